Source: an optimization exercise on an open RTL-to-GDS flow (aim: small area, a short achievable clock period and few clock cycles per item). Production flows keep margins and buffers that such runs may drop. Where RTL was checked, it was by simulation tests only, not by an equivalence proof against the original. The runs stand in the order in which they began. Some may have run side by side, so a run need not build on the results above it, and the first need not be the original design. Some runs may be left out. An edit can pass the tests and still lose a function that they never use. No functional check of the RTL was part of runs 7 and 9.

File: design.v
package pe_array_pkg;
    localparam int FEATURE_WD = 8;
    localparam int WEIGHT_WD  = 8;
    localparam int PROD_WD    = FEATURE_WD + WEIGHT_WD;    
    localparam int ACC_WD     = 18;
    localparam int PE_COL_NUM = 4;
    localparam int PE_H_NUM   = 2;     
    localparam int PE_OC_NUM  = 2;
    localparam int PE_GRP_NUM = 2;     
    localparam int TAP_NUM    = 9;
    localparam int TAP_CNT_WD = 4;
    localparam int GRP_W_WD  = PE_OC_NUM * WEIGHT_WD;
    localparam int GRP_IN_WD = PE_H_NUM * PE_COL_NUM * FEATURE_WD + GRP_W_WD;
    localparam int BEAT_WD   = PE_GRP_NUM * GRP_IN_WD + PE_COL_NUM + PE_GRP_NUM;
    localparam int ROW_ACC_WD = PE_COL_NUM * ACC_WD;                         
    localparam int GRP_ACC_WD = PE_OC_NUM * PE_H_NUM * ROW_ACC_WD;           
    localparam int RESULT_WD  = PE_GRP_NUM * GRP_ACC_WD;                     
endpackage
`timescale 1ns/1ps
module pe_ctrl_fsm (
    input  logic clk,
    input  logic rstn,
    input  logic beat_valid,
    input  logic row_done,
    input  logic result_ready,
    output logic beat_ready,
    output logic result_valid,
    output logic beat_fire,
    output logic acc_clr
);
    typedef enum logic {
        ACCUM   = 1'b0,
        PE_DONE = 1'b1
    } state_e;
    state_e state;
    state_e state_nxt;
    always_ff @(posedge clk or negedge rstn) begin
        if (!rstn) begin
            state <= ACCUM;
        end else begin
            state <= state_nxt;
        end
    end
    always_comb begin
        state_nxt = state;
        case (state)
            ACCUM: begin
                if (row_done) state_nxt = PE_DONE;    
            end
            PE_DONE: begin
                if (result_ready) state_nxt = ACCUM;
            end
            default: state_nxt = ACCUM;
        endcase
    end
    assign beat_ready   = (state == ACCUM);
    assign result_valid = (state == PE_DONE);
    assign beat_fire    = beat_valid & beat_ready;
    assign acc_clr      = result_valid & result_ready;    
endmodule
`timescale 1ns/1ps
module tap_counter (
    input  logic clk,
    input  logic rstn,
    input  logic beat_fire,
    output logic row_done
);
    logic [pe_array_pkg::TAP_CNT_WD-1:0] tap_cnt;
    logic                  last_tap;
    assign last_tap = (tap_cnt == pe_array_pkg::TAP_CNT_WD'(pe_array_pkg::TAP_NUM - 1));
    assign row_done = beat_fire & last_tap;
    always_ff @(posedge clk or negedge rstn) begin
        if (!rstn) begin
            tap_cnt <= '0;
        end else if (beat_fire) begin
            if (last_tap) begin
                tap_cnt <= '0;
            end else begin
                tap_cnt <= tap_cnt + 1'b1;
            end
        end
    end
endmodule
`timescale 1ns/1ps
module pe_row (
    input  logic                                                              clk,
    input  logic                                                              rstn,
    input  logic                                                              beat_fire,
    input  logic                                                              acc_clr,
    input  logic                                                              en,
    input  logic [pe_array_pkg::PE_COL_NUM*pe_array_pkg::FEATURE_WD-1:0]      features,
    input  logic [pe_array_pkg::WEIGHT_WD-1:0]                                weight,
    input  logic [pe_array_pkg::PE_COL_NUM-1:0]                               col_vld,
    output logic [pe_array_pkg::ROW_ACC_WD-1:0]                               acc
);
    localparam int COL_NUM = pe_array_pkg::PE_COL_NUM;
    localparam int F_WD    = pe_array_pkg::FEATURE_WD;
    localparam int P_WD    = pe_array_pkg::PROD_WD;
    localparam int A_WD    = pe_array_pkg::ACC_WD;
    logic [COL_NUM*A_WD-1:0] prod_ext;    
    for (genvar c = 0; c < COL_NUM; c++) begin : g_mul
        logic signed [P_WD-1:0] prod;
        assign prod                  = $signed(features[F_WD*c +: F_WD]) * $signed(weight);
        assign prod_ext[A_WD*c +: A_WD] = {{(A_WD - P_WD){prod[P_WD-1]}}, prod};
    end
    always_ff @(posedge clk or negedge rstn) begin
        if (!rstn) begin
            acc <= '0;
        end else if (acc_clr) begin
            acc <= '0;
        end else if (beat_fire && en) begin
            for (int c = 0; c < COL_NUM; c++) begin
                if (col_vld[c]) begin
                    acc[A_WD*c +: A_WD] <= acc[A_WD*c +: A_WD] + prod_ext[A_WD*c +: A_WD];    
                end
            end
        end
    end
endmodule
`timescale 1ns/1ps
module pe_ic_group (
    input  logic                                clk,
    input  logic                                rstn,
    input  logic                                beat_fire,
    input  logic                                acc_clr,
    input  logic                                grp_vld,
    input  logic [pe_array_pkg::GRP_IN_WD-1:0]  grp_in,
    input  logic [pe_array_pkg::PE_COL_NUM-1:0] col_vld,
    output logic [pe_array_pkg::GRP_ACC_WD-1:0] grp_acc
);
    localparam int OC_NUM = pe_array_pkg::PE_OC_NUM;
    localparam int H_NUM  = pe_array_pkg::PE_H_NUM;
    localparam int W_WD   = pe_array_pkg::WEIGHT_WD;
    localparam int FR_WD  = pe_array_pkg::PE_COL_NUM * pe_array_pkg::FEATURE_WD;
    localparam int WS_WD  = pe_array_pkg::GRP_W_WD;
    localparam int ROW_WD = pe_array_pkg::ROW_ACC_WD;
    for (genvar oc = 0; oc < OC_NUM; oc++) begin : g_oc
        for (genvar h = 0; h < H_NUM; h++) begin : g_h
            pe_row u_row (
                .clk       (clk),
                .rstn      (rstn),
                .beat_fire (beat_fire),
                .acc_clr   (acc_clr),
                .en        (grp_vld),
                .features  (grp_in[WS_WD + FR_WD*h +: FR_WD]),    
                .weight    (grp_in[W_WD*oc +: W_WD]),            
                .col_vld   (col_vld),
                .acc       (grp_acc[ROW_WD*(H_NUM*oc + h) +: ROW_WD])
            );
        end
    end
endmodule
`timescale 1ns/1ps
module pe_array_top (
    input  logic                                   clk,
    input  logic                                   rstn,
    input  logic [pe_array_pkg::BEAT_WD-1:0]       beat,
    input  logic                                   beat_valid,
    output logic                                   beat_ready,
    output logic [pe_array_pkg::RESULT_WD-1:0]     result,
    output logic                                   result_valid,
    input  logic                                   result_ready
);
    localparam int GRP_NUM = pe_array_pkg::PE_GRP_NUM;
    localparam int COL_NUM = pe_array_pkg::PE_COL_NUM;
    localparam int IN_WD   = pe_array_pkg::GRP_IN_WD;
    localparam int ACC_WD  = pe_array_pkg::GRP_ACC_WD;
    logic beat_fire;
    logic acc_clr;
    logic row_done;
    pe_ctrl_fsm u_ctrl (
        .clk          (clk),
        .rstn         (rstn),
        .beat_valid   (beat_valid),
        .row_done     (row_done),
        .result_ready (result_ready),
        .beat_ready   (beat_ready),
        .result_valid (result_valid),
        .beat_fire    (beat_fire),
        .acc_clr      (acc_clr)
    );
    tap_counter u_tap (
        .clk       (clk),
        .rstn      (rstn),
        .beat_fire (beat_fire),
        .row_done  (row_done)
    );
    for (genvar g = 0; g < GRP_NUM; g++) begin : g_grp
        pe_ic_group u_grp (
            .clk       (clk),
            .rstn      (rstn),
            .beat_fire (beat_fire),
            .acc_clr   (acc_clr),
            .grp_vld   (beat[g]),
            .grp_in    (beat[GRP_NUM + COL_NUM + IN_WD*g +: IN_WD]),
            .col_vld   (beat[GRP_NUM +: COL_NUM]),    
            .grp_acc   (result[ACC_WD*g +: ACC_WD])
        );
    end
endmodule
File: run.sh
#!/bin/bash
# synth_recipe.tcl (not shown) runs the flow's synth.tcl, then flattens the netlist and writes it again
# the make line also repeats each setting of config.mk as NAME=value (left out here)
make -C /OpenROAD-flow-scripts/flow DESIGN_CONFIG=/design/flow/config.mk WORK_HOME=/design/flow/orfs CLKGATE_MAP_FILE= SYNTH_SCRIPT=/design/flow/synth_recipe.tcl finish
File: config.mk
export PLATFORM = sky130hd
export DESIGN_NAME = pe_array_top
export DESIGN_NICKNAME = pe_array_top
export VERILOG_FILES = /design/flow/design.v
export SDC_FILE = /design/flow/constraint.sdc
export NUM_CORES = 4
export LEC_CHECK = 0
export CAP_MARGIN = 20
export CORE_MARGIN = 2
export CORE_UTILIZATION = 40
export SLEW_MARGIN = 20
File: constraint.sdc
create_clock -name core_clock -period 7.5 [get_ports {clk}]
set_input_delay 1.5000 -clock core_clock [delete_from_list [all_inputs] [get_ports {clk}]]
set_output_delay 1.5000 -clock core_clock [all_outputs]
set_load 0.01 [all_outputs]
==> metrics.md, run 1 <==
| Metric | Value |
|---|---|
| Most common cell after layout, fill and taps aside | inv_1 |
| Mapped Area | between 100000 and 150000 sq um |
| Distinct cells, synth | slightly above 80 |
| Fin crit share | 94.2% |
| Asr flop ratio synth | 100% |
| Largest net degree at the start of global routing | 124 |
| Share of cells above drive strength 1 | 10.1% |
| Gr ovfl total | 0 |
| Area growth syn-to-layout | 20.4% |
| Cell count after placement | 20500 |
| Met2 GRT Util | a little under two fifths |
| Synth Instances | around 15000 |
| Final GP Congestion | 0.886 |
| Worst path arrival time | 7.78 ns |
| Relative slew slack | roughly a third |
| Yosys top cell area share | ~29% |
| Worst-path fanout max | 7 |
| Worst Tran Pin Value | roughly 1.0 ns |
| Routed Antenna Nets | 0 |
| Post-synth net total | 18100 |
| Routed vias/inst | roughly 5 |
| Detailed placement HPWL | a little under 300000 microns |
| Max Freq | ~140 MHz |
| Grt met1 use | 30.9% |
| Final hold vios | 0 |
| Most frequent cells in the layout | 2939 x inv_1, 1792 x fa_1, 1474 x ha_1, 1333 x and2_1, 1287 x buf_4 |
| IO Count | 748 |
| H-tree depth | 3 |
| CTS Hold Bufs | 0 |
| Pre-antenna DRT Iters | 6 |
| Ys flop type | dfrtp_1 |
| Filler Cell Count | 30200 |
| Max_cap viols | 0 |
| Mean Syn Cell Area | approximately 8.5 sq um |
| Sequential fraction of the synthesis area | around an eighth |
| RSZ-0062 raised after global routing | false |
| TritonCTS Sinks | 581 |
| CTS tree | done |
| Synth area leaders | fa_1 29%, ha_1 15%, dfrtp_1 12% |
| Initial Util | around 40% |
| #FFs+latches synth | 581 |
| Final Critical Period | 7.07 ns |
| Routed wire length | around 360000 microns |
| Initial antenna violation count | 41 |
| Die area | between 300000 and 400000 sq um |
| Fin. max-slew vios | 0 |
| Vias in the first global route | around 100k |
| Setup crit end kind | flip-flop |
| Clock skew | between 0.04 and 0.05 ns |
| Post-synth EDFFs | 0 |
| Clock-pin slew on the worst setup and hold paths | 0.06 ns |
| Global-route wire length before repair | 578000 microns |
| Final nets | ~20000 |
| Post-route DRC violation count | 0 |
| Area of the core | slightly above 300000 sq um |
| Worst skew pair latency | approximately 0.83 ns |
| CTS buffer count | 89 |
| Worst Setup Path Type | in2reg |
| DIE HEIGHT | approximately 560 microns |
| Hold Path Class | reg2reg |
| All-layer global routing usage | 22.9% |
| Register area | 14500 sq um |
| Die X | 563 microns |
| Site Rows | about 200 |
| Final setup viols | 0 |
| Port Buffers | between 700 and 800 |
| DR WL/cell | between 15 and 20 microns |
| Synth area leader | fa_1 |
| Grt met3 use | 3.13% |
| Drt first-iter violations | 5296 |
| Most used routing layer | met2 |
| CP startpoint kind | input port |
| Slowest CP cell | clkdlybuf4s50_1 |
| Synth warn | 3 |
| Max clock buf depth | 4 |
| Non-Filler Instances | roughly 21000 |
| Post-CTS Setup Bufs | 0 |
| Resized cells post-CTS | 0 |
| Worst EP required | between 8 and 9 ns |
| Slowest cell delay on critical path | around 0.58 ns |
| DR vias | roughly 100k |
| Multi-input gate area | roughly 98000 sq um |
| Status | finished clean |
| CTS root buf | clkbuf_16 |
## metrics by stage
stage          instance area [sq um]  hold WS (ns)  setup TNS (ns)  worst slack [ns]  utilization [%]
2_1_floorplan                 125000         0.509               0             0.198                -
3_3_place_gp                  147000         0.462           -5.36            -0.383             47.4
3_5_place_dp                  147000         0.464           -6.78            -0.372             47.4
4_1_cts                       151000         0.480               0             0.506             48.3
5_1_grt                       151000         0.494               0            0.0402             48.4
6_report                      151000         0.476               0             0.432             48.4
## cells by family (layout without fill, tap and decap cells)
| family | count (synthesis) | in the layout | synth area share (%) |
|---|---|---|---|
| other cells | 0 | 10 | 0 |
| xor+xnor | 852 | 852 | 5.98 |
| buf+inv | 3487 | 5246 | 10.5 |
| fa+ha+maj | 3266 | 3266 | 43.4 |
| compound gates | 2233 | 2233 | 11.1 |
| simple gates | 4279 | 4279 | 17.3 |
| mux | 15 | 15 | 0.121 |
| flops | 581 | 581 | 11.6 |
## flip-flops by register name, indices dropped and copies added (netlist names)
register and flops:
u_ctrl.state 1, g_grp.u_grp.g_oc.g_h.u_row.acc 576, u_tap.tap_cnt 4
## area by class of cell
class                   instances  area share (%)
repair buffers               2143            12.7
well taps                    4140            3.44
clock buffers                 126            1.69
diodes                         10          0.0166
inverters                    2943            7.34
multi-input cells           10600            64.8
flip-flops and latches        581            9.66
clock inverters                34           0.341
## critical path, delay by kind of cell
family | cells | cell delay [ns]
fa+ha+maj | 6 | 2.62
compound gates | 7 | 1.32
simple gates | 5 | 1.06
buf+inv | 6 | 0.94
xor+xnor | 2 | 0.32
## metal layers
| metal | vias to the layer above | part of all wire, % |
|---|---|---|
| met5 | - | 0.025 |
| met3 | 366 | 4.8 |
| met1 | 50400 | 45 |
| met2 | 1801 | 47 |
| li1 | 50000 | - |
| met4 | 14 | 3.1 |
## Yosys cell counts, drive strengths merged (8+ instances only)
cell type	instances
nor3b	28
a2111oi	8
dfrtp	581
o31a	19
nand4	16
nand3b	24
o31ai	47
a211oi	124
nand2b	128
or2	27
ha	1474
nand2	1069
o21bai	109
o311ai	10
nand3	390
o21ba	10
inv	2943
and2	1334
nor2	720
o21a	61
nor3	273
buf	30
o21ai	606
a31oi	53
clkbuf	514
a21boi	33
fa	1792
a41oi	21
nor2b	82
or3	95
or4	10
a21o	165
a21oi	771
o2111ai	42
nor4	12
o2111a	11
o41ai	49
xnor2	609
xor2	243
o211ai	37
mux2i	14
and3	49
## worst paths after layout
kind	to	cells after the start	slack (ns)	start
min in group asynchronous	g_grp[1].u_grp.g_oc[0].g_h[1].u_row.acc[26]	1	0.66	rstn
hold reg to reg	g_grp[0].u_grp.g_oc[1].g_h[0].u_row.acc[35]	1	0.48	g_grp[0].u_grp.g_oc[1].g_h[0].u_row.acc[35]
setup / recovery	g_grp[0].u_grp.g_oc[1].g_h[1].u_row.acc[35]	26	0.43	beat[66]
setup reg to reg	g_grp[0].u_grp.g_oc[0].g_h[0].u_row.acc[71]	5	4.22	u_ctrl.state
hold / removal	g_grp[0].u_grp.g_oc[1].g_h[0].u_row.acc[35]	1	0.48	g_grp[0].u_grp.g_oc[1].g_h[0].u_row.acc[35]
max in group asynchronous	g_grp[0].u_grp.g_oc[0].g_h[0].u_row.acc[22]	3	5.38	rstn
Testbench counts, summed over its fixed seeds: cycles 12,000, rows 1,200.
Power of run 1 is not shown: the default activity estimate is doubtful for this run.
==> run 2: changes to the inputs <==
==> design.v (replaced) <==
package pe_array_pkg;
    localparam int FEATURE_WD = 8;
    localparam int WEIGHT_WD  = 8;
    localparam int PROD_WD    = FEATURE_WD + WEIGHT_WD;    
    localparam int ACC_WD     = 18;
    localparam int PE_COL_NUM = 4;
    localparam int PE_H_NUM   = 2;     
    localparam int PE_OC_NUM  = 2;
    localparam int PE_GRP_NUM = 2;     
    localparam int TAP_NUM    = 9;
    localparam int TAP_CNT_WD = 4;
    localparam int GRP_W_WD  = PE_OC_NUM * WEIGHT_WD;
    localparam int GRP_IN_WD = PE_H_NUM * PE_COL_NUM * FEATURE_WD + GRP_W_WD;
    localparam int BEAT_WD   = PE_GRP_NUM * GRP_IN_WD + PE_COL_NUM + PE_GRP_NUM;
    localparam int ROW_ACC_WD = PE_COL_NUM * ACC_WD;                         
    localparam int GRP_ACC_WD = PE_OC_NUM * PE_H_NUM * ROW_ACC_WD;           
    localparam int RESULT_WD  = PE_GRP_NUM * GRP_ACC_WD;                     
endpackage
`timescale 1ns/1ps
module pe_ctrl_fsm (
    input  logic clk,
    input  logic rstn,
    input  logic beat_valid,
    input  logic row_done,
    input  logic first,
    input  logic result_ready,
    output logic beat_ready,
    output logic result_valid,
    output logic beat_fire,
    output logic acc_clr
);
    logic done;
    always_ff @(posedge clk or negedge rstn) begin
        if (!rstn) begin
            done <= 1'b0;
        end else if (row_done) begin
            done <= 1'b1;                  
        end else if (result_ready) begin
            done <= 1'b0;                  
        end
    end
    assign result_valid = done;
    assign beat_ready   = ~done | result_ready;
    assign beat_fire    = beat_valid & beat_ready;
    assign acc_clr      = beat_fire & first;    
endmodule
`timescale 1ns/1ps
module tap_counter (
    input  logic clk,
    input  logic rstn,
    input  logic beat_fire,
    output logic first,
    output logic row_done
);
    logic [pe_array_pkg::TAP_CNT_WD-1:0] tap_cnt;
    logic                                last_tap;
    assign last_tap = (tap_cnt == pe_array_pkg::TAP_CNT_WD'(pe_array_pkg::TAP_NUM - 1));
    assign first    = (tap_cnt == '0);
    assign row_done = beat_fire & last_tap;
    always_ff @(posedge clk or negedge rstn) begin
        if (!rstn) begin
            tap_cnt <= '0;
        end else if (beat_fire) begin
            if (last_tap) begin
                tap_cnt <= '0;
            end else begin
                tap_cnt <= tap_cnt + 1'b1;
            end
        end
    end
endmodule
`timescale 1ns/1ps
module pe_row (
    input  logic                                                              clk,
    input  logic                                                              acc_clr,
    input  logic [pe_array_pkg::PE_COL_NUM*pe_array_pkg::FEATURE_WD-1:0]      features,
    input  logic [3:0]                                                        one,
    input  logic [3:0]                                                        two,
    input  logic [3:0]                                                        neg,
    output logic [pe_array_pkg::ROW_ACC_WD-1:0]                               acc
);
    localparam int COL_NUM = pe_array_pkg::PE_COL_NUM;
    localparam int F_WD    = pe_array_pkg::FEATURE_WD;
    localparam int A_WD    = pe_array_pkg::ACC_WD;
    logic [COL_NUM*A_WD-1:0] acc_nxt;
    for (genvar c = 0; c < COL_NUM; c++) begin : g_mac
        pe_mac u_mac (
            .f   (features[F_WD*c +: F_WD]),
            .one (one),
            .two (two),
            .neg (neg),
            .a   (acc[A_WD*c +: A_WD] & ~{A_WD{acc_clr}}),
            .s   (acc_nxt[A_WD*c +: A_WD])
        );
    end
    always_ff @(posedge clk) begin
        acc <= acc_nxt;
    end
endmodule
module pe_mac (
    input  logic [7:0]  f,
    input  logic [3:0]  one,
    input  logic [3:0]  two,
    input  logic [3:0]  neg,
    input  logic [17:0] a,
    output logic [17:0] s
);
    logic pp0_0;
    logic pp0_1;
    logic pp0_2;
    logic pp0_3;
    logic pp0_4;
    logic pp0_5;
    logic pp0_6;
    logic pp0_7;
    logic pp0_8;
    logic pp1_0;
    logic pp1_1;
    logic pp1_2;
    logic pp1_3;
    logic pp1_4;
    logic pp1_5;
    logic pp1_6;
    logic pp1_7;
    logic pp1_8;
    logic pp2_0;
    logic pp2_1;
    logic pp2_2;
    logic pp2_3;
    logic pp2_4;
    logic pp2_5;
    logic pp2_6;
    logic pp2_7;
    logic pp2_8;
    logic pp3_0;
    logic pp3_1;
    logic pp3_2;
    logic pp3_3;
    logic pp3_4;
    logic pp3_5;
    logic pp3_6;
    logic pp3_7;
    logic pp3_8;
    logic s0;
    logic c0;
    logic s1;
    logic c1;
    logic s2;
    logic c2;
    logic s3;
    logic c3;
    logic s4;
    logic c4;
    logic s5;
    logic c5;
    logic s6;
    logic c6;
    logic s7;
    logic c7;
    logic s8;
    logic c8;
    logic s9;
    logic c9;
    logic s10;
    logic c10;
    logic s11;
    logic c11;
    logic s12;
    logic c12;
    logic s13;
    logic c13;
    logic s14;
    logic c14;
    logic s15;
    logic c15;
    logic s16;
    logic c16;
    logic s17;
    logic c17;
    logic s18;
    logic c18;
    logic s19;
    logic c19;
    logic s20;
    logic c20;
    logic s21;
    logic c21;
    logic s22;
    logic c22;
    logic s23;
    logic c23;
    logic s24;
    logic c24;
    logic s25;
    logic c25;
    logic s26;
    logic c26;
    logic s27;
    logic c27;
    logic s28;
    logic c28;
    logic s29;
    logic c29;
    logic s30;
    logic c30;
    logic s31;
    logic c31;
    logic s32;
    logic c32;
    logic s33;
    logic c33;
    logic s34;
    logic c34;
    logic s35;
    logic c35;
    logic s36;
    logic c36;
    logic s37;
    logic c37;
    logic s38;
    logic c38;
    logic s39;
    logic c39;
    logic s40;
    logic c40;
    logic s41;
    assign pp0_0 = (one[0] & f[0]) ^ neg[0];
    assign pp0_1 = ((one[0] & f[1]) | (two[0] & f[0])) ^ neg[0];
    assign pp0_2 = ((one[0] & f[2]) | (two[0] & f[1])) ^ neg[0];
    assign pp0_3 = ((one[0] & f[3]) | (two[0] & f[2])) ^ neg[0];
    assign pp0_4 = ((one[0] & f[4]) | (two[0] & f[3])) ^ neg[0];
    assign pp0_5 = ((one[0] & f[5]) | (two[0] & f[4])) ^ neg[0];
    assign pp0_6 = ((one[0] & f[6]) | (two[0] & f[5])) ^ neg[0];
    assign pp0_7 = ((one[0] & f[7]) | (two[0] & f[6])) ^ neg[0];
    assign pp0_8 = ~(((one[0] | two[0]) & f[7]) ^ neg[0]);
    assign pp1_0 = (one[1] & f[0]) ^ neg[1];
    assign pp1_1 = ((one[1] & f[1]) | (two[1] & f[0])) ^ neg[1];
    assign pp1_2 = ((one[1] & f[2]) | (two[1] & f[1])) ^ neg[1];
    assign pp1_3 = ((one[1] & f[3]) | (two[1] & f[2])) ^ neg[1];
    assign pp1_4 = ((one[1] & f[4]) | (two[1] & f[3])) ^ neg[1];
    assign pp1_5 = ((one[1] & f[5]) | (two[1] & f[4])) ^ neg[1];
    assign pp1_6 = ((one[1] & f[6]) | (two[1] & f[5])) ^ neg[1];
    assign pp1_7 = ((one[1] & f[7]) | (two[1] & f[6])) ^ neg[1];
    assign pp1_8 = ~(((one[1] | two[1]) & f[7]) ^ neg[1]);
    assign pp2_0 = (one[2] & f[0]) ^ neg[2];
    assign pp2_1 = ((one[2] & f[1]) | (two[2] & f[0])) ^ neg[2];
    assign pp2_2 = ((one[2] & f[2]) | (two[2] & f[1])) ^ neg[2];
    assign pp2_3 = ((one[2] & f[3]) | (two[2] & f[2])) ^ neg[2];
    assign pp2_4 = ((one[2] & f[4]) | (two[2] & f[3])) ^ neg[2];
    assign pp2_5 = ((one[2] & f[5]) | (two[2] & f[4])) ^ neg[2];
    assign pp2_6 = ((one[2] & f[6]) | (two[2] & f[5])) ^ neg[2];
    assign pp2_7 = ((one[2] & f[7]) | (two[2] & f[6])) ^ neg[2];
    assign pp2_8 = ~(((one[2] | two[2]) & f[7]) ^ neg[2]);
    assign pp3_0 = (one[3] & f[0]) ^ neg[3];
    assign pp3_1 = ((one[3] & f[1]) | (two[3] & f[0])) ^ neg[3];
    assign pp3_2 = ((one[3] & f[2]) | (two[3] & f[1])) ^ neg[3];
    assign pp3_3 = ((one[3] & f[3]) | (two[3] & f[2])) ^ neg[3];
    assign pp3_4 = ((one[3] & f[4]) | (two[3] & f[3])) ^ neg[3];
    assign pp3_5 = ((one[3] & f[5]) | (two[3] & f[4])) ^ neg[3];
    assign pp3_6 = ((one[3] & f[6]) | (two[3] & f[5])) ^ neg[3];
    assign pp3_7 = ((one[3] & f[7]) | (two[3] & f[6])) ^ neg[3];
    assign pp3_8 = ~(((one[3] | two[3]) & f[7]) ^ neg[3]);
    assign s0 = a[4] ^ neg[2];
    assign c0 = a[4] & neg[2];
    assign s1 = a[5] ^ pp0_5;
    assign c1 = a[5] & pp0_5;
    assign s2 = a[6] ^ neg[3] ^ pp0_6;
    assign c2 = (a[6] & neg[3]) | (a[6] & pp0_6) | (neg[3] & pp0_6);
    assign s3 = pp1_4 ^ pp2_2;
    assign c3 = pp1_4 & pp2_2;
    assign s4 = a[7] ^ pp0_7 ^ pp1_5;
    assign c4 = (a[7] & pp0_7) | (a[7] & pp1_5) | (pp0_7 & pp1_5);
    assign s5 = pp2_3 ^ pp3_1;
    assign c5 = pp2_3 & pp3_1;
    assign s6 = 1'b1 ^ a[8] ^ pp0_8;
    assign c6 = (1'b1 & a[8]) | (1'b1 & pp0_8) | (a[8] & pp0_8);
    assign s7 = pp1_6 ^ pp2_4 ^ pp3_2;
    assign c7 = (pp1_6 & pp2_4) | (pp1_6 & pp3_2) | (pp2_4 & pp3_2);
    assign s8 = 1'b1 ^ a[9] ^ pp1_7;
    assign c8 = (1'b1 & a[9]) | (1'b1 & pp1_7) | (a[9] & pp1_7);
    assign s9 = pp2_5 ^ pp3_3;
    assign c9 = pp2_5 & pp3_3;
    assign s10 = a[10] ^ pp1_8 ^ pp2_6;
    assign c10 = (a[10] & pp1_8) | (a[10] & pp2_6) | (pp1_8 & pp2_6);
    assign s11 = 1'b1 ^ a[11];
    assign c11 = 1'b1 & a[11];
    assign s12 = a[2] ^ neg[1];
    assign c12 = a[2] & neg[1];
    assign s13 = a[3] ^ pp0_3;
    assign c13 = a[3] & pp0_3;
    assign s14 = s0 ^ pp0_4 ^ pp1_2;
    assign c14 = (s0 & pp0_4) | (s0 & pp1_2) | (pp0_4 & pp1_2);
    assign s15 = c0 ^ pp1_3 ^ pp2_1;
    assign c15 = (c0 & pp1_3) | (c0 & pp2_1) | (pp1_3 & pp2_1);
    assign s16 = pp3_0 ^ c1 ^ s3;
    assign c16 = (pp3_0 & c1) | (pp3_0 & s3) | (c1 & s3);
    assign s17 = c3 ^ s5 ^ c2;
    assign c17 = (c3 & s5) | (c3 & c2) | (s5 & c2);
    assign s18 = c5 ^ c4 ^ s6;
    assign c18 = (c5 & c4) | (c5 & s6) | (c4 & s6);
    assign s19 = s9 ^ c6 ^ c7;
    assign c19 = (s9 & c6) | (s9 & c7) | (c6 & c7);
    assign s20 = pp3_4 ^ c9 ^ c8;
    assign c20 = (pp3_4 & c9) | (pp3_4 & c8) | (c9 & c8);
    assign s21 = s11 ^ pp2_7 ^ pp3_5;
    assign c21 = (s11 & pp2_7) | (s11 & pp3_5) | (pp2_7 & pp3_5);
    assign s22 = a[12] ^ c11 ^ pp2_8;
    assign c22 = (a[12] & c11) | (a[12] & pp2_8) | (c11 & pp2_8);
    assign s23 = 1'b1 ^ a[13];
    assign c23 = 1'b1 & a[13];
    assign s24 = a[0] ^ neg[0];
    assign c24 = a[0] & neg[0];
    assign s25 = a[1] ^ pp0_1;
    assign c25 = a[1] & pp0_1;
    assign s26 = s12 ^ pp0_2 ^ pp1_0;
    assign c26 = (s12 & pp0_2) | (s12 & pp1_0) | (pp0_2 & pp1_0);
    assign s27 = c12 ^ pp1_1 ^ s13;
    assign c27 = (c12 & pp1_1) | (c12 & s13) | (pp1_1 & s13);
    assign s28 = pp2_0 ^ c13 ^ s14;
    assign c28 = (pp2_0 & c13) | (pp2_0 & s14) | (c13 & s14);
    assign s29 = s1 ^ c14 ^ s15;
    assign c29 = (s1 & c14) | (s1 & s15) | (c14 & s15);
    assign s30 = c15 ^ s2 ^ s16;
    assign c30 = (c15 & s2) | (c15 & s16) | (s2 & s16);
    assign s31 = s4 ^ c16 ^ s17;
    assign c31 = (s4 & c16) | (s4 & s17) | (c16 & s17);
    assign s32 = s7 ^ c17 ^ s18;
    assign c32 = (s7 & c17) | (s7 & s18) | (c17 & s18);
    assign s33 = s8 ^ c18 ^ s19;
    assign c33 = (s8 & c18) | (s8 & s19) | (c18 & s19);
    assign s34 = s10 ^ c19 ^ s20;
    assign c34 = (s10 & c19) | (s10 & s20) | (c19 & s20);
    assign s35 = c10 ^ s21 ^ c20;
    assign c35 = (c10 & s21) | (c10 & c20) | (s21 & c20);
    assign s36 = pp3_6 ^ c21 ^ s22;
    assign c36 = (pp3_6 & c21) | (pp3_6 & s22) | (c21 & s22);
    assign s37 = s23 ^ pp3_7 ^ c22;
    assign c37 = (s23 & pp3_7) | (s23 & c22) | (pp3_7 & c22);
    assign s38 = a[14] ^ c23 ^ pp3_8;
    assign c38 = (a[14] & c23) | (a[14] & pp3_8) | (c23 & pp3_8);
    assign s39 = 1'b1 ^ a[15];
    assign c39 = 1'b1 & a[15];
    assign s40 = 1'b1 ^ a[16];
    assign c40 = 1'b1 & a[16];
    assign s41 = 1'b1 ^ a[17];
    assign s = {c40, c39, c38, c37, c36, c35, c34, c33, c32, c31, c30, c29, c28, c27, c26, c25, c24, s24} + {s41, s40, s39, s38, s37, s36, s35, s34, s33, s32, s31, s30, s29, s28, s27, s26, s25, pp0_0};
endmodule
`timescale 1ns/1ps
module pe_ic_group (
    input  logic                                clk,
    input  logic                                beat_fire,
    input  logic                                acc_clr,
    input  logic                                grp_vld,
    input  logic [pe_array_pkg::GRP_IN_WD-1:0]  grp_in,
    input  logic [pe_array_pkg::PE_COL_NUM-1:0] col_vld,
    output logic [pe_array_pkg::GRP_ACC_WD-1:0] grp_acc
);
    localparam int OC_NUM  = pe_array_pkg::PE_OC_NUM;
    localparam int H_NUM   = pe_array_pkg::PE_H_NUM;
    localparam int COL_NUM = pe_array_pkg::PE_COL_NUM;
    localparam int F_WD    = pe_array_pkg::FEATURE_WD;
    localparam int W_WD    = pe_array_pkg::WEIGHT_WD;
    localparam int FR_WD   = COL_NUM * F_WD;
    localparam int WS_WD   = pe_array_pkg::GRP_W_WD;
    localparam int ROW_WD  = pe_array_pkg::ROW_ACC_WD;
    logic [H_NUM*FR_WD-1:0] feat_m;
    for (genvar h = 0; h < H_NUM; h++) begin : g_fm
        for (genvar c = 0; c < COL_NUM; c++) begin : g_c
            assign feat_m[FR_WD*h + F_WD*c +: F_WD] =
                grp_in[WS_WD + FR_WD*h + F_WD*c +: F_WD] & {F_WD{beat_fire & grp_vld & col_vld[c]}};
        end
    end
    for (genvar oc = 0; oc < OC_NUM; oc++) begin : g_oc
        logic [W_WD-1:0] w;
        logic [W_WD:0]   wx;         
        logic [3:0]      one;        
        logic [3:0]      two;        
        logic [3:0]      neg;        
        assign w  = grp_in[W_WD*oc +: W_WD];
        assign wx = {w, 1'b0};
        for (genvar k = 0; k < 4; k++) begin : g_booth
            assign one[k] = wx[2*k+1] ^ wx[2*k];
            assign two[k] = (wx[2*k+2] & ~wx[2*k+1] & ~wx[2*k]) | (~wx[2*k+2] & wx[2*k+1] & wx[2*k]);
            assign neg[k] = wx[2*k+2];
        end
        for (genvar h = 0; h < H_NUM; h++) begin : g_h
            pe_row u_row (
                .clk      (clk),
                .acc_clr  (acc_clr),
                .features (feat_m[FR_WD*h +: FR_WD]),    
                .one      (one),                       
                .two      (two),
                .neg      (neg),
                .acc      (grp_acc[ROW_WD*(H_NUM*oc + h) +: ROW_WD])
            );
        end
    end
endmodule
`timescale 1ns/1ps
module pe_array_top (
    input  logic                                   clk,
    input  logic                                   rstn,
    input  logic [pe_array_pkg::BEAT_WD-1:0]       beat,
    input  logic                                   beat_valid,
    output logic                                   beat_ready,
    output logic [pe_array_pkg::RESULT_WD-1:0]     result,
    output logic                                   result_valid,
    input  logic                                   result_ready
);
    localparam int GRP_NUM = pe_array_pkg::PE_GRP_NUM;
    localparam int COL_NUM = pe_array_pkg::PE_COL_NUM;
    localparam int IN_WD   = pe_array_pkg::GRP_IN_WD;
    localparam int ACC_WD  = pe_array_pkg::GRP_ACC_WD;
    logic beat_fire;
    logic acc_clr;
    logic row_done;
    logic first;
    pe_ctrl_fsm u_ctrl (
        .clk          (clk),
        .rstn         (rstn),
        .beat_valid   (beat_valid),
        .row_done     (row_done),
        .first        (first),
        .result_ready (result_ready),
        .beat_ready   (beat_ready),
        .result_valid (result_valid),
        .beat_fire    (beat_fire),
        .acc_clr      (acc_clr)
    );
    tap_counter u_tap (
        .clk       (clk),
        .rstn      (rstn),
        .beat_fire (beat_fire),
        .first     (first),
        .row_done  (row_done)
    );
    for (genvar g = 0; g < GRP_NUM; g++) begin : g_grp
        pe_ic_group u_grp (
            .clk       (clk),
            .beat_fire (beat_fire),
            .acc_clr   (acc_clr),
            .grp_vld   (beat[g]),
            .grp_in    (beat[GRP_NUM + COL_NUM + IN_WD*g +: IN_WD]),
            .col_vld   (beat[GRP_NUM +: COL_NUM]),    
            .grp_acc   (result[ACC_WD*g +: ACC_WD])
        );
    end
endmodule
==> run 2 against run 1 <==
Final cell count fell by 18%. Still clean. Critical path depth fell by 5. Utilization fell by 1.6 points. Die area fell by 20%.
==> metrics.md, run 2 <==
| Metric | Value |
|---|---|
| Hold_ws | roughly 0.53 ns |
| Fin. max-slew vios | 0 |
| Die X | around 500 microns |
| Most used routing layer | met1 |
| Final setup viols | 0 |
| Share of cells above drive strength 1 | between 7 and 8% |
| Drt first-iter violations | around 12000 |
| Final hold vios | 0 |
| Routed vias/inst | about 5.9 |
| RSZ-0062 raised after global routing | false |
| Post-DP Area | about 110000 sq um |
| Most common cell after layout, fill and taps aside | nand2_1 |
| Slowest CP cell | clkdlybuf4s50_1 |
| DR WL/cell | ~24 microns |
| End of the worst register-to-register path | g_grp[1].u_grp.g_oc[0].g_h[0].u_row.acc[52] |
| Worst-path fanout max | 25 |
| Hold-critical path endpoint | u_tap.tap_cnt[2] |
| DIE HEIGHT | ~500 microns |
| IO Count | roughly 750 |
| Slowest cell delay on critical path | 0.94 ns |
| CTS tree | done |
| Hold Path Class | reg2reg |
| #FFs+latches synth | 581 |
| Mean Syn Cell Area | 7.63 sq um |
| Yosys top cell area share | between 10% and 20% |
| Gr ovfl total | 0 |
| R2r setup slk | ~1.6 ns |
| Min-delay src | u_tap.tap_cnt[2] |
| Synth top cells by count | 1166 x nand2_1, 1124 x nor2_1, 1026 x a21oi_1 |
| Setup crit end kind | flip-flop |
| Fin crit share | approximately nine tenths |
| Distinct cells, synth | about 90 |
| Asr flop ratio synth | 0.861% |
| Status | finished clean |
| Worst EP required | ~8.2 ns |
| Resized cells post-CTS | 0 |
| CTS root buf | clkbuf_16 |
| Initial Util | a little over 40% |
| Top Registers | g_grp.u_grp.g_oc.g_h.u_row.acc (576), u_tap.tap_cnt (4), u_ctrl.done (1) |
| H-tree depth | 3 |
| Synth Instances | 13100 |
| Non-Filler Instances | 16900 |
| Final GP Congestion | 1.01 |
| Worst R2R Path Depth | 18 |
| Met2 GRT Util | 40.0% |
| Port Buffers | between 700 and 800 |
| Initial antenna violation count | 60 |
| Post-CTS Setup Bufs | 0 |
| All-layer global routing usage | a little under a third |
| Cell count after placement | approximately 17000 |
| CTS buffer count | 85 |
| Site Rows | approximately 180 |
| Mapped Area | 99900 sq um |
| Vias in the first global route | 89600 |
| Synth area leader | fa_1 |
| CTS Hold Bufs | 0 |
| Worst skew pair latency | about 0.76 ns |
| Most frequent cells in the layout | 1158 x nand2_1, 1116 x nor2_1, 1024 x a21oi_1, 934 x inv_1, 898 x ha_1 |
| Grt met3 use | 8.89% |
| Post-synth net total | ~15000 |
| Ys flop type | dfxtp_1 |
| Post-route DRC violation count | 0 |
| Post-synth EDFFs | 0 |
| Area growth syn-to-layout | 16.3% |
| Post-route cell area | between 100000 and 150000 sq um |
| CP startpoint kind | input port |
| Largest net degree at the start of global routing | approximately 150 |
| Area of the core | between 200000 and 250000 sq um |
| Routed wire length | slightly above 400000 microns |
| R2R Path Start | u_ctrl.done |
| Max Freq | between 100 and 150 MHz |
| Worst path arrival time | 7.53 ns |
| Synth area leaders | fa_1 17%, dfxtp_1 12%, ha_1 11% |
| Grt met1 use | between 40% and 50% |
| Clock skew | ~0.035 ns |
| Relative slew slack | about 28% |
| Sequential fraction of the synthesis area | between 10% and 20% |
| Pre-antenna DRT Iters | 7 |
| Die area | 254000 sq um |
| Hold path cells | 1 |
| Max clock buf depth | 3 |
| DR vias | roughly 100000 |
| Worst Setup Path Type | in2reg |
| Detailed placement HPWL | 318000 microns |
| Max_cap viols | 0 |
| Worst Tran Pin Value | between 1 and 1.5 ns |
| Biggest register | g_grp.u_grp.g_oc.g_h.u_row.acc |
| Crit path cell chain | clkdlybuf4s50_1 > and4_2 > buf_4 > and2_1 > buf_4 > o22ai_1 > nor2_1 > nor2_1 > a221oi_1 > ha_1 > inv_1 > fa_1 > fa_1 > inv_1 > ha_1 > o211ai_1 > a31oi_1 > o21ai_0 > a21oi_1 > or4b_2 > nand3_1 |
| Final nets | 15400 |
| Most numerous cell in the Yosys netlist | nand2_1 |
| Routed Antenna Nets | 0 |
| Final Critical Period | ~7 ns |
| Global-route wire length before repair | 603000 microns |
| Max reg flops | about 580 |
| TritonCTS Sinks | roughly 580 |
| Core Util, Final | between 40% and 50% |
| Clock-pin slew on the worst setup and hold paths | 0.06 ns |
| Synth warn | 3 |
==> run 2: layer usage <==
| metal | up-vias | wire length [microns] |
|---|---|---|
| met5 | - | 34 |
| li1 | 46900 | - |
| met2 | 5069 | 155000 |
| met3 | 616 | 49100 |
| met4 | 6 | 20200 |
| met1 | 47400 | 185000 |
==> run 2: worst max-delay path by stage <==
stage / startpoint / to / slack (ns) / cells past startpoint
2_1_floorplan: result_ready / g_grp[0].u_grp.g_oc[0].g_h[0].u_row.acc[13] / 1.21 / 23
3_3_place_gp: beat_valid / g_grp[0].u_grp.g_oc[0].g_h[0].u_row.acc[13] / -0.009 / 21
3_5_place_dp: beat_valid / g_grp[0].u_grp.g_oc[0].g_h[0].u_row.acc[13] / -0.03 / 21
4_1_cts: beat_valid / g_grp[0].u_grp.g_oc[0].g_h[0].u_row.acc[13] / 0.74 / 21
5_1_grt: beat_valid / g_grp[0].u_grp.g_oc[0].g_h[0].u_row.acc[34] / 0.29 / 19
6_report: beat_valid / g_grp[0].u_grp.g_oc[0].g_h[0].u_row.acc[13] / 0.65 / 21
==> run 2: area by class of cell <==
class,instances,area (sq um)
Timing Repair Buffer,1514,14200
Sequential cell,581,11700
Multi-Input combinational cell,10300,79600
Tap cell,3330,4170
Clock buffer,119,2470
Inverter,937,3520
Fill cell,24700,132000
Clock inverter,32,469
Antenna cell,51,128
==> run 2: critical path, delay by kind of cell <==
kind / cells / cell delay (ns)
simple gates: 6 / 1.64
compound gates: 6 / 1.20
buf+inv: 5 / 1.53
fa+ha+maj: 4 / 1.59
==> run 2: cells by family after synthesis <==
group,after synthesis,synth area share [%]
compound gates,4199,27.2
xor+xnor,673,5.90
fa+ha+maj,1978,30.7
buf+inv,2204,8.79
flops,581,11.7
mux,12,0.128
simple gates,3446,15.6
==> run 2: per-stage QoR <==
step,setup TNS (ns),setup slack [ns]
5_1_grt,0,0.287
2_1_floorplan,0,1.21
6_report,0,0.649
4_1_cts,0,0.743
3_3_place_gp,-0.00939,-0.00939
3_5_place_dp,-0.0300,-0.0300
Testbench counts for the RTL of run 2, summed over its fixed seeds: cycles 10,808, rows 1,200.
Power of run 2 is not shown: the default activity estimate is doubtful for this run.
==> run 3: changes to the inputs <==
--- a/design.v
+++ b/design.v
@@ -21,28 +21,44 @@
     input  logic clk,
     input  logic rstn,
     input  logic beat_valid,
-    input  logic row_done,
-    input  logic first,
+    input  logic first,         
+    input  logic last,          
     input  logic result_ready,
     output logic beat_ready,
     output logic result_valid,
     output logic beat_fire,
-    output logic acc_clr
+    output logic in_hold,       
+    output logic acc_clr,       
+    output logic acc_hold       
 );
-    logic done;
+    logic done;                 
+    logic in_vld;               
+    logic in_last;              
+    assign acc_hold     = done & ~result_ready;
+    assign in_hold      = in_vld & acc_hold;
+    assign beat_ready   = ~in_hold;
+    assign beat_fire    = beat_valid & beat_ready;
+    assign result_valid = done;
+    always_ff @(posedge clk or negedge rstn) begin
+        if (!rstn) begin
+            in_vld  <= 1'b0;
+            in_last <= 1'b0;
+            acc_clr <= 1'b0;
+        end else if (!in_hold) begin
+            in_vld  <= beat_fire;
+            in_last <= beat_fire & last;
+            acc_clr <= beat_fire & first;
+        end
+    end
     always_ff @(posedge clk or negedge rstn) begin
         if (!rstn) begin
             done <= 1'b0;
-        end else if (row_done) begin
+        end else if (in_vld & in_last & ~acc_hold) begin
             done <= 1'b1;                  
         end else if (result_ready) begin
             done <= 1'b0;                  
         end
     end
-    assign result_valid = done;
-    assign beat_ready   = ~done | result_ready;
-    assign beat_fire    = beat_valid & beat_ready;
-    assign acc_clr      = beat_fire & first;    
 endmodule
 `timescale 1ns/1ps
 module tap_counter (
@@ -50,18 +66,16 @@
     input  logic rstn,
     input  logic beat_fire,
     output logic first,
-    output logic row_done
+    output logic last
 );
     logic [pe_array_pkg::TAP_CNT_WD-1:0] tap_cnt;
-    logic                                last_tap;
-    assign last_tap = (tap_cnt == pe_array_pkg::TAP_CNT_WD'(pe_array_pkg::TAP_NUM - 1));
-    assign first    = (tap_cnt == '0);
-    assign row_done = beat_fire & last_tap;
+    assign last  = (tap_cnt == pe_array_pkg::TAP_CNT_WD'(pe_array_pkg::TAP_NUM - 1));
+    assign first = (tap_cnt == '0);
     always_ff @(posedge clk or negedge rstn) begin
         if (!rstn) begin
             tap_cnt <= '0;
         end else if (beat_fire) begin
-            if (last_tap) begin
+            if (last) begin
                 tap_cnt <= '0;
             end else begin
                 tap_cnt <= tap_cnt + 1'b1;
@@ -73,6 +87,7 @@
 module pe_row (
     input  logic                                                              clk,
     input  logic                                                              acc_clr,
+    input  logic                                                              acc_hold,
     input  logic [pe_array_pkg::PE_COL_NUM*pe_array_pkg::FEATURE_WD-1:0]      features,
     input  logic [3:0]                                                        one,
     input  logic [3:0]                                                        two,
@@ -94,7 +109,9 @@
         );
     end
     always_ff @(posedge clk) begin
-        acc <= acc_nxt;
+        if (!acc_hold) begin
+            acc <= acc_nxt;
+        end
     end
 endmodule
 module pe_mac (
@@ -349,7 +366,9 @@
 module pe_ic_group (
     input  logic                                clk,
     input  logic                                beat_fire,
+    input  logic                                in_hold,
     input  logic                                acc_clr,
+    input  logic                                acc_hold,
     input  logic                                grp_vld,
     input  logic [pe_array_pkg::GRP_IN_WD-1:0]  grp_in,
     input  logic [pe_array_pkg::PE_COL_NUM-1:0] col_vld,
@@ -364,12 +383,18 @@
     localparam int WS_WD   = pe_array_pkg::GRP_W_WD;
     localparam int ROW_WD  = pe_array_pkg::ROW_ACC_WD;
     logic [H_NUM*FR_WD-1:0] feat_m;
+    logic [H_NUM*FR_WD-1:0] feat_q;
     for (genvar h = 0; h < H_NUM; h++) begin : g_fm
         for (genvar c = 0; c < COL_NUM; c++) begin : g_c
             assign feat_m[FR_WD*h + F_WD*c +: F_WD] =
                 grp_in[WS_WD + FR_WD*h + F_WD*c +: F_WD] & {F_WD{beat_fire & grp_vld & col_vld[c]}};
         end
     end
+    always_ff @(posedge clk) begin
+        if (!in_hold) begin
+            feat_q <= feat_m;
+        end
+    end
     for (genvar oc = 0; oc < OC_NUM; oc++) begin : g_oc
         logic [W_WD-1:0] w;
         logic [W_WD:0]   wx;         
@@ -379,15 +404,20 @@
         assign w  = grp_in[W_WD*oc +: W_WD];
         assign wx = {w, 1'b0};
         for (genvar k = 0; k < 4; k++) begin : g_booth
-            assign one[k] = wx[2*k+1] ^ wx[2*k];
-            assign two[k] = (wx[2*k+2] & ~wx[2*k+1] & ~wx[2*k]) | (~wx[2*k+2] & wx[2*k+1] & wx[2*k]);
-            assign neg[k] = wx[2*k+2];
+            always_ff @(posedge clk) begin
+                if (!in_hold) begin
+                    one[k] <= wx[2*k+1] ^ wx[2*k];
+                    two[k] <= (wx[2*k+2] & ~wx[2*k+1] & ~wx[2*k]) | (~wx[2*k+2] & wx[2*k+1] & wx[2*k]);
+                    neg[k] <= wx[2*k+2];
+                end
+            end
         end
         for (genvar h = 0; h < H_NUM; h++) begin : g_h
             pe_row u_row (
                 .clk      (clk),
                 .acc_clr  (acc_clr),
-                .features (feat_m[FR_WD*h +: FR_WD]),    
+                .acc_hold (acc_hold),
+                .features (feat_q[FR_WD*h +: FR_WD]),    
                 .one      (one),                       
                 .two      (two),
                 .neg      (neg),
@@ -412,33 +442,39 @@
     localparam int IN_WD   = pe_array_pkg::GRP_IN_WD;
     localparam int ACC_WD  = pe_array_pkg::GRP_ACC_WD;
     logic beat_fire;
+    logic in_hold;
     logic acc_clr;
-    logic row_done;
+    logic acc_hold;
     logic first;
+    logic last;
     pe_ctrl_fsm u_ctrl (
         .clk          (clk),
         .rstn         (rstn),
         .beat_valid   (beat_valid),
-        .row_done     (row_done),
         .first        (first),
+        .last         (last),
         .result_ready (result_ready),
         .beat_ready   (beat_ready),
         .result_valid (result_valid),
         .beat_fire    (beat_fire),
-        .acc_clr      (acc_clr)
+        .in_hold      (in_hold),
+        .acc_clr      (acc_clr),
+        .acc_hold     (acc_hold)
     );
     tap_counter u_tap (
         .clk       (clk),
         .rstn      (rstn),
         .beat_fire (beat_fire),
         .first     (first),
-        .row_done  (row_done)
+        .last      (last)
     );
     for (genvar g = 0; g < GRP_NUM; g++) begin : g_grp
         pe_ic_group u_grp (
             .clk       (clk),
             .beat_fire (beat_fire),
+            .in_hold   (in_hold),
             .acc_clr   (acc_clr),
+            .acc_hold  (acc_hold),
             .grp_vld   (beat[g]),
             .grp_in    (beat[GRP_NUM + COL_NUM + IN_WD*g +: IN_WD]),
             .col_vld   (beat[GRP_NUM +: COL_NUM]),    
--- a/config.mk
+++ b/config.mk
@@ -8,4 +8,5 @@
 export CAP_MARGIN = 20
 export CORE_MARGIN = 2
 export CORE_UTILIZATION = 40
+export SETUP_SLACK_MARGIN = 3.5
 export SLEW_MARGIN = 20
==> run 3 against run 2 <==
Non-clock buffer count grew 673. Sequential share of layout area grew 6.7 points. Register-to-register slack gained 1.5 ns. Clock skew grew 0.025 ns. Final cell count shrank 13%. Setup slack gained 2.5 ns. Worst hold slack lost 0.026 ns. Global-route usage grew 0.41 points. Synthesized cell count shrank 25%. Flip-flop and latch count grew 179. Die area shrank 3.4%. Critical path type is now reg2reg.
==> metrics.md, run 3 <==
| Metric | Value |
|---|---|
| Most numerous cell in the Yosys netlist | xnor2_1 |
| Stages on the worst setup path | 17 |
| Worst Setup Path Type | reg2reg |
| Max reg flops | roughly 580 |
| Largest net degree at the start of global routing | 148 |
| Final Critical Period | around 4.4 ns |
| Mean Syn Cell Area | slightly below 10 sq um |
| Hold Path Class | reg2reg |
| Worst R2R Path Depth | 17 |
| TritonCTS Sinks | between 700 and 800 |
| Routed vias/inst | around 5.9 |
| Clock skew | around 0.06 ns |
| Most used routing layer | met2 |
| Worst-path fanout max | 6 |
| Grt met1 use | roughly 40% |
| Max Freq | between 200 and 250 MHz |
| Final hold vios | 0 |
| Synth area leader | edfxtp_1 |
| Gr ovfl total | 0 |
| CTS root buf | clkbuf_16 |
| Biggest register | g_grp.u_grp.g_oc.g_h.u_row.acc |
| Ys flop type | edfxtp_1 |
| Setup crit end kind | flip-flop |
| Routed wire length | 408000 microns |
| Fin crit share | approximately three fifths |
| Slowest cell delay on critical path | about 0.6 ns |
| Clock-pin slew on the worst setup and hold paths | 0.06 ns |
| Port Buffers | about 750 |
| Worst EP required | ~8.1 ns |
| Post-synth net total | roughly 12000 |
| Die X | between 400 and 500 microns |
| Drt first-iter violations | between 9000 and 10000 |
| Crit path buffers/inverters | 3 |
| Final GP Congestion | between 0.9 and 1 |
| Final nets | between 10000 and 15000 |
| RSZ-0062 raised after global routing | true |
| Grt met3 use | under 10% |
| Worst Tran Pin Value | around 1.2 ns |
| Pre-antenna DRT Iters | 7 |
| DR WL/cell | between 20 and 30 microns |
| Vias in the first global route | 86700 |
| H-tree depth | 3 |
| Area of the core | about 240000 sq um |
| Most common cell after layout, fill and taps aside | xnor2_1 |
| Final setup TNS | 0 ns |
| Relative slew slack | about a fifth |
| Area growth syn-to-layout | 41.0% |
| DIE HEIGHT | between 400 and 500 microns |
| Top Registers | g_grp.u_grp.g_oc.g_h.u_row.acc (576), g_grp.u_grp.feat_q (128) |
| Status | finished clean |
| Synth Instances | slightly below 10000 |
| CTS buffer count | approximately 110 |
| All-layer global routing usage | a little under a third |
| Synth warn | 4 |
| #FFs+latches synth | 760 |
| Initial antenna violation count | 26 |
| Post-synth EDFFs | ~750 |
| Synth top cells by count | 1173 x xnor2_1, 899 x a22oi_1, 898 x ha_1 |
| Top Family by Delay on Critical Path | adder cells |
| Max clock buf depth | 3 |
| Crit path cell chain | buf_12 > or2_4 > buf_12 > nand2_2 > xnor2_2 > ha_2 > inv_2 > fa_2 > fa_2 > ha_4 > a21o_1 > a21o_1 > a21oi_2 > nor3b_1 > a2111oi_2 > o21bai_1 > xor2_1 |
| Worst slack, placed | 2.21 ns |
| Post-route DRC violation count | 0 |
| Share of cells above drive strength 1 | 29.5% |
| Final setup viols | 0 |
| Yosys top cell area share | 23.4% |
| Met2 GRT Util | 47.1% |
| Site Rows | 180 |
| Die area | around 250000 sq um |
| Synth area leaders | edfxtp_1 23%, fa_1 18%, ha_1 12% |
| Worst skew pair latency | around 0.8 ns |
| IO Count | 748 |
| Hold path cells | 2 |
| Worst setup margin | approximately 3.1 ns |
| Initial Util | between 40 and 50% |
| Max_cap viols | 0 |
| Worst path arrival time | between 4 and 5 ns |
| Sequential fraction of the synthesis area | about a quarter |
| CP startpoint kind | flip-flop |
| Distinct cells, synth | just over 80 |
| CTS tree | done |
| DR vias | roughly 87000 |
| Routed Antenna Nets | 0 |
| Asr flop ratio synth | approximately 1.1% |
| Slowest CP cell | fa_2 |
| Most frequent cells in the layout | 1105 x xnor2_1, 901 x buf_4, 752 x edfxtp_1, 748 x inv_1, 745 x clkdlybuf4s50_1 |
| Detailed placement HPWL | roughly 250000 microns |
| Global-route wire length before repair | between 500000 and 600000 microns |
| Fin. max-slew vios | 0 |
| Mapped Area | slightly below 100000 sq um |
[run 3: routing by layer]
layer	share of wire [%]	wire length [microns]
met3	11	46000
met2	43	176000
met1	38	154000
met5	0.029	118
met4	7.9	32100
[run 3: repair_timing]
item / in CTS / in global routing
gates cloned: 60 / 17
hold buffers: 0 / 0
setup buffers: 910 / 292
pin swaps: 712 / 890
endpoints found under the setup margin: 365 / 296
resized for setup: 1526 / 1262
[run 3: worst register-to-register path, delay by kind of cell (launching register included)]
family	cells	cell delay [ns]
flip-flops	1	0.45
AO/OA/AOI/OAI	5	0.97
XOR/XNOR	2	0.27
AND/OR/NAND/NOR	3	0.44
adder cells (fa/ha/maj)	4	1.58
buffers and inverters	3	0.40
[run 3: worst paths after layout]
| check | start | end | slack [ns] |
|---|---|---|---|
| max | g_grp[0].u_grp.g_oc[0].one[0] | g_grp[0].u_grp.g_oc[0].g_h[1].u_row.acc[51] | 3.14 |
| min | u_ctrl.in_vld | u_ctrl.done | 0.51 |
| max reg2reg | g_grp[0].u_grp.g_oc[0].one[0] | g_grp[0].u_grp.g_oc[0].g_h[1].u_row.acc[51] | 3.14 |
| min reg2reg | u_ctrl.in_vld | u_ctrl.done | 0.51 |
| max in group asynchronous | rstn | u_ctrl.acc_clr | 6.22 |
| min in group asynchronous | rstn | u_ctrl.in_vld | 0.98 |
[run 3: logic make-up after synthesis]
group | after synthesis | synth area share, %
AO/OA/AOI/OAI | 2214 | 15.7
AND/OR/NAND/NOR | 1879 | 9.80
adder cells (fa/ha/maj) | 1762 | 29.6
XOR/XNOR | 1638 | 14.9
buffers and inverters | 1608 | 6.26
flip-flops | 760 | 23.6
multiplexers | 15 | 0.161
[run 3: final cells by class]
class	instances	area, sq um
fill	19800	104000
tap	3185	3990
inverter	887	3410
timing repair buffer	2187	23600
sequential	760	22800
clock inverter	77	846
timing repair inverter	10	238
antenna	11	27.5
clock buffer	119	2700
multi-input combinational	7508	78400
[run 3: per-stage QoR]
stage | instances | instance area [sq um] | hold slack (ns) | utilization, %
floorplan | 9876 | 96500 | 0.446 | -
global placement | 13300 | 107000 | 0.462 | 44.5
CTS | 14400 | 127000 | 0.493 | 53.1
global route | 14700 | 136000 | 0.524 | 56.6
detailed placement | 13300 | 107000 | 0.481 | 44.5
finish | 14700 | 136000 | 0.505 | 56.6
Testbench counts for the RTL of run 3, summed over its fixed seeds: cycles 10,816, rows 1,200.
Power of run 3 is left out: the tool's default activity adds up to more than one toggle a clock period on the data nets, which glitch-free logic cannot reach.
==> run 4: changes to the inputs <==
--- a/config.mk
+++ b/config.mk
@@ -8,5 +8,5 @@
 export CAP_MARGIN = 20
 export CORE_MARGIN = 2
 export CORE_UTILIZATION = 40
-export SETUP_SLACK_MARGIN = 3.5
+export SETUP_SLACK_MARGIN = 2.5
 export SLEW_MARGIN = 20
==> run 4 against run 3 <==
Register-to-register slack got worse by 0.51 ns. Final cell count is 6.7% lower. Global-route usage shrank 4.0 points. Clock skew is 0.0024 ns higher. Synthesized area is the same. Via count fell by 9.2%. Setup slack worse by 0.58 ns. Count of clock-buffer cells in the layout is the same. Wire length shrank 15%. Synthesized cell count unchanged. Largest cell class unchanged.
==> metrics.md, run 4 <==
| Metric | Value |
|---|---|
| Fin crit share | approximately two thirds |
| Clock skew | approximately 0.063 ns |
| CTS Hold Bufs | 0 |
| IO Count | approximately 750 |
| Setup crit end kind | output port |
| Slowest cell delay on critical path | 0.70 ns |
| Max reg flops | 576 |
| Most used routing layer | met2 |
| Area growth syn-to-layout | 17.9% |
| Synth area leader | edfxtp_1 |
| CTS root buf | clkbuf_16 |
| Adder-cell area share of the yosys netlist | between 20% and 30% |
| Routed wire length | around 350000 microns |
| Core Util, Final | 47.4% |
| Slowest CP cell | nand3b_1 |
| Final Critical Period | 4.94 ns |
| Most numerous cell in the Yosys netlist | xnor2_1 |
| Post-route DRC violation count | 0 |
| Final setup viols | 0 |
| Yosys top cell area share | a little under a quarter |
| Max Freq | ~200 MHz |
| Die area | about 250000 sq um |
| Synth top cells by count | 1173 x xnor2_1, 899 x a22oi_1, 898 x ha_1 |
| Worst Setup Path Type | in2out |
| Routed Antenna Nets | 0 |
| Die X | 495 microns |
| Top Registers | g_grp.u_grp.g_oc.g_h.u_row.acc (576), g_grp.u_grp.feat_q (128) |
| Gr ovfl total | 0 |
| Biggest register | g_grp.u_grp.g_oc.g_h.u_row.acc |
| Fin. max-slew vios | 0 |
| Pre-antenna DRT Iters | 6 |
| Post-synth net total | around 12000 |
| Area of the core | 240000 sq um |
| DR vias | 79100 |
| Routed vias/inst | around 5.7 |
| Crit path cell chain | clkdlybuf4s50_1 > nand3b_1 > clkdlybuf4s50_1 |
| Initial antenna violation count | 18 |
| Largest family of logic cells by synthesized area | adder cells |
| Grt met3 use | under 10% |
| Worst path arrival time | between 3 and 4 ns |
| Max clock buf depth | 3 |
| Grt met1 use | a little over a third |
| Non-Filler Instances | roughly 14000 |
| CTS tree | done |
| Worst EP required | 6.00 ns |
| Synth area leaders | edfxtp_1 23%, fa_1 18%, ha_1 12% |
| Distinct cells, synth | just over 80 |
| TritonCTS Sinks | 760 |
| Mapped Area | ~96000 sq um |
| Worst slack, placed | 2.21 ns |
| Share of cells above drive strength 1 | under 10% |
| Global-route wire length before repair | roughly 500000 microns |
| Synth Instances | 9876 |
| Simple-Gate Fraction of Synth Area | 9.80% |
| DR WL/cell | 25.2 microns |
| Post-synthesis xor/xnor area fraction | 14.9% |
| Site Rows | 180 |
| Worst setup margin | roughly 2.6 ns |
| Most common cell after layout, fill and taps aside | xnor2_1 |
| Detailed placement HPWL | 255000 microns |
| Hold_ws | 0.492 ns |
| Port Buffers | roughly 750 |
| Ys flop type | edfxtp_1 |
| Final nets | 12400 |
| Max_cap viols | 0 |
| DIE HEIGHT | ~500 microns |
| Worst Tran Pin Value | 1.21 ns |
| Worst skew pair latency | slightly below 0.8 ns |
| Final hold vios | 0 |
| Vias in the first global route | 79000 |
| Asr flop ratio synth | under 10% |
| Post-synth EDFFs | around 750 |
| Largest net degree at the start of global routing | approximately 150 |
| Drt first-iter violations | 7573 |
| Relative slew slack | roughly 19% |
| RSZ-0062 raised after global routing | true |
| Clock-pin slew on the worst setup and hold paths | 0.06 ns |
| Initial Util | about two fifths |
| Final GP Congestion | 0.956 |
| Status | finished clean |
| Hold Path Class | reg2reg |
| Most common cell on crit path | clkdlybuf4s50_1 |
| Post-synthesis compound-gate area fraction | between 15 and 20% |
| Met2 GRT Util | 41.6% |
| Sequential fraction of the synthesis area | a little under a quarter |
| Mux cell area share after synthesis | less than 1% |
| H-tree depth | 3 |
| #FFs+latches synth | 760 |
| Worst-path fanout max | 6 |
| CP startpoint kind | input port |
| Cell count after placement | between 10000 and 15000 |
| CTS buffer count | around 110 |
| Synth warn | 4 |
| Filler Cell Count | between 20000 and 25000 |
| All-layer global routing usage | 27.4% |
| Most frequent cells in the layout | 1173 x xnor2_1, 899 x a22oi_1, 898 x ha_1, 882 x inv_1, 864 x fa_1 |
| Mean Syn Cell Area | 9.77 sq um |
==> run 4: cell type report <==
type	instances	area, sq um	area share, %
Multi-Input combinational cell	7508	67700	59.5
Sequential cell	760	22800	20.0
Timing Repair inverter	1	11.3	0.00990
Clock inverter	77	846	0.743
Inverter	887	3360	2.95
Tap cell	3185	3990	3.50
Clock buffer	119	2700	2.37
Timing Repair Buffer	1217	12400	10.9
Antenna cell	3	7.51	0.00660
==> run 4: critical path: cells and delay by family <==
family,cells,cell delay [ns]
buffers and inverters,2,1.22
AND/OR/NAND/NOR,1,0.70
==> run 4: metrics by stage <==
stage               area (sq um)  setup TNS (ns)
finish                    114000               0
global route              114000               0
CTS                       111000               0
detailed placement        107000               0
global placement          107000               0
floorplan                  96500          -44.55
==> run 4: path summary, 6_finish.rpt <==
check | start | endpoint | slack, ns | cells past startpoint
max | result_ready | beat_ready | 2.56 | 3
min | u_ctrl.in_last | u_ctrl.done | 0.49 | 2
max reg2reg | g_grp[0].u_grp.feat_q[5] | g_grp[0].u_grp.g_oc[1].g_h[0].u_row.acc[15] | 2.63 | 13
min reg2reg | u_ctrl.in_last | u_ctrl.done | 0.49 | 2
max in group asynchronous | rstn | u_ctrl.acc_clr | 6.20 | 1
min in group asynchronous | rstn | u_ctrl.in_vld | 1.00 | 1
==> run 4: per-layer routing <==
metal | routed length [microns] | share of wire [%]
met1 | 141000 | 41
met2 | 151000 | 44
met3 | 33900 | 9.8
met4 | 20500 | 5.9
met5 | 97 | 0.028
==> run 4: cell families after synthesis <==
kind of cell	after synthesis
AO/OA/AOI/OAI	2214
XOR/XNOR	1638
adder cells (fa/ha/maj)	1762
buffers and inverters	1608
flip-flops	760
multiplexers	15
AND/OR/NAND/NOR	1879
==> run 4: what timing repair did <==
item,in CTS,in global routing
setup endpoints to repair,77,81
pin swaps,0,5
setup buffers,63,233
cloned,1,3
resized for setup,7,37
Power of run 4 is left out for the same reason.
==> run 5: changes to the inputs <==
--- a/design.v
+++ b/design.v
@@ -97,20 +97,29 @@
     localparam int COL_NUM = pe_array_pkg::PE_COL_NUM;
     localparam int F_WD    = pe_array_pkg::FEATURE_WD;
     localparam int A_WD    = pe_array_pkg::ACC_WD;
-    logic [COL_NUM*A_WD-1:0] acc_nxt;
+    localparam int SPLIT   = 9;    
+    logic [COL_NUM*A_WD-1:0] acc_s;         
+    logic [COL_NUM*A_WD-1:0] acc_s_nxt;
+    logic [COL_NUM-1:0]      acc_c;         
+    logic [COL_NUM-1:0]      acc_c_nxt;
     for (genvar c = 0; c < COL_NUM; c++) begin : g_mac
         pe_mac u_mac (
             .f   (features[F_WD*c +: F_WD]),
             .one (one),
             .two (two),
             .neg (neg),
-            .a   (acc[A_WD*c +: A_WD] & ~{A_WD{acc_clr}}),
-            .s   (acc_nxt[A_WD*c +: A_WD])
+            .a   (acc_s[A_WD*c +: A_WD] & ~{A_WD{acc_clr}}),
+            .ci  (acc_c[c] & ~acc_clr),
+            .s   (acc_s_nxt[A_WD*c +: A_WD]),
+            .co  (acc_c_nxt[c])
         );
+        assign acc[A_WD*c +: A_WD] = {acc_s[A_WD*c + SPLIT +: A_WD - SPLIT] + (A_WD - SPLIT)'(acc_c[c]),
+                                      acc_s[A_WD*c +: SPLIT]};
     end
     always_ff @(posedge clk) begin
         if (!acc_hold) begin
-            acc <= acc_nxt;
+            acc_s <= acc_s_nxt;
+            acc_c <= acc_c_nxt;
         end
     end
 endmodule
@@ -120,6 +129,8 @@
     input  logic [3:0]  two,
     input  logic [3:0]  neg,
     input  logic [17:0] a,
+    input  logic        ci,
+    output logic        co,
     output logic [17:0] s
 );
     logic pp0_0;
@@ -277,90 +288,93 @@
     assign pp3_6 = ((one[3] & f[6]) | (two[3] & f[5])) ^ neg[3];
     assign pp3_7 = ((one[3] & f[7]) | (two[3] & f[6])) ^ neg[3];
     assign pp3_8 = ~(((one[3] | two[3]) & f[7]) ^ neg[3]);
-    assign s0 = a[4] ^ neg[2];
-    assign c0 = a[4] & neg[2];
-    assign s1 = a[5] ^ pp0_5;
-    assign c1 = a[5] & pp0_5;
-    assign s2 = a[6] ^ neg[3] ^ pp0_6;
-    assign c2 = (a[6] & neg[3]) | (a[6] & pp0_6) | (neg[3] & pp0_6);
-    assign s3 = pp1_4 ^ pp2_2;
-    assign c3 = pp1_4 & pp2_2;
-    assign s4 = a[7] ^ pp0_7 ^ pp1_5;
-    assign c4 = (a[7] & pp0_7) | (a[7] & pp1_5) | (pp0_7 & pp1_5);
-    assign s5 = pp2_3 ^ pp3_1;
-    assign c5 = pp2_3 & pp3_1;
-    assign s6 = 1'b1 ^ a[8] ^ pp0_8;
-    assign c6 = (1'b1 & a[8]) | (1'b1 & pp0_8) | (a[8] & pp0_8);
-    assign s7 = pp1_6 ^ pp2_4 ^ pp3_2;
-    assign c7 = (pp1_6 & pp2_4) | (pp1_6 & pp3_2) | (pp2_4 & pp3_2);
-    assign s8 = 1'b1 ^ a[9] ^ pp1_7;
-    assign c8 = (1'b1 & a[9]) | (1'b1 & pp1_7) | (a[9] & pp1_7);
-    assign s9 = pp2_5 ^ pp3_3;
-    assign c9 = pp2_5 & pp3_3;
-    assign s10 = a[10] ^ pp1_8 ^ pp2_6;
-    assign c10 = (a[10] & pp1_8) | (a[10] & pp2_6) | (pp1_8 & pp2_6);
-    assign s11 = 1'b1 ^ a[11];
-    assign c11 = 1'b1 & a[11];
-    assign s12 = a[2] ^ neg[1];
-    assign c12 = a[2] & neg[1];
-    assign s13 = a[3] ^ pp0_3;
-    assign c13 = a[3] & pp0_3;
-    assign s14 = s0 ^ pp0_4 ^ pp1_2;
-    assign c14 = (s0 & pp0_4) | (s0 & pp1_2) | (pp0_4 & pp1_2);
-    assign s15 = c0 ^ pp1_3 ^ pp2_1;
-    assign c15 = (c0 & pp1_3) | (c0 & pp2_1) | (pp1_3 & pp2_1);
-    assign s16 = pp3_0 ^ c1 ^ s3;
-    assign c16 = (pp3_0 & c1) | (pp3_0 & s3) | (c1 & s3);
-    assign s17 = c3 ^ s5 ^ c2;
-    assign c17 = (c3 & s5) | (c3 & c2) | (s5 & c2);
+    assign s0 = neg[2] ^ pp0_4;
+    assign c0 = neg[2] & pp0_4;
+    assign s1 = pp0_5 ^ pp1_3;
+    assign c1 = pp0_5 & pp1_3;
+    assign s2 = neg[3] ^ pp0_6 ^ pp1_4;
+    assign c2 = (neg[3] & pp0_6) | (neg[3] & pp1_4) | (pp0_6 & pp1_4);
+    assign s3 = pp2_2 ^ pp3_0;
+    assign c3 = pp2_2 & pp3_0;
+    assign s4 = pp0_7 ^ pp1_5 ^ pp2_3;
+    assign c4 = (pp0_7 & pp1_5) | (pp0_7 & pp2_3) | (pp1_5 & pp2_3);
+    assign s5 = pp3_1 ^ a[7];
+    assign c5 = pp3_1 & a[7];
+    assign s6 = 1'b1 ^ pp0_8 ^ pp1_6;
+    assign c6 = (1'b1 & pp0_8) | (1'b1 & pp1_6) | (pp0_8 & pp1_6);
+    assign s7 = pp2_4 ^ pp3_2 ^ a[8];
+    assign c7 = (pp2_4 & pp3_2) | (pp2_4 & a[8]) | (pp3_2 & a[8]);
+    assign s8 = 1'b1 ^ pp1_7 ^ pp2_5;
+    assign c8 = (1'b1 & pp1_7) | (1'b1 & pp2_5) | (pp1_7 & pp2_5);
+    assign s9 = pp3_3 ^ a[9] ^ ci;
+    assign c9 = (pp3_3 & a[9]) | (pp3_3 & ci) | (a[9] & ci);
+    assign s10 = pp1_8 ^ pp2_6 ^ pp3_4;
+    assign c10 = (pp1_8 & pp2_6) | (pp1_8 & pp3_4) | (pp2_6 & pp3_4);
+    assign s11 = 1'b1 ^ pp2_7;
+    assign c11 = 1'b1 & pp2_7;
+    assign s12 = neg[1] ^ pp0_2;
+    assign c12 = neg[1] & pp0_2;
+    assign s13 = pp0_3 ^ pp1_1;
+    assign c13 = pp0_3 & pp1_1;
+    assign s14 = pp1_2 ^ pp2_0 ^ a[4];
+    assign c14 = (pp1_2 & pp2_0) | (pp1_2 & a[4]) | (pp2_0 & a[4]);
+    assign s15 = pp2_1 ^ a[5] ^ c0;
+    assign c15 = (pp2_1 & a[5]) | (pp2_1 & c0) | (a[5] & c0);
+    assign s16 = a[6] ^ c1 ^ s3;
+    assign c16 = (a[6] & c1) | (a[6] & s3) | (c1 & s3);
+    assign s17 = c3 ^ c2 ^ s5;
+    assign c17 = (c3 & c2) | (c3 & s5) | (c2 & s5);
     assign s18 = c5 ^ c4 ^ s6;
     assign c18 = (c5 & c4) | (c5 & s6) | (c4 & s6);
-    assign s19 = s9 ^ c6 ^ c7;
-    assign c19 = (s9 & c6) | (s9 & c7) | (c6 & c7);
-    assign s20 = pp3_4 ^ c9 ^ c8;
-    assign c20 = (pp3_4 & c9) | (pp3_4 & c8) | (c9 & c8);
-    assign s21 = s11 ^ pp2_7 ^ pp3_5;
-    assign c21 = (s11 & pp2_7) | (s11 & pp3_5) | (pp2_7 & pp3_5);
-    assign s22 = a[12] ^ c11 ^ pp2_8;
-    assign c22 = (a[12] & c11) | (a[12] & pp2_8) | (c11 & pp2_8);
-    assign s23 = 1'b1 ^ a[13];
-    assign c23 = 1'b1 & a[13];
-    assign s24 = a[0] ^ neg[0];
-    assign c24 = a[0] & neg[0];
-    assign s25 = a[1] ^ pp0_1;
-    assign c25 = a[1] & pp0_1;
-    assign s26 = s12 ^ pp0_2 ^ pp1_0;
-    assign c26 = (s12 & pp0_2) | (s12 & pp1_0) | (pp0_2 & pp1_0);
-    assign s27 = c12 ^ pp1_1 ^ s13;
-    assign c27 = (c12 & pp1_1) | (c12 & s13) | (pp1_1 & s13);
-    assign s28 = pp2_0 ^ c13 ^ s14;
-    assign c28 = (pp2_0 & c13) | (pp2_0 & s14) | (c13 & s14);
+    assign s19 = c6 ^ s8 ^ c7;
+    assign c19 = (c6 & s8) | (c6 & c7) | (s8 & c7);
+    assign s20 = a[10] ^ c8 ^ s10;
+    assign c20 = (a[10] & c8) | (a[10] & s10) | (c8 & s10);
+    assign s21 = pp3_5 ^ a[11] ^ s11;
+    assign c21 = (pp3_5 & a[11]) | (pp3_5 & s11) | (a[11] & s11);
+    assign s22 = pp2_8 ^ pp3_6 ^ a[12];
+    assign c22 = (pp2_8 & pp3_6) | (pp2_8 & a[12]) | (pp3_6 & a[12]);
+    assign s23 = 1'b1 ^ pp3_7;
+    assign c23 = 1'b1 & pp3_7;
+    assign s24 = neg[0] ^ pp0_0;
+    assign c24 = neg[0] & pp0_0;
+    assign s25 = pp0_1 ^ a[1];
+    assign c25 = pp0_1 & a[1];
+    assign s26 = pp1_0 ^ a[2] ^ s12;
+    assign c26 = (pp1_0 & a[2]) | (pp1_0 & s12) | (a[2] & s12);
+    assign s27 = a[3] ^ c12 ^ s13;
+    assign c27 = (a[3] & c12) | (a[3] & s13) | (c12 & s13);
+    assign s28 = c13 ^ s0 ^ s14;
+    assign c28 = (c13 & s0) | (c13 & s14) | (s0 & s14);
     assign s29 = s1 ^ c14 ^ s15;
     assign c29 = (s1 & c14) | (s1 & s15) | (c14 & s15);
-    assign s30 = c15 ^ s2 ^ s16;
-    assign c30 = (c15 & s2) | (c15 & s16) | (s2 & s16);
+    assign s30 = s2 ^ c15 ^ s16;
+    assign c30 = (s2 & c15) | (s2 & s16) | (c15 & s16);
     assign s31 = s4 ^ c16 ^ s17;
     assign c31 = (s4 & c16) | (s4 & s17) | (c16 & s17);
     assign s32 = s7 ^ c17 ^ s18;
     assign c32 = (s7 & c17) | (s7 & s18) | (c17 & s18);
-    assign s33 = s8 ^ c18 ^ s19;
-    assign c33 = (s8 & c18) | (s8 & s19) | (c18 & s19);
-    assign s34 = s10 ^ c19 ^ s20;
-    assign c34 = (s10 & c19) | (s10 & s20) | (c19 & s20);
+    assign s33 = s9 ^ c18 ^ s19;
+    assign c33 = (s9 & c18) | (s9 & s19) | (c18 & s19);
+    assign s34 = c9 ^ c19 ^ s20;
+    assign c34 = (c9 & c19) | (c9 & s20) | (c19 & s20);
     assign s35 = c10 ^ s21 ^ c20;
     assign c35 = (c10 & s21) | (c10 & c20) | (s21 & c20);
-    assign s36 = pp3_6 ^ c21 ^ s22;
-    assign c36 = (pp3_6 & c21) | (pp3_6 & s22) | (c21 & s22);
-    assign s37 = s23 ^ pp3_7 ^ c22;
-    assign c37 = (s23 & pp3_7) | (s23 & c22) | (pp3_7 & c22);
-    assign s38 = a[14] ^ c23 ^ pp3_8;
-    assign c38 = (a[14] & c23) | (a[14] & pp3_8) | (c23 & pp3_8);
+    assign s36 = c11 ^ s22 ^ c21;
+    assign c36 = (c11 & s22) | (c11 & c21) | (s22 & c21);
+    assign s37 = a[13] ^ s23 ^ c22;
+    assign c37 = (a[13] & s23) | (a[13] & c22) | (s23 & c22);
+    assign s38 = pp3_8 ^ a[14] ^ c23;
+    assign c38 = (pp3_8 & a[14]) | (pp3_8 & c23) | (a[14] & c23);
     assign s39 = 1'b1 ^ a[15];
     assign c39 = 1'b1 & a[15];
     assign s40 = 1'b1 ^ a[16];
     assign c40 = 1'b1 & a[16];
     assign s41 = 1'b1 ^ a[17];
-    assign s = {c40, c39, c38, c37, c36, c35, c34, c33, c32, c31, c30, c29, c28, c27, c26, c25, c24, s24} + {s41, s40, s39, s38, s37, s36, s35, s34, s33, s32, s31, s30, s29, s28, s27, s26, s25, pp0_0};
+    logic [9:0] s_lo;
+    assign s_lo = {c31, c30, c29, c28, c27, c26, c25, c24, s24} + {s32, s31, s30, s29, s28, s27, s26, s25, a[0]};
+    assign co   = s_lo[9];
+    assign s    = {{c40, c39, c38, c37, c36, c35, c34, c33, c32} + {s41, s40, s39, s38, s37, s36, s35, s34, s33}, s_lo[8:0]};
 endmodule
 `timescale 1ns/1ps
 module pe_ic_group (
--- a/config.mk
+++ b/config.mk
@@ -8,5 +8,5 @@
 export CAP_MARGIN = 20
 export CORE_MARGIN = 2
 export CORE_UTILIZATION = 40
-export SETUP_SLACK_MARGIN = 2.5
+export SETUP_SLACK_MARGIN = 3.5
 export SLEW_MARGIN = 20
==> run 5 against run 4 <==
Fmax rose by 15%. Critical path type is now reg2reg. Still clean. Largest cell class unchanged. Final cell count rose by 8.3%. Via count increased by 8.6%. Global-route usage is 1.9 points higher. Non-clock buffer count increased by 446. Count of clock-buffer cells in the layout rose by 10. Worst hold slack improved by 0.00094 ns. First-iteration DRC count grew 24%. Die area is 7.3% higher. Synthesized cell count grew 7.3%. Synthesized area increased by 7.3%. Final area grew 16%.
==> metrics.md, run 5 <==
| Metric | Value |
|---|---|
| Fin crit share | between 50% and 60% |
| Die area | roughly 260000 sq um |
| Most used routing layer | met2 |
| Filler Cell Count | around 23000 |
| Worst EP required | about 8 ns |
| IO Count | roughly 750 |
| CTS Hold Bufs | 0 |
| Clock skew | 0.0890 ns |
| Relative slew slack | a little over a quarter |
| Synth top cells by count | 1342 x xnor2_1, 1205 x inv_1, 928 x fa_1 |
| Worst path arrival time | roughly 4.8 ns |
| Synth warn | 4 |
| Max_cap viols | 0 |
| Mapped Area | approximately 100000 sq um |
| Sequential fraction of the synthesis area | a little under a quarter |
| Vias in the first global route | between 80000 and 90000 |
| Site Rows | about 190 |
| Routed wire length | between 400000 and 500000 microns |
| CTS buffer count | between 100 and 150 |
| Detailed placement HPWL | 267000 microns |
| Share of cells above drive strength 1 | roughly a fifth |
| Most numerous cell in the Yosys netlist | xnor2_1 |
| DR WL/cell | roughly 27 microns |
| Fin. max-slew vios | 0 |
| Worst Setup Path Type | reg2reg |
| Post-route DRC violation count | 0 |
| Met2 GRT Util | approximately 42% |
| Drt first-iter violations | ~9400 |
| Status | finished clean |
| Final nets | between 10000 and 15000 |
| Final hold vios | 0 |
| CP startpoint kind | flip-flop |
| Register area | 23700 sq um |
| Worst-path fanout max | 6 |
| Final Critical Period | about 4.3 ns |
| Global-route wire length before repair | 576000 microns |
| Routed Antenna Nets | 0 |
| Grt met3 use | 6.91% |
| Worst skew pair latency | roughly 0.85 ns |
| Setup crit end kind | flip-flop |
| Routed vias/inst | ~5.8 |
| Post-synth EDFFs | roughly 780 |
| Slowest cell delay on critical path | around 0.5 ns |
| Largest net degree at the start of global routing | around 140 |
| TritonCTS Sinks | approximately 800 |
| Final GP Congestion | between 0.9 and 1 |
| CTS tree | done |
| DIE HEIGHT | slightly above 500 microns |
| Synth area leaders | edfxtp_1 23%, fa_1 18%, xnor2_1 11% |
| Most frequent cells in the layout | 1186 x xnor2_1, 1145 x inv_1, 820 x fa_1, 784 x edfxtp_1, 737 x a22oi_1 |
| Slowest CP cell | fa_1 |
| H-tree depth | 3 |
| Asr flop ratio synth | 1.01% |
| Area of the core | roughly 260000 sq um |
| Synth Instances | around 11000 |
| Post-synth net total | 12600 |
| Port Buffers | 747 |
| All-layer global routing usage | about 29% |
| Max Freq | approximately 230 MHz |
| RSZ-0062 raised after global routing | true |
| DR vias | 85900 |
| Grt met1 use | 41.0% |
| Top Registers | g_grp.u_grp.g_oc.g_h.u_row.acc_s (576), g_grp.u_grp.feat_q (128), g_grp.u_grp.g_oc.g_h.u_row.acc_c (32) |
| Mean Syn Cell Area | about 9.8 sq um |
| Max reg flops | approximately 580 |
| Yosys top cell area share | between 20% and 30% |
| Max clock buf depth | 3 |
| #FFs+latches synth | roughly 790 |
| Initial antenna violation count | 45 |
| Initial Util | between 40% and 50% |
| Ys flop type | edfxtp_1 |
| CTS root buf | clkbuf_16 |
| Hold Path Class | reg2reg |
| Most common cell after layout, fill and taps aside | xnor2_1 |
| Area growth syn-to-layout | 27.1% |
| Pre-antenna DRT Iters | 7 |
| Gr ovfl total | 0 |
| Final setup viols | 0 |
| Crit path cell chain | buf_12 > or2_4 > buf_6 > buf_6 > nand2_4 > xnor2_2 > fa_1 > fa_1 > fa_1 > inv_2 > fa_2 > a21o_1 > a41oi_2 > a31oi_1 > xnor2_1 |
| Multi-input gate area | 76900 sq um |
| Most common cell on crit path | fa_1 |
| Biggest register | g_grp.u_grp.g_oc.g_h.u_row.acc_s |
| Final setup TNS | 0 ns |
| Worst Tran Pin Value | approximately 1.1 ns |
| Synth area leader | edfxtp_1 |
| Distinct cells, synth | 68 |
| Clock-pin slew on the worst setup and hold paths | around 0.06 ns |
| Die X | ~500 microns |
==> run 5: changes by cell type in the layout (fill, tap and decap cells not counted), sizes merged, moves of 104 or more <==
cell,before,now
nand2b,61,374
dlygate4sd2,0,146
buf,467,888
inv,891,1210
o21ai,248,128
nand3,93,199
xnor2,1173,1342
clkdlybuf4s50,747,543
nand2,667,430
nor2b,350,246
==> run 5: final timing paths <==
path | slack (ns) | startpoint | to | depth (start not counted)
max | 3.22 | g_grp[1].u_grp.g_oc[0].two[1] | g_grp[1].u_grp.g_oc[0].g_h[1].u_row.acc_s[53] | 15
min | 0.49 | u_ctrl.in_last | u_ctrl.done | 2
max reg2reg | 3.22 | g_grp[1].u_grp.g_oc[0].two[1] | g_grp[1].u_grp.g_oc[0].g_h[1].u_row.acc_s[53] | 15
min reg2reg | 0.49 | u_ctrl.in_last | u_ctrl.done | 2
max in group asynchronous | 6.20 | rstn | u_ctrl.acc_clr | 1
min in group asynchronous | 0.98 | rstn | u_tap.tap_cnt[1] | 1
==> run 5: what timing repair did <==
action	4_1_cts	5_1_grt
resized for setup	1173	675
setup buffers	496	170
cloned	55	19
pin swaps	391	465
setup endpoints to repair	630	291
==> run 5: stage by stage <==
stage	cells	hold slack (ns)	area (sq um)	utilization [%]	worst slack, ns
CTS	14700	0.490	126000	49.2	3.22
finish	14900	0.493	132000	51.2	3.22
global placement	13900	0.476	112000	43.6	2.37
detailed placement	13900	0.474	112000	43.6	2.28
floorplan	10600	0.450	104000	-	1.29
global route	14900	0.505	132000	51.2	3.11
==> run 5: logic make-up (layout without fill, tap and decap cells) <==
group                      Yosys count  after routing  share of synthesized area, %
AOI/OAI and AO/OA                 1913           1913                          12.8
xor gates and xnor gates          1804           1804                          15.3
adders and majority gates         1840           1840                          29.0
buffers and inverters             2175           3081                          9.16
DFF                                792            792                          22.9
muxes                                7              7                        0.0701
other                                0             11                             0
and+or+nand+nor                   2066           2066                          10.8
==> run 5: metal layers <==
metal  routed length (microns)  up-vias
li1                          -    37200
met1                    168000    43000
met2                    167000     4841
met3                     45300      828
met4                     23100        4
met5                        24        -
==> run 5: critical path, delay by kind of cell, from the launching register on <==
kind                       cells  cell delay [ns]
adders and majority gates      4             1.83
buffers and inverters          4             0.51
AOI/OAI and AO/OA              3             0.50
DFF                            1             0.46
and+or+nand+nor                2             0.39
xor gates and xnor gates       2             0.25
==> run 5: area by class of cell <==
type                    count  share of cell area [%]
multi-input cells        7630                    58.4
flip-flops and latches    792                    18.0
repair buffers           1663                    13.9
inverters                1208                    3.49
well taps                3384                    3.22
clock buffers             129                    2.19
clock inverters            80                   0.697
diodes                     11                  0.0209
repair inverters            1                 0.00666
Testbench counts for the RTL of run 5, summed over its fixed seeds: cycles 10,816, rows 1,200.
Power of run 5 is not shown: the default activity estimate is doubtful for this run.
==> run 6: changes to the inputs <==
--- a/design.v
+++ b/design.v
@@ -92,6 +92,7 @@
     input  logic [3:0]                                                        one,
     input  logic [3:0]                                                        two,
     input  logic [3:0]                                                        neg,
+    input  logic [3:0]                                                        nz,
     output logic [pe_array_pkg::ROW_ACC_WD-1:0]                               acc
 );
     localparam int COL_NUM = pe_array_pkg::PE_COL_NUM;
@@ -108,6 +109,7 @@
             .one (one),
             .two (two),
             .neg (neg),
+            .nz  (nz),
             .a   (acc_s[A_WD*c +: A_WD] & ~{A_WD{acc_clr}}),
             .ci  (acc_c[c] & ~acc_clr),
             .s   (acc_s_nxt[A_WD*c +: A_WD]),
@@ -128,6 +130,7 @@
     input  logic [3:0]  one,
     input  logic [3:0]  two,
     input  logic [3:0]  neg,
+    input  logic [3:0]  nz,
     input  logic [17:0] a,
     input  logic        ci,
     output logic        co,
@@ -260,7 +263,7 @@
     assign pp0_5 = ((one[0] & f[5]) | (two[0] & f[4])) ^ neg[0];
     assign pp0_6 = ((one[0] & f[6]) | (two[0] & f[5])) ^ neg[0];
     assign pp0_7 = ((one[0] & f[7]) | (two[0] & f[6])) ^ neg[0];
-    assign pp0_8 = ~(((one[0] | two[0]) & f[7]) ^ neg[0]);
+    assign pp0_8 = ~((nz[0] & f[7]) ^ neg[0]);
     assign pp1_0 = (one[1] & f[0]) ^ neg[1];
     assign pp1_1 = ((one[1] & f[1]) | (two[1] & f[0])) ^ neg[1];
     assign pp1_2 = ((one[1] & f[2]) | (two[1] & f[1])) ^ neg[1];
@@ -269,7 +272,7 @@
     assign pp1_5 = ((one[1] & f[5]) | (two[1] & f[4])) ^ neg[1];
     assign pp1_6 = ((one[1] & f[6]) | (two[1] & f[5])) ^ neg[1];
     assign pp1_7 = ((one[1] & f[7]) | (two[1] & f[6])) ^ neg[1];
-    assign pp1_8 = ~(((one[1] | two[1]) & f[7]) ^ neg[1]);
+    assign pp1_8 = ~((nz[1] & f[7]) ^ neg[1]);
     assign pp2_0 = (one[2] & f[0]) ^ neg[2];
     assign pp2_1 = ((one[2] & f[1]) | (two[2] & f[0])) ^ neg[2];
     assign pp2_2 = ((one[2] & f[2]) | (two[2] & f[1])) ^ neg[2];
@@ -278,7 +281,7 @@
     assign pp2_5 = ((one[2] & f[5]) | (two[2] & f[4])) ^ neg[2];
     assign pp2_6 = ((one[2] & f[6]) | (two[2] & f[5])) ^ neg[2];
     assign pp2_7 = ((one[2] & f[7]) | (two[2] & f[6])) ^ neg[2];
-    assign pp2_8 = ~(((one[2] | two[2]) & f[7]) ^ neg[2]);
+    assign pp2_8 = ~((nz[2] & f[7]) ^ neg[2]);
     assign pp3_0 = (one[3] & f[0]) ^ neg[3];
     assign pp3_1 = ((one[3] & f[1]) | (two[3] & f[0])) ^ neg[3];
     assign pp3_2 = ((one[3] & f[2]) | (two[3] & f[1])) ^ neg[3];
@@ -287,7 +290,7 @@
     assign pp3_5 = ((one[3] & f[5]) | (two[3] & f[4])) ^ neg[3];
     assign pp3_6 = ((one[3] & f[6]) | (two[3] & f[5])) ^ neg[3];
     assign pp3_7 = ((one[3] & f[7]) | (two[3] & f[6])) ^ neg[3];
-    assign pp3_8 = ~(((one[3] | two[3]) & f[7]) ^ neg[3]);
+    assign pp3_8 = ~((nz[3] & f[7]) ^ neg[3]);
     assign s0 = neg[2] ^ pp0_4;
     assign c0 = neg[2] & pp0_4;
     assign s1 = pp0_5 ^ pp1_3;
@@ -415,6 +418,7 @@
         logic [3:0]      one;        
         logic [3:0]      two;        
         logic [3:0]      neg;        
+        logic [3:0]      nz;         
         assign w  = grp_in[W_WD*oc +: W_WD];
         assign wx = {w, 1'b0};
         for (genvar k = 0; k < 4; k++) begin : g_booth
@@ -423,6 +427,7 @@
                     one[k] <= wx[2*k+1] ^ wx[2*k];
                     two[k] <= (wx[2*k+2] & ~wx[2*k+1] & ~wx[2*k]) | (~wx[2*k+2] & wx[2*k+1] & wx[2*k]);
                     neg[k] <= wx[2*k+2];
+                    nz[k]  <= wx[2*k+1] ^ wx[2*k] | (wx[2*k+2] ^ wx[2*k+1]);
                 end
             end
         end
@@ -435,6 +440,7 @@
                 .one      (one),                       
                 .two      (two),
                 .neg      (neg),
+                .nz       (nz),
                 .acc      (grp_acc[ROW_WD*(H_NUM*oc + h) +: ROW_WD])
             );
         end
--- a/config.mk
+++ b/config.mk
@@ -8,5 +8,5 @@
 export CAP_MARGIN = 20
 export CORE_MARGIN = 2
 export CORE_UTILIZATION = 40
-export SETUP_SLACK_MARGIN = 3.5
+export SETUP_SLACK_MARGIN = 2.5
 export SLEW_MARGIN = 20
==> run 6 against run 5 <==
Die area fell by 1.2%. Highest routed layer unchanged. Final area is 13% lower. Synthesized area fell by 1.2%. Worst hold slack got worse by 0.0011 ns. Synthesized cell count decreased by 3.0%.
==> metrics.md, run 6 <==
| Metric | Value |
|---|---|
| Most numerous cell in the Yosys netlist | xnor2_1 |
| Synth warn | 4 |
| Vias in the first global route | 79000 |
| Most frequent cells in the layout | 1345 x xnor2_1, 1196 x inv_1, 936 x ha_1, 928 x fa_1, 896 x a22oi_1 |
| Sequential fraction of the synthesis area | roughly a quarter |
| RSZ-0062 raised after global routing | true |
| Routed vias/inst | around 5.5 |
| Worst skew pair latency | roughly 0.8 ns |
| CP startpoint kind | flip-flop |
| Initial antenna violation count | 32 |
| Die area | 260000 sq um |
| DR vias | 76100 |
| Distinct cells, synth | between 50 and 60 |
| Status | finished clean |
| Pre-antenna DRT Iters | 6 |
| Relative slew slack | a little under a fifth |
| Clock-pin slew on the worst setup and hold paths | roughly 0.060 ns |
| Final nets | around 12000 |
| DR WL/cell | about 24 microns |
| Max clock buf depth | 3 |
| H-tree depth | 3 |
| Routed wire length | around 330000 microns |
| Worst Setup Path Type | reg2reg |
| Synth area leader | edfxtp_1 |
| Ys flop type | edfxtp_1 |
| Detailed placement HPWL | about 250000 microns |
| Fin crit share | between 60% and 70% |
| Synth area leaders | edfxtp_1 23%, fa_1 18%, xnor2_1 12% |
| Area growth syn-to-layout | 11.9% |
| Final Critical Period | about 4.8 ns |
| IO Count | 748 |
| Most common cell after layout, fill and taps aside | xnor2_1 |
| Gr ovfl total | 0 |
| All-layer global routing usage | approximately a quarter |
| Worst Tran Pin Value | 1.22 ns |
| Post-synth EDFFs | 800 |
| CTS tree | done |
| CTS root buf | clkbuf_16 |
| Synth top cells by count | 1345 x xnor2_1, 1196 x inv_1, 936 x ha_1 |
| Mapped Area | 102000 sq um |
| Site Rows | ~190 |
| Worst path arrival time | about 5.3 ns |
| CTS Hold Bufs | 0 |
| Final GP Congestion | 0.916 |
| Hold_ws | 0.492 ns |
| Fin. max-slew vios | 0 |
| Max reg flops | between 500 and 600 |
| Top Family by Delay on Critical Path | adder cells |
| Asr flop ratio synth | 0.990% |
| Crit path buffers/inverters | 1 |
| DIE HEIGHT | about 500 microns |
| Final setup viols | 0 |
| Post-synth net total | ~12000 |
| Drt first-iter violations | 6440 |
| Setup crit end kind | flip-flop |
| Area of the core | around 250000 sq um |
| Worst EP required | around 8.0 ns |
| Post-route DRC violation count | 0 |
| Register area | approximately 24000 sq um |
| Crit path cell chain | a22oi_1 > xor2_1 > fa_1 > fa_1 > fa_1 > inv_1 > ha_1 > fa_1 > a21oi_1 > nor2_1 > a31oi_1 > a21oi_1 > xnor2_1 |
| Max Freq | 208 MHz |
| Top Registers | g_grp.u_grp.g_oc.g_h.u_row.acc_s (576), g_grp.u_grp.feat_q (128), g_grp.u_grp.g_oc.g_h.u_row.acc_c (32) |
| Initial Util | 40.3% |
| Largest net degree at the start of global routing | 164 |
| Biggest register | g_grp.u_grp.g_oc.g_h.u_row.acc_s |
| Worst-path fanout max | 16 |
| Slowest CP cell | edfxtp_1 |
| Clock skew | 0.0290 ns |
| Hold Path Class | reg2reg |
| Mean Syn Cell Area | ~10 sq um |
| Multi-input gate area | about 70000 sq um |
| Die X | slightly above 500 microns |
| Filler Cell Count | roughly 24000 |
| Slowest cell delay on critical path | 1.13 ns |
| Most common cell on crit path | fa_1 |
| Routed Antenna Nets | 0 |
| Synth Instances | 10300 |
| Yosys top cell area share | roughly a quarter |
| Final setup TNS | 0 ns |
| Max_cap viols | 0 |
| Global-route wire length before repair | around 490000 microns |
| TritonCTS Sinks | just over 800 |
| Final hold vios | 0 |
| Port Buffers | ~750 |
| Share of cells above drive strength 1 | ~3.9% |
| CTS buffer count | around 110 |
| #FFs+latches synth | about 810 |
-- run 6: cell count changes after synthesis, moves of 43 or more --
| cell | before | now |
|---|---|---|
| nor2_1 | 203 | 264 |
| nand2_1 | 430 | 316 |
| o21a_1 | 1 | 60 |
| or3_1 | 53 | 0 |
| o211ai_1 | 56 | 0 |
| o41ai_1 | 43 | 0 |
| nor3_1 | 104 | 48 |
| nand3b_1 | 44 | 0 |
-- run 6: layout make-up --
| cell class | instances | share of cell area [%] |
|---|---|---|
| Tap cell | 3366 | 3.68 |
| Inverter | 1200 | 3.94 |
| Multi-Input combinational cell | 7319 | 60.1 |
| Clock inverter | 75 | 0.616 |
| Timing Repair Buffer | 922 | 8.08 |
| Antenna cell | 7 | 0.0153 |
| Sequential cell | 808 | 21.2 |
| Clock buffer | 127 | 2.46 |
-- run 6: timing repair --
action | 4_1_cts | 5_1_grt
setup endpoints to repair | 2 | 52
cloned | 0 | 0
pin swaps | 0 | 0
gates resized for setup | 2 | 10
setup buffers | 1 | 24
-- run 6: routing by layer --
layer / wire (microns) / GRT usage (%) / share of wire, %
met1: 140000 / 33.5 / 42
met4: 19300 / 13.4 / 5.9
met5: 48 / 0 / 0.015
met2: 145000 / 38.5 / 44
met3: 25100 / 4.12 / 7.6
-- run 6: cell families after synthesis --
logic type,after synthesis,synth area share (%)
fa+ha+maj,1864,29.6
mux,15,0.165
buf+inv,2155,9.13
compound gates,1859,12.7
flops,808,23.7
xor+xnor,1818,15.6
simple gates,1763,9.14
-- run 6: tightest hold or removal path: cells and delay by family, from the launching register on --
family | cells | cell delay (ns)
DFF | 1 | 0.35
and+or+nand+nor | 2 | 0.11
-- run 6: path summary, 6_finish.rpt --
| check | from | end | slack [ns] | depth (start not counted) |
|---|---|---|---|---|
| min | u_ctrl.in_last | u_ctrl.done | 0.49 | 2 |
| min in group asynchronous | rstn | u_ctrl.in_vld | 1.01 | 1 |
| min reg2reg | u_ctrl.in_last | u_ctrl.done | 0.49 | 2 |
| max reg2reg | g_grp[1].u_grp.feat_q[19] | g_grp[1].u_grp.g_oc[1].g_h[0].u_row.acc_s[53] | 2.68 | 13 |
| max | g_grp[1].u_grp.feat_q[19] | g_grp[1].u_grp.g_oc[1].g_h[0].u_row.acc_s[53] | 2.68 | 13 |
| max in group asynchronous | rstn | u_ctrl.acc_clr | 6.17 | 1 |
-- run 6: per-stage QoR --
stage | instance area, sq um | util [%] | worst slack, ns | cells
floorplan | 102000 | - | 1.29 | 10300
global placement | 111000 | 43.5 | 2.53 | 13600
detailed placement | 111000 | 43.5 | 2.47 | 13600
global route | 114000 | 45.0 | 2.49 | 13800
finish | 115000 | 45.1 | 2.68 | 13800
CTS | 114000 | 44.9 | 2.51 | 13800
Testbench counts for the RTL of run 6, summed over its fixed seeds: cycles 10,816, rows 1,200.
Power of run 6 is not shown: the default activity estimate is doubtful for this run.
==> run 7: changes to the inputs <==
--- a/design.v
+++ b/design.v
@@ -291,84 +291,49 @@
     assign pp3_6 = ((one[3] & f[6]) | (two[3] & f[5])) ^ neg[3];
     assign pp3_7 = ((one[3] & f[7]) | (two[3] & f[6])) ^ neg[3];
     assign pp3_8 = ~((nz[3] & f[7]) ^ neg[3]);
-    assign s0 = neg[2] ^ pp0_4;
-    assign c0 = neg[2] & pp0_4;
-    assign s1 = pp0_5 ^ pp1_3;
-    assign c1 = pp0_5 & pp1_3;
-    assign s2 = neg[3] ^ pp0_6 ^ pp1_4;
-    assign c2 = (neg[3] & pp0_6) | (neg[3] & pp1_4) | (pp0_6 & pp1_4);
-    assign s3 = pp2_2 ^ pp3_0;
-    assign c3 = pp2_2 & pp3_0;
-    assign s4 = pp0_7 ^ pp1_5 ^ pp2_3;
-    assign c4 = (pp0_7 & pp1_5) | (pp0_7 & pp2_3) | (pp1_5 & pp2_3);
-    assign s5 = pp3_1 ^ a[7];
-    assign c5 = pp3_1 & a[7];
+    pe_ha u_ha0 (.a(neg[2]), .b(pp0_4), .s(s0), .co(c0));
+    pe_ha u_ha1 (.a(pp0_5), .b(pp1_3), .s(s1), .co(c1));
+    pe_fa u_fa2 (.a(neg[3]), .b(pp0_6), .c(pp1_4), .s(s2), .co(c2));
+    pe_ha u_ha3 (.a(pp2_2), .b(pp3_0), .s(s3), .co(c3));
+    pe_fa u_fa4 (.a(pp0_7), .b(pp1_5), .c(pp2_3), .s(s4), .co(c4));
+    pe_ha u_ha5 (.a(pp3_1), .b(a[7]), .s(s5), .co(c5));
     assign s6 = 1'b1 ^ pp0_8 ^ pp1_6;
     assign c6 = (1'b1 & pp0_8) | (1'b1 & pp1_6) | (pp0_8 & pp1_6);
-    assign s7 = pp2_4 ^ pp3_2 ^ a[8];
-    assign c7 = (pp2_4 & pp3_2) | (pp2_4 & a[8]) | (pp3_2 & a[8]);
+    pe_fa u_fa7 (.a(pp2_4), .b(pp3_2), .c(a[8]), .s(s7), .co(c7));
     assign s8 = 1'b1 ^ pp1_7 ^ pp2_5;
     assign c8 = (1'b1 & pp1_7) | (1'b1 & pp2_5) | (pp1_7 & pp2_5);
-    assign s9 = pp3_3 ^ a[9] ^ ci;
-    assign c9 = (pp3_3 & a[9]) | (pp3_3 & ci) | (a[9] & ci);
-    assign s10 = pp1_8 ^ pp2_6 ^ pp3_4;
-    assign c10 = (pp1_8 & pp2_6) | (pp1_8 & pp3_4) | (pp2_6 & pp3_4);
+    pe_fa u_fa9 (.a(pp3_3), .b(a[9]), .c(ci), .s(s9), .co(c9));
+    pe_fa u_fa10 (.a(pp1_8), .b(pp2_6), .c(pp3_4), .s(s10), .co(c10));
     assign s11 = 1'b1 ^ pp2_7;
     assign c11 = 1'b1 & pp2_7;
-    assign s12 = neg[1] ^ pp0_2;
-    assign c12 = neg[1] & pp0_2;
-    assign s13 = pp0_3 ^ pp1_1;
-    assign c13 = pp0_3 & pp1_1;
-    assign s14 = pp1_2 ^ pp2_0 ^ a[4];
-    assign c14 = (pp1_2 & pp2_0) | (pp1_2 & a[4]) | (pp2_0 & a[4]);
-    assign s15 = pp2_1 ^ a[5] ^ c0;
-    assign c15 = (pp2_1 & a[5]) | (pp2_1 & c0) | (a[5] & c0);
-    assign s16 = a[6] ^ c1 ^ s3;
-    assign c16 = (a[6] & c1) | (a[6] & s3) | (c1 & s3);
-    assign s17 = c3 ^ c2 ^ s5;
-    assign c17 = (c3 & c2) | (c3 & s5) | (c2 & s5);
-    assign s18 = c5 ^ c4 ^ s6;
-    assign c18 = (c5 & c4) | (c5 & s6) | (c4 & s6);
-    assign s19 = c6 ^ s8 ^ c7;
-    assign c19 = (c6 & s8) | (c6 & c7) | (s8 & c7);
-    assign s20 = a[10] ^ c8 ^ s10;
-    assign c20 = (a[10] & c8) | (a[10] & s10) | (c8 & s10);
-    assign s21 = pp3_5 ^ a[11] ^ s11;
-    assign c21 = (pp3_5 & a[11]) | (pp3_5 & s11) | (a[11] & s11);
-    assign s22 = pp2_8 ^ pp3_6 ^ a[12];
-    assign c22 = (pp2_8 & pp3_6) | (pp2_8 & a[12]) | (pp3_6 & a[12]);
+    pe_ha u_ha12 (.a(neg[1]), .b(pp0_2), .s(s12), .co(c12));
+    pe_ha u_ha13 (.a(pp0_3), .b(pp1_1), .s(s13), .co(c13));
+    pe_fa u_fa14 (.a(pp1_2), .b(pp2_0), .c(a[4]), .s(s14), .co(c14));
+    pe_fa u_fa15 (.a(pp2_1), .b(a[5]), .c(c0), .s(s15), .co(c15));
+    pe_fa u_fa16 (.a(a[6]), .b(c1), .c(s3), .s(s16), .co(c16));
+    pe_fa u_fa17 (.a(c3), .b(c2), .c(s5), .s(s17), .co(c17));
+    pe_fa u_fa18 (.a(c5), .b(c4), .c(s6), .s(s18), .co(c18));
+    pe_fa u_fa19 (.a(c6), .b(s8), .c(c7), .s(s19), .co(c19));
+    pe_fa u_fa20 (.a(a[10]), .b(c8), .c(s10), .s(s20), .co(c20));
+    pe_fa u_fa21 (.a(pp3_5), .b(a[11]), .c(s11), .s(s21), .co(c21));
+    pe_fa u_fa22 (.a(pp2_8), .b(pp3_6), .c(a[12]), .s(s22), .co(c22));
     assign s23 = 1'b1 ^ pp3_7;
     assign c23 = 1'b1 & pp3_7;
-    assign s24 = neg[0] ^ pp0_0;
-    assign c24 = neg[0] & pp0_0;
-    assign s25 = pp0_1 ^ a[1];
-    assign c25 = pp0_1 & a[1];
-    assign s26 = pp1_0 ^ a[2] ^ s12;
-    assign c26 = (pp1_0 & a[2]) | (pp1_0 & s12) | (a[2] & s12);
-    assign s27 = a[3] ^ c12 ^ s13;
-    assign c27 = (a[3] & c12) | (a[3] & s13) | (c12 & s13);
-    assign s28 = c13 ^ s0 ^ s14;
-    assign c28 = (c13 & s0) | (c13 & s14) | (s0 & s14);
-    assign s29 = s1 ^ c14 ^ s15;
-    assign c29 = (s1 & c14) | (s1 & s15) | (c14 & s15);
-    assign s30 = s2 ^ c15 ^ s16;
-    assign c30 = (s2 & c15) | (s2 & s16) | (c15 & s16);
-    assign s31 = s4 ^ c16 ^ s17;
-    assign c31 = (s4 & c16) | (s4 & s17) | (c16 & s17);
-    assign s32 = s7 ^ c17 ^ s18;
-    assign c32 = (s7 & c17) | (s7 & s18) | (c17 & s18);
-    assign s33 = s9 ^ c18 ^ s19;
-    assign c33 = (s9 & c18) | (s9 & s19) | (c18 & s19);
-    assign s34 = c9 ^ c19 ^ s20;
-    assign c34 = (c9 & c19) | (c9 & s20) | (c19 & s20);
-    assign s35 = c10 ^ s21 ^ c20;
-    assign c35 = (c10 & s21) | (c10 & c20) | (s21 & c20);
-    assign s36 = c11 ^ s22 ^ c21;
-    assign c36 = (c11 & s22) | (c11 & c21) | (s22 & c21);
-    assign s37 = a[13] ^ s23 ^ c22;
-    assign c37 = (a[13] & s23) | (a[13] & c22) | (s23 & c22);
-    assign s38 = pp3_8 ^ a[14] ^ c23;
-    assign c38 = (pp3_8 & a[14]) | (pp3_8 & c23) | (a[14] & c23);
+    pe_ha u_ha24 (.a(neg[0]), .b(pp0_0), .s(s24), .co(c24));
+    pe_ha u_ha25 (.a(pp0_1), .b(a[1]), .s(s25), .co(c25));
+    pe_fa u_fa26 (.a(pp1_0), .b(a[2]), .c(s12), .s(s26), .co(c26));
+    pe_fa u_fa27 (.a(a[3]), .b(c12), .c(s13), .s(s27), .co(c27));
+    pe_fa u_fa28 (.a(c13), .b(s0), .c(s14), .s(s28), .co(c28));
+    pe_fa u_fa29 (.a(s1), .b(c14), .c(s15), .s(s29), .co(c29));
+    pe_fa u_fa30 (.a(s2), .b(c15), .c(s16), .s(s30), .co(c30));
+    pe_fa u_fa31 (.a(s4), .b(c16), .c(s17), .s(s31), .co(c31));
+    pe_fa u_fa32 (.a(s7), .b(c17), .c(s18), .s(s32), .co(c32));
+    pe_fa u_fa33 (.a(s9), .b(c18), .c(s19), .s(s33), .co(c33));
+    pe_fa u_fa34 (.a(c9), .b(c19), .c(s20), .s(s34), .co(c34));
+    pe_fa u_fa35 (.a(c10), .b(s21), .c(c20), .s(s35), .co(c35));
+    pe_fa u_fa36 (.a(c11), .b(s22), .c(c21), .s(s36), .co(c36));
+    pe_fa u_fa37 (.a(a[13]), .b(s23), .c(c22), .s(s37), .co(c37));
+    pe_fa u_fa38 (.a(pp3_8), .b(a[14]), .c(c23), .s(s38), .co(c38));
     assign s39 = 1'b1 ^ a[15];
     assign c39 = 1'b1 & a[15];
     assign s40 = 1'b1 ^ a[16];
@@ -379,6 +344,25 @@
     assign co   = s_lo[9];
     assign s    = {{c40, c39, c38, c37, c36, c35, c34, c33, c32} + {s41, s40, s39, s38, s37, s36, s35, s34, s33}, s_lo[8:0]};
 endmodule
+module pe_fa (
+    input  logic a,
+    input  logic b,
+    input  logic c,
+    output logic s,
+    output logic co
+);
+    assign s  = a ^ b ^ c;
+    assign co = (a & b) | (a & c) | (b & c);
+endmodule
+module pe_ha (
+    input  logic a,
+    input  logic b,
+    output logic s,
+    output logic co
+);
+    assign s  = a ^ b;
+    assign co = a & b;
+endmodule
 `timescale 1ns/1ps
 module pe_ic_group (
     input  logic                                clk,
==> flow/run.sh (new file) <==
#!/bin/bash
# Own flow: the standard layout (standard.sh, unchanged synthesis and
# steps), with the port buffers that global placement inserts made of
# sky130_fd_sc_hd__buf_1 instead of the default delay-buffer cell. Every
# input and output port still gets its own buffer.
set -euo pipefail
echo "export BUFFER_PORTS_ARGS = -buffer_cell sky130_fd_sc_hd__buf_1" >> config.mk
bash standard.sh finish > standard.log 2>&1
==> standard.sh (new file) <==
#!/bin/bash
# synth_recipe.tcl (not shown) runs the flow's synth.tcl, then flattens the netlist and writes it again
# the make line also repeats each setting of config.mk as NAME=value (left out here)
make -C /OpenROAD-flow-scripts/flow DESIGN_CONFIG=/design/flow/config.mk WORK_HOME=/design/flow/orfs CLKGATE_MAP_FILE= SYNTH_SCRIPT=/design/flow/synth_recipe.tcl "${@:-finish}"
--- a/config.mk
+++ b/config.mk
@@ -10,3 +10,6 @@
 export CORE_UTILIZATION = 40
 export SETUP_SLACK_MARGIN = 2.5
 export SLEW_MARGIN = 20
+export SYNTH_HIERARCHICAL = 1
+export SYNTH_MINIMUM_KEEP_SIZE = 0
+export BUFFER_PORTS_ARGS = -buffer_cell sky130_fd_sc_hd__buf_1
removed: run.sh
==> run 7 against run 6 <==
Highest routed layer unchanged. Worst hold slack improved by 0.014 ns. Final cell count fell by 5.5%. Critical endpoint is now g_grp[1].u_grp.g_oc[0].g_h[1].u_row.acc_s[71]. Die area fell by 1.9%. Global-route usage fell by 0.72 points. Largest cell class unchanged. Non-clock buffer count fell by 34. Final area fell by 5.9%. Fmax barely moved. Critical path type unchanged. First-iteration DRC count fell by 10%. Clock skew rose by 0.065 ns. Sequential share of layout area rose by 1.3 points. Wire length fell by 4.5%. Via count fell by 4.2%.
==> metrics.md, run 7 <==
| Metric | Value |
|---|---|
| Top Registers | g_grp.u_grp.g_oc.g_h.u_row.acc_s (576), g_grp.u_grp.feat_q (128), g_grp.u_grp.g_oc.g_h.u_row.acc_c (32) |
| CTS Hold Bufs | 0 |
| Initial Util | 40.3% |
| Post-synth EDFFs | 800 |
| Final setup viols | 0 |
| Adder-cell area share of the yosys netlist | between 30% and 40% |
| Worst-path fanout max | 40 |
| Vias in the first global route | ~76000 |
| Synth Instances | about 9500 |
| Worst slack, placed | 2.41 ns |
| Post-synth net total | about 12000 |
| Clock skew | between 0.09 and 0.1 ns |
| Worst setup path startpoint | g_grp[1].u_grp.g_oc[0].one[2] |
| Distinct cells, synth | between 50 and 60 |
| RSZ-0062 raised after global routing | false |
| Mean Syn Cell Area | roughly 11 sq um |
| Highest routed metal layer | met5 |
| Setup crit end kind | flip-flop |
| Most common cell after layout, fill and taps aside | xnor2_1 |
| Max reg flops | 576 |
| Fin crit share | 64.2% |
| Port Buffers | about 750 |
| Status | finished clean |
| Asr flop ratio synth | less than 1% |
| Hold Path Class | reg2reg |
| Gr ovfl total | 0 |
| Largest net degree at the start of global routing | 140 |
| Site Rows | approximately 180 |
| Post-synthesis compound-gate area fraction | ~12% |
| Mux cell area share after synthesis | 0.155% |
| Max Freq | between 200 and 250 MHz |
| CTS tree | done |
| Sequential fraction of the synthesis area | about a quarter |
| Die X | approximately 500 microns |
| Max_cap viols | 0 |
| Final nets | ~12000 |
| Pre-antenna DRT Iters | 5 |
| Most numerous cell in the Yosys netlist | xnor2_1 |
| R2r setup slk | 2.68 ns |
| WL met2 | 144000 microns |
| Final GP Congestion | 0.928 |
| Worst Tran Pin Value | around 1.1 ns |
| All-layer global routing usage | 24.2% |
| Global-route wire length before repair | between 400000 and 500000 microns |
| Ys flop type | edfxtp_1 |
| Clock-pin slew on the worst setup and hold paths | ~0.07 ns |
| Post-synthesis xor/xnor area fraction | roughly 16% |
| Relative slew slack | between 20% and 30% |
| Simple-Gate Fraction of Synth Area | about a tenth |
| Worst skew pair latency | about 0.80 ns |
| Worst R2R Path Depth | 13 |
| DR vias | approximately 73000 |
| Yosys top cell area share | about a quarter |
| CTS root buf | clkbuf_16 |
| Worst path arrival time | roughly 5.4 ns |
| DR WL/cell | approximately 24 microns |
| Final hold vios | 0 |
| TritonCTS Sinks | 808 |
| Largest family of logic cells by synthesized area | adder cells |
| DIE HEIGHT | 505 microns |
| Synth top cells by count | 1480 x xnor2_1, 954 x ha_1, 928 x fa_1 |
| End of the worst register-to-register path | g_grp[1].u_grp.g_oc[0].g_h[1].u_row.acc_s[71] |
| Routed vias/inst | 5.58 |
| Area of the core | ~250000 sq um |
| Die area | ~250000 sq um |
| Detailed placement HPWL | roughly 230000 microns |
| Routed Antenna Nets | 0 |
| Fin. max-slew vios | 0 |
| Area growth syn-to-layout | 7.35% |
| Drt first-iter violations | 5788 |
| Worst Setup Path Type | reg2reg |
| H-tree depth | 3 |
| CP startpoint kind | flip-flop |
| Synth warn | 10 |
| Final setup TNS | 0 ns |
| Crit path to | g_grp[1].u_grp.g_oc[0].g_h[1].u_row.acc_s[71] |
| R2R Path Start | g_grp[1].u_grp.g_oc[0].one[2] |
| Filler Cell Count | ~24000 |
| Synth area leaders | edfxtp_1 24%, fa_1 19%, xnor2_1 13% |
| Met1 Wirelength | 124000 microns |
| CTS buffer count | approximately 110 |
| Worst setup margin | 2.68 ns |
| Most frequent cells in the layout | 1480 x xnor2_1, 954 x ha_1, 928 x fa_1, 896 x a22oi_1, 800 x edfxtp_1 |
| Final Critical Period | 4.82 ns |
| Worst EP required | between 8 and 9 ns |
| #FFs+latches synth | 808 |
| Max clock buf depth | 3 |
| IO Count | approximately 750 |
| Biggest register | g_grp.u_grp.g_oc.g_h.u_row.acc_s |
| Share of cells above drive strength 1 | about 5.3% |
| Routed wire length | around 310000 microns |
| Met3 WL | 27900 microns |
| Initial antenna violation count | 20 |
| Post-route DRC violation count | 0 |
| Synth area leader | edfxtp_1 |
| Mapped Area | about 100000 sq um |
[run 7: stage by stage]
| step | hold slack, ns | utilization, % | cell area, sq um | std cells |
|---|---|---|---|---|
| 2_1_floorplan | 0.461 | - | 100000 | 9530 |
| 4_1_cts | 0.506 | 43.1 | 107000 | 13000 |
| 3_3_place_gp | 0.470 | 41.7 | 104000 | 12800 |
| 5_1_grt | 0.532 | 43.2 | 108000 | 13100 |
| 6_report | 0.506 | 43.2 | 108000 | 13100 |
| 3_5_place_dp | 0.490 | 41.7 | 104000 | 12800 |
[run 7: kinds of logic after synthesis]
family	after synthesis
fa+ha+maj	1882
buf+inv	1497
simple gates	1821
flops	808
compound gates	1640
xor+xnor	1868
mux	14
[run 7: metal layers]
metal	vias up	track usage, %
met3	539	5.90
met5	-	0
li1	32800	-
met4	10	12.7
met1	36700	30.1
met2	2908	39.0
[run 7: area by class of cell]
cell class,instances,area [sq um],area share (%)
antenna,7,17.5,0.0163
clock buffer,130,2830,2.63
timing repair buffer,888,4190,3.89
clock inverter,69,787,0.731
tap,3330,4170,3.87
sequential,808,24200,22.5
multi-input combinational,7225,69200,64.2
inverter,611,2310,2.14
[run 7: worst min-delay path by stage]
stage | from | endpoint | slack [ns] | depth (start not counted)
final | u_ctrl.in_last | u_ctrl.done | 0.51 | 1
after global routing | u_ctrl.in_last | u_ctrl.done | 0.53 | 1
after CTS | u_ctrl.in_last | u_ctrl.done | 0.51 | 1
after detailed placement | u_ctrl.in_last | u_ctrl.done | 0.49 | 1
after global placement | u_ctrl.in_last | u_ctrl.done | 0.47 | 1
after floorplan | u_ctrl.in_last | u_ctrl.done | 0.46 | 1
[run 7: per-module statistics from Yosys, one instance, submodules excluded, excerpt]
module	flip-flops and latches	copies in the design	cell area [sq um]	cells
pe_ic_group	96	2	3830	225
pe_row	76	8	3620	274
pe_mac	0	32	1340	179
tap_counter	4	1	226	24
pe_ctrl_fsm	4	1	189	16
pe_fa	0	864	20.0	1
pe_ha	0	256	12.5	1
[run 7: timing repair]
action / CTS / global route
setup buffers: 4 / 22
endpoints found under the setup margin: 7 / 30
resized for setup: 0 / 7
endpoints found under the hold margin: 0 / 0
[run 7: critical path: stages, from the launching register on]
cell and delay [ns]:
edfxtp_1 0.84, buf_12 0.33, a22oi_1 0.14, xnor2_1 0.20, fa_1 0.49, fa_1 0.54, fa_1 0.43, ha_1 0.23
fa_1 0.41, a21o_1 0.24, a2111oi_4 0.36, o21bai_2 0.11, a21oi_2 0.16, xnor2_1 0.08
Power of run 7 is not shown: the default activity estimate is doubtful for this run.
==> run 8: changes to the inputs <==
==> design.v: back to that of run 6 <==
--- a/config.mk
+++ b/config.mk
@@ -10,6 +10,4 @@
 export CORE_UTILIZATION = 40
 export SETUP_SLACK_MARGIN = 2.5
 export SLEW_MARGIN = 20
-export SYNTH_HIERARCHICAL = 1
-export SYNTH_MINIMUM_KEEP_SIZE = 0
 export BUFFER_PORTS_ARGS = -buffer_cell sky130_fd_sc_hd__buf_1
==> run 8 against run 7 <==
Final area rose by 2.3%. Critical path depth unchanged. Synthesized cell count rose by 7.9%. Flip-flop and latch count is the same. Die area up 2.0%. Clock skew fell by 0.054 ns. Worst hold slack got worse by 0.0088 ns. Non-clock buffer count grew 52. Highest routed layer unchanged.
==> metrics.md, run 8 <==
| Metric | Value |
|---|---|
| Status | finished clean |
| Detailed placement HPWL | around 250000 microns |
| Share of cells above drive strength 1 | roughly 4.2% |
| Post-route DRC violation count | 0 |
| Setup crit end kind | flip-flop |
| Worst R2R Path Depth | 13 |
| Post-synth net total | roughly 12000 |
| Gr ovfl total | 0 |
| Fin. max-slew vios | 0 |
| Clock-pin slew on the worst setup and hold paths | roughly 0.060 ns |
| Largest net degree at the start of global routing | between 150 and 200 |
| Biggest register | g_grp.u_grp.g_oc.g_h.u_row.acc_s |
| TritonCTS Sinks | slightly above 800 |
| Final nets | around 12000 |
| DR WL/cell | approximately 24 microns |
| Post-synth EDFFs | 800 |
| Max clock buf depth | 3 |
| Synth Instances | a little over 10000 |
| CP startpoint kind | flip-flop |
| Synth warn | 4 |
| Initial Util | roughly two fifths |
| Site Rows | roughly 190 |
| Max_cap viols | 0 |
| CTS root buf | clkbuf_16 |
| Worst Tran Pin Value | between 1 and 1.5 ns |
| Worst path arrival time | 5.36 ns |
| Most frequent cells in the layout | 1345 x xnor2_1, 1196 x inv_1, 936 x ha_1, 928 x fa_1, 896 x a22oi_1 |
| Vias in the first global route | a little under 80000 |
| Final Critical Period | just under 5 ns |
| Top Registers | g_grp.u_grp.g_oc.g_h.u_row.acc_s (576), g_grp.u_grp.feat_q (128), g_grp.u_grp.g_oc.g_h.u_row.acc_c (32) |
| Routed vias/inst | 5.55 |
| Worst slack, placed | about 2.4 ns |
| Worst skew pair latency | about 0.8 ns |
| Final setup viols | 0 |
| Most common cell after layout, fill and taps aside | xnor2_1 |
| Global-route wire length before repair | around 500000 microns |
| Area of the core | approximately 250000 sq um |
| Synth area leader | edfxtp_1 |
| Final GP Congestion | between 0.9 and 1 |
| Relative slew slack | roughly a fifth |
| Clock skew | ~0.040 ns |
| Synth area leaders | edfxtp_1 23%, fa_1 18%, xnor2_1 12% |
| Area growth syn-to-layout | 7.63% |
| Worst Setup Path Type | reg2reg |
| Final setup TNS | 0 ns |
| Register area | 24200 sq um |
| Worst-path fanout max | 16 |
| Most numerous cell in the Yosys netlist | xnor2_1 |
| Worst setup margin | 2.65 ns |
| CTS buffer count | between 100 and 150 |
| Asr flop ratio synth | less than 1% |
| RSZ-0062 raised after global routing | true |
| Routed Antenna Nets | 0 |
| All-layer global routing usage | ~25% |
| Initial antenna violation count | 27 |
| #FFs+latches synth | roughly 810 |
| Multi-input gate area | between 60000 and 70000 sq um |
| Yosys top cell area share | 23.5% |
| Routed wire length | around 330000 microns |
| Die area | between 200000 and 300000 sq um |
| CTS Hold Bufs | 0 |
| DIE HEIGHT | about 500 microns |
| Drt first-iter violations | 6784 |
| Fin crit share | 64.6% |
| Synth top cells by count | 1345 x xnor2_1, 1196 x inv_1, 936 x ha_1 |
| R2r setup slk | 2.65 ns |
| Final hold vios | 0 |
| Worst EP required | 8.01 ns |
| R2R Path Start | g_grp[0].u_grp.feat_q[57] |
| H-tree depth | 3 |
| Port Buffers | approximately 750 |
| Hold Path Class | reg2reg |
| Distinct cells, synth | 56 |
| Die X | about 500 microns |
| Pre-antenna DRT Iters | 8 |
| Hold-critical path endpoint | u_ctrl.done |
| End of the worst register-to-register path | g_grp[0].u_grp.g_oc[0].g_h[1].u_row.acc_s[71] |
| CTS tree | done |
| Ys flop type | edfxtp_1 |
| IO Count | 748 |
| Filler Cell Count | ~24000 |
| Mapped Area | between 100000 and 150000 sq um |
| DR vias | between 70000 and 80000 |
| Hold path cells | 2 |
| Mean Syn Cell Area | approximately 10 sq um |
| Max Freq | between 200 and 250 MHz |
| Max reg flops | about 580 |
| Sequential fraction of the synthesis area | between 20% and 30% |
| Min-delay src | u_ctrl.in_last |
[run 8: layout make-up]
cell class	instances	area share [%]
clock buffer	119	2.54
inverter	1200	4.10
antenna	9	0.0204
clock inverter	80	0.791
multi-input combinational	7319	62.4
sequential	808	22.0
timing repair buffer	940	4.29
tap	3366	3.82
[run 8: logic make-up after synthesis]
kind of cell               share of synthesized area, %
buffers and inverters                              9.13
muxes                                             0.165
adders and majority gates                          29.6
AOI/OAI and AO/OA                                  12.7
DFF                                                23.7
xor gates and xnor gates                           15.6
and+or+nand+nor                                    9.14
[run 8: worst max-delay path, cell delays in order, from the launching register on]
cell	delay, ns
edfxtp_1	1.04
a22oi_1	0.20
xnor2_1	0.21
fa_1	0.44
fa_1	0.53
fa_1	0.56
inv_1	0.04
ha_1	0.22
fa_1	0.46
a21o_1	0.18
a21oi_1	0.27
o21ai_0	0.15
a21oi_1	0.19
xor2_1	0.09
[run 8: how the worst max path moves through the flow]
stage	start	endpoint	slack, ns
2_1_floorplan	result_ready	g_grp[0].u_grp.g_oc[0].g_h[0].u_row.acc_c[0]	1.29
3_3_place_gp	g_grp[0].u_grp.g_oc[1].two[3]	g_grp[0].u_grp.g_oc[1].g_h[0].u_row.acc_s[35]	2.46
3_5_place_dp	g_grp[0].u_grp.g_oc[1].two[3]	g_grp[0].u_grp.g_oc[1].g_h[0].u_row.acc_s[35]	2.41
4_1_cts	g_grp[0].u_grp.g_oc[0].two[3]	g_grp[0].u_grp.g_oc[0].g_h[1].u_row.acc_s[71]	2.53
5_1_grt	g_grp[0].u_grp.feat_q[57]	g_grp[0].u_grp.g_oc[0].g_h[1].u_row.acc_s[71]	2.42
6_report	g_grp[0].u_grp.feat_q[57]	g_grp[0].u_grp.g_oc[0].g_h[1].u_row.acc_s[71]	2.65
[run 8: what timing repair did]
| action | in CTS | in global routing |
|---|---|---|
| gates resized for setup | 0 | 15 |
| endpoints found under the setup margin | 6 | 43 |
| setup buffers | 5 | 37 |
[run 8: layer usage]
| layer | track usage [%] | part of all wire (%) |
|---|---|---|
| met1 | 33.9 | 42 |
| met2 | 37.3 | 43 |
| met3 | 4.86 | 8.3 |
| met4 | 14.3 | 6.4 |
| met5 | 0 | 0.019 |
[run 8: stage by stage]
step	cells	util (%)	hold slack, ns	instance area (sq um)
5_1_grt	13800	43.3	0.535	110000
2_1_floorplan	10300	-	0.450	102000
4_1_cts	13800	43.1	0.501	110000
3_5_place_dp	13600	41.7	0.469	106000
3_3_place_gp	13600	41.6	0.472	106000
6_report	13800	43.3	0.497	110000
Testbench counts for the RTL of run 8, summed over its fixed seeds: cycles 10,816, rows 1,200.
Power of run 8 is not shown: the default activity estimate is doubtful for this run.
==> run 9: changes to the inputs <==
==> design.v: back to that of run 7 <==
--- a/config.mk
+++ b/config.mk
@@ -8,6 +8,8 @@
 export CAP_MARGIN = 20
 export CORE_MARGIN = 2
 export CORE_UTILIZATION = 40
-export SETUP_SLACK_MARGIN = 2.5
+export SETUP_SLACK_MARGIN = 3.0
 export SLEW_MARGIN = 20
+export SYNTH_HIERARCHICAL = 1
+export SYNTH_MINIMUM_KEEP_SIZE = 0
 export BUFFER_PORTS_ARGS = -buffer_cell sky130_fd_sc_hd__buf_1
==> run 9 against run 8 <==
Fmax grew 9.6%. Synthesized cell count shrank 7.3%. Clock skew grew 0.023 ns. Non-clock buffer count grew 385. Die area shrank 1.9%. Utilization grew 1.9 points. Flip-flop and latch count is the same. Setup slack gained 0.42 ns. Count of clock-buffer cells in the layout grew 15. Highest routed layer unchanged.
==> metrics.md, run 9 <==
| Metric | Value |
|---|---|
| Status | finished clean |
| Synth top cells by count | 1480 x xnor2_1, 954 x ha_1, 928 x fa_1 |
| Vias in the first global route | approximately 80000 |
| Hold Path Class | reg2reg |
| Gr ovfl total | 0 |
| Most numerous cell in the Yosys netlist | xnor2_1 |
| Ys flop type | edfxtp_1 |
| R2R Path Start | g_grp[1].u_grp.g_oc[1].one[2] |
| Asr flop ratio synth | 0.990% |
| DR vias | 76100 |
| Fin. max-slew vios | 0 |
| Post-route DRC violation count | 0 |
| Synth warn | 10 |
| Global-route wire length before repair | ~480000 microns |
| Post-synth net total | about 12000 |
| DR WL/cell | roughly 25 microns |
| CTS tree | done |
| Routed wire length | about 330000 microns |
| Die X | 505 microns |
| Clock-pin slew on the worst setup and hold paths | about 0.07 ns |
| Yosys top cell area share | between 20% and 30% |
| Post-synth EDFFs | 800 |
| RSZ-0062 raised after global routing | true |
| Pre-antenna DRT Iters | 7 |
| Largest net degree at the start of global routing | about 110 |
| Min-delay src | u_ctrl.in_last |
| Max reg flops | between 500 and 600 |
| Site Rows | roughly 180 |
| IO Count | 748 |
| Post-route cell area | ~110000 sq um |
| Final Critical Period | approximately 4.4 ns |
| Worst Setup Path Type | reg2reg |
| Max Freq | between 200 and 250 MHz |
| Worst setup path startpoint | g_grp[1].u_grp.g_oc[1].one[2] |
| Die area | 255000 sq um |
| Relative slew slack | 28.3% |
| Final hold vios | 0 |
| Final setup TNS | 0 ns |
| Initial antenna violation count | 18 |
| All-layer global routing usage | 24.8% |
| Worst Tran Pin Value | 1.07 ns |
| Routed Antenna Nets | 0 |
| Synth area leaders | edfxtp_1 24%, fa_1 19%, xnor2_1 13% |
| Most frequent cells in the layout | 1479 x xnor2_1, 954 x ha_1, 923 x fa_1, 884 x a22oi_1, 800 x edfxtp_1 |
| Drt first-iter violations | 7048 |
| CP startpoint kind | flip-flop |
| Worst-path fanout max | 32 |
| Initial Util | between 40% and 50% |
| Mean Syn Cell Area | 10.5 sq um |
| Synth area leader | edfxtp_1 |
| Mapped Area | ~100000 sq um |
| Filler Cell Count | between 20000 and 25000 |
| Share of cells above drive strength 1 | under 10% |
| DIE HEIGHT | a little over 500 microns |
| Worst skew pair latency | 0.79 ns |
| TritonCTS Sinks | approximately 800 |
| Biggest register | g_grp.u_grp.g_oc.g_h.u_row.acc_s |
| Detailed placement HPWL | approximately 230000 microns |
| Final nets | between 10000 and 15000 |
| Area of the core | around 250000 sq um |
| Worst path arrival time | slightly below 5 ns |
| CTS buffer count | 108 |
| Most common cell after layout, fill and taps aside | xnor2_1 |
| Post-DP Area | between 100000 and 150000 sq um |
| Area growth syn-to-layout | 12.4% |
| Distinct cells, synth | 53 |
| Synth Instances | around 9500 |
| Final GP Congestion | approximately 0.9 |
| H-tree depth | 3 |
| Final setup viols | 0 |
| Sequential fraction of the synthesis area | 24.1% |
| Fin crit share | between 50% and 60% |
| Top Registers | g_grp.u_grp.g_oc.g_h.u_row.acc_s (576), g_grp.u_grp.feat_q (128), g_grp.u_grp.g_oc.g_h.u_row.acc_c (32) |
| Routed vias/inst | 5.64 |
| Port Buffers | around 750 |
| Clock skew | between 0.06 and 0.07 ns |
| #FFs+latches synth | slightly above 800 |
| CTS root buf | clkbuf_16 |
| Setup crit end kind | flip-flop |
| Max clock buf depth | 3 |
| Worst EP required | about 8.0 ns |
| Max_cap viols | 0 |
[run 9: through the flow]
stage / hold WS [ns] / worst slack, ns / util (%) / instances
final: 0.492 / 3.08 / 45.3 / 13500
after global routing: 0.504 / 2.98 / 45.3 / 13500
after CTS: 0.495 / 2.95 / 44.4 / 13300
after detailed placement: 0.482 / 2.53 / 41.6 / 12800
after global placement: 0.485 / 2.60 / 41.6 / 12800
after floorplan: 0.461 / 2.88 / - / 9530
[run 9: final timing paths]
path,to,slack (ns),cells after the start
setup / recovery,g_grp[1].u_grp.g_oc[1].g_h[1].u_row.acc_s[71],3.08,13
hold / removal,u_ctrl.done,0.49,1
setup reg to reg,g_grp[1].u_grp.g_oc[1].g_h[1].u_row.acc_s[71],3.08,13
hold reg to reg,u_ctrl.done,0.49,1
max in group asynchronous,u_ctrl.acc_clr,6.49,1
min in group asynchronous,u_ctrl.in_vld,0.68,1
[run 9: what timing repair did]
action | in CTS | in global routing
resized for setup | 47 | 122
setup buffers | 316 | 127
hold buffers | 0 | 0
hold endpoints to repair | 0 | 0
endpoints found under the setup margin | 100 | 35
cloned | 0 | 25
pin swaps | 0 | 9
[run 9: critical path, cell delays in order, from the launching register on]
cell and delay [ns]:
edfxtp_1 0.45, buf_8 0.29, a22oi_1 0.16, xnor2_1 0.21
fa_1 0.48, fa_1 0.52, fa_1 0.43, ha_1 0.23
fa_1 0.41, a21o_1 0.24, a2111oi_4 0.36, o21bai_2 0.10
a21oi_2 0.16, xnor2_1 0.09
[run 9: kinds of logic (layout without fill, tap and decap cells)]
logic type | count (synthesis) | after routing | synth area share (%)
AO/OA/AOI/OAI | 1640 | 1640 | 12.2
XOR/XNOR | 1868 | 1868 | 16.3
adder cells (fa/ha/maj) | 1882 | 1882 | 30.4
buffers and inverters | 1497 | 2124 | 6.90
flip-flops | 808 | 808 | 24.1
multiplexers | 14 | 14 | 0.155
other | 0 | 10 | 0
AND/OR/NAND/NOR | 1821 | 1821 | 9.86
[run 9: Yosys stat by module, one instance, submodules excluded, excerpt]
module	cells inside	flip-flops and latches
tap_counter	24	4
pe_mac	179	0
pe_fa	1	0
pe_row	274	76
pe_ha	1	0
pe_ic_group	225	96
pe_ctrl_fsm	16	4
[run 9: layout make-up]
| cell class | instances | area (sq um) | share of cell area (%) |
|---|---|---|---|
| multi-input cells | 7225 | 69300 | 61.4 |
| flip-flops and latches | 808 | 24200 | 21.5 |
| repair buffers | 1325 | 9330 | 8.28 |
| well taps | 3330 | 4170 | 3.69 |
| clock buffers | 134 | 2870 | 2.55 |
| inverters | 611 | 2310 | 2.05 |
| clock inverters | 54 | 566 | 0.502 |
| diodes | 10 | 25.0 | 0.0222 |
[run 9: per-layer routing]
metal  GRT usage [%]  routed length [microns]  vias up
li1                -                        -    33700
met1            31.2                   129000    38200
met2            39.0                   148000     3542
met3            5.85                    33300      675
met4            14.2                    22700        6
met5               0                       33        -
Power of run 9 is not shown: the default activity estimate is doubtful for this run.
==> run 10: changes to the inputs <==
--- a/design.v
+++ b/design.v
@@ -34,8 +34,10 @@
     logic done;                 
     logic in_vld;               
     logic in_last;              
-    assign acc_hold     = done & ~result_ready;
-    assign in_hold      = in_vld & acc_hold;
+    logic stall;                
+    assign stall        = done & ~result_ready;
+    assign acc_hold     = stall | ~in_vld;
+    assign in_hold      = in_vld & stall;
     assign beat_ready   = ~in_hold;
     assign beat_fire    = beat_valid & beat_ready;
     assign result_valid = done;
@@ -53,7 +55,7 @@
     always_ff @(posedge clk or negedge rstn) begin
         if (!rstn) begin
             done <= 1'b0;
-        end else if (in_vld & in_last & ~acc_hold) begin
+        end else if (in_vld & in_last & ~stall) begin
             done <= 1'b1;                  
         end else if (result_ready) begin
             done <= 1'b0;                  
@@ -98,6 +100,7 @@
     localparam int COL_NUM = pe_array_pkg::PE_COL_NUM;
     localparam int F_WD    = pe_array_pkg::FEATURE_WD;
     localparam int A_WD    = pe_array_pkg::ACC_WD;
+    localparam logic [A_WD-1:0] PRE = 18'h10300;
     localparam int SPLIT   = 9;    
     logic [COL_NUM*A_WD-1:0] acc_s;         
     logic [COL_NUM*A_WD-1:0] acc_s_nxt;
@@ -110,7 +113,7 @@
             .two (two),
             .neg (neg),
             .nz  (nz),
-            .a   (acc_s[A_WD*c +: A_WD] & ~{A_WD{acc_clr}}),
+            .a   (acc_clr ? PRE : acc_s[A_WD*c +: A_WD]),
             .ci  (acc_c[c] & ~acc_clr),
             .s   (acc_s_nxt[A_WD*c +: A_WD]),
             .co  (acc_c_nxt[c])
@@ -246,15 +249,6 @@
     logic c35;
     logic s36;
     logic c36;
-    logic s37;
-    logic c37;
-    logic s38;
-    logic c38;
-    logic s39;
-    logic c39;
-    logic s40;
-    logic c40;
-    logic s41;
     assign pp0_0 = (one[0] & f[0]) ^ neg[0];
     assign pp0_1 = ((one[0] & f[1]) | (two[0] & f[0])) ^ neg[0];
     assign pp0_2 = ((one[0] & f[2]) | (two[0] & f[1])) ^ neg[0];
@@ -297,52 +291,41 @@
     pe_ha u_ha3 (.a(pp2_2), .b(pp3_0), .s(s3), .co(c3));
     pe_fa u_fa4 (.a(pp0_7), .b(pp1_5), .c(pp2_3), .s(s4), .co(c4));
     pe_ha u_ha5 (.a(pp3_1), .b(a[7]), .s(s5), .co(c5));
-    assign s6 = 1'b1 ^ pp0_8 ^ pp1_6;
-    assign c6 = (1'b1 & pp0_8) | (1'b1 & pp1_6) | (pp0_8 & pp1_6);
-    pe_fa u_fa7 (.a(pp2_4), .b(pp3_2), .c(a[8]), .s(s7), .co(c7));
-    assign s8 = 1'b1 ^ pp1_7 ^ pp2_5;
-    assign c8 = (1'b1 & pp1_7) | (1'b1 & pp2_5) | (pp1_7 & pp2_5);
-    pe_fa u_fa9 (.a(pp3_3), .b(a[9]), .c(ci), .s(s9), .co(c9));
+    pe_fa u_fa6 (.a(pp0_8), .b(pp1_6), .c(pp2_4), .s(s6), .co(c6));
+    pe_ha u_ha7 (.a(pp3_2), .b(a[8]), .s(s7), .co(c7));
+    pe_fa u_fa8 (.a(pp1_7), .b(pp2_5), .c(pp3_3), .s(s8), .co(c8));
+    pe_ha u_ha9 (.a(a[9]), .b(ci), .s(s9), .co(c9));
     pe_fa u_fa10 (.a(pp1_8), .b(pp2_6), .c(pp3_4), .s(s10), .co(c10));
-    assign s11 = 1'b1 ^ pp2_7;
-    assign c11 = 1'b1 & pp2_7;
-    pe_ha u_ha12 (.a(neg[1]), .b(pp0_2), .s(s12), .co(c12));
-    pe_ha u_ha13 (.a(pp0_3), .b(pp1_1), .s(s13), .co(c13));
-    pe_fa u_fa14 (.a(pp1_2), .b(pp2_0), .c(a[4]), .s(s14), .co(c14));
-    pe_fa u_fa15 (.a(pp2_1), .b(a[5]), .c(c0), .s(s15), .co(c15));
-    pe_fa u_fa16 (.a(a[6]), .b(c1), .c(s3), .s(s16), .co(c16));
-    pe_fa u_fa17 (.a(c3), .b(c2), .c(s5), .s(s17), .co(c17));
-    pe_fa u_fa18 (.a(c5), .b(c4), .c(s6), .s(s18), .co(c18));
-    pe_fa u_fa19 (.a(c6), .b(s8), .c(c7), .s(s19), .co(c19));
-    pe_fa u_fa20 (.a(a[10]), .b(c8), .c(s10), .s(s20), .co(c20));
-    pe_fa u_fa21 (.a(pp3_5), .b(a[11]), .c(s11), .s(s21), .co(c21));
-    pe_fa u_fa22 (.a(pp2_8), .b(pp3_6), .c(a[12]), .s(s22), .co(c22));
-    assign s23 = 1'b1 ^ pp3_7;
-    assign c23 = 1'b1 & pp3_7;
-    pe_ha u_ha24 (.a(neg[0]), .b(pp0_0), .s(s24), .co(c24));
-    pe_ha u_ha25 (.a(pp0_1), .b(a[1]), .s(s25), .co(c25));
-    pe_fa u_fa26 (.a(pp1_0), .b(a[2]), .c(s12), .s(s26), .co(c26));
-    pe_fa u_fa27 (.a(a[3]), .b(c12), .c(s13), .s(s27), .co(c27));
-    pe_fa u_fa28 (.a(c13), .b(s0), .c(s14), .s(s28), .co(c28));
-    pe_fa u_fa29 (.a(s1), .b(c14), .c(s15), .s(s29), .co(c29));
-    pe_fa u_fa30 (.a(s2), .b(c15), .c(s16), .s(s30), .co(c30));
-    pe_fa u_fa31 (.a(s4), .b(c16), .c(s17), .s(s31), .co(c31));
-    pe_fa u_fa32 (.a(s7), .b(c17), .c(s18), .s(s32), .co(c32));
-    pe_fa u_fa33 (.a(s9), .b(c18), .c(s19), .s(s33), .co(c33));
-    pe_fa u_fa34 (.a(c9), .b(c19), .c(s20), .s(s34), .co(c34));
-    pe_fa u_fa35 (.a(c10), .b(s21), .c(c20), .s(s35), .co(c35));
-    pe_fa u_fa36 (.a(c11), .b(s22), .c(c21), .s(s36), .co(c36));
-    pe_fa u_fa37 (.a(a[13]), .b(s23), .c(c22), .s(s37), .co(c37));
-    pe_fa u_fa38 (.a(pp3_8), .b(a[14]), .c(c23), .s(s38), .co(c38));
-    assign s39 = 1'b1 ^ a[15];
-    assign c39 = 1'b1 & a[15];
-    assign s40 = 1'b1 ^ a[16];
-    assign c40 = 1'b1 & a[16];
-    assign s41 = 1'b1 ^ a[17];
+    pe_ha u_ha11 (.a(neg[1]), .b(pp0_2), .s(s11), .co(c11));
+    pe_ha u_ha12 (.a(pp0_3), .b(pp1_1), .s(s12), .co(c12));
+    pe_fa u_fa13 (.a(pp1_2), .b(pp2_0), .c(a[4]), .s(s13), .co(c13));
+    pe_fa u_fa14 (.a(pp2_1), .b(a[5]), .c(c0), .s(s14), .co(c14));
+    pe_fa u_fa15 (.a(a[6]), .b(c1), .c(s3), .s(s15), .co(c15));
+    pe_fa u_fa16 (.a(c3), .b(c2), .c(s5), .s(s16), .co(c16));
+    pe_fa u_fa17 (.a(c5), .b(c4), .c(s7), .s(s17), .co(c17));
+    pe_fa u_fa18 (.a(c7), .b(c6), .c(s9), .s(s18), .co(c18));
+    pe_fa u_fa19 (.a(a[10]), .b(c9), .c(c8), .s(s19), .co(c19));
+    pe_fa u_fa20 (.a(pp2_7), .b(pp3_5), .c(a[11]), .s(s20), .co(c20));
+    pe_ha u_ha21 (.a(pp2_8), .b(pp3_6), .s(s21), .co(c21));
+    pe_ha u_ha22 (.a(neg[0]), .b(pp0_0), .s(s22), .co(c22));
+    pe_ha u_ha23 (.a(pp0_1), .b(a[1]), .s(s23), .co(c23));
+    pe_fa u_fa24 (.a(pp1_0), .b(a[2]), .c(s11), .s(s24), .co(c24));
+    pe_fa u_fa25 (.a(a[3]), .b(c11), .c(s12), .s(s25), .co(c25));
+    pe_fa u_fa26 (.a(c12), .b(s0), .c(s13), .s(s26), .co(c26));
+    pe_fa u_fa27 (.a(s1), .b(c13), .c(s14), .s(s27), .co(c27));
+    pe_fa u_fa28 (.a(s2), .b(c14), .c(s15), .s(s28), .co(c28));
+    pe_fa u_fa29 (.a(s4), .b(c15), .c(s16), .s(s29), .co(c29));
+    pe_fa u_fa30 (.a(s6), .b(c16), .c(s17), .s(s30), .co(c30));
+    pe_fa u_fa31 (.a(s8), .b(c17), .c(s18), .s(s31), .co(c31));
+    pe_fa u_fa32 (.a(s10), .b(c18), .c(s19), .s(s32), .co(c32));
+    pe_fa u_fa33 (.a(c10), .b(s20), .c(c19), .s(s33), .co(c33));
+    pe_fa u_fa34 (.a(a[12]), .b(s21), .c(c20), .s(s34), .co(c34));
+    pe_fa u_fa35 (.a(pp3_7), .b(a[13]), .c(c21), .s(s35), .co(c35));
+    pe_ha u_ha36 (.a(pp3_8), .b(a[14]), .s(s36), .co(c36));
     logic [9:0] s_lo;
-    assign s_lo = {c31, c30, c29, c28, c27, c26, c25, c24, s24} + {s32, s31, s30, s29, s28, s27, s26, s25, a[0]};
+    assign s_lo = {c29, c28, c27, c26, c25, c24, c23, c22, s22} + {s30, s29, s28, s27, s26, s25, s24, s23, a[0]};
     assign co   = s_lo[9];
-    assign s    = {{c40, c39, c38, c37, c36, c35, c34, c33, c32} + {s41, s40, s39, s38, s37, s36, s35, s34, s33}, s_lo[8:0]};
+    assign s    = {{a[17], a[16], c36, c35, c34, c33, c32, c31, c30} + {1'b0, 1'b0, a[15], s36, s35, s34, s33, s32, s31}, s_lo[8:0]};
 endmodule
 module pe_fa (
     input  logic a,
@@ -366,7 +349,6 @@
 `timescale 1ns/1ps
 module pe_ic_group (
     input  logic                                clk,
-    input  logic                                beat_fire,
     input  logic                                in_hold,
     input  logic                                acc_clr,
     input  logic                                acc_hold,
@@ -388,7 +370,7 @@
     for (genvar h = 0; h < H_NUM; h++) begin : g_fm
         for (genvar c = 0; c < COL_NUM; c++) begin : g_c
             assign feat_m[FR_WD*h + F_WD*c +: F_WD] =
-                grp_in[WS_WD + FR_WD*h + F_WD*c +: F_WD] & {F_WD{beat_fire & grp_vld & col_vld[c]}};
+                grp_in[WS_WD + FR_WD*h + F_WD*c +: F_WD] & {F_WD{grp_vld & col_vld[c]}};
         end
     end
     always_ff @(posedge clk) begin
@@ -475,7 +457,6 @@
     for (genvar g = 0; g < GRP_NUM; g++) begin : g_grp
         pe_ic_group u_grp (
             .clk       (clk),
-            .beat_fire (beat_fire),
             .in_hold   (in_hold),
             .acc_clr   (acc_clr),
             .acc_hold  (acc_hold),
--- a/config.mk
+++ b/config.mk
@@ -8,7 +8,7 @@
 export CAP_MARGIN = 20
 export CORE_MARGIN = 2
 export CORE_UTILIZATION = 40
-export SETUP_SLACK_MARGIN = 3.0
+export SETUP_SLACK_MARGIN = 2.5
 export SLEW_MARGIN = 20
 export SYNTH_HIERARCHICAL = 1
 export SYNTH_MINIMUM_KEEP_SIZE = 0
==> run 10 against run 9 <==
Fmax fell by 9.0%. Synthesized area shrank 1.8%. Critical path depth fell by 1. Synthesized cell count decreased by 2.4%. Global-route usage is 0.061 points lower. Wire length fell by 5.2%. Final area down 6.4%. Non-clock buffer count shrank 462. Highest routed layer unchanged.
==> metrics.md, run 10 <==
| Metric | Value |
|---|---|
| Detailed placement HPWL | between 200000 and 250000 microns |
| Most numerous cell in the Yosys netlist | xnor2_1 |
| DR vias | around 73000 |
| Post-synth net total | approximately 11000 |
| Final Critical Period | 4.86 ns |
| Worst path arrival time | around 5.4 ns |
| Final setup TNS | 0 ns |
| Gr ovfl total | 0 |
| Worst EP required | around 8 ns |
| Distinct cells, synth | 52 |
| Largest family of logic cells by synthesized area | adder cells |
| Drt first-iter violations | 6211 |
| Worst-path fanout max | 35 |
| Simple-Gate Fraction of Synth Area | between 10% and 20% |
| Hold Path Class | reg2reg |
| Worst Tran Pin Value | about 1.2 ns |
| Relative slew slack | between 20% and 30% |
| Final GP Congestion | 0.917 |
| Asr flop ratio synth | 0.990% |
| Crit path cell chain | buf_12 > a22oi_1 > xnor2_1 > fa_1 > fa_1 > fa_1 > ha_1 > fa_1 > a21o_1 > a211oi_2 > nor2_1 > a311o_1 |
| CTS root buf | clkbuf_16 |
| Most frequent cells in the layout | 1480 x xnor2_1, 986 x ha_1, 896 x a22oi_1, 864 x fa_1, 800 x edfxtp_1 |
| Area of the core | 245000 sq um |
| Synth area leader | edfxtp_1 |
| Final setup viols | 0 |
| TritonCTS Sinks | 808 |
| Adder-cell area share of the yosys netlist | 30.1% |
| R2r setup slk | between 2 and 3 ns |
| Synth Instances | ~9300 |
| Post-synthesis compound-gate area fraction | 12.9% |
| Pre-antenna DRT Iters | 6 |
| All-layer global routing usage | 24.7% |
| Mean Syn Cell Area | roughly 11 sq um |
| H-tree depth | 3 |
| Port Buffers | approximately 750 |
| Setup crit end kind | flip-flop |
| Die area | around 250000 sq um |
| Max reg flops | 576 |
| Top Family by Delay on Critical Path | adder cells |
| Worst skew pair latency | just under 0.8 ns |
| Worst Setup Path Type | reg2reg |
| RSZ-0062 raised after global routing | false |
| Max_cap viols | 0 |
| Synth warn | 10 |
| Synth top cells by count | 1480 x xnor2_1, 986 x ha_1, 896 x a22oi_1 |
| Max Freq | just over 200 MHz |
| Post-route DRC violation count | 0 |
| DIE HEIGHT | between 500 and 600 microns |
| Fin crit share | approximately 65% |
| Area growth syn-to-layout | 7.07% |
| Final nets | roughly 11000 |
| Site Rows | approximately 180 |
| Slowest cell delay on critical path | about 1.1 ns |
| DR WL/cell | 24.9 microns |
| Slowest CP cell | edfxtp_1 |
| Final hold vios | 0 |
| Share of cells above drive strength 1 | 5.47% |
| Biggest register | g_grp.u_grp.g_oc.g_h.u_row.acc_s |
| Post-synth EDFFs | 800 |
| Most common cell after layout, fill and taps aside | xnor2_1 |
| Multi-input gate area | about 68000 sq um |
| Yosys top cell area share | about a quarter |
| #FFs+latches synth | a little over 800 |
| Clock-pin slew on the worst setup and hold paths | roughly 0.06 ns |
| Sequential fraction of the synthesis area | approximately 25% |
| Top Registers | g_grp.u_grp.g_oc.g_h.u_row.acc_s (576), g_grp.u_grp.feat_q (128), g_grp.u_grp.g_oc.g_h.u_row.acc_c (32) |
| Fin. max-slew vios | 0 |
| Routed Antenna Nets | 0 |
| Register area | approximately 24000 sq um |
| Post-synthesis xor/xnor area fraction | about 16% |
| Largest net degree at the start of global routing | 103 |
| Crit path buffers/inverters | 1 |
| Initial antenna violation count | 18 |
| Status | finished clean |
| Mapped Area | between 90000 and 100000 sq um |
| Initial Util | between 40% and 50% |
| Ys flop type | edfxtp_1 |
| Most common cell on crit path | fa_1 |
| CTS tree | done |
| Global-route wire length before repair | ~470000 microns |
| CP startpoint kind | flip-flop |
| Routed wire length | approximately 320000 microns |
| IO Count | between 700 and 800 |
| Clock skew | around 0.046 ns |
| Filler Cell Count | around 23000 |
| Mux cell area share after synthesis | less than 1% |
| Routed vias/inst | 5.71 |
| Max clock buf depth | 3 |
| Die X | 500 microns |
| CTS buffer count | 110 |
| Synth area leaders | edfxtp_1 24%, fa_1 18%, xnor2_1 13% |
| Vias in the first global route | ~75000 |
==> run 10: changes by cell type after synthesis, moves of 64 or more <==
cell,change
clkbuf_1,-136
fa_1,-64
buf_2,+136
inv_1,-288
xor2_1,-64
a21oi_1,+64
or2_1,+96
==> run 10: worst reg2reg max path: cells and delay by family, from the launching register on <==
family          cells  cell delay (ns)
fa+ha+maj           5             2.03
flops               1             1.06
compound gates      4             0.89
buf+inv             1             0.33
xor+xnor            1             0.19
simple gates        1             0.10
==> run 10: area by class of cell <==
cell class | count | share of cell area (%)
Tap cell | 3220 | 3.82
Clock inverter | 74 | 0.652
Antenna cell | 5 | 0.0119
Multi-Input combinational cell | 7289 | 64.9
Sequential cell | 808 | 23.0
Inverter | 323 | 1.16
Timing Repair Buffer | 863 | 3.77
Clock buffer | 130 | 2.72
==> run 10: through the flow <==
step           cells  hold slack, ns  instance area, sq um  worst slack [ns]  util [%]
2_1_floorplan   9304           0.449                 98600              3.00         -
3_3_place_gp   12500           0.464                102000              2.68      41.5
3_5_place_dp   12500           0.479                102000              2.57      41.5
4_1_cts        12700           0.476                105000              2.56      42.9
5_1_grt        12700           0.542                106000              2.50      43.0
6_report       12700           0.470                106000              2.64      43.0
==> run 10: cell families after synthesis <==
kind of cell,count (synthesis)
compound gates,1735
xor+xnor,1804
buf+inv,1207
flops,808
mux,14
fa+ha+maj,1850
simple gates,1886
==> run 10: worst paths after layout <==
kind                       cells after the start                                            end                           from
setup / recovery                              12  g_grp[1].u_grp.g_oc[0].g_h[0].u_row.acc_s[53]  g_grp[1].u_grp.g_oc[0].two[2]
hold / removal                                 2                                    u_ctrl.done                 u_ctrl.in_last
setup reg to reg                              12  g_grp[1].u_grp.g_oc[0].g_h[0].u_row.acc_s[53]  g_grp[1].u_grp.g_oc[0].two[2]
hold reg to reg                                2                                    u_ctrl.done                 u_ctrl.in_last
max in group asynchronous                      1                                 u_ctrl.acc_clr                           rstn
min in group asynchronous                      1                                    u_ctrl.done                           rstn
==> run 10: layer usage <==
metal / up-vias / global-route usage (%) / wire length [microns]
met5: - / 0 / 34
met4: 6 / 12.6 / 18400
met3: 502 / 5.64 / 28200
met2: 3036 / 40.7 / 148000
met1: 36400 / 30.3 / 122000
li1: 32600 / - / -
==> run 10: timing repair <==
action	in CTS	in global routing
endpoints found under the setup margin	0	25
hold buffers	0	0
resized for setup	0	2
setup buffers	0	9
hold endpoints to repair	0	0
==> run 10: per-module statistics from Yosys, one instance, submodules excluded, a selection <==
module / copies in the design / area, sq um / cells
pe_ctrl_fsm: 1 / 190 / 18
tap_counter: 1 / 226 / 24
pe_mac: 32 / 1280 / 170
pe_ic_group: 2 / 3750 / 223
pe_fa: 800 / 20.0 / 1
pe_row: 8 / 3620 / 274
pe_ha: 384 / 12.5 / 1
Testbench counts for the RTL of run 10, summed over its fixed seeds: cycles 10,816, rows 1,200.
Power of run 10 is not shown: the default activity estimate is doubtful for this run.
==> run 11: changes to the inputs <==
--- a/config.mk
+++ b/config.mk
@@ -8,7 +8,7 @@
 export CAP_MARGIN = 20
 export CORE_MARGIN = 2
 export CORE_UTILIZATION = 40
-export SETUP_SLACK_MARGIN = 2.5
+export SETUP_SLACK_MARGIN = 3.0
 export SLEW_MARGIN = 20
 export SYNTH_HIERARCHICAL = 1
 export SYNTH_MINIMUM_KEEP_SIZE = 0
==> run 11 against run 10 <==
Still clean on timing, DRC and antenna. Global-route usage grew 0.30 points. Synthesized cell count is the same. Count of clock-buffer cells in the layout is the same. Fmax grew 10%. Final area grew 3.6%. First-iteration DRC count grew 2.5%. Non-clock buffer count grew 330. Via count grew 1.9%. Utilization grew 1.5 points. Flip-flop and latch count is the same. Final cell count grew 2.6%. Setup slack gained 0.45 ns. Largest cell class unchanged.
==> metrics.md, run 11 <==
| Metric | Value |
|---|---|
| Status | finished clean |
| DIE HEIGHT | roughly 500 microns |
| Fin. max-slew vios | 0 |
| Pre-antenna DRT Iters | 6 |
| Asr flop ratio synth | less than 1% |
| Hold_ws | between 0.4 and 0.5 ns |
| Final setup viols | 0 |
| Distinct cells, synth | 52 |
| Non-Filler Instances | ~13000 |
| Post-synthesis xor/xnor area fraction | roughly 16% |
| Final hold vios | 0 |
| Area growth syn-to-layout | 10.9% |
| Routed Antenna Nets | 0 |
| Grt met3 use | slightly below 6% |
| DR vias | ~74000 |
| Setup crit end kind | flip-flop |
| Post-synth EDFFs | 800 |
| Post-route DRC violation count | 0 |
| Fin crit share | between 50% and 60% |
| All-layer global routing usage | roughly 25% |
| IO Count | about 750 |
| Clock skew | 0.0488 ns |
| Final GP Congestion | 0.917 |
| Worst Setup Path Type | reg2reg |
| Gr ovfl total | 0 |
| Sequential fraction of the synthesis area | between 20% and 30% |
| Cell count after placement | around 12000 |
| Initial antenna violation count | 19 |
| Die area | about 250000 sq um |
| H-tree depth | 3 |
| Worst-path fanout max | 80 |
| Post-synthesis compound-gate area fraction | around an eighth |
| Detailed placement HPWL | 232000 microns |
| Routed vias/inst | about 5.7 |
| Max Freq | 227 MHz |
| Global-route wire length before repair | 477000 microns |
| Most frequent cells in the layout | 1480 x xnor2_1, 986 x ha_1, 896 x a22oi_1, 864 x fa_1, 800 x edfxtp_1 |
| Worst path arrival time | between 4 and 5 ns |
| Clock-pin slew on the worst setup and hold paths | approximately 0.06 ns |
| Register area | roughly 24000 sq um |
| Initial Util | around 40% |
| TritonCTS Sinks | slightly above 800 |
| CTS tree | done |
| CTS buffer count | between 100 and 150 |
| Largest net degree at the start of global routing | about 100 |
| R2r setup slk | 3.09 ns |
| Mux cell area share after synthesis | less than 1% |
| Final setup TNS | 0 ns |
| Die X | 500 microns |
| Share of cells above drive strength 1 | under 10% |
| Post-synth net total | between 10000 and 15000 |
| Most used routing layer | met2 |
| CTS root buf | clkbuf_16 |
| Biggest register | g_grp.u_grp.g_oc.g_h.u_row.acc_s |
| DR WL/cell | 24.7 microns |
| Simple-Gate Fraction of Synth Area | roughly a tenth |
| Ys flop type | edfxtp_1 |
| Port Buffers | 747 |
| Largest family of logic cells by synthesized area | adder cells |
| Hold Path Class | reg2reg |
| Most numerous cell in the Yosys netlist | xnor2_1 |
| CTS Hold Bufs | 0 |
| CP startpoint kind | flip-flop |
| Area of the core | roughly 250000 sq um |
| Grt met1 use | a little under a third |
| Synth area leaders | edfxtp_1 24%, fa_1 18%, xnor2_1 13% |
| Filler Cell Count | roughly 23000 |
| RSZ-0062 raised after global routing | true |
| Worst Tran Pin Value | approximately 1.1 ns |
| Site Rows | around 180 |
| Worst skew pair latency | roughly 0.80 ns |
| Final nets | approximately 12000 |
| Max_cap viols | 0 |
| Synth top cells by count | 1480 x xnor2_1, 986 x ha_1, 896 x a22oi_1 |
| Mean Syn Cell Area | roughly 11 sq um |
| Max clock buf depth | 3 |
| Max reg flops | 576 |
| Mapped Area | 98600 sq um |
| Vias in the first global route | 75900 |
| Routed wire length | 322000 microns |
| Worst EP required | approximately 8 ns |
| Top Registers | g_grp.u_grp.g_oc.g_h.u_row.acc_s (576), g_grp.u_grp.feat_q (128), g_grp.u_grp.g_oc.g_h.u_row.acc_c (32) |
| #FFs+latches synth | between 800 and 900 |
| Synth area leader | edfxtp_1 |
| Drt first-iter violations | between 6000 and 7000 |
| Final Critical Period | between 4 and 5 ns |
| Most common cell after layout, fill and taps aside | xnor2_1 |
| Multi-input gate area | between 60000 and 70000 sq um |
| Synth warn | 10 |
| Yosys top cell area share | approximately 24% |
| Adder-cell area share of the yosys netlist | approximately 30% |
| Relative slew slack | a little under 30% |
| Met2 GRT Util | 40.9% |
| Synth Instances | approximately 9300 |
-- run 11: cell counts after synthesis --
Identical to the previous run, type by type.
-- run 11: logic make-up (layout without fill, tap and decap cells) --
kind of cell | count (synthesis) | in the layout
buffers and inverters | 1207 | 1720
and+or+nand+nor | 1886 | 1886
xor gates and xnor gates | 1804 | 1804
AOI/OAI and AO/OA | 1735 | 1735
muxes | 14 | 14
other | 0 | 2
DFF | 808 | 808
adders and majority gates | 1850 | 1850
-- run 11: final cells by class --
type                       count  share of cell area (%)
antenna                        2                 0.00458
clock buffer                 130                    2.63
clock inverter                74                   0.630
inverter                     323                    1.12
multi-input combinational   7289                    62.7
sequential                   808                    22.2
tap                         3220                    3.69
timing repair buffer        1193                    7.10
-- run 11: final timing paths --
path / startpoint / endpoint / cells past startpoint
setup reg to reg: g_grp[0].u_grp.g_oc[1].neg[0] / g_grp[0].u_grp.g_oc[1].g_h[1].u_row.acc_s[35] / 11
max in group asynchronous: rstn / u_ctrl.acc_clr / 1
hold reg to reg: u_ctrl.in_last / u_ctrl.done / 2
hold / removal: u_ctrl.in_last / u_ctrl.done / 2
setup / recovery: g_grp[0].u_grp.g_oc[1].neg[0] / g_grp[0].u_grp.g_oc[1].g_h[1].u_row.acc_s[35] / 11
min in group asynchronous: rstn / u_ctrl.done / 1
-- run 11: per-module statistics from Yosys (local to each module, per instance), excerpt --
module / cells inside / cell area (sq um) / copies in the design
pe_ctrl_fsm: 18 / 190 / 1
pe_fa: 1 / 20.0 / 800
pe_ha: 1 / 12.5 / 384
pe_ic_group: 223 / 3750 / 2
pe_mac: 170 / 1280 / 32
pe_row: 274 / 3620 / 8
tap_counter: 24 / 226 / 1
-- run 11: per-stage QoR --
| stage | utilization (%) | worst slack (ns) | area, sq um |
|---|---|---|---|
| CTS | 43.9 | 3.00 | 108000 |
| global route | 44.5 | 2.91 | 109000 |
| detailed placement | 41.5 | 2.57 | 102000 |
| global placement | 41.5 | 2.68 | 102000 |
| finish | 44.5 | 3.09 | 109000 |
| floorplan | - | 3.00 | 98600 |
-- run 11: worst max-delay path: stages (launching register included) --
cell and delay (ns):
edfxtp_1 0.38, buf_12 0.51, xor2_1 0.20, fa_1 0.48, fa_1 0.54, fa_1 0.43
ha_1 0.23, fa_1 0.42, a21o_1 0.21, a211oi_2 0.23, nor2_1 0.11, a311o_1 0.31
-- run 11: routing by layer --
metal / vias up / share of wire (%)
met3: 536 / 8.7
li1: 33300 / -
met2: 2984 / 47
met1: 37200 / 39
met5: - / 0.015
met4: 8 / 6.1
-- run 11: timing repair --
item                                    in CTS  in global routing
resized for setup                           14                 37
endpoints found under the setup margin      69                 60
setup buffers                              230                107
endpoints found under the hold margin        0                  0
cloned                                       0                  1
Power of run 11 is not shown: the default activity estimate is doubtful for this run.
==> run 12: changes to the inputs <==
--- a/config.mk
+++ b/config.mk
@@ -8,7 +8,7 @@
 export CAP_MARGIN = 20
 export CORE_MARGIN = 2
 export CORE_UTILIZATION = 40
-export SETUP_SLACK_MARGIN = 3.0
+export SETUP_SLACK_MARGIN = 3.5
 export SLEW_MARGIN = 20
 export SYNTH_HIERARCHICAL = 1
 export SYNTH_MINIMUM_KEEP_SIZE = 0
==> run 12 against run 11 <==
Still clean on timing, DRC and antenna. Clock skew grew 0.0023 ns. Non-clock buffer count increased by 313. Die area is the same. Register-to-register slack improved by 0.29 ns. Count of clock-buffer cells in the layout down 6. Critical path type unchanged. Critical endpoint is now g_grp[0].u_grp.g_oc[0].g_h[1].u_row.acc_s[35]. Largest cell class unchanged.
==> metrics.md, run 12 <==
| Metric | Value |
|---|---|
| Routed wire length | roughly 350000 microns |
| Worst path arrival time | between 4 and 5 ns |
| Grt met3 use | ~5.8% |
| Detailed placement HPWL | 231000 microns |
| Synth area leader | edfxtp_1 |
| Max Freq | ~240 MHz |
| CTS tree | done |
| Largest net degree at the start of global routing | slightly above 80 |
| DIE HEIGHT | 500 microns |
| Status | finished clean |
| CTS buffer count | 110 |
| DR WL/cell | approximately 26 microns |
| Worst EP required | 8.02 ns |
| TritonCTS Sinks | 808 |
| Most frequent cells in the layout | 1441 x xnor2_1, 899 x ha_1, 800 x edfxtp_1, 785 x a22oi_1, 733 x buf_1 |
| Hold_ws | about 0.49 ns |
| Biggest register | g_grp.u_grp.g_oc.g_h.u_row.acc_s |
| Max reg flops | between 500 and 600 |
| Grt met1 use | approximately a third |
| Initial Util | between 40% and 50% |
| Clock skew | 0.0511 ns |
| Final nets | 12100 |
| CP startpoint kind | flip-flop |
| Area of the core | roughly 250000 sq um |
| Asr flop ratio synth | 0.990% |
| Sequential fraction of the synthesis area | approximately a quarter |
| Routed Antenna Nets | 0 |
| Fin. max-slew vios | 0 |
| Most common cell after layout, fill and taps aside | xnor2_1 |
| Relative slew slack | about 28% |
| Post-synth EDFFs | 800 |
| Routed vias/inst | between 5 and 6 |
| Fin crit share | between 50% and 60% |
| Site Rows | roughly 180 |
| Share of cells above drive strength 1 | between 15 and 20% |
| Clock-pin slew on the worst setup and hold paths | around 0.060 ns |
| Initial antenna violation count | 19 |
| Mean Syn Cell Area | between 10 and 15 sq um |
| Yosys top cell area share | 24.4% |
| Final hold vios | 0 |
| Most numerous cell in the Yosys netlist | xnor2_1 |
| Post-route DRC violation count | 0 |
| Slowest CP cell | dfrtp_4 |
| Crit path cell chain | buf_12 > buf_8 > buf_16 > or2_4 > ha_4 > fa_1 > fa_1 > ha_4 > fa_2 > a21o_1 > a211oi_2 > nor2_2 > a311o_1 |
| Max_cap viols | 0 |
| Post-synth net total | around 11000 |
| IO Count | 748 |
| Filler Cell Count | 22300 |
| Max clock buf depth | 3 |
| #FFs+latches synth | 808 |
| Setup crit end kind | flip-flop |
| Most used routing layer | met2 |
| Hold Path Class | reg2reg |
| Area growth syn-to-layout | 17.7% |
| Port Buffers | roughly 750 |
| Worst Tran Pin Value | between 1 and 1.5 ns |
| Ys flop type | edfxtp_1 |
| RSZ-0062 raised after global routing | true |
| Distinct cells, synth | between 50 and 60 |
| Worst Setup Path Type | reg2reg |
| Drt first-iter violations | about 7400 |
| Final Critical Period | about 4.1 ns |
| Synth top cells by count | 1480 x xnor2_1, 986 x ha_1, 896 x a22oi_1 |
| Mapped Area | 98600 sq um |
| Final setup viols | 0 |
| Vias in the first global route | 77700 |
| Pre-antenna DRT Iters | 6 |
| Slowest cell delay on critical path | approximately 0.52 ns |
| Global-route wire length before repair | slightly above 500000 microns |
| Met2 GRT Util | ~43% |
| DR vias | about 77000 |
| Synth area leaders | edfxtp_1 24%, fa_1 18%, xnor2_1 13% |
| Die X | ~500 microns |
| Final setup TNS | 0 ns |
| Worst-path fanout max | 12 |
| Gr ovfl total | 0 |
| Final GP Congestion | 0.934 |
| Top Registers | g_grp.u_grp.g_oc.g_h.u_row.acc_s (576), g_grp.u_grp.feat_q (128), g_grp.u_grp.g_oc.g_h.u_row.acc_c (32) |
| Die area | between 200000 and 300000 sq um |
| H-tree depth | 3 |
| CTS root buf | clkbuf_16 |
| Synth warn | 10 |
| Worst skew pair latency | 0.82 ns |
| All-layer global routing usage | a little over a quarter |
| Synth Instances | between 9000 and 10000 |
[run 12: cell types whose count changed in the layout (fill, tap and decap cells not counted), sizes merged]
cell | previous run | this run
buf | 1183 | 1438
bufbuf | 0 | 35
bufinv | 11 | 13
clkbuf | 140 | 157
clkinv | 52 | 53
diode | 2 | 10
inv | 323 | 324
[run 12: area by class of cell]
| type | instances | area (sq um) | share of cell area (%) |
|---|---|---|---|
| clock buffers | 124 | 2850 | 2.45 |
| inverters | 323 | 1230 | 1.06 |
| repair buffers | 1506 | 12200 | 10.5 |
| diodes | 10 | 25.0 | 0.0216 |
| multi-input cells | 7289 | 70700 | 60.9 |
| flip-flops and latches | 808 | 24200 | 20.9 |
| well taps | 3220 | 4030 | 3.47 |
| clock inverters | 78 | 782 | 0.674 |
[run 12: worst max-delay path, delay by kind of cell (launching register included)]
family	cells	cell delay, ns
AOI/OAI and AO/OA	3	0.74
adders and majority gates	5	1.79
buffers and inverters	3	0.46
DFF	1	0.52
and+or+nand+nor	2	0.31
[run 12: Yosys stat by module (local to each module, per instance), a selection]
module / cells inside / cell area [sq um] / flops+latches / times used
pe_ic_group: 223 / 3750 / 96 / 2
pe_ha: 1 / 12.5 / 0 / 384
pe_ctrl_fsm: 18 / 190 / 4 / 1
pe_mac: 170 / 1280 / 0 / 32
pe_row: 274 / 3620 / 76 / 8
pe_fa: 1 / 20.0 / 0 / 800
tap_counter: 24 / 226 / 4 / 1
[run 12: metal layers]
layer | vias up | share of wire [%]
met5 | - | 0.011
met4 | 8 | 6.2
met3 | 694 | 9.8
met2 | 3856 | 46
met1 | 38600 | 38
li1 | 33900 | -
[run 12: through the flow]
step / cell area, sq um / setup slack [ns] / instances / utilization (%)
detailed placement: 102000 / 2.50 / 12500 / 41.5
floorplan: 98600 / 3.00 / 9304 / -
finish: 116000 / 3.38 / 13400 / 47.3
CTS: 113000 / 3.41 / 13200 / 46.2
global route: 116000 / 3.28 / 13400 / 47.2
global placement: 102000 / 2.59 / 12500 / 41.5
[run 12: final timing paths]
kind | slack [ns] | depth (start not counted) | end | startpoint
worst max-delay path | 3.38 | 13 | g_grp[0].u_grp.g_oc[0].g_h[1].u_row.acc_s[35] | u_ctrl.acc_clr
worst min-delay path | 0.49 | 2 | u_ctrl.done | u_ctrl.in_last
worst max register to register | 3.38 | 13 | g_grp[0].u_grp.g_oc[0].g_h[1].u_row.acc_s[35] | u_ctrl.acc_clr
worst min register to register | 0.49 | 2 | u_ctrl.done | u_ctrl.in_last
max in group asynchronous | 6.52 | 1 | u_ctrl.acc_clr | rstn
min in group asynchronous | 0.63 | 1 | u_ctrl.in_vld | rstn
[run 12: cell families after synthesis]
| family | after synthesis | synth area share [%] |
|---|---|---|
| multiplexers | 14 | 0.157 |
| buffers and inverters | 1207 | 5.92 |
| adder cells (fa/ha/maj) | 1850 | 30.1 |
| flip-flops | 808 | 24.6 |
| AO/OA/AOI/OAI | 1735 | 12.9 |
| AND/OR/NAND/NOR | 1886 | 10.3 |
| XOR/XNOR | 1804 | 16.0 |
[run 12: repair_timing]
| item | CTS | global route |
|---|---|---|
| resized for setup | 382 | 332 |
| setup buffers | 503 | 75 |
| setup endpoints to repair | 363 | 88 |
| gates cloned | 42 | 24 |
| pin swaps | 125 | 266 |
| hold buffers | 0 | 0 |
Power of run 12 is not shown: the default activity estimate is doubtful for this run.
==> run 13: changes to the inputs <==
--- a/config.mk
+++ b/config.mk
@@ -12,4 +12,5 @@
 export SLEW_MARGIN = 20
 export SYNTH_HIERARCHICAL = 1
 export SYNTH_MINIMUM_KEEP_SIZE = 0
+export TNS_END_PERCENT = 30
 export BUFFER_PORTS_ARGS = -buffer_cell sky130_fd_sc_hd__buf_1
==> run 13 against run 12 <==
Critical path type unchanged. Synthesized area is the same. Sequential share of layout area is 0.20 points higher. Non-clock buffer count fell by 12. Flip-flop and latch count unchanged. Largest cell class unchanged. Register-to-register slack lost 0.02 ns. Synthesized cell count unchanged. Via count hardly changed. Global-route usage is 0.36 points higher. Setup slack got worse by 0.016 ns. Utilization decreased by 0.44 points. Still clean.
==> metrics.md, run 13 <==
| Metric | Value |
|---|---|
| Status | finished clean |
| TritonCTS Sinks | between 800 and 900 |
| Synth area leader | edfxtp_1 |
| Worst path arrival time | 4.67 ns |
| Most numerous cell in the Yosys netlist | xnor2_1 |
| Max clock buf depth | 3 |
| Final hold vios | 0 |
| CTS root buf | clkbuf_16 |
| Post-synthesis xor/xnor area fraction | between 10% and 20% |
| Core Util, Final | approximately 47% |
| CTS tree | done |
| Share of cells above drive strength 1 | between 15 and 20% |
| Post-synthesis compound-gate area fraction | 12.9% |
| Pre-antenna DRT Iters | 7 |
| DIE HEIGHT | 500 microns |
| Synth warn | 10 |
| Synth area leaders | edfxtp_1 24%, fa_1 18%, xnor2_1 13% |
| Yosys top cell area share | between 20% and 30% |
| Final nets | ~12000 |
| Worst EP required | approximately 8 ns |
| Max_cap viols | 0 |
| Max reg flops | ~580 |
| Worst R2R Path Depth | 13 |
| Fin crit share | 55.2% |
| Adder-cell area share of the yosys netlist | between 30% and 40% |
| Die area | 250000 sq um |
| Simple-Gate Fraction of Synth Area | between 10% and 20% |
| Largest net degree at the start of global routing | 81 |
| Largest family of logic cells by synthesized area | adder cells |
| Post-synth EDFFs | 800 |
| Site Rows | 182 |
| Asr flop ratio synth | less than 1% |
| Final Critical Period | 4.14 ns |
| Final GP Congestion | about 0.90 |
| Gr ovfl total | 0 |
| Most common cell after layout, fill and taps aside | xnor2_1 |
| Sequential fraction of the synthesis area | around 25% |
| Top Registers | g_grp.u_grp.g_oc.g_h.u_row.acc_s (576), g_grp.u_grp.feat_q (128), g_grp.u_grp.g_oc.g_h.u_row.acc_c (32) |
| Distinct cells, synth | 52 |
| Post-DP Area | between 100000 and 150000 sq um |
| Routed Antenna Nets | 0 |
| IO Count | approximately 750 |
| DR WL/cell | 26.2 microns |
| Worst Tran Pin Value | 1.12 ns |
| Routed vias/inst | between 5 and 6 |
| Initial Util | 40.1% |
| Port Buffers | between 700 and 800 |
| Cell count after placement | ~12000 |
| Post-route cell area | about 110000 sq um |
| Synth top cells by count | 1480 x xnor2_1, 986 x ha_1, 896 x a22oi_1 |
| Vias in the first global route | between 70000 and 80000 |
| Drt first-iter violations | ~7300 |
| Max Freq | approximately 240 MHz |
| Post-synth net total | 11300 |
| CTS buffer count | between 100 and 150 |
| Routed wire length | 349000 microns |
| Mux cell area share after synthesis | less than 1% |
| Worst Setup Path Type | reg2reg |
| Ys flop type | edfxtp_1 |
| Hold Path Class | reg2reg |
| Post-route DRC violation count | 0 |
| Mapped Area | roughly 100000 sq um |
| Fin. max-slew vios | 0 |
| Final setup viols | 0 |
| Initial antenna violation count | 20 |
| Biggest register | g_grp.u_grp.g_oc.g_h.u_row.acc_s |
| DR vias | 77100 |
| Non-Filler Instances | about 13000 |
| Mean Syn Cell Area | 10.6 sq um |
| Worst-path fanout max | 6 |
| Synth Instances | roughly 9300 |
| Area growth syn-to-layout | 16.6% |
| Final setup TNS | 0 ns |
| H-tree depth | 3 |
| Global-route wire length before repair | 509000 microns |
| Hold path cells | 2 |
| Most frequent cells in the layout | 1451 x xnor2_1, 935 x ha_1, 800 x edfxtp_1, 791 x a22oi_1, 739 x buf_1 |
| Die X | 500 microns |
| Detailed placement HPWL | between 200000 and 250000 microns |
| Setup crit end kind | flip-flop |
| All-layer global routing usage | approximately 27% |
| #FFs+latches synth | 808 |
| Relative slew slack | about 25% |
| Area of the core | around 250000 sq um |
| Clock-pin slew on the worst setup and hold paths | 0.06 ns |
| Worst skew pair latency | around 0.8 ns |
| RSZ-0062 raised after global routing | true |
| CP startpoint kind | flip-flop |
| Clock skew | 0.0495 ns |
-- run 13: cells by family after synthesis --
logic type	count (synthesis)
AO/OA/AOI/OAI	1735
adder cells (fa/ha/maj)	1850
flip-flops	808
buffers and inverters	1207
AND/OR/NAND/NOR	1886
XOR/XNOR	1804
multiplexers	14
-- run 13: what timing repair did --
item	4_1_cts	5_1_grt
cloned	55	6
setup endpoints to repair	353	112
setup buffers	547	34
hold buffers	0	0
gates resized for setup	444	158
pin swaps	111	117
-- run 13: area by class of cell --
cell class	instances	area (sq um)
clock buffers	127	2800
repair buffers	1494	11800
clock inverters	68	762
inverters	323	1220
flip-flops and latches	808	24200
well taps	3220	4030
multi-input cells	7289	70100
diodes	8	20.0
fillers	22500	131000
-- run 13: final timing paths --
kind | from | end | slack [ns]
worst max-delay path | u_ctrl.acc_clr | g_grp[0].u_grp.g_oc[1].g_h[0].u_row.acc_s[71] | 3.36
worst min-delay path | u_ctrl.in_last | u_ctrl.done | 0.49
worst max register to register | u_ctrl.acc_clr | g_grp[0].u_grp.g_oc[1].g_h[0].u_row.acc_s[71] | 3.36
worst min register to register | u_ctrl.in_last | u_ctrl.done | 0.49
max in group asynchronous | rstn | u_ctrl.acc_clr | 6.49
min in group asynchronous | rstn | u_ctrl.in_last | 0.65
-- run 13: routing by layer --
metal  wire length [microns]  global-route usage [%]
met1                  132000                    33.6
met2                  161000                    43.7
met3                   34400                    6.05
met4                   21800                    14.6
met5                     110                       0
-- run 13: worst max-delay path: stages (launching register included) --
cell      delay (ns)
dfrtp_4         0.53
buf_16          0.19
buf_16          0.18
buf_12          0.15
or2_4           0.25
ha_4            0.27
fa_1            0.43
fa_1            0.46
ha_2            0.21
fa_2            0.36
a21o_1          0.18
a211oi_2        0.22
nor2_2          0.08
a311o_1         0.31
-- run 13: through the flow --
step | setup WS (ns) | hold WS (ns)
2_1_floorplan | 3.00 | 0.449
3_3_place_gp | 2.67 | 0.461
3_5_place_dp | 2.62 | 0.472
4_1_cts | 3.40 | 0.503
5_1_grt | 3.27 | 0.543
6_report | 3.36 | 0.490
-- run 13: Yosys stat by module (local to each module, per instance), excerpt --
module,flops+latches,copies in the design
pe_mac,0,32
tap_counter,4,1
pe_row,76,8
pe_ic_group,96,2
pe_ha,0,384
pe_fa,0,800
pe_ctrl_fsm,4,1
Power of run 13 is not shown: the default activity estimate is doubtful for this run.
==> run 14: changes to the inputs <==
--- a/config.mk
+++ b/config.mk
@@ -8,7 +8,7 @@
 export CAP_MARGIN = 20
 export CORE_MARGIN = 2
 export CORE_UTILIZATION = 40
-export SETUP_SLACK_MARGIN = 3.5
+export SETUP_SLACK_MARGIN = 3.25
 export SLEW_MARGIN = 20
 export SYNTH_HIERARCHICAL = 1
 export SYNTH_MINIMUM_KEEP_SIZE = 0
==> run 14 against run 13 <==
First-iteration DRC count is 9.7% lower. Utilization is 1.3 points lower. Fmax is 2.5% lower. Sequential share of layout area is 0.59 points higher. Critical path type unchanged.
==> metrics.md, run 14 <==
| Metric | Value |
|---|---|
| DR vias | around 75000 |
| H-tree depth | 3 |
| Port Buffers | 747 |
| Synth Instances | about 9300 |
| Setup crit end kind | flip-flop |
| Final hold vios | 0 |
| Synth area leader | edfxtp_1 |
| Worst skew pair latency | ~0.80 ns |
| End of the worst register-to-register path | g_grp[1].u_grp.g_oc[0].g_h[1].u_row.acc_s[53] |
| Final nets | about 12000 |
| Status | finished clean |
| Worst EP required | 8.03 ns |
| Mux cell area share after synthesis | less than 1% |
| CTS Hold Bufs | 0 |
| Top Registers | g_grp.u_grp.g_oc.g_h.u_row.acc_s (576), g_grp.u_grp.feat_q (128), g_grp.u_grp.g_oc.g_h.u_row.acc_c (32) |
| Asr flop ratio synth | 0.990% |
| R2r setup slk | approximately 3.3 ns |
| Worst Setup Path Type | reg2reg |
| Mean Syn Cell Area | roughly 11 sq um |
| Most common cell after layout, fill and taps aside | xnor2_1 |
| CTS tree | done |
| Fin crit share | a little under three fifths |
| Ys flop type | edfxtp_1 |
| Max_cap viols | 0 |
| Worst R2R Path Depth | 11 |
| Synth warn | 10 |
| Final setup TNS | 0 ns |
| Hold path cells | 2 |
| Drt first-iter violations | approximately 6600 |
| Site Rows | ~180 |
| CTS root buf | clkbuf_16 |
| Max Freq | ~240 MHz |
| Global-route wire length before repair | approximately 490000 microns |
| Share of cells above drive strength 1 | ~11% |
| IO Count | 748 |
| Adder-cell area share of the yosys netlist | approximately 30% |
| Post-synthesis compound-gate area fraction | about 13% |
| Post-synth EDFFs | 800 |
| DR WL/cell | around 25 microns |
| TritonCTS Sinks | around 810 |
| Sequential fraction of the synthesis area | between 20% and 30% |
| Area of the core | ~250000 sq um |
| Clock skew | 0.0294 ns |
| Biggest register | g_grp.u_grp.g_oc.g_h.u_row.acc_s |
| Relative slew slack | 28.9% |
| Hold Path Class | reg2reg |
| Fin. max-slew vios | 0 |
| Largest family of logic cells by synthesized area | adder cells |
| Clock-pin slew on the worst setup and hold paths | 0.06 ns |
| Worst-path fanout max | 40 |
| Synth area leaders | edfxtp_1 24%, fa_1 18%, xnor2_1 13% |
| Die X | 500 microns |
| All-layer global routing usage | about a quarter |
| Largest net degree at the start of global routing | just over 80 |
| R2R Path Start | g_grp[1].u_grp.g_oc[0].neg[2] |
| Distinct cells, synth | 52 |
| Hold-critical path endpoint | u_ctrl.done |
| Simple-Gate Fraction of Synth Area | between 10% and 20% |
| Die area | 250000 sq um |
| CP startpoint kind | flip-flop |
| Post-route DRC violation count | 0 |
| Final setup viols | 0 |
| Yosys top cell area share | 24.4% |
| CTS buffer count | about 110 |
| Detailed placement HPWL | between 200000 and 250000 microns |
| #FFs+latches synth | 808 |
| Synth top cells by count | 1480 x xnor2_1, 986 x ha_1, 896 x a22oi_1 |
| Routed Antenna Nets | 0 |
| Post-synth net total | around 11000 |
| Final GP Congestion | 0.922 |
| DIE HEIGHT | between 500 and 600 microns |
| Mapped Area | 98600 sq um |
| Initial Util | roughly 40% |
| Max clock buf depth | 3 |
| Worst Tran Pin Value | approximately 1.1 ns |
| Routed wire length | ~330000 microns |
| Worst path arrival time | roughly 4.8 ns |
| Min-delay src | u_ctrl.in_last |
| Post-synthesis xor/xnor area fraction | about 16% |
| Area growth syn-to-layout | 13.5% |
| Most numerous cell in the Yosys netlist | xnor2_1 |
| RSZ-0062 raised after global routing | true |
| Most frequent cells in the layout | 1479 x xnor2_1, 972 x ha_1, 858 x a22oi_1, 814 x fa_1, 800 x edfxtp_1 |
| Vias in the first global route | 77800 |
| Final Critical Period | around 4.2 ns |
| Max reg flops | 576 |
| Initial antenna violation count | 22 |
| Gr ovfl total | 0 |
| Routed vias/inst | 5.71 |
| Pre-antenna DRT Iters | 6 |
## run 14: cell counts after synthesis
Identical to the previous run, type by type.
## run 14: final cells by class
type / count / area, sq um
repair buffers: 1337 / 9580
flip-flops and latches: 808 / 24200
diodes: 5 / 12.5
fillers: 22700 / 134000
clock buffers: 132 / 2880
inverters: 323 / 1220
multi-input cells: 7289 / 68900
well taps: 3220 / 4030
clock inverters: 78 / 968
## run 14: metal layers
layer / share of wire, % / GRT usage (%) / routed length (microns)
met1: 38 / 31.3 / 127000
met2: 46 / 41.9 / 155000
met3: 8.8 / 5.23 / 29300
met4: 6.9 / 14.9 / 23000
met5: 0.025 / 0 / 85
## run 14: worst max-delay path: stages (launching register included)
cell       delay (ns)
edfxtp_1         0.54
clkbuf_16        0.37
xnor2_1          0.17
fa_1             0.41
fa_1             0.54
fa_1             0.43
ha_1             0.23
fa_1             0.41
a21o_1           0.20
a211oi_2         0.22
nor2_1           0.10
a311o_1          0.31
## run 14: repair_timing
action,in CTS,in global routing
cloned,9,17
gates resized for setup,62,180
endpoints found under the setup margin,130,63
setup buffers,421,31
pin swaps,0,16
## run 14: cell families after synthesis
group,Yosys count
and+or+nand+nor,1886
adders and majority gates,1850
xor gates and xnor gates,1804
AOI/OAI and AO/OA,1735
buffers and inverters,1207
DFF,808
muxes,14
## run 14: metrics by stage
step	util, %	instance area, sq um	std cells	hold slack (ns)	setup WS (ns)
2_1_floorplan	-	98600	9304	0.449	3.00
3_3_place_gp	41.5	102000	12500	0.463	2.74
3_5_place_dp	41.5	102000	12500	0.478	2.64
4_1_cts	45.0	111000	13100	0.498	3.22
5_1_grt	45.5	112000	13200	0.530	3.17
6_report	45.6	112000	13200	0.473	3.26
## run 14: how the worst max path moves through the flow
stage | from | endpoint | slack [ns] | depth (start not counted)
finish | g_grp[1].u_grp.g_oc[0].neg[2] | g_grp[1].u_grp.g_oc[0].g_h[1].u_row.acc_s[53] | 3.26 | 11
global route | g_grp[0].u_grp.g_oc[0].one[2] | g_grp[0].u_grp.g_oc[0].g_h[0].u_row.acc_s[35] | 3.17 | 12
CTS | g_grp[1].u_grp.g_oc[1].neg[2] | g_grp[1].u_grp.g_oc[1].g_h[1].u_row.acc_s[53] | 3.22 | 11
detailed placement | g_grp[1].u_grp.g_oc[1].one[1] | g_grp[1].u_grp.g_oc[1].g_h[1].u_row.acc_s[53] | 2.64 | 12
global placement | g_grp[1].u_grp.g_oc[0].two[0] | g_grp[1].u_grp.g_oc[0].g_h[0].u_row.acc_s[53] | 2.74 | 12
floorplan | g_grp[0].u_grp.g_oc[0].two[1] | g_grp[0].u_grp.g_oc[0].g_h[0].u_row.acc_s[17] | 3.00 | 11
## run 14: modules after synthesis (local to each module, per instance), a selection
module,times used,cells
tap_counter,1,24
pe_mac,32,170
pe_ctrl_fsm,1,18
pe_ic_group,2,223
pe_row,8,274
pe_fa,800,1
pe_ha,384,1
Power of run 14 is not shown: the default activity estimate is doubtful for this run.
==> run 15: changes to the inputs <==
--- a/config.mk
+++ b/config.mk
@@ -8,9 +8,9 @@
 export CAP_MARGIN = 20
 export CORE_MARGIN = 2
 export CORE_UTILIZATION = 40
-export SETUP_SLACK_MARGIN = 3.25
+export SETUP_SLACK_MARGIN = 3.5
 export SLEW_MARGIN = 20
 export SYNTH_HIERARCHICAL = 1
 export SYNTH_MINIMUM_KEEP_SIZE = 0
-export TNS_END_PERCENT = 30
+export TNS_END_PERCENT = 10
 export BUFFER_PORTS_ARGS = -buffer_cell sky130_fd_sc_hd__buf_1
==> run 15 against run 14 <==
Synthesized cell count unchanged. Die area unchanged. Count of clock-buffer cells in the layout fell by 9. Synthesized area stayed put. Wire length increased by 2.3%. Fmax rose by 3.2%. Critical path type unchanged. Highest routed layer unchanged.
==> metrics.md, run 15 <==
| Metric | Value |
|---|---|
| Routed vias/inst | 5.73 |
| Routed wire length | between 300000 and 400000 microns |
| H-tree depth | 3 |
| Mapped Area | ~99000 sq um |
| #FFs+latches synth | 808 |
| CTS buffer count | around 110 |
| DR WL/cell | approximately 26 microns |
| All-layer global routing usage | 26.4% |
| Worst setup margin | between 3 and 4 ns |
| Final setup viols | 0 |
| Most frequent cells in the layout | 1462 x xnor2_1, 947 x ha_1, 801 x a22oi_1, 800 x edfxtp_1, 741 x buf_1 |
| Detailed placement HPWL | between 200000 and 250000 microns |
| Distinct cells, synth | 52 |
| Worst slack, placed | 2.55 ns |
| Synth warn | 10 |
| Synth area leaders | edfxtp_1 24%, fa_1 18%, xnor2_1 13% |
| Filler Cell Count | ~22000 |
| Share of cells above drive strength 1 | approximately 14% |
| Gr ovfl total | 0 |
| DR vias | around 76000 |
| Synth top cells by count | 1480 x xnor2_1, 986 x ha_1, 896 x a22oi_1 |
| Fin. max-slew vios | 0 |
| CTS tree | done |
| Final setup TNS | 0 ns |
| Ys flop type | edfxtp_1 |
| Final Critical Period | 4.11 ns |
| Max_cap viols | 0 |
| Worst path arrival time | roughly 4.7 ns |
| CP startpoint kind | flip-flop |
| Final hold vios | 0 |
| Biggest register | g_grp.u_grp.g_oc.g_h.u_row.acc_s |
| Top Registers | g_grp.u_grp.g_oc.g_h.u_row.acc_s (576), g_grp.u_grp.feat_q (128), g_grp.u_grp.g_oc.g_h.u_row.acc_c (32) |
| Post-synth net total | 11300 |
| Sequential fraction of the synthesis area | approximately 25% |
| Mean Syn Cell Area | approximately 11 sq um |
| RSZ-0062 raised after global routing | true |
| Worst EP required | roughly 8.0 ns |
| IO Count | 748 |
| TritonCTS Sinks | 808 |
| Register area | about 24000 sq um |
| Largest net degree at the start of global routing | between 80 and 90 |
| Die area | 250000 sq um |
| Pre-antenna DRT Iters | 6 |
| Post-synth EDFFs | 800 |
| Drt first-iter violations | 6727 |
| Worst Tran Pin Value | ~1.2 ns |
| Most common cell after layout, fill and taps aside | xnor2_1 |
| Worst Setup Path Type | reg2reg |
| DIE HEIGHT | 500 microns |
| Area growth syn-to-layout | 16.0% |
| Port Buffers | 747 |
| Global-route wire length before repair | about 500000 microns |
| Synth Instances | ~9300 |
| Max clock buf depth | 3 |
| Clock skew | ~0.038 ns |
| Site Rows | between 150 and 200 |
| Worst-path fanout max | 3 |
| R2r setup slk | around 3.4 ns |
| Initial antenna violation count | 22 |
| Most numerous cell in the Yosys netlist | xnor2_1 |
| Initial Util | roughly two fifths |
| Clock-pin slew on the worst setup and hold paths | approximately 0.06 ns |
| Asr flop ratio synth | less than 1% |
| Max reg flops | approximately 580 |
| Synth area leader | edfxtp_1 |
| Multi-input gate area | between 60000 and 70000 sq um |
| CTS root buf | clkbuf_16 |
| Post-route DRC violation count | 0 |
| Max Freq | around 240 MHz |
| Final GP Congestion | around 0.9 |
| Die X | 500 microns |
| Relative slew slack | 22.8% |
| Routed Antenna Nets | 0 |
| Area of the core | around 250000 sq um |
| Fin crit share | 54.8% |
| Worst skew pair latency | approximately 0.8 ns |
| Yosys top cell area share | 24.4% |
| Hold Path Class | reg2reg |
| Final nets | about 12000 |
| Core Util, Final | 46.6% |
| Vias in the first global route | ~80000 |
| Status | finished clean |
| Setup crit end kind | flip-flop |
run 15: cell counts after synthesis:
No cell type changed its count.
run 15: worst paths after layout:
check | from | end | depth (start not counted)
min reg2reg | u_ctrl.in_last | u_ctrl.done | 2
max in group asynchronous | rstn | u_ctrl.acc_clr | 1
max reg2reg | g_grp[1].u_grp.g_oc[0].one[1] | g_grp[1].u_grp.g_oc[0].g_h[1].u_row.acc_s[35] | 14
max | g_grp[1].u_grp.g_oc[0].one[1] | g_grp[1].u_grp.g_oc[0].g_h[1].u_row.acc_s[35] | 14
min in group asynchronous | rstn | u_tap.tap_cnt[0] | 1
min | u_ctrl.in_last | u_ctrl.done | 2
run 15: logic make-up after synthesis:
family                     share of synthesized area [%]
and+or+nand+nor                                     10.3
adders and majority gates                           30.1
xor gates and xnor gates                            16.0
AOI/OAI and AO/OA                                   12.9
buffers and inverters                               5.92
DFF                                                 24.6
muxes                                              0.157
run 15: per-module statistics from Yosys, one instance, submodules excluded, excerpt:
| module | area, sq um | flip-flops and latches | copies in the design | cells |
|---|---|---|---|---|
| pe_ic_group | 3750 | 96 | 2 | 223 |
| pe_ctrl_fsm | 190 | 4 | 1 | 18 |
| tap_counter | 226 | 4 | 1 | 24 |
| pe_fa | 20.0 | 0 | 800 | 1 |
| pe_ha | 12.5 | 0 | 384 | 1 |
| pe_mac | 1280 | 0 | 32 | 170 |
run 15: per-stage QoR:
stage	instances	hold WS (ns)	cell area (sq um)
after floorplan	9304	0.449	98600
after global placement	12500	0.469	102000
after detailed placement	12500	0.485	102000
after CTS	13300	0.505	113000
after global routing	13300	0.535	114000
final	13300	0.493	114000
run 15: repair_timing:
item	CTS	global route
setup buffers	520	27
gates cloned	41	11
resized for setup	310	190
pin swaps	63	91
setup endpoints to repair	322	86
hold buffers	0	0
run 15: area by class of cell:
cell class              instances  area share (%)
diodes                          6          0.0131
clock buffers                 123            2.41
clock inverters                73           0.693
inverters                     323            1.07
multi-input cells            7289            61.0
flip-flops and latches        808            21.2
well taps                    3220            3.52
repair buffers               1460            10.1
run 15: routing by layer:
layer | track usage (%) | part of all wire, % | vias up
met4 | 14.6 | 6.7 | 10
met5 | 0 | 0.019 | -
met3 | 5.83 | 9.2 | 752
met1 | 32.5 | 38 | 38000
met2 | 43.1 | 46 | 3595
li1 | - | - | 33800
run 15: worst max-delay path, stage by stage (launching register included):
cell and delay (ns):
edfxtp_1 0.40, buf_6 0.15, buf_6 0.12, buf_4 0.15, a22oi_2 0.20, xnor2_2 0.11, fa_2 0.36, fa_1 0.51
fa_1 0.42, ha_2 0.21, fa_2 0.39, a21o_1 0.23, a211oi_2 0.24, nor2_2 0.07, a311o_1 0.31
Power of run 15 is not shown: the default activity estimate is doubtful for this run.

==> separate check: timing with driven ports <==
How much do the figures lean on ideal ports? The routed layouts below were timed once more, with nothing changed but the port constraints.
Step 1 (the two cells are an assumption about what drives the block):
set clk [get_ports {clk}]
set_driving_cell -lib_cell sky130_fd_sc_hd__clkbuf_16 $clk
set_driving_cell -lib_cell sky130_fd_sc_hd__buf_2 [delete_from_list [all_inputs] $clk]
Step 2 times the ports against the registers' clock, not the clock port: input delays grow and output delays shrink by t, the midpoint of the rising clock arrivals with the driver on.
Three values: ideal ports, drivers, drivers and shift; two values: the first two.
| run | t, ns | setup slack, ns | worst data-port slew with drivers (ns) |
|---|---|---|---|
| run 1 | 0.898 | 0.432 / 0.460 / -0.438 | 0.17 |
| run 2 | 0.826 | 0.649 / 0.710 / -0.116 | 0.26 |
| run 3 | 0.906 | 3.140 / 3.140 / 3.140 | 0.19 |
| run 4 | 0.863 | 2.562 / 2.533 / 2.533 | 0.21 |
| run 5 | 0.902 | 3.218 / 3.218 / 3.215 | 0.18 |
| run 6 | 0.853 | 2.681 / 2.659 / 2.681 | 0.11 |
| run 7 | 0.849 | 2.682 / 2.682 / 2.682 | 0.16 |
| run 8 | 0.873 | 2.653 / 2.653 / 2.653 | 0.11 |
| run 9 | 0.854 | 3.077 / 3.077 / 3.077 | 0.18 |
| run 10 | 0.861 | 2.642 / 2.642 / 2.642 | 0.14 |
| run 11 | 0.865 | 3.090 / 3.090 / 3.090 | 0.15 |
| run 12 | 0.887 | 3.379 / 3.379 / 3.140 | 0.17 |
| run 13 | 0.867 | 3.362 / 3.362 / 3.032 | 0.18 |
| run 14 | 0.876 | 3.258 / 3.248 / 3.258 | 0.16 |
| run 15 | 0.871 | 3.391 / 3.355 / 3.391 | 0.17 |
With both steps, setup timing fails in run 1 and run 2, where it was met with ideal ports. The setup slack of run 1, which loses most, moves by +0.028 ns with the drivers and by -0.870 ns with both steps.
